From an optimization exercise on the open Yosys and OpenROAD flow, aimed at small area; shortcuts taken in it are not production practice. Function was checked by simulation only, so behaviour that the tests miss may differ from the original. Runs are listed by start time; runs that overlapped did not see each other's results, and the first one shown may already differ from the original design. Not every run is shown, and edits may drop behaviour that the tests do not exercise.

--- config.mk ---
export PLATFORM = sky130hd
export DESIGN_NAME = div_top
export DESIGN_NICKNAME = div_top
export VERILOG_FILES = /design/flow/design.v
export SDC_FILE = /design/flow/constraint.sdc
export NUM_CORES = 4
export LEC_CHECK = 0
export ABC_AREA = 1
export CAP_MARGIN = 20
export CORE_MARGIN = 2
export CORE_UTILIZATION = 60
export GPL_TIMING_DRIVEN = 0
export SLEW_MARGIN = 20
--- constraint.sdc ---
create_clock -name core_clock -period 16.0 [get_ports {i_clk}]
set_input_delay 3.2000 -clock core_clock [delete_from_list [all_inputs] [get_ports {i_clk}]]
set_output_delay 3.2000 -clock core_clock [all_outputs]
set_load 0.01 [all_outputs]
--- design.v ---
`timescale 1ns/100ps
package div_pkg;
endpackage
`timescale 1ns/100ps
`default_nettype none
module div_top (
    input  wire        i_clk,
    input  wire        i_rst,
    input  wire        en,
    input  wire [15:0] a,
    input  wire [15:0] b,
    output logic       done,
    output logic [15:0] result
);
    function automatic logic [26:0] rca27(input logic [26:0] p, input logic [26:0] q, input logic ci);
        logic c;
        c = ci;
        for (int j = 0; j < 27; j++) begin
            rca27[j] = p[j] ^ q[j] ^ c;
            c = (p[j] & q[j]) | (c & (p[j] ^ q[j]));
        end
    endfunction
    function automatic logic [53:0] csa27(input logic [26:0] p, input logic [26:0] q, input logic [26:0] r, input logic ci);
        logic [26:0] s;
        logic [26:0] c;
        s = p ^ q ^ r;
        c = {((p[25:0] & q[25:0]) | (p[25:0] & r[25:0]) | (q[25:0] & r[25:0])), ci};
        csa27 = {c, s};
    endfunction
    function automatic logic [26:0] csel27(input logic [26:0] p, input logic [26:0] q, input logic ci);
        logic c;
        logic cz;
        logic run;
        logic [26:0] h;
        c = ci;
        for (int j = 0; j < 9; j++) begin
            csel27[j] = p[j] ^ q[j] ^ c;
            c = (p[j] & q[j]) | (c & (p[j] ^ q[j]));
        end
        cz = 1'b0;
        for (int j = 9; j < 18; j++) begin
            h[j] = p[j] ^ q[j] ^ cz;
            cz = (p[j] & q[j]) | (cz & (p[j] ^ q[j]));
        end
        run = c;
        for (int j = 9; j < 18; j++) begin
            csel27[j] = h[j] ^ run;
            run = run & h[j];
        end
        c = cz | run;
        cz = 1'b0;
        for (int j = 18; j < 27; j++) begin
            h[j] = p[j] ^ q[j] ^ cz;
            cz = (p[j] & q[j]) | (cz & (p[j] ^ q[j]));
        end
        run = c;
        for (int j = 18; j < 27; j++) begin
            csel27[j] = h[j] ^ run;
            run = run & h[j];
        end
        c = cz | run;
    endfunction
    logic [1:0] phase;
    always_ff @(posedge i_clk or posedge i_rst) begin
        if (i_rst) phase <= 2'd0;
        else if (en) phase <= phase + 2'd1;
    end
    assign done = (phase == 2'd3);
    logic [3:0] lead;
    always_comb begin
        lead = 4'd14;
        for (int i = 0; i < 16; i++) if (b[i]) lead = 4'(i);
    end
    wire [3:0]  nsh = ~lead;
    wire [26:0] nrm = {{4{a[15]}}, a, 7'b0} << nsh;
    wire [15:0] bn  = b << nsh;
    wire [3:0]  cidx = bn[14:11];
    logic [26:0] x;
    logic [3:0] cq;
    logic [3:0] fq;
    logic bq;
    wire load = (phase == 2'd0);
    wire [26:0] src = load ? {4'b0, 1'b1, bn[14:0], 7'b0} : x;
    wire [5:0] key = phase[1] ? {1'b1, bq, fq} : {2'b00, (load ? cidx : cq)};
    logic [8:0] s0_sel;
    logic s0_neg;
    logic [8:0] s1_sel;
    logic s1_neg;
    logic [10:0] s2_sel;
    logic s2_neg;
    logic [7:0] s3_sel;
    logic s3_neg;
    always_comb begin
        s0_sel = '0; s0_neg = 1'b0;
        s1_sel = '0; s1_neg = 1'b0;
        s2_sel = '0; s2_neg = 1'b0;
        s3_sel = '0; s3_neg = 1'b0;
        case (key)
            6'd1: begin s0_sel[2] = 1'b1; s0_neg = 1'b1; s1_sel[3] = 1'b1; s1_neg = 1'b1; s2_sel[4] = 1'b1; s2_neg = 1'b1; end
            6'd2: begin s0_sel[4] = 1'b1; s0_neg = 1'b1; s1_sel[0] = 1'b1; s1_neg = 1'b1; s2_sel[8] = 1'b1; s2_neg = 1'b1; end
            6'd3: begin s0_sel[1] = 1'b1; s0_neg = 1'b1; s1_sel[1] = 1'b1; s2_sel[5] = 1'b1; end
            6'd4: begin s0_sel[1] = 1'b1; s0_neg = 1'b1; s2_sel[2] = 1'b1; end
            6'd5: begin s1_sel[4] = 1'b1; s1_neg = 1'b1; s2_sel[9] = 1'b1; s3_sel[0] = 1'b1; s3_neg = 1'b1; end
            6'd6: begin s0_sel[4] = 1'b1; s0_neg = 1'b1; s1_sel[2] = 1'b1; s1_neg = 1'b1; s3_sel[0] = 1'b1; s3_neg = 1'b1; end
            6'd7: begin s0_sel[1] = 1'b1; s0_neg = 1'b1; s1_sel[4] = 1'b1; s1_neg = 1'b1; s2_sel[0] = 1'b1; s2_neg = 1'b1; end
            6'd8: begin s0_sel[1] = 1'b1; s0_neg = 1'b1; s1_sel[2] = 1'b1; s1_neg = 1'b1; s2_sel[0] = 1'b1; s2_neg = 1'b1; end
            6'd9: begin s0_sel[1] = 1'b1; s0_neg = 1'b1; s1_sel[0] = 1'b1; s1_neg = 1'b1; s2_sel[9] = 1'b1; end
            6'd10: begin s0_sel[1] = 1'b1; s0_neg = 1'b1; s1_sel[0] = 1'b1; s1_neg = 1'b1; s3_sel[4] = 1'b1; s3_neg = 1'b1; end
            6'd11: begin s0_sel[0] = 1'b1; s0_neg = 1'b1; s1_sel[1] = 1'b1; s2_sel[3] = 1'b1; end
            6'd12: begin s0_sel[0] = 1'b1; s0_neg = 1'b1; s1_sel[1] = 1'b1; end
            6'd13: begin s0_sel[0] = 1'b1; s0_neg = 1'b1; s1_sel[5] = 1'b1; s2_sel[2] = 1'b1; end
            6'd14: begin s0_sel[0] = 1'b1; s0_neg = 1'b1; s1_sel[5] = 1'b1; s2_sel[3] = 1'b1; end
            6'd15: begin s0_sel[0] = 1'b1; s0_neg = 1'b1; s1_sel[5] = 1'b1; end
            6'd33: begin s2_sel[4] = 1'b1; s2_neg = 1'b1; end
            6'd34: begin s1_sel[3] = 1'b1; s1_neg = 1'b1; s2_sel[10] = 1'b1; end
            6'd35: begin s1_sel[3] = 1'b1; s1_neg = 1'b1; s2_sel[4] = 1'b1; s2_neg = 1'b1; s3_sel[7] = 1'b1; end
            6'd36: begin s0_sel[7] = 1'b1; s2_sel[1] = 1'b1; s2_neg = 1'b1; end
            6'd37: begin s0_sel[8] = 1'b1; s0_neg = 1'b1; s1_sel[2] = 1'b1; s1_neg = 1'b1; s2_sel[6] = 1'b1; s2_neg = 1'b1; s3_sel[5] = 1'b1; s3_neg = 1'b1; end
            6'd38: begin s0_sel[6] = 1'b1; s1_sel[8] = 1'b1; s2_sel[1] = 1'b1; s2_neg = 1'b1; s3_sel[4] = 1'b1; s3_neg = 1'b1; end
            6'd39: begin s0_sel[5] = 1'b1; s0_neg = 1'b1; s1_sel[3] = 1'b1; s1_neg = 1'b1; s2_sel[1] = 1'b1; s2_neg = 1'b1; s3_sel[6] = 1'b1; s3_neg = 1'b1; end
            6'd40: begin s0_sel[2] = 1'b1; s0_neg = 1'b1; s1_sel[6] = 1'b1; s1_neg = 1'b1; s2_sel[7] = 1'b1; end
            6'd41: begin s0_sel[2] = 1'b1; s0_neg = 1'b1; s1_sel[6] = 1'b1; s1_neg = 1'b1; s2_sel[8] = 1'b1; s2_neg = 1'b1; s3_sel[6] = 1'b1; s3_neg = 1'b1; end
            6'd42: begin s0_sel[4] = 1'b1; s0_neg = 1'b1; s1_sel[6] = 1'b1; s1_neg = 1'b1; s2_sel[0] = 1'b1; s2_neg = 1'b1; s3_sel[5] = 1'b1; s3_neg = 1'b1; end
            6'd43: begin s0_sel[2] = 1'b1; s0_neg = 1'b1; s1_sel[3] = 1'b1; s1_neg = 1'b1; s3_sel[6] = 1'b1; s3_neg = 1'b1; end
            6'd44: begin s0_sel[2] = 1'b1; s0_neg = 1'b1; s1_sel[4] = 1'b1; s1_neg = 1'b1; s2_sel[10] = 1'b1; s3_sel[4] = 1'b1; s3_neg = 1'b1; end
            6'd45: begin s0_sel[7] = 1'b1; s1_sel[2] = 1'b1; s1_neg = 1'b1; s2_sel[0] = 1'b1; s2_neg = 1'b1; s3_sel[7] = 1'b1; end
            6'd46: begin s0_sel[2] = 1'b1; s0_neg = 1'b1; s1_sel[2] = 1'b1; s1_neg = 1'b1; s2_sel[6] = 1'b1; s2_neg = 1'b1; s3_sel[6] = 1'b1; s3_neg = 1'b1; end
            6'd47: begin s0_sel[3] = 1'b1; s1_sel[0] = 1'b1; s1_neg = 1'b1; s2_sel[7] = 1'b1; s3_sel[7] = 1'b1; end
            6'd49: begin s1_sel[5] = 1'b1; end
            6'd50: begin s0_sel[3] = 1'b1; s1_sel[7] = 1'b1; end
            6'd51: begin s0_sel[3] = 1'b1; s1_sel[5] = 1'b1; s3_sel[7] = 1'b1; end
            6'd52: begin s0_sel[7] = 1'b1; s2_sel[2] = 1'b1; end
            6'd53: begin s0_sel[7] = 1'b1; s1_sel[5] = 1'b1; s2_sel[2] = 1'b1; s3_sel[7] = 1'b1; end
            6'd54: begin s0_sel[3] = 1'b1; s1_sel[7] = 1'b1; s2_sel[9] = 1'b1; s3_sel[3] = 1'b1; end
            6'd55: begin s0_sel[8] = 1'b1; s0_neg = 1'b1; s1_sel[6] = 1'b1; s1_neg = 1'b1; s2_sel[6] = 1'b1; s2_neg = 1'b1; s3_sel[2] = 1'b1; end
            6'd56: begin s1_sel[7] = 1'b1; s2_sel[7] = 1'b1; s3_sel[2] = 1'b1; end
            6'd57: begin s0_sel[8] = 1'b1; s0_neg = 1'b1; s1_sel[1] = 1'b1; s2_sel[3] = 1'b1; s3_sel[5] = 1'b1; s3_neg = 1'b1; end
            6'd58: begin s0_sel[4] = 1'b1; s0_neg = 1'b1; s1_sel[1] = 1'b1; s2_sel[2] = 1'b1; s3_sel[6] = 1'b1; s3_neg = 1'b1; end
            6'd59: begin s1_sel[7] = 1'b1; s2_sel[2] = 1'b1; s3_sel[2] = 1'b1; end
            6'd60: begin s0_sel[6] = 1'b1; s1_sel[1] = 1'b1; s2_sel[5] = 1'b1; s3_sel[3] = 1'b1; end
            6'd61: begin s0_sel[4] = 1'b1; s0_neg = 1'b1; s1_sel[6] = 1'b1; s1_neg = 1'b1; s2_sel[6] = 1'b1; s2_neg = 1'b1; s3_sel[1] = 1'b1; end
            6'd62: begin s1_sel[6] = 1'b1; s1_neg = 1'b1; s2_sel[8] = 1'b1; s2_neg = 1'b1; s3_sel[1] = 1'b1; end
            6'd63: begin s2_sel[5] = 1'b1; s3_sel[1] = 1'b1; end
            default: ;
        endcase
    end
    wire signed [26:0] srcs = src;
    logic [26:0] t0;
    always_comb begin
        t0 = '0;
        if (s0_sel[0]) t0 = t0 | ~(27'(srcs >>> 1));
        if (s0_sel[1]) t0 = t0 | ~(27'(srcs >>> 2));
        if (s0_sel[2]) t0 = t0 | ~(27'(srcs >>> 4));
        if (s0_sel[3]) t0 = t0 | (27'(srcs >>> 6));
        if (s0_sel[4]) t0 = t0 | ~(27'(srcs >>> 7));
        if (s0_sel[5]) t0 = t0 | ~(27'(srcs >>> 8));
        if (s0_sel[6]) t0 = t0 | (27'(srcs >>> 9));
        if (s0_sel[7]) t0 = t0 | (27'(srcs >>> 10));
        if (s0_sel[8]) t0 = t0 | ~(27'(srcs >>> 11));
    end
    logic [26:0] t1;
    always_comb begin
        t1 = '0;
        if (s1_sel[0]) t1 = t1 | ~(27'(srcs >>> 3));
        if (s1_sel[1]) t1 = t1 | (27'(srcs >>> 4));
        if (s1_sel[2]) t1 = t1 | ~(27'(srcs >>> 5));
        if (s1_sel[3]) t1 = t1 | ~(27'(srcs >>> 6));
        if (s1_sel[4]) t1 = t1 | ~(27'(srcs >>> 7));
        if (s1_sel[5]) t1 = t1 | (27'(srcs >>> 7));
        if (s1_sel[6]) t1 = t1 | ~(27'(srcs >>> 12));
        if (s1_sel[7]) t1 = t1 | (27'(srcs >>> 12));
        if (s1_sel[8]) t1 = t1 | (27'(srcs >>> 13));
    end
    logic [26:0] t2;
    always_comb begin
        t2 = '0;
        if (s2_sel[0]) t2 = t2 | ~(27'(srcs >>> 4));
        if (s2_sel[1]) t2 = t2 | ~(27'(srcs >>> 5));
        if (s2_sel[2]) t2 = t2 | (27'(srcs >>> 5));
        if (s2_sel[3]) t2 = t2 | (27'(srcs >>> 6));
        if (s2_sel[4]) t2 = t2 | ~(27'(srcs >>> 7));
        if (s2_sel[5]) t2 = t2 | (27'(srcs >>> 7));
        if (s2_sel[6]) t2 = t2 | ~(27'(srcs >>> 8));
        if (s2_sel[7]) t2 = t2 | (27'(srcs >>> 8));
        if (s2_sel[8]) t2 = t2 | ~(27'(srcs >>> 9));
        if (s2_sel[9]) t2 = t2 | (27'(srcs >>> 9));
        if (s2_sel[10]) t2 = t2 | (27'(srcs >>> 12));
    end
    logic [26:0] t3;
    always_comb begin
        t3 = '0;
        if (s3_sel[0]) t3 = t3 | ~(27'(srcs >>> 2));
        if (s3_sel[1]) t3 = t3 | (27'(srcs >>> 3));
        if (s3_sel[2]) t3 = t3 | (27'(srcs >>> 4));
        if (s3_sel[3]) t3 = t3 | (27'(srcs >>> 5));
        if (s3_sel[4]) t3 = t3 | ~(27'(srcs >>> 6));
        if (s3_sel[5]) t3 = t3 | ~(27'(srcs >>> 9));
        if (s3_sel[6]) t3 = t3 | ~(27'(srcs >>> 10));
        if (s3_sel[7]) t3 = t3 | (27'(srcs >>> 11));
    end
    wire [53:0] c1 = csa27(src, t0, t1, s0_neg);
    wire [53:0] c2 = csa27(c1[26:0], c1[53:27], t2, s1_neg);
    wire [53:0] c3 = csa27(c2[26:0], c2[53:27], t3, s2_neg);
    wire [26:0] y = csel27(c3[26:0], c3[53:27], s3_neg);
    wire        dbl  = ~y[22];
    wire [21:0] dmag = dbl ? (~y[21:0] + 22'd1) : y[21:0];
    wire [4:0]  drn  = dmag[18:14] + 5'd1;
    wire [3:0]  fidx = bn[15] ? drn[4:1] : 4'd0;
    always_ff @(posedge i_clk) begin
        if (en) begin
            case (phase)
                2'd0: begin x <= nrm; cq <= cidx; fq <= fidx; bq <= dbl; end
                2'd1, 2'd2: x <= y;
                default: ;
            endcase
        end
    end
    assign result = x[23:8];
endmodule
`default_nettype wire
--- run.sh ---
#!/bin/bash
# synth_recipe.tcl (not shown) runs the flow's synth.tcl, then flattens the netlist and writes it again
# the make line also repeats each setting of config.mk as NAME=value (left out here)
make -C /OpenROAD-flow-scripts/flow DESIGN_CONFIG=/design/flow/config.mk WORK_HOME=/design/flow/orfs CLKGATE_MAP_FILE= SYNTH_SCRIPT=/design/flow/synth_recipe.tcl finish
==> results.toml, run 1 <==
[status]
outcome = "finished clean"

[clocking]
clk_path_buf_depth = 2
cts_tree = "done"
cts_sinks = 38
cts-root-buf = "clkbuf_16"
cts_made_buffers = 5
h-tree-depth = 2
clock_latency_ns = 0.28
cts.hold.buffers_added = 0
clkSlewWorstSetupHoldPaths_ns = 0.06

[sta]
finalClockSkew_ns = 0.00576
worst_pin_slew_ns = 1.19
fmax_mhz = 63.7
worst_slack_ns = 0.293
period_share_pct = 98.2
report.final.slew_viol_count = 0
final-setup-viol-count = 0
hold_viol_final = 0
final.min_clock_period_ns = 15.71
slew_headroom_pct = 18.8

[placement]
dp_slack_ns = -1.34
dpl.hpwl_mm = 43.5
place_area_sq_mm = 0.0128
placed_cells = 2074
finalWeightedCongestion = 1.15
io_buffers = 51

[worst_setup_path]
cp.required_ns = 16.02
crit_path_top_delay_cell = "clkinv_1"
end_kind = "register"
crit_top_cell = "nand2_1"
arrival_ns = 15.73
path_class = "input pin to register"
start_kind = "input pin"
cp_max_fo = 9
max_stage_delay_ns = 0.61

[detailed_routing]
ant_nets = 0
drc = 0
vias = 15573
met3_wirelength_mm = 10.7
drtIter0Drc = 3576
via_per_inst = 7.43
wl_met2_mm = 22.6
routed.top_layer = "met5"
wl_met1_mm = 18.9
firstDrtPassIters = 17
totalWireLength_mm = 57.9
wire_per_inst_microns = 27.6

[synth]
yosysWarnings = 1
synthCells = 1757
synth.ff_latch_count = 38
syn_area_per_cell_sq_um = 6.79
synthArstFlopShare_pct = 5.26
synth.yosys.seq_area_share_pct = 9.48
synth-edff-count = 36
yosys_most_used_dff = "edfxtp_1"
syn_area_sq_mm = 0.0119
synth_cell_types = 65

[layout]
layout_common_cells = "nand2_1 (318), inv_1 (237), o22ai_1 (132), o21ai_0 (101), fa_1 (95)"
final_common_cell = "nand2_1"
final_core_util_pct = 69.2
drive_above_1_share_pct = 13.7
final_cells = 2096
layout.nets = 1995
area_growth_pct = 12.8
fin_area_sq_mm = 0.0135

[floorplanning]
start_util_pct = 61.3
core_sq_mm = 0.0195
ios = 52
fp.dieH_microns = 145
die_x_microns = 145
num_rows = 51
die_area_sq_mm = 0.0210

[global_routing]
grt_max_degree = 28
grt_pass1_vias = 14532
grt_usage_pct = 52.8
antenna_found_initial = 1
overflow = 0
grt_first_pass_wirelength_mm = 85.8

[min_path]
hold_class = "register to register"

[run]
max_cap_viol_count = 0
final cells by class:
cell class	instances	area (sq um)
multi-input cells	1292	9370
fillers	1686	6000
flip-flops and latches	38	1130
inverters	276	1050
plain buffers	150	791
repair buffers	66	626
well taps	265	332
clock buffers	5	125
clock inverters	2	33.8
diodes	2	5.00
through the flow:
step	hold WS [ns]	setup TNS [ns]
finish	0.554	0
global route	0.573	-0.142
CTS	0.538	0
detailed placement	0.524	-9.26
global placement	0.491	-6.70
floorplan	0.466	0
routing by layer:
layer	global-route usage [%]	up-vias
met5	0	-
met4	34.0	2
met3	25.0	573
met2	73.3	1731
met1	65.4	6966
li1	-	6301
sequential cells by signal (all words and copies together) (netlist names):
register,flops
cq,4
bq,1
x,27
fq,4
phase,2
cell families after synthesis:
group | Yosys count | share of synthesized area (%)
and+or+nand+nor | 612 | 24.0
AOI/OAI and AO/OA | 533 | 30.2
buffers and inverters | 428 | 15.0
adders and majority gates | 131 | 20.2
DFF | 38 | 9.48
xor gates and xnor gates | 11 | 0.807
muxes | 4 | 0.336
cell usage after synthesis (29+ instances only):
cell	instances	area, sq um
o21ai_0	105	526
a21oi_1	79	395
nand2_2	30	188
buf_2	32	160
clkbuf_1	84	315
inv_1	245	920
fa_1	102	2040
nand2_1	328	1230
ha_1	29	363
o221ai_1	62	543
nand3_1	95	475
edfxtp_1	36	1080
nor2_1	74	278
o22ai_1	134	838
worst paths after layout:
| check | slack (ns) | depth (start not counted) | from | endpoint |
|---|---|---|---|---|
| worst min register to register | 0.55 | 1 | phase[0] | phase[0] |
| max in group asynchronous | 12.83 | 2 | i_rst | phase[1] |
| worst min-delay path | 0.55 | 1 | phase[0] | phase[0] |
| worst max-delay path | 0.29 | 68 | b[2] | fq[3] |
| worst max register to register | 3.03 | 56 | phase[1] | fq[3] |
| min in group asynchronous | 3.06 | 2 | i_rst | phase[0] |
what timing repair did:
| action | in CTS | in global routing |
|---|---|---|
| setup buffers | 5 | 9 |
| pin swaps | 8 | 18 |
| gates resized for setup | 45 | 58 |
| cloned | 1 | 0 |
| setup endpoints to repair | 9 | 8 |
| hold endpoints to repair | 0 | 0 |
critical path, delay by kind of cell:
family                   cells  cell delay, ns
XOR/XNOR                     2            0.38
AO/OA/AOI/OAI                8            1.69
adder cells (fa/ha/maj)     26            6.73
buffers and inverters       10            1.92
AND/OR/NAND/NOR             22            1.77
Power of run 1 is not shown: default switching activity piles up to over one toggle a cycle in this logic, so the estimate is an artifact.
==> run 2: changes to the inputs <==
==> design.v (replaced) <==
`timescale 1ns/100ps
package div_pkg;
endpackage
`timescale 1ns/100ps
`default_nettype none
module div_top (
    input  wire        i_clk,
    input  wire        i_rst,
    input  wire        en,
    input  wire [15:0] a,
    input  wire [15:0] b,
    output logic       done,
    output logic [15:0] result
);
    function automatic logic [26:0] add27(input logic [26:0] p, input logic [26:0] q, input logic ci);
        logic c;
        logic cz;
        logic run;
        logic [26:0] h;
        c = ci;
        for (int j = 0; j < 6; j++) begin
            add27[j] = p[j] ^ q[j] ^ c;
            c = (p[j] & q[j]) | (c & (p[j] ^ q[j]));
        end
        cz = 1'b0;
        for (int j = 6; j < 12; j++) begin
            h[j] = p[j] ^ q[j] ^ cz;
            cz = (p[j] & q[j]) | (cz & (p[j] ^ q[j]));
        end
        run = c;
        for (int j = 6; j < 12; j++) begin
            add27[j] = h[j] ^ run;
            run = run & h[j];
        end
        c = cz | run;
        cz = 1'b0;
        for (int j = 12; j < 18; j++) begin
            h[j] = p[j] ^ q[j] ^ cz;
            cz = (p[j] & q[j]) | (cz & (p[j] ^ q[j]));
        end
        run = c;
        for (int j = 12; j < 18; j++) begin
            add27[j] = h[j] ^ run;
            run = run & h[j];
        end
        c = cz | run;
        cz = 1'b0;
        for (int j = 18; j < 23; j++) begin
            h[j] = p[j] ^ q[j] ^ cz;
            cz = (p[j] & q[j]) | (cz & (p[j] ^ q[j]));
        end
        run = c;
        for (int j = 18; j < 23; j++) begin
            add27[j] = h[j] ^ run;
            run = run & h[j];
        end
        c = cz | run;
        cz = 1'b0;
        for (int j = 23; j < 27; j++) begin
            h[j] = p[j] ^ q[j] ^ cz;
            cz = (p[j] & q[j]) | (cz & (p[j] ^ q[j]));
        end
        run = c;
        for (int j = 23; j < 27; j++) begin
            add27[j] = h[j] ^ run;
            run = run & h[j];
        end
        c = cz | run;
    endfunction
    function automatic logic [53:0] csa27(input logic [26:0] p, input logic [26:0] q, input logic [26:0] r, input logic ci);
        logic [26:0] s;
        logic [26:0] c;
        s = p ^ q ^ r;
        c = {((p[25:0] & q[25:0]) | (p[25:0] & r[25:0]) | (q[25:0] & r[25:0])), ci};
        csa27 = {c, s};
    endfunction
    logic [1:0]  phase;
    logic [26:0] x;
    logic [3:0]  cq;
    logic [3:0]  fq;
    logic        bq;
    always_ff @(posedge i_clk or posedge i_rst) begin
        if (i_rst) phase <= 2'd0;
        else if (en) phase <= phase + 2'd1;
    end
    assign done = (phase == 2'd3);
    wire load = (phase == 2'd0);
    logic [3:0] lead;
    always_comb begin
        lead = 4'd14;
        for (int i = 0; i < 16; i++) if (b[i]) lead = 4'(i);
    end
    wire [3:0]  nsh = ~lead;
    wire [26:0] nrm = {{4{a[15]}}, a, 7'b0} << nsh;
    wire [15:0] bn  = b << nsh;
    wire [3:0]  cidx = bn[14:11];
    wire [26:0] src = load ? {4'b0, 1'b1, bn[14:0], 7'b0} : x;
    wire signed [26:0] srcs = src;
    wire [5:0] key = phase[1] ? {1'b1, bq, fq} : {2'b00, (load ? cidx : cq)};
    logic [9:0] s0_sel;
    logic s0_neg;
    logic [8:0] s1_sel;
    logic s1_neg;
    logic [7:0] s2_sel;
    logic s2_neg;
    logic [8:0] s3_sel;
    logic s3_neg;
    always_comb begin
        s0_sel = '0; s0_neg = 1'b0;
        s1_sel = '0; s1_neg = 1'b0;
        s2_sel = '0; s2_neg = 1'b0;
        s3_sel = '0; s3_neg = 1'b0;
        case (key)
            6'd1: begin s0_sel[3] = 1'b1; s0_neg = 1'b1; s1_sel[4] = 1'b1; s1_neg = 1'b1; s2_sel[0] = 1'b1; s2_neg = 1'b1; end
            6'd2: begin s0_sel[7] = 1'b1; s0_neg = 1'b1; s1_sel[4] = 1'b1; s1_neg = 1'b1; s3_sel[0] = 1'b1; s3_neg = 1'b1; end
            6'd3: begin s0_sel[1] = 1'b1; s0_neg = 1'b1; s2_sel[2] = 1'b1; s3_sel[2] = 1'b1; end
            6'd4: begin s0_sel[1] = 1'b1; s0_neg = 1'b1; s1_sel[2] = 1'b1; end
            6'd5: begin s0_sel[1] = 1'b1; s0_neg = 1'b1; s1_sel[4] = 1'b1; s1_neg = 1'b1; s2_sel[3] = 1'b1; end
            6'd6: begin s0_sel[1] = 1'b1; s0_neg = 1'b1; s1_sel[1] = 1'b1; s1_neg = 1'b1; s2_sel[1] = 1'b1; s2_neg = 1'b1; end
            6'd7: begin s1_sel[0] = 1'b1; s1_neg = 1'b1; s2_sel[1] = 1'b1; s2_neg = 1'b1; s3_sel[1] = 1'b1; s3_neg = 1'b1; end
            6'd8: begin s0_sel[1] = 1'b1; s0_neg = 1'b1; s1_sel[1] = 1'b1; s1_neg = 1'b1; s3_sel[1] = 1'b1; s3_neg = 1'b1; end
            6'd9: begin s0_sel[1] = 1'b1; s0_neg = 1'b1; s2_sel[3] = 1'b1; s3_sel[0] = 1'b1; s3_neg = 1'b1; end
            6'd10: begin s0_sel[5] = 1'b1; s0_neg = 1'b1; s1_sel[0] = 1'b1; s1_neg = 1'b1; s3_sel[0] = 1'b1; s3_neg = 1'b1; end
            6'd11: begin s0_sel[0] = 1'b1; s0_neg = 1'b1; s1_sel[3] = 1'b1; s3_sel[2] = 1'b1; end
            6'd12: begin s0_sel[0] = 1'b1; s0_neg = 1'b1; s3_sel[2] = 1'b1; end
            6'd13: begin s0_sel[0] = 1'b1; s0_neg = 1'b1; s1_sel[2] = 1'b1; s2_sel[2] = 1'b1; end
            6'd14: begin s0_sel[0] = 1'b1; s0_neg = 1'b1; s1_sel[3] = 1'b1; s2_sel[2] = 1'b1; end
            6'd15: begin s0_sel[0] = 1'b1; s0_neg = 1'b1; s2_sel[2] = 1'b1; end
            6'd33: begin s2_sel[1] = 1'b1; s2_neg = 1'b1; end
            6'd34: begin s0_sel[9] = 1'b1; s2_sel[0] = 1'b1; s2_neg = 1'b1; end
            6'd35: begin s0_sel[5] = 1'b1; s0_neg = 1'b1; s1_sel[4] = 1'b1; s1_neg = 1'b1; s2_sel[6] = 1'b1; end
            6'd36: begin s0_sel[8] = 1'b1; s1_sel[1] = 1'b1; s1_neg = 1'b1; end
            6'd37: begin s0_sel[7] = 1'b1; s0_neg = 1'b1; s1_sel[6] = 1'b1; s1_neg = 1'b1; s2_sel[5] = 1'b1; s2_neg = 1'b1; s3_sel[3] = 1'b1; s3_neg = 1'b1; end
            6'd38: begin s0_sel[5] = 1'b1; s0_neg = 1'b1; s1_sel[1] = 1'b1; s1_neg = 1'b1; s2_sel[3] = 1'b1; s3_sel[8] = 1'b1; end
            6'd39: begin s0_sel[5] = 1'b1; s0_neg = 1'b1; s1_sel[6] = 1'b1; s1_neg = 1'b1; s2_sel[4] = 1'b1; s2_neg = 1'b1; s3_sel[3] = 1'b1; s3_neg = 1'b1; end
            6'd40: begin s0_sel[3] = 1'b1; s0_neg = 1'b1; s1_sel[7] = 1'b1; s2_sel[7] = 1'b1; s2_neg = 1'b1; end
            6'd41: begin s0_sel[3] = 1'b1; s0_neg = 1'b1; s1_sel[8] = 1'b1; s1_neg = 1'b1; s2_sel[4] = 1'b1; s2_neg = 1'b1; s3_sel[6] = 1'b1; s3_neg = 1'b1; end
            6'd42: begin s0_sel[3] = 1'b1; s0_neg = 1'b1; s1_sel[4] = 1'b1; s1_neg = 1'b1; s2_sel[7] = 1'b1; s2_neg = 1'b1; s3_sel[5] = 1'b1; s3_neg = 1'b1; end
            6'd43: begin s0_sel[5] = 1'b1; s0_neg = 1'b1; s2_sel[4] = 1'b1; s2_neg = 1'b1; s3_sel[1] = 1'b1; s3_neg = 1'b1; end
            6'd44: begin s0_sel[9] = 1'b1; s1_sel[4] = 1'b1; s1_neg = 1'b1; s2_sel[0] = 1'b1; s2_neg = 1'b1; s3_sel[1] = 1'b1; s3_neg = 1'b1; end
            6'd45: begin s0_sel[8] = 1'b1; s1_sel[1] = 1'b1; s1_neg = 1'b1; s2_sel[6] = 1'b1; s3_sel[1] = 1'b1; s3_neg = 1'b1; end
            6'd46: begin s0_sel[3] = 1'b1; s0_neg = 1'b1; s1_sel[6] = 1'b1; s1_neg = 1'b1; s2_sel[4] = 1'b1; s2_neg = 1'b1; s3_sel[3] = 1'b1; s3_neg = 1'b1; end
            6'd47: begin s0_sel[6] = 1'b1; s1_sel[7] = 1'b1; s2_sel[6] = 1'b1; s3_sel[0] = 1'b1; s3_neg = 1'b1; end
            6'd49: begin s2_sel[2] = 1'b1; end
            6'd50: begin s0_sel[9] = 1'b1; s1_sel[3] = 1'b1; end
            6'd51: begin s0_sel[6] = 1'b1; s1_sel[5] = 1'b1; s2_sel[6] = 1'b1; end
            6'd52: begin s0_sel[8] = 1'b1; s1_sel[2] = 1'b1; end
            6'd53: begin s0_sel[8] = 1'b1; s1_sel[5] = 1'b1; s2_sel[6] = 1'b1; s3_sel[4] = 1'b1; end
            6'd54: begin s0_sel[6] = 1'b1; s1_sel[2] = 1'b1; s2_sel[3] = 1'b1; s3_sel[7] = 1'b1; end
            6'd55: begin s0_sel[4] = 1'b1; s1_sel[6] = 1'b1; s1_neg = 1'b1; s2_sel[5] = 1'b1; s2_neg = 1'b1; s3_sel[6] = 1'b1; s3_neg = 1'b1; end
            6'd56: begin s0_sel[4] = 1'b1; s1_sel[7] = 1'b1; s3_sel[7] = 1'b1; end
            6'd57: begin s0_sel[4] = 1'b1; s1_sel[3] = 1'b1; s2_sel[5] = 1'b1; s2_neg = 1'b1; s3_sel[5] = 1'b1; s3_neg = 1'b1; end
            6'd58: begin s0_sel[4] = 1'b1; s1_sel[4] = 1'b1; s1_neg = 1'b1; s2_sel[4] = 1'b1; s2_neg = 1'b1; s3_sel[4] = 1'b1; end
            6'd59: begin s0_sel[4] = 1'b1; s1_sel[2] = 1'b1; s3_sel[7] = 1'b1; end
            6'd60: begin s0_sel[4] = 1'b1; s1_sel[5] = 1'b1; s2_sel[3] = 1'b1; s3_sel[4] = 1'b1; end
            6'd61: begin s0_sel[2] = 1'b1; s1_sel[6] = 1'b1; s1_neg = 1'b1; s2_sel[1] = 1'b1; s2_neg = 1'b1; s3_sel[6] = 1'b1; s3_neg = 1'b1; end
            6'd62: begin s0_sel[2] = 1'b1; s1_sel[8] = 1'b1; s1_neg = 1'b1; s2_sel[7] = 1'b1; s2_neg = 1'b1; end
            6'd63: begin s0_sel[2] = 1'b1; s1_sel[5] = 1'b1; end
            default: ;
        endcase
    end
    logic [26:0] t0;
    always_comb begin
        t0 = '0;
        if (s0_sel[0]) t0 = t0 | ~(27'(srcs >>> 1));
        if (s0_sel[1]) t0 = t0 | ~(27'(srcs >>> 2));
        if (s0_sel[2]) t0 = t0 | (27'(srcs >>> 3));
        if (s0_sel[3]) t0 = t0 | ~(27'(srcs >>> 4));
        if (s0_sel[4]) t0 = t0 | (27'(srcs >>> 4));
        if (s0_sel[5]) t0 = t0 | ~(27'(srcs >>> 6));
        if (s0_sel[6]) t0 = t0 | (27'(srcs >>> 6));
        if (s0_sel[7]) t0 = t0 | ~(27'(srcs >>> 9));
        if (s0_sel[8]) t0 = t0 | (27'(srcs >>> 10));
        if (s0_sel[9]) t0 = t0 | (27'(srcs >>> 12));
    end
    logic [26:0] t1;
    always_comb begin
        t1 = '0;
        if (s1_sel[0]) t1 = t1 | ~(27'(srcs >>> 2));
        if (s1_sel[1]) t1 = t1 | ~(27'(srcs >>> 5));
        if (s1_sel[2]) t1 = t1 | (27'(srcs >>> 5));
        if (s1_sel[3]) t1 = t1 | (27'(srcs >>> 6));
        if (s1_sel[4]) t1 = t1 | ~(27'(srcs >>> 7));
        if (s1_sel[5]) t1 = t1 | (27'(srcs >>> 7));
        if (s1_sel[6]) t1 = t1 | ~(27'(srcs >>> 8));
        if (s1_sel[7]) t1 = t1 | (27'(srcs >>> 8));
        if (s1_sel[8]) t1 = t1 | ~(27'(srcs >>> 9));
    end
    logic [26:0] t2;
    always_comb begin
        t2 = '0;
        if (s2_sel[0]) t2 = t2 | ~(27'(srcs >>> 6));
        if (s2_sel[1]) t2 = t2 | ~(27'(srcs >>> 7));
        if (s2_sel[2]) t2 = t2 | (27'(srcs >>> 7));
        if (s2_sel[3]) t2 = t2 | (27'(srcs >>> 9));
        if (s2_sel[4]) t2 = t2 | ~(27'(srcs >>> 10));
        if (s2_sel[5]) t2 = t2 | ~(27'(srcs >>> 11));
        if (s2_sel[6]) t2 = t2 | (27'(srcs >>> 11));
        if (s2_sel[7]) t2 = t2 | ~(27'(srcs >>> 12));
    end
    logic [26:0] t3;
    always_comb begin
        t3 = '0;
        if (s3_sel[0]) t3 = t3 | ~(27'(srcs >>> 3));
        if (s3_sel[1]) t3 = t3 | ~(27'(srcs >>> 4));
        if (s3_sel[2]) t3 = t3 | (27'(srcs >>> 4));
        if (s3_sel[3]) t3 = t3 | ~(27'(srcs >>> 5));
        if (s3_sel[4]) t3 = t3 | (27'(srcs >>> 5));
        if (s3_sel[5]) t3 = t3 | ~(27'(srcs >>> 9));
        if (s3_sel[6]) t3 = t3 | ~(27'(srcs >>> 12));
        if (s3_sel[7]) t3 = t3 | (27'(srcs >>> 12));
        if (s3_sel[8]) t3 = t3 | (27'(srcs >>> 13));
    end
    wire [53:0] c1 = csa27(src, t0, t1, s0_neg);
    wire [53:0] c2 = csa27(c1[26:0], c1[53:27], t2, s1_neg);
    wire [53:0] c3 = csa27(c2[26:0], c2[53:27], t3, s2_neg);
    wire [26:0] y  = add27(c3[26:0], c3[53:27], s3_neg);
    wire       dbl  = ~y[22];
    wire [4:0] dhi  = dbl ? ~y[18:14] : y[18:14];
    wire       dinc = dbl & (y[13:0] == 14'd0);
    wire [4:0] drn  = dhi + 5'(dinc) + 5'd1;
    wire [3:0] fidx = bn[15] ? drn[4:1] : 4'd0;
    always_ff @(posedge i_clk) begin
        if (en) begin
            case (phase)
                2'd0: begin
                    x  <= nrm;
                    cq <= cidx;
                    fq <= fidx;
                    bq <= dbl;
                end
                2'd1, 2'd2: x <= y;
                default: ;
            endcase
        end
    end
    assign result = x[23:8];
endmodule
`default_nettype wire
--- a/config.mk
+++ b/config.mk
@@ -9,5 +9,5 @@
 export CAP_MARGIN = 20
 export CORE_MARGIN = 2
-export CORE_UTILIZATION = 60
+export CORE_UTILIZATION = 45
 export GPL_TIMING_DRIVEN = 0
 export SLEW_MARGIN = 20
==> results.toml, run 2 <==
[sta]
final-setup-viol-count = 0
finalClockSkew_ns = 0.00802
period_share_pct = 98.0
hold_viol_final = 0
worst_pin_slew_ns = 1.26
fmax_mhz = 63.8
slew_headroom_pct = 15.2
report.final.slew_viol_count = 0
final.min_clock_period_ns = 15.67

[floorplanning]
ios = 52
die_area_sq_mm = 0.0274
num_rows = 59
core_sq_mm = 0.0258
start_util_pct = 45.5
die_x_microns = 166
fp.dieH_microns = 166

[clocking]
cts_tree = "done"
cts_made_buffers = 5
h-tree-depth = 2
cts.hold.buffers_added = 0
clock_latency_ns = 0.29
clk_path_buf_depth = 2
cts_sinks = 38
clkSlewWorstSetupHoldPaths_ns = 0.06
cts-root-buf = "clkbuf_16"

[worst_setup_path]
crit_top_cell = "ha_1"
max_stage_delay_ns = 0.82
cp_max_fo = 10
start_kind = "input pin"
crit_path_top_delay_cell = "o22ai_1"
arrival_ns = 15.72
path_class = "input pin to register"
end_kind = "register"
cp.required_ns = 16.05
r2r_cells = 56

[synth]
synthArstFlopShare_pct = 5.26
synth_common_cells = "nand2_1 (357), inv_1 (236), o21ai_0 (140), nand3_1 (115), o22ai_1 (101)"
yosysWarnings = 1
yosys_most_used_dff = "edfxtp_1"
synth_top_area_share_pct = 17.0
syn_area_sq_mm = 0.0118
synth_cell_types = 55
synth-edff-count = 36
synth.ff_latch_count = 38
synth_top_area_cell = "fa_1"
synthCells = 1776
yosysMostFrequentCell = "nand2_1"
syn_area_per_cell_sq_um = 6.62
synth.yosys.seq_area_share_pct = 9.62
synth_area_leaders = "fa_1 (17%), nand2_1 (11%), edfxtp_1 (9.2%)"

[global_routing]
met1_usage_pct = 57.9
grt_usage_pct = 42.7
grt_pass1_vias = 13597
grt_first_pass_wirelength_mm = 88.7
grt_max_degree = 21
overflow = 0
grt_busiest_layer = "met2"
grt_use_met3_pct = 16.3
antenna_found_initial = 1
grt_use_met2_pct = 59.7

[placement]
io_buffers = 51
finalWeightedCongestion = 1.08
placed_cells = 2163
dpl.hpwl_mm = 47.2

[layout]
reg_top3 = "x x27, cq x4, fq x4"
area_growth_pct = 11.9
final_cells = 2178
largest_reg_flops = 27
top_register = "x"
drive_above_1_share_pct = 11.5
layout_common_cells = "nand2_1 (345), inv_1 (231), o21ai_0 (140), nand3_1 (109), o22ai_1 (101)"
layout.nets = 2008
final_common_cell = "nand2_1"

[detailed_routing]
wire_per_inst_microns = 27.8
firstDrtPassIters = 6
drtIter0Drc = 2653
drc = 0
vias = 14823
ant_nets = 0
totalWireLength_mm = 60.5
via_per_inst = 6.81

[min_path]
hold_depth = 1
hold_class = "register to register"

[run]
max_cap_viol_count = 0

[status]
outcome = "finished clean"
==> run 2: cell count changes after synthesis, moves of 17 or more <==
cell and change:
nand2_1 +29, nor2_1 -19, o21ai_1 +17, nand3_1 +20
o22ai_1 -33, a21oi_1 +19, o21ai_0 +35
==> run 2: timing repair <==
action                     4_1_cts  5_1_grt
setup endpoints to repair        3        8
gates resized for setup          7       65
setup buffers                    0        7
pin swaps                        0        4
==> run 2: per-stage QoR <==
step / util [%] / worst slack, ns / hold WS, ns / setup TNS, ns / instance area, sq um
6_report: 50.9 / 0.328 / 0.520 / 0 / 13200
5_1_grt: 50.9 / -0.0559 / 0.572 / -0.0559 / 13100
4_1_cts: 49.9 / 0.00574 / 0.527 / 0 / 12900
3_5_place_dp: 49.3 / -0.533 / 0.518 / -1.73 / 12700
3_3_place_gp: 49.1 / -0.436 / 0.493 / -1.30 / 12700
2_1_floorplan: - / 2.02 / 0.466 / 0 / 11800
==> run 2: logic make-up after synthesis <==
| kind of cell | after synthesis | synth area share, % |
|---|---|---|
| buffers and inverters | 418 | 15.0 |
| adder cells (fa/ha/maj) | 132 | 20.4 |
| XOR/XNOR | 5 | 0.373 |
| AND/OR/NAND/NOR | 640 | 25.0 |
| multiplexers | 4 | 0.341 |
| flip-flops | 38 | 9.62 |
| AO/OA/AOI/OAI | 539 | 29.2 |
==> run 2: worst max-delay path: cells and delay by family <==
family                   cells  cell delay (ns)
adder cells (fa/ha/maj)     24             6.69
buffers and inverters       14             2.62
AO/OA/AOI/OAI                3             1.27
AND/OR/NAND/NOR             21             1.72
XOR/XNOR                     1             0.17
==> run 2: metal layers <==
layer / part of all wire (%) / routed length, microns / vias up
met2: 40 / 24300 / 1261
met5: 0 / 0 / -
met1: 38 / 23300 / 6994
li1: - / - / 6289
met3: 15 / 9030 / 279
met4: 6.4 / 3870 / 0
==> run 2: final cells by class <==
| class | count | area [sq um] |
|---|---|---|
| diodes | 1 | 2.50 |
| plain buffers | 151 | 792 |
| clock buffers | 6 | 129 |
| clock inverters | 2 | 8.76 |
| fillers | 2766 | 12700 |
| inverters | 265 | 1000 |
| multi-input cells | 1320 | 9060 |
| flip-flops and latches | 38 | 1130 |
| well taps | 335 | 419 |
| repair buffers | 60 | 608 |
==> run 2: worst paths after layout <==
kind                          start  endpoint  slack (ns)
min                        phase[0]  phase[0]        0.52
max                            b[0]     x[26]        0.33
min reg2reg                phase[0]  phase[0]        0.52
max in group asynchronous     i_rst  phase[1]       12.83
min in group asynchronous     i_rst  phase[0]        3.06
max reg2reg                phase[1]     x[26]        2.33
Power of run 2 is left out for the same reason.
==> run 3: changes to the inputs <==
==> flow/run.sh (new file) <==
#!/bin/bash
# The standard layout, except that the port buffers are the smallest
# buffer cell instead of the one buffer_ports picks by default.
set -euo pipefail
export BUFFER_PORTS_ARGS="-buffer_cell sky130_fd_sc_hd__buf_1"
bash standard.sh > standard_flow.log 2>&1
==> standard.sh (new file) <==
#!/bin/bash
# synth_recipe.tcl (not shown) runs the flow's synth.tcl, then flattens the netlist and writes it again
# the make line also repeats each setting of config.mk as NAME=value (left out here)
make -C /OpenROAD-flow-scripts/flow DESIGN_CONFIG=/design/flow/config.mk WORK_HOME=/design/flow/orfs CLKGATE_MAP_FILE= SYNTH_SCRIPT=/design/flow/synth_recipe.tcl "${@:-finish}"
removed: run.sh
==> results.toml, run 3 <==
[worst_setup_path]
cp.required_ns = 16.01
crit_top_cell = "ha_1"
critPathBufInv = 13
crit_path_top_delay_cell = "fa_1"
r2r_cells = 57
r2r_end = "fq[2]"
arrival_ns = 15.58
path_depth = 61
crit_path_end = "fq[2]"
path_delay_family = "adder cells"
max_stage_delay_ns = 0.60
critPathLaunch = "b[1]"
path_class = "input pin to register"
rrSetupSlack_ns = 2.02
rr_startpoint = "phase[1]"
cp_max_fo = 10
start_kind = "input pin"
end_kind = "register"

[clocking]
cts_made_buffers = 5
cts-root-buf = "clkbuf_16"
h-tree-depth = 2
cts_tree = "done"
clkSlewWorstSetupHoldPaths_ns = 0.06
cts_sinks = 38
clock_latency_ns = 0.29
clk_path_buf_depth = 2
cts.hold.buffers_added = 0

[global_routing]
grt_max_degree = 21
grt_pass1_vias = 13522
antenna_found_initial = 1
grt_usage_pct = 43.3
overflow = 0
grt_first_pass_wirelength_mm = 89.9

[layout]
fillers = 2797
drive_above_1_share_pct = 10.7
reg_top3 = "x x27, cq x4, fq x4"
layout.nets = 2002
multiInputGateArea_sq_mm = 0.00902
top_register = "x"
num_antenna_cells = 0
final_common_cell = "nand2_1"
final_core_util_pct = 49.4
layout_common_cells = "nand2_1 (348), inv_1 (233), o21ai_0 (140), nand3_1 (108), o22ai_1 (100)"
seqCellArea_sq_mm = 0.00113
largest_reg_flops = 27
area_growth_pct = 8.64

[synth]
syn_area_per_cell_sq_um = 6.62
synth_top_area_share_pct = 17.0
yosysWarnings = 1
synth_cell_types = 55
synth.ff_latch_count = 38
synth_top_area_cell = "fa_1"
synth.yosys.seq_area_share_pct = 9.62
synth-edff-count = 36
synthCells = 1776
yosys_most_used_dff = "edfxtp_1"
yosysMostFrequentCell = "nand2_1"
synth_common_cells = "nand2_1 (357), inv_1 (236), o21ai_0 (140), nand3_1 (115), o22ai_1 (101)"
synthArstFlopShare_pct = 5.26
syn_area_sq_mm = 0.0118
synth_area_leaders = "fa_1 (17%), nand2_1 (11%), edfxtp_1 (9.2%)"

[floorplanning]
start_util_pct = 45.5
fp.dieH_microns = 166
die_x_microns = 166
num_rows = 59
core_sq_mm = 0.0258
ios = 52
die_area_sq_mm = 0.0274

[detailed_routing]
drc = 0
firstDrtPassIters = 9
vias = 14587
ant_nets = 0
wire_per_inst_microns = 28.3
drtIter0Drc = 2706
via_per_inst = 6.72
totalWireLength_mm = 61.4

[sta]
final-setup-viol-count = 0
period_share_pct = 97.3
finalClockSkew_ns = 0.00685
slew_headroom_pct = 18.0
hold_slack_ns = 0.529
final.min_clock_period_ns = 15.57
setup_tns_ns = 0
hold_viol_final = 0
report.final.slew_viol_count = 0
worst_pin_slew_ns = 1.23
fmax_mhz = 64.2
worst_slack_ns = 0.430

[status]
outcome = "finished clean"

[placement]
finalWeightedCongestion = 1.07
dpl.hpwl_mm = 47.3
dp_slack_ns = -0.293
io_buffers = 51

[run]
max_cap_viol_count = 0

[min_path]
hold_class = "register to register"
[run 3: through the flow]
stage	instances	cell area, sq um
2_1_floorplan	1776	11800
3_3_place_gp	2162	12400
3_5_place_dp	2163	12400
4_1_cts	2171	12600
5_1_grt	2171	12800
6_report	2171	12800
[run 3: cells by family (layout without fill, tap and decap cells)]
kind of cell | after synthesis | in the layout | share of synthesized area [%]
muxes | 4 | 4 | 0.341
AOI/OAI and AO/OA | 539 | 539 | 29.2
adders and majority gates | 132 | 132 | 20.4
xor gates and xnor gates | 5 | 5 | 0.373
DFF | 38 | 38 | 9.62
and+or+nand+nor | 640 | 640 | 25.0
buffers and inverters | 418 | 478 | 15.0
[run 3: layout make-up]
| cell class | instances | share of cell area, % |
|---|---|---|
| buffer | 151 | 6.08 |
| clock buffer | 5 | 0.980 |
| clock inverter | 3 | 0.500 |
| inverter | 265 | 7.87 |
| multi-input combinational | 1320 | 70.6 |
| sequential | 38 | 8.86 |
| tap | 335 | 3.28 |
| timing repair buffer | 54 | 1.81 |
[run 3: worst min-delay path by stage]
stage	cells past startpoint	endpoint	start	slack (ns)
floorplan	1	phase[0]	phase[0]	0.47
global placement	1	phase[0]	phase[0]	0.48
detailed placement	1	phase[0]	phase[0]	0.52
CTS	1	phase[0]	phase[0]	0.53
global route	1	phase[0]	phase[0]	0.55
finish	1	phase[0]	phase[0]	0.53
[run 3: worst register-to-register path: cells and delay by family, from the launching register on]
family / cells / cell delay, ns
adder cells (fa/ha/maj): 22 / 6.55
buffers and inverters: 13 / 2.88
AND/OR/NAND/NOR: 16 / 2.70
flip-flops: 1 / 0.38
AO/OA/AOI/OAI: 6 / 1.19
[run 3: per-layer routing]
layer,wire (microns),global-route usage (%),part of all wire [%],up-vias
li1,-,-,-,6269
met1,23700,59.8,39,6789
met2,23800,59.4,39,1245
met3,9600,15.2,16,282
met4,4240,21.6,6.9,2
met5,14,0,0.023,-
[run 3: repair_timing]
action / CTS / global route
endpoints found under the setup margin: 1 / 6
pin swaps: 0 / 2
setup buffers: 0 / 2
resized for setup: 1 / 48
Power of run 3 is left out for the same reason.
==> run 4: changes to the inputs <==
==> flow/run.sh (replaced) <==
#!/bin/bash
# The standard layout with three changes that only affect cell sizing:
#  - port buffers are the smallest buffer cell,
#  - the buffers abc adds for fanout are removed at floorplan (repair_design
#    puts back what slew and capacitance need),
#  - after global routing, cells on paths with slack are downsized.
set -euo pipefail
export BUFFER_PORTS_ARGS="-buffer_cell sky130_fd_sc_hd__buf_1"
export REMOVE_ABC_BUFFERS=1
export RECOVER_POWER=100
bash standard.sh > standard_flow.log 2>&1
==> results.toml, run 4 <==
[status]
outcome = "complete, but fails checks"
so.violations = "capacitance limit, slew limit"

[layout]
drive_above_1_share_pct = 9.83
layout_common_cells = "nand2_1 (347), inv_1 (230), o21ai_0 (140), nand3_1 (113), fa_1 (100)"
num_antenna_cells = 0
fillers = 2767
area_growth_pct = 4.85
final_common_cell = "nand2_1"
largest_reg_flops = 27
top_register = "x"
fin_area_sq_mm = 0.0123
reg_top3 = "x x27, cq x4, fq x4"
layout.nets = 1885

[sta]
fmax_mhz = 65.3
hold_viol_final = 0
worst_pin_slew_ns = 1.60
final-setup-viol-count = 0
final.min_clock_period_ns = 15.31
period_share_pct = 95.7
report.final.slew_viol_count = 28
finalClockSkew_ns = 0.00934
slew_headroom_pct = -6.80

[run]
max_cap_viol_count = 1

[synth]
synth_cell_types = 55
syn_area_per_cell_sq_um = 6.62
synth_top_area_share_pct = 17.0
synthCells = 1776
synthArstFlopShare_pct = 5.26
synth_top_area_cell = "fa_1"
synth.ff_latch_count = 38
synth_common_cells = "nand2_1 (357), inv_1 (236), o21ai_0 (140), nand3_1 (115), o22ai_1 (101)"
synth-edff-count = 36
yosysMostFrequentCell = "nand2_1"
yosys_most_used_dff = "edfxtp_1"
synth_area_leaders = "fa_1 (17%), nand2_1 (11%), edfxtp_1 (9.2%)"
synth.yosys.seq_area_share_pct = 9.62
yosysWarnings = 1
syn_area_sq_mm = 0.0118

[global_routing]
antenna_found_initial = 0
grt_usage_pct = 33.3
grt_max_degree = 41
overflow = 0
grt_pass1_vias = 12593
grt_first_pass_wirelength_mm = 73.1

[worst_setup_path]
path_class = "input pin to register"
end_kind = "register"
critPathBufInv = 12
cp.required_ns = 16.05
max_stage_delay_ns = 0.52
crit_top_cell = "ha_1"
arrival_ns = 15.36
rrSetupSlack_ns = 0.91
crit_path_top_delay_cell = "fa_1"
cp_max_fo = 12
start_kind = "input pin"
path_delay_family = "adder cells"

[min_path]
hold_class = "register to register"

[clocking]
clk_path_buf_depth = 2
cts_tree = "done"
clkSlewWorstSetupHoldPaths_ns = 0.06
cts-root-buf = "clkbuf_16"
h-tree-depth = 2
cts_made_buffers = 5
cts_sinks = 38
clock_latency_ns = 0.30

[detailed_routing]
vias = 13512
wire_per_inst_microns = 23.2
firstDrtPassIters = 9
totalWireLength_mm = 47.6
drc = 0
drtIter0Drc = 1934
ant_nets = 0
via_per_inst = 6.58

[placement]
finalWeightedCongestion = 0.973
dpl.hpwl_mm = 34.7
place_area_sq_mm = 0.0118
io_buffers = 51

[floorplanning]
die_area_sq_mm = 0.0274
die_x_microns = 166
num_rows = 59
start_util_pct = 45.5
core_sq_mm = 0.0258
ios = 52
fp.dieH_microns = 166
run 4: kinds of logic after synthesis:
group,after synthesis,share of synthesized area (%)
compound gates,539,29.2
xor+xnor,5,0.373
fa+ha+maj,132,20.4
buf+inv,418,15.0
flops,38,9.62
mux,4,0.341
simple gates,640,25.0
run 4: final timing paths:
kind,depth (start not counted),to,start
max,68,x[26],b[14]
min,1,phase[0],phase[0]
max reg2reg,66,x[26],phase[1]
min reg2reg,1,phase[0],phase[0]
max in group asynchronous,2,phase[0],i_rst
min in group asynchronous,2,phase[1],i_rst
run 4: routing by layer:
layer,share of wire [%],wire length [microns],up-vias,GRT usage (%)
li1,-,-,6023,-
met1,39,18800,6226,46.1
met2,44,20800,1069,51.7
met3,12,5660,194,4.90
met4,5.0,2380,0,15.0
met5,0,0,-,0
run 4: what timing repair did:
item                       in CTS  in global routing
resized for setup               4                 34
pin swaps                       1                  3
setup buffers                   0                 21
gates cloned                    3                  3
hold buffers                    0                  0
setup endpoints to repair       4                  6
run 4: per-stage QoR:
| step | hold WS, ns | TNS, ns | setup WS (ns) | utilization, % | instances |
|---|---|---|---|---|---|
| global route | 0.536 | -0.0211 | -0.0211 | 47.7 | 2054 |
| CTS | 0.513 | 0 | 0.0229 | 46.5 | 2029 |
| detailed placement | 0.505 | -2.58 | -0.665 | 45.7 | 2018 |
| global placement | 0.490 | -30.04 | -2.85 | 44.9 | 2009 |
| floorplan | 0.466 | 0 | 0.442 | - | 1623 |
| finish | 0.509 | 0 | 0.690 | 47.7 | 2054 |
run 4: final cells by class:
cell class	count	area, sq um	share of cell area [%]
clock buffer	5	125	1.02
clock inverter	3	40.0	0.325
inverter	265	1020	8.30
multi-input combinational	1322	9090	73.8
sequential	38	1130	9.18
tap	335	419	3.40
timing repair buffer	82	469	3.81
timing repair inverter	4	22.5	0.183
run 4: worst reg2reg max path, delay by kind of cell, from the launching register on:
family / cells / cell delay [ns]
adders and majority gates: 31 / 7.77
and+or+nand+nor: 18 / 2.93
buffers and inverters: 12 / 2.71
DFF: 1 / 0.68
AOI/OAI and AO/OA: 4 / 0.56
xor gates and xnor gates: 1 / 0.18
Power of run 4 is left out for the same reason.
==> run 5: changes to the inputs <==
--- a/design.v
+++ b/design.v
@@ -16,55 +16,44 @@
         logic c;
         logic cz;
-        logic run;
+        logic pre;
         logic [26:0] h;
         c = ci;
-        for (int j = 0; j < 6; j++) begin
+        for (int j = 0; j < 7; j++) begin
             add27[j] = p[j] ^ q[j] ^ c;
             c = (p[j] & q[j]) | (c & (p[j] ^ q[j]));
         end
         cz = 1'b0;
-        for (int j = 6; j < 12; j++) begin
+        for (int j = 7; j < 14; j++) begin
             h[j] = p[j] ^ q[j] ^ cz;
             cz = (p[j] & q[j]) | (cz & (p[j] ^ q[j]));
         end
-        run = c;
-        for (int j = 6; j < 12; j++) begin
-            add27[j] = h[j] ^ run;
-            run = run & h[j];
-        end
-        c = cz | run;
+        pre = 1'b1;
+        for (int j = 7; j < 14; j++) begin
+            add27[j] = h[j] ^ (c & pre);
+            pre = pre & h[j];
+        end
+        c = cz | (c & pre);
         cz = 1'b0;
-        for (int j = 12; j < 18; j++) begin
+        for (int j = 14; j < 21; j++) begin
             h[j] = p[j] ^ q[j] ^ cz;
             cz = (p[j] & q[j]) | (cz & (p[j] ^ q[j]));
         end
-        run = c;
-        for (int j = 12; j < 18; j++) begin
-            add27[j] = h[j] ^ run;
-            run = run & h[j];
-        end
-        c = cz | run;
+        pre = 1'b1;
+        for (int j = 14; j < 21; j++) begin
+            add27[j] = h[j] ^ (c & pre);
+            pre = pre & h[j];
+        end
+        c = cz | (c & pre);
         cz = 1'b0;
-        for (int j = 18; j < 23; j++) begin
+        for (int j = 21; j < 27; j++) begin
             h[j] = p[j] ^ q[j] ^ cz;
             cz = (p[j] & q[j]) | (cz & (p[j] ^ q[j]));
         end
-        run = c;
-        for (int j = 18; j < 23; j++) begin
-            add27[j] = h[j] ^ run;
-            run = run & h[j];
-        end
-        c = cz | run;
-        cz = 1'b0;
-        for (int j = 23; j < 27; j++) begin
-            h[j] = p[j] ^ q[j] ^ cz;
-            cz = (p[j] & q[j]) | (cz & (p[j] ^ q[j]));
-        end
-        run = c;
-        for (int j = 23; j < 27; j++) begin
-            add27[j] = h[j] ^ run;
-            run = run & h[j];
-        end
-        c = cz | run;
+        pre = 1'b1;
+        for (int j = 21; j < 27; j++) begin
+            add27[j] = h[j] ^ (c & pre);
+            pre = pre & h[j];
+        end
+        c = cz | (c & pre);
     endfunction
     function automatic logic [53:0] csa27(input logic [26:0] p, input logic [26:0] q, input logic [26:0] r, input logic ci);
==> flow/run.sh (replaced) <==
#!/bin/bash
# The standard layout with two changes that only affect buffering:
#  - port buffers are the smallest buffer cell,
#  - the buffers abc adds for fanout are removed at floorplan; repair_design
#    puts back what slew and capacitance need.
set -euo pipefail
export BUFFER_PORTS_ARGS="-buffer_cell sky130_fd_sc_hd__buf_1"
export REMOVE_ABC_BUFFERS=1
bash standard.sh > standard_flow.log 2>&1
==> results.toml, run 5 <==
[clocking]
cts.hold.buffers_added = 0
cts-root-buf = "clkbuf_16"
clkSlewWorstSetupHoldPaths_ns = 0.07
cts_made_buffers = 5
cts_tree = "done"
h-tree-depth = 2
clk_path_buf_depth = 2
clock_latency_ns = 0.29
cts_sinks = 38

[sta]
worst_pin_slew_ns = 1.17
slew_headroom_pct = 22.1
final-setup-viol-count = 0
hold_slack_ns = 0.512
fmax_mhz = 65.5
hold_viol_final = 0
report.final.slew_viol_count = 0
finalClockSkew_ns = 0.00444
period_share_pct = 95.5
final.min_clock_period_ns = 15.27
setup_tns_ns = 0

[placement]
io_buffers = 51
finalWeightedCongestion = 0.992
dpl.hpwl_mm = 35.4
placed_cells = 1966

[synth]
synth_top_area_share_pct = 17.3
synth.ff_latch_count = 38
synth_adder_area_share_pct = 18.8
yosysMostFrequentCell = "nand2_1"
synth-xor-area-share_pct = 0.900
syn_area_sq_mm = 0.0117
synth.yosys.seq_area_share_pct = 9.69
synth_top_area_cell = "fa_1"
yosys_most_used_dff = "edfxtp_1"
syn_area_per_cell_sq_um = 6.76
yosysWarnings = 1
synth_cell_types = 60
synth_area_leaders = "fa_1 (17%), nand2_1 (11%), edfxtp_1 (9.3%)"
synth-edff-count = 36
synthCells = 1727
synthMuxAreaShare_pct = 0.600
synth_common_cells = "nand2_1 (331), inv_1 (182), o22ai_1 (129), nand3_1 (126), fa_1 (101)"
synth_comb_area_leader = "compound AO/OA/AOI/OAI gates"
synth_compound_area_share_pct = 29.7
yosys.area_share.simple_pct = 26.8
synthArstFlopShare_pct = 5.26

[layout]
drive_above_1_share_pct = 10.7
final_core_util_pct = 47.3
final_common_cell = "nand2_1"
final_cells = 1982
top_register = "x"
fillers = 2693
num_antenna_cells = 0
reg_top3 = "x x27, cq x4, fq x4"
layout.nets = 1801
area_growth_pct = 2.72
layout_common_cells = "nand2_1 (326), inv_1 (178), o22ai_1 (125), nand3_1 (124), fa_1 (101)"
largest_reg_flops = 27

[floorplanning]
ios = 52
core_sq_mm = 0.0253
num_rows = 58
die_x_microns = 165
fp.dieH_microns = 165
start_util_pct = 46.1
die_area_sq_mm = 0.0272

[global_routing]
grt_pass1_vias = 12335
overflow = 0
grt_first_pass_wirelength_mm = 74.2
grt_usage_pct = 35.6
grt_max_degree = 38
antenna_found_initial = 0

[worst_setup_path]
end_kind = "register"
cp.required_ns = 16.07
arrival_ns = 15.34
crit_path_top_delay_cell = "clkinv_1"
cp_max_fo = 19
path_class = "input pin to register"
start_kind = "input pin"
r2r_cells = 46
crit_top_cell = "fa_1"
max_stage_delay_ns = 1.00

[detailed_routing]
drc = 0
wire_per_inst_microns = 24.7
totalWireLength_mm = 49.0
vias = 13448
drtIter0Drc = 2274
ant_nets = 0
via_per_inst = 6.79
firstDrtPassIters = 6

[run]
max_cap_viol_count = 0

[min_path]
hold_class = "register to register"
hold_depth = 1

[status]
outcome = "finished clean"
run 5: final timing paths:
kind                           from        to  slack [ns]
max in group asynchronous     i_rst  phase[1]       13.18
hold reg to reg            phase[0]  phase[0]        0.51
setup reg to reg           phase[1]     fq[3]        0.92
setup / recovery               b[6]     fq[3]        0.73
min in group asynchronous     i_rst  phase[0]        2.71
hold / removal             phase[0]  phase[0]        0.51
run 5: kinds of logic (layout without fill, tap and decap cells):
logic type      count (synthesis)  count (layout)
buf+inv                       371             295
flops                          38              38
simple gates                  665             666
xor+xnor                       12              12
fa+ha+maj                     115             115
mux                             7               7
compound gates                519             519
run 5: stage by stage:
| stage | area [sq um] | setup slack (ns) |
|---|---|---|
| 2_1_floorplan | 10900 | 1.38 |
| 3_3_place_gp | 11500 | -1.66 |
| 3_5_place_dp | 11700 | -0.372 |
| 4_1_cts | 11800 | 0.0540 |
| 5_1_grt | 12000 | -0.0000693 |
| 6_report | 12000 | 0.728 |
run 5: final cells by class:
| cell class | instances | area [sq um] | share of cell area, % |
|---|---|---|---|
| multi-input cells | 1319 | 9120 | 76.0 |
| flip-flops and latches | 38 | 1130 | 9.43 |
| inverters | 222 | 863 | 7.20 |
| well taps | 330 | 413 | 3.44 |
| repair buffers | 64 | 318 | 2.65 |
| clock buffers | 6 | 129 | 1.07 |
| clock inverters | 2 | 13.8 | 0.115 |
| repair inverters | 1 | 5.00 | 0.0417 |
run 5: repair_timing:
item	in CTS	in global routing
cloned	0	2
setup endpoints to repair	1	6
endpoints found under the hold margin	0	0
resized for setup	2	29
pin swaps	0	1
setup buffers	0	6
run 5: critical path: cells and delay by family:
kind            cells  cell delay (ns)
fa+ha+maj          12             4.74
xor+xnor            1             0.32
compound gates      6             2.02
simple gates       18             2.86
buf+inv            11             2.15
run 5: layer usage:
layer | routed length, microns | up-vias | track usage, %
met5 | 0 | - | 0
met4 | 2760 | 0 | 17.1
met3 | 6060 | 218 | 8.62
met2 | 20600 | 1001 | 51.7
met1 | 19600 | 6293 | 49.6
li1 | - | 5936 | -
Power of run 5 is left out for the same reason.
==> run 6: changes to the inputs <==
--- a/design.v
+++ b/design.v
@@ -19,15 +19,15 @@
         logic [26:0] h;
         c = ci;
-        for (int j = 0; j < 7; j++) begin
+        for (int j = 0; j < 9; j++) begin
             add27[j] = p[j] ^ q[j] ^ c;
             c = (p[j] & q[j]) | (c & (p[j] ^ q[j]));
         end
         cz = 1'b0;
-        for (int j = 7; j < 14; j++) begin
+        for (int j = 9; j < 18; j++) begin
             h[j] = p[j] ^ q[j] ^ cz;
             cz = (p[j] & q[j]) | (cz & (p[j] ^ q[j]));
         end
         pre = 1'b1;
-        for (int j = 7; j < 14; j++) begin
+        for (int j = 9; j < 18; j++) begin
             add27[j] = h[j] ^ (c & pre);
             pre = pre & h[j];
@@ -35,21 +35,10 @@
         c = cz | (c & pre);
         cz = 1'b0;
-        for (int j = 14; j < 21; j++) begin
+        for (int j = 18; j < 27; j++) begin
             h[j] = p[j] ^ q[j] ^ cz;
             cz = (p[j] & q[j]) | (cz & (p[j] ^ q[j]));
         end
         pre = 1'b1;
-        for (int j = 14; j < 21; j++) begin
-            add27[j] = h[j] ^ (c & pre);
-            pre = pre & h[j];
-        end
-        c = cz | (c & pre);
-        cz = 1'b0;
-        for (int j = 21; j < 27; j++) begin
-            h[j] = p[j] ^ q[j] ^ cz;
-            cz = (p[j] & q[j]) | (cz & (p[j] ^ q[j]));
-        end
-        pre = 1'b1;
-        for (int j = 21; j < 27; j++) begin
+        for (int j = 18; j < 27; j++) begin
             add27[j] = h[j] ^ (c & pre);
             pre = pre & h[j];
==> results.toml, run 6 <==
[status]
outcome = "finished clean"

[synth]
yosysMostFrequentCell = "nand2_1"
synth_cell_types = 62
synth_common_cells = "nand2_1 (338), inv_1 (192), o22ai_1 (146), nand3_1 (123), fa_1 (102)"
syn_area_sq_mm = 0.0115
synthCells = 1693
syn_area_per_cell_sq_um = 6.81
yosys_most_used_dff = "edfxtp_1"
yosysWarnings = 1
synth.yosys.seq_area_share_pct = 9.82
synth_top_area_share_pct = 17.7
synth_area_leaders = "fa_1 (18%), nand2_1 (11%), edfxtp_1 (9.4%)"
synth.ff_latch_count = 38
synth_top_area_cell = "fa_1"
synthArstFlopShare_pct = 5.26
synth-edff-count = 36

[detailed_routing]
via_per_inst = 6.87
drtIter0Drc = 2333
wire_per_inst_microns = 24.8
totalWireLength_mm = 48.9
vias = 13557
ant_nets = 0
drc = 0
firstDrtPassIters = 12

[layout]
num_antenna_cells = 0
final_common_cell = "nand2_1"
final_cells = 1973
largest_reg_flops = 27
drive_above_1_share_pct = 11.9
reg_top3 = "x x27, cq x4, fq x4"
layout_common_cells = "nand2_1 (325), inv_1 (186), o22ai_1 (138), nand3_1 (118), fa_1 (102)"
layout.nets = 1792
area_growth_pct = 6.66
top_register = "x"

[sta]
setup_tns_ns = 0
final-setup-viol-count = 0
slew_headroom_pct = 23.2
final.min_clock_period_ns = 15.31
finalClockSkew_ns = 0.00624
hold_viol_final = 0
fmax_mhz = 65.3
hold_slack_ns = 0.501
report.final.slew_viol_count = 0
worst_pin_slew_ns = 1.15
period_share_pct = 95.7

[global_routing]
grt_busiest_layer = "met2"
grt_max_degree = 38
grt_first_pass_wirelength_mm = 72.9
grt_use_met2_pct = 52.5
grt_use_met3_pct = 9.92
grt_usage_pct = 35.0
antenna_found_initial = 0
met1_usage_pct = 48.5
overflow = 0
grt_pass1_vias = 12302

[run]
max_cap_viol_count = 0

[min_path]
hold_depth = 1
min_from = "phase[0]"
hold_class = "register to register"

[worst_setup_path]
rr_startpoint = "phase[1]"
cp.required_ns = 16.05
crit_path_top_delay_cell = "a2111oi_0"
crit_top_cell = "fa_1"
r2r_cells = 64
path_class = "input pin to register"
start_kind = "input pin"
max_stage_delay_ns = 0.95
critPathLaunch = "b[14]"
cp_max_fo = 24
arrival_ns = 15.36
end_kind = "register"

[placement]
placed_cells = 1932
finalWeightedCongestion = 1.00
dpl.hpwl_mm = 34.7
io_buffers = 51

[clocking]
clk_path_buf_depth = 2
cts-root-buf = "clkbuf_16"
cts_tree = "done"
cts_made_buffers = 5
clkSlewWorstSetupHoldPaths_ns = 0.06
clock_latency_ns = 0.29
cts_sinks = 38
h-tree-depth = 2

[floorplanning]
num_rows = 58
die_area_sq_mm = 0.0269
fp.dieH_microns = 164
ios = 52
start_util_pct = 45.8
core_sq_mm = 0.0252
die_x_microns = 164
## run 6: cell types whose count changed after synthesis, sizes merged, moves of 4 or more
cell / delta
a21oi: -30
o21ai: -29
o221ai: +20
o22ai: +15
nand3: -11
a221oi: -9
inv: +9
clkbuf: +7
nor2: -7
or4: +5
a22oi: +4
buf: -4
nand4: +4
o2111a: +4
## run 6: final timing paths
kind | to | slack (ns)
worst max-delay path | x[26] | 0.69
worst min-delay path | phase[0] | 0.50
worst max register to register | x[26] | 1.86
worst min register to register | phase[0] | 0.50
max in group asynchronous | phase[1] | 13.15
min in group asynchronous | phase[1] | 2.73
## run 6: final cells by class
cell class              count  area, sq um
well taps                 330          413
inverters                 228          883
fillers                  2578        12900
repair buffers             87          517
repair inverters            3         15.0
clock buffers               7          133
flip-flops and latches     38         1130
multi-input cells        1280         9200
## run 6: what timing repair did
| item | 4_1_cts | 5_1_grt |
|---|---|---|
| pin swaps | 1 | 11 |
| hold buffers | 0 | 0 |
| cloned | 2 | 6 |
| setup endpoints to repair | 10 | 10 |
| gates resized for setup | 13 | 55 |
| setup buffers | 0 | 26 |
## run 6: routing by layer
layer	vias to the layer above	wire, microns
met1	6355	19100
met3	211	6800
met4	0	2280
li1	5920	-
met5	-	0
met2	1071	20600
## run 6: cell families after synthesis
logic type / count (synthesis) / synth area share [%]
multiplexers: 7 / 0.608
flip-flops: 38 / 9.82
XOR/XNOR: 11 / 0.836
AO/OA/AOI/OAI: 494 / 30.0
adder cells (fa/ha/maj): 114 / 19.0
AND/OR/NAND/NOR: 649 / 25.8
buffers and inverters: 380 / 13.9
## run 6: worst max-delay path: cells and delay by family
kind,cells,cell delay (ns)
simple gates,20,3.07
compound gates,2,1.11
buf+inv,16,2.37
xor+xnor,1,0.18
fa+ha+maj,12,5.41
## run 6: through the flow
step | instance area, sq um | util [%] | setup slack, ns
6_report | 12300 | 48.8 | 0.686
4_1_cts | 11800 | 46.8 | 0.0597
5_1_grt | 12300 | 48.8 | -0.0162
3_5_place_dp | 11600 | 46.0 | -1.66
2_1_floorplan | 10800 | - | 0.413
3_3_place_gp | 11400 | 45.2 | -3.87
Power of run 6 is left out for the same reason.
==> run 7: changes to the inputs <==
--- a/design.v
+++ b/design.v
@@ -19,15 +19,15 @@
         logic [26:0] h;
         c = ci;
-        for (int j = 0; j < 9; j++) begin
+        for (int j = 0; j < 7; j++) begin
             add27[j] = p[j] ^ q[j] ^ c;
             c = (p[j] & q[j]) | (c & (p[j] ^ q[j]));
         end
         cz = 1'b0;
-        for (int j = 9; j < 18; j++) begin
+        for (int j = 7; j < 14; j++) begin
             h[j] = p[j] ^ q[j] ^ cz;
             cz = (p[j] & q[j]) | (cz & (p[j] ^ q[j]));
         end
         pre = 1'b1;
-        for (int j = 9; j < 18; j++) begin
+        for (int j = 7; j < 14; j++) begin
             add27[j] = h[j] ^ (c & pre);
             pre = pre & h[j];
@@ -35,10 +35,21 @@
         c = cz | (c & pre);
         cz = 1'b0;
-        for (int j = 18; j < 27; j++) begin
+        for (int j = 14; j < 21; j++) begin
             h[j] = p[j] ^ q[j] ^ cz;
             cz = (p[j] & q[j]) | (cz & (p[j] ^ q[j]));
         end
         pre = 1'b1;
-        for (int j = 18; j < 27; j++) begin
+        for (int j = 14; j < 21; j++) begin
+            add27[j] = h[j] ^ (c & pre);
+            pre = pre & h[j];
+        end
+        c = cz | (c & pre);
+        cz = 1'b0;
+        for (int j = 21; j < 27; j++) begin
+            h[j] = p[j] ^ q[j] ^ cz;
+            cz = (p[j] & q[j]) | (cz & (p[j] ^ q[j]));
+        end
+        pre = 1'b1;
+        for (int j = 21; j < 27; j++) begin
             add27[j] = h[j] ^ (c & pre);
             pre = pre & h[j];
--- a/config.mk
+++ b/config.mk
@@ -9,5 +9,5 @@
 export CAP_MARGIN = 20
 export CORE_MARGIN = 2
-export CORE_UTILIZATION = 45
+export CORE_UTILIZATION = 60
 export GPL_TIMING_DRIVEN = 0
 export SLEW_MARGIN = 20
==> results.toml, run 7 <==
[worst_setup_path]
end_kind = "register"
critPathLaunch = "b[6]"
path_depth = 63
cp_max_fo = 18
path_class = "input pin to register"
crit_top_cell = "fa_1"
path_delay_family = "adder cells"
crit_path_end = "fq[3]"
critPathBufInv = 15
cp.required_ns = 16.07
rr_startpoint = "phase[1]"
max_stage_delay_ns = 0.56
rrSetupSlack_ns = 0.87
r2r_end = "fq[3]"
arrival_ns = 15.43
crit_path_top_delay_cell = "nand2_1"
r2r_cells = 44
start_kind = "input pin"

[synth]
synth_area_leaders = "fa_1 (17%), nand2_1 (11%), edfxtp_1 (9.3%)"
syn_area_sq_mm = 0.0117
synthArstFlopShare_pct = 5.26
synth_cell_types = 60
synth.ff_latch_count = 38
yosys_most_used_dff = "edfxtp_1"
synthCells = 1727
yosysMostFrequentCell = "nand2_1"
yosysWarnings = 1
synth_top_area_share_pct = 17.3
syn_area_per_cell_sq_um = 6.76
synth.yosys.seq_area_share_pct = 9.69
synth_top_area_cell = "fa_1"
synth_common_cells = "nand2_1 (331), inv_1 (182), o22ai_1 (129), nand3_1 (126), fa_1 (101)"
synth-edff-count = 36

[sta]
finalClockSkew_ns = 0.0160
slew_headroom_pct = 23.2
worst_pin_slew_ns = 1.15
fmax_mhz = 65.1
final-setup-viol-count = 0
period_share_pct = 96.0
report.final.slew_viol_count = 0
final.min_clock_period_ns = 15.36
hold_viol_final = 0
worst_slack_ns = 0.644

[clocking]
cts-root-buf = "clkbuf_16"
clkSlewWorstSetupHoldPaths_ns = 0.06
h-tree-depth = 2
cts_tree = "done"
clk_path_buf_depth = 2
cts_sinks = 38
cts_made_buffers = 5
clock_latency_ns = 0.30

[global_routing]
grt_pass1_vias = 12532
grt_first_pass_wirelength_mm = 71.7
grt_max_degree = 38
grt_usage_pct = 45.9
met1_usage_pct = 61.8
grt_use_met3_pct = 14.5
antenna_found_initial = 1
grt_use_met2_pct = 65.6
overflow = 0
grt_busiest_layer = "met2"

[placement]
dp_slack_ns = -0.174
dpl.hpwl_mm = 34.4
finalWeightedCongestion = 1.06
place_area_sq_mm = 0.0116
io_buffers = 51

[layout]
seqCellArea_sq_mm = 0.00113
top_register = "x"
reg_top3 = "x x27, cq x4, fq x4"
drive_above_1_share_pct = 10.1
multiInputGateArea_sq_mm = 0.00910
fillers = 1839
layout_common_cells = "nand2_1 (328), inv_1 (179), o22ai_1 (125), nand3_1 (124), fa_1 (101)"
layout.nets = 1797
largest_reg_flops = 27
area_growth_pct = 1.71
final_core_util_pct = 61.6
final_common_cell = "nand2_1"
fin_area_sq_mm = 0.0119

[floorplanning]
num_rows = 51
core_sq_mm = 0.0193
fp.dieH_microns = 143
start_util_pct = 60.6
die_area_sq_mm = 0.0206
ios = 52
die_x_microns = 143

[detailed_routing]
ant_nets = 0
firstDrtPassIters = 9
drtIter0Drc = 2395
drc = 0
wire_per_inst_microns = 24.9
vias = 13736
totalWireLength_mm = 47.7
via_per_inst = 7.18

[min_path]
hold_depth = 1
hold_class = "register to register"

[run]
max_cap_viol_count = 0

[status]
outcome = "finished clean"
-- run 7: cell count changes after synthesis, moves of 8 or more --
cell	change
o22ai_1	-17
nand2_2	+8
a21oi_1	+32
a221oi_1	+9
o21ai_1	+13
o21ai_0	+14
a2111oi_1	-9
inv_1	-10
o221ai_1	-20
-- run 7: cell type report --
| cell class | count | area share (%) |
|---|---|---|
| Tap cell | 265 | 2.79 |
| Antenna cell | 1 | 0.0211 |
| Multi-Input combinational cell | 1318 | 76.6 |
| Clock buffer | 6 | 1.09 |
| Sequential cell | 38 | 9.53 |
| Clock inverter | 2 | 0.126 |
| Inverter | 222 | 7.20 |
| Timing Repair inverter | 1 | 0.0422 |
| Timing Repair Buffer | 61 | 2.58 |
-- run 7: worst min-delay path by stage --
stage | from | to | slack (ns)
after floorplan | phase[0] | phase[0] | 0.47
after global placement | phase[0] | phase[0] | 0.49
after detailed placement | phase[0] | phase[0] | 0.50
after CTS | phase[0] | phase[0] | 0.51
after global routing | phase[0] | phase[0] | 0.53
final | phase[0] | phase[0] | 0.51
-- run 7: metrics by stage --
step           hold WS, ns  std cells  TNS, ns
2_1_floorplan        0.466       1578        0
3_3_place_gp         0.491       1894    -8.03
3_5_place_dp         0.498       1901   -0.185
4_1_cts              0.507       1909        0
5_1_grt              0.534       1913  -0.0678
6_report             0.507       1914        0
-- run 7: cell families after synthesis --
logic type / after synthesis / share of synthesized area (%)
xor gates and xnor gates: 12 / 0.900
muxes: 7 / 0.600
and+or+nand+nor: 665 / 26.8
buffers and inverters: 371 / 13.5
adders and majority gates: 115 / 18.8
AOI/OAI and AO/OA: 519 / 29.7
DFF: 38 / 9.69
-- run 7: worst register-to-register path: cells and delay by family (launching register included) --
kind,cells,cell delay [ns]
xor gates and xnor gates,1,0.35
DFF,1,0.78
and+or+nand+nor,13,1.97
buffers and inverters,12,3.94
adders and majority gates,13,5.46
AOI/OAI and AO/OA,5,2.38
-- run 7: repair_timing --
action,in CTS,in global routing
hold buffers,0,0
resized for setup,0,22
setup buffers,0,3
endpoints found under the hold margin,0,0
endpoints found under the setup margin,0,6
-- run 7: routing by layer --
layer	vias up	part of all wire, %
met5	-	0.11
met4	2	7.2
met3	285	15
met2	1248	41
met1	6263	37
li1	5938	-
Power of run 7 is left out for the same reason.
==> run 8: changes to the inputs <==
--- a/design.v
+++ b/design.v
@@ -66,5 +66,4 @@
     logic [1:0]  phase;
     logic [26:0] x;
-    logic [3:0]  cq;
     logic [3:0]  fq;
     logic        bq;
@@ -84,5 +83,7 @@
     wire [15:0] bn  = b << nsh;
     wire [3:0]  cidx = bn[14:11];
-    wire [26:0] src = load ? {4'b0, 1'b1, bn[14:0], 7'b0} : x;
+    wire crs = (phase == 2'd1);
+    wire [3:0] cq = x[3:0];
+    wire [26:0] src = load ? {4'b0, 1'b1, bn[14:0], 7'b0} : {x[26:4], (crs ? 4'b0 : x[3:0])};
     wire signed [26:0] srcs = src;
     wire [5:0] key = phase[1] ? {1'b1, bq, fq} : {2'b00, (load ? cidx : cq)};
@@ -209,11 +210,10 @@
     wire       dinc = dbl & (y[13:0] == 14'd0);
     wire [4:0] drn  = dhi + 5'(dinc) + 5'd1;
-    wire [3:0] fidx = bn[15] ? drn[4:1] : 4'd0;
+    wire [3:0] fidx = drn[4:1];
     always_ff @(posedge i_clk) begin
         if (en) begin
             case (phase)
                 2'd0: begin
-                    x  <= nrm;
-                    cq <= cidx;
+                    x  <= {nrm[26:4], cidx};
                     fq <= fidx;
                     bq <= dbl;
==> results.toml, run 8 <==
[status]
outcome = "finished clean"

[floorplanning]
ios = 52
die_area_sq_mm = 0.0201
num_rows = 50
core_sq_mm = 0.0186
start_util_pct = 61.1
die_x_microns = 142
fp.dieH_microns = 142

[clocking]
cts-root-buf = "clkbuf_16"
clk_path_buf_depth = 2
cts_sinks = 34
cts_tree = "done"
clock_latency_ns = 0.29
clkSlewWorstSetupHoldPaths_ns = 0.05
cts_made_buffers = 5
h-tree-depth = 2

[worst_setup_path]
path_delay_family = "adder cells"
path_class = "input pin to register"
r2r_cells = 55
cp.required_ns = 16.01
crit_path_top_delay_cell = "a2111oi_0"
start_kind = "input pin"
max_stage_delay_ns = 0.73
end_kind = "register"
cp_max_fo = 27
crit_top_cell = "fa_1"
critPathLaunch = "b[15]"
rr_startpoint = "phase[1]"
critPathBufInv = 13
arrival_ns = 15.08
path_depth = 54

[detailed_routing]
firstDrtPassIters = 9
wire_per_inst_microns = 24.2
totalWireLength_mm = 45.6
drc = 0
vias = 13741
via_per_inst = 7.29
drtIter0Drc = 2541
ant_nets = 0

[global_routing]
grt_pass1_vias = 12099
overflow = 0
grt_first_pass_wirelength_mm = 69.4
antenna_found_initial = 1
grt_usage_pct = 44.5
grt_max_degree = 37

[synth]
synth.yosys.seq_area_share_pct = 8.87
synth_common_cells = "nand2_1 (363), inv_1 (195), nand3_1 (138), o22ai_1 (131), fa_1 (101)"
syn_area_sq_mm = 0.0114
yosysMostFrequentCell = "nand2_1"
synth.ff_latch_count = 34
synth_top_area_share_pct = 17.7
synth-edff-count = 32
synthArstFlopShare_pct = 5.88
synth_cell_types = 57
synth_top_area_cell = "fa_1"
yosys_most_used_dff = "edfxtp_1"
syn_area_per_cell_sq_um = 6.64
synth_area_leaders = "fa_1 (18%), nand2_1 (12%), edfxtp_1 (8.4%)"
synthCells = 1716
yosysWarnings = 1

[layout]
reg_top3 = "x x27, fq x4, phase x2"
layout.nets = 1801
layout_common_cells = "nand2_1 (358), inv_1 (191), nand3_1 (136), o22ai_1 (127), fa_1 (101)"
top_register = "x"
largest_reg_flops = 27
num_antenna_cells = 0
area_growth_pct = 3.04
drive_above_1_share_pct = 8.90
final_common_cell = "nand2_1"

[sta]
finalClockSkew_ns = 0.00736
hold_slack_ns = 0.536
slew_headroom_pct = 23.1
report.final.slew_viol_count = 0
fmax_mhz = 66.3
worst_pin_slew_ns = 1.15
final-setup-viol-count = 0
hold_viol_final = 0
final.min_clock_period_ns = 15.07
rsz0062_at_grt = "false"
period_share_pct = 94.2

[min_path]
hold_class = "register to register"
hold_depth = 1
min_from = "phase[0]"

[placement]
io_buffers = 51
finalWeightedCongestion = 1.06
dpl.hpwl_mm = 32.9

[run]
max_cap_viol_count = 0
[run 8: final timing paths]
check	slack, ns	to
min in group asynchronous	2.73	phase[1]
setup / recovery	0.93	fq[3]
max in group asynchronous	13.15	phase[0]
hold / removal	0.54	phase[0]
hold reg to reg	0.54	phase[0]
setup reg to reg	1.90	fq[3]
[run 8: per-stage QoR]
step                instance area, sq um  setup WS [ns]  instances  util [%]  TNS [ns]
finish                             11700          0.926       1885      63.0         0
global route                       11700         0.0538       1885      63.0         0
CTS                                11500        0.00248       1868      61.6         0
detailed placement                 11300          -1.33       1859      60.8     -6.43
global placement                   11200          -1.70       1854      59.9    -11.71
floorplan                          10700           1.11       1569         -         0
[run 8: worst register-to-register path, delay by kind of cell, from the launching register on]
kind                     cells  cell delay [ns]
adder cells (fa/ha/maj)     13             5.06
buffers and inverters       16             3.58
AND/OR/NAND/NOR             19             2.41
AO/OA/AOI/OAI                6             1.78
flip-flops                   1             0.77
XOR/XNOR                     1             0.22
[run 8: timing repair]
item / 4_1_cts / 5_1_grt
setup buffers: 0 / 15
hold buffers: 0 / 0
pin swaps: 0 / 4
gates cloned: 1 / 1
resized for setup: 3 / 29
setup endpoints to repair: 8 / 11
[run 8: layout make-up]
cell class	instances	area (sq um)
Clock buffer	5	125
Clock inverter	3	16.3
Fill cell	1783	6900
Inverter	237	917
Multi-Input combinational cell	1300	9000
Sequential cell	34	1010
Tap cell	234	293
Timing Repair Buffer	72	385
[run 8: cells by family after synthesis]
logic type | Yosys count | share of synthesized area (%)
adder cells (fa/ha/maj) | 116 | 19.4
AO/OA/AOI/OAI | 514 | 30.7
buffers and inverters | 384 | 14.1
XOR/XNOR | 13 | 0.999
multiplexers | 6 | 0.527
flip-flops | 34 | 8.87
AND/OR/NAND/NOR | 649 | 25.3
[run 8: metal layers]
layer | wire (microns) | global-route usage, % | part of all wire [%]
met5 | 0 | 0 | 0
met2 | 19200 | 65.7 | 42
met3 | 7020 | 14.6 | 15
met1 | 16100 | 58.7 | 35
met4 | 3270 | 22.2 | 7.2
Power of run 8 is left out for the same reason.
==> run 9: changes to the inputs <==
==> design.v (replaced) <==
`timescale 1ns/100ps
package div_pkg;
endpackage
`timescale 1ns/100ps
`default_nettype none
module div_top (
    input  wire        i_clk,
    input  wire        i_rst,
    input  wire        en,
    input  wire [15:0] a,
    input  wire [15:0] b,
    output logic       done,
    output logic [15:0] result
);
    function automatic logic [26:0] add27(input logic [26:0] p, input logic [26:0] q, input logic ci);
        logic c;
        logic cz;
        logic pre;
        logic [26:0] h;
        c = ci;
        for (int j = 0; j < 7; j++) begin
            add27[j] = p[j] ^ q[j] ^ c;
            c = (p[j] & q[j]) | (c & (p[j] ^ q[j]));
        end
        cz = 1'b0;
        for (int j = 7; j < 14; j++) begin
            h[j] = p[j] ^ q[j] ^ cz;
            cz = (p[j] & q[j]) | (cz & (p[j] ^ q[j]));
        end
        pre = 1'b1;
        for (int j = 7; j < 14; j++) begin
            add27[j] = h[j] ^ (c & pre);
            pre = pre & h[j];
        end
        c = cz | (c & pre);
        cz = 1'b0;
        for (int j = 14; j < 21; j++) begin
            h[j] = p[j] ^ q[j] ^ cz;
            cz = (p[j] & q[j]) | (cz & (p[j] ^ q[j]));
        end
        pre = 1'b1;
        for (int j = 14; j < 21; j++) begin
            add27[j] = h[j] ^ (c & pre);
            pre = pre & h[j];
        end
        c = cz | (c & pre);
        cz = 1'b0;
        for (int j = 21; j < 27; j++) begin
            h[j] = p[j] ^ q[j] ^ cz;
            cz = (p[j] & q[j]) | (cz & (p[j] ^ q[j]));
        end
        pre = 1'b1;
        for (int j = 21; j < 27; j++) begin
            add27[j] = h[j] ^ (c & pre);
            pre = pre & h[j];
        end
        c = cz | (c & pre);
    endfunction
    function automatic logic [53:0] csa27(input logic [26:0] p, input logic [26:0] q, input logic [26:0] r, input logic ci);
        logic [26:0] s;
        logic [26:0] c;
        s = p ^ q ^ r;
        c = {((p[25:0] & q[25:0]) | (p[25:0] & r[25:0]) | (q[25:0] & r[25:0])), ci};
        csa27 = {c, s};
    endfunction
    logic [1:0]  phase;
    logic [26:0] x;
    logic [3:0]  fq;
    logic        bq;
    always_ff @(posedge i_clk or posedge i_rst) begin
        if (i_rst) phase <= 2'd0;
        else if (en) phase <= phase + 2'd1;
    end
    assign done = (phase == 2'd3);
    wire load = (phase == 2'd0);
    logic [3:0] lead;
    always_comb begin
        lead = 4'd14;
        for (int i = 0; i < 16; i++) if (b[i]) lead = 4'(i);
    end
    wire [3:0]  nsh = ~lead;
    wire [26:0] nrm = {{4{a[15]}}, a, 7'b0} << nsh;
    wire [15:0] bn  = b << nsh;
    wire [3:0]  cidx = bn[14:11];
    wire crs = (phase == 2'd1);
    wire [3:0] cq = x[3:0];
    wire [26:0] src = load ? {4'b0, 1'b1, bn[14:0], 7'b0} : {x[26:4], (crs ? 4'b0 : x[3:0])};
    wire signed [26:0] srcs = src;
    wire [5:0] key = phase[1] ? {1'b1, bq, fq} : {2'b00, (load ? cidx : cq)};
    logic [9:0] s0_sel;
    logic s0_neg;
    logic [7:0] s1_sel;
    logic s1_neg;
    logic [9:0] s2_sel;
    logic s2_neg;
    logic [7:0] s3_sel;
    logic s3_neg;
    always_comb begin
        s0_sel = '0; s0_neg = 1'b0;
        s1_sel = '0; s1_neg = 1'b0;
        s2_sel = '0; s2_neg = 1'b0;
        s3_sel = '0; s3_neg = 1'b0;
        case (key)
            6'd1: begin s0_sel[3] = 1'b1; s0_neg = 1'b1; s1_sel[3] = 1'b1; s1_neg = 1'b1; s3_sel[1] = 1'b1; s3_neg = 1'b1; end
            6'd2: begin s0_sel[2] = 1'b1; s0_neg = 1'b1; s1_sel[5] = 1'b1; s1_neg = 1'b1; s2_sel[6] = 1'b1; s2_neg = 1'b1; end
            6'd3: begin s0_sel[1] = 1'b1; s0_neg = 1'b1; s1_sel[1] = 1'b1; s2_sel[3] = 1'b1; end
            6'd4: begin s0_sel[1] = 1'b1; s0_neg = 1'b1; s2_sel[1] = 1'b1; end
            6'd5: begin s0_sel[1] = 1'b1; s0_neg = 1'b1; s1_sel[5] = 1'b1; s1_neg = 1'b1; s2_sel[7] = 1'b1; end
            6'd6: begin s0_sel[1] = 1'b1; s0_neg = 1'b1; s1_sel[2] = 1'b1; s1_neg = 1'b1; s3_sel[1] = 1'b1; s3_neg = 1'b1; end
            6'd7: begin s0_sel[0] = 1'b1; s0_neg = 1'b1; s1_sel[0] = 1'b1; s2_sel[0] = 1'b1; s3_sel[1] = 1'b1; s3_neg = 1'b1; end
            6'd8: begin s0_sel[0] = 1'b1; s0_neg = 1'b1; s1_sel[0] = 1'b1; s2_sel[1] = 1'b1; end
            6'd9: begin s0_sel[0] = 1'b1; s0_neg = 1'b1; s1_sel[0] = 1'b1; s2_sel[7] = 1'b1; end
            6'd10: begin s0_sel[0] = 1'b1; s0_neg = 1'b1; s1_sel[0] = 1'b1; s2_sel[2] = 1'b1; s2_neg = 1'b1; end
            6'd11: begin s0_sel[0] = 1'b1; s0_neg = 1'b1; s1_sel[4] = 1'b1; s2_sel[0] = 1'b1; end
            6'd12: begin s0_sel[0] = 1'b1; s0_neg = 1'b1; s1_sel[1] = 1'b1; end
            6'd13: begin s0_sel[0] = 1'b1; s0_neg = 1'b1; s1_sel[1] = 1'b1; s2_sel[2] = 1'b1; s2_neg = 1'b1; s3_sel[1] = 1'b1; s3_neg = 1'b1; end
            6'd14: begin s0_sel[0] = 1'b1; s0_neg = 1'b1; s1_sel[5] = 1'b1; s1_neg = 1'b1; s2_sel[1] = 1'b1; end
            6'd15: begin s0_sel[0] = 1'b1; s0_neg = 1'b1; s1_sel[3] = 1'b1; s1_neg = 1'b1; s2_sel[1] = 1'b1; s3_sel[1] = 1'b1; s3_neg = 1'b1; end
            6'd33: begin s0_sel[6] = 1'b1; s0_neg = 1'b1; end
            6'd34: begin s0_sel[5] = 1'b1; s0_neg = 1'b1; s2_sel[9] = 1'b1; end
            6'd35: begin s0_sel[5] = 1'b1; s0_neg = 1'b1; s1_sel[5] = 1'b1; s1_neg = 1'b1; s3_sel[5] = 1'b1; end
            6'd36: begin s1_sel[2] = 1'b1; s1_neg = 1'b1; s2_sel[8] = 1'b1; end
            6'd37: begin s0_sel[7] = 1'b1; s0_neg = 1'b1; s1_sel[2] = 1'b1; s1_neg = 1'b1; s2_sel[6] = 1'b1; s2_neg = 1'b1; s3_sel[4] = 1'b1; s3_neg = 1'b1; end
            6'd38: begin s0_sel[5] = 1'b1; s0_neg = 1'b1; s1_sel[2] = 1'b1; s1_neg = 1'b1; s2_sel[7] = 1'b1; s3_sel[7] = 1'b1; end
            6'd39: begin s0_sel[7] = 1'b1; s0_neg = 1'b1; s1_sel[2] = 1'b1; s1_neg = 1'b1; s2_sel[2] = 1'b1; s2_neg = 1'b1; s3_sel[3] = 1'b1; s3_neg = 1'b1; end
            6'd40: begin s0_sel[3] = 1'b1; s0_neg = 1'b1; s1_sel[7] = 1'b1; s1_neg = 1'b1; s2_sel[5] = 1'b1; end
            6'd41: begin s0_sel[3] = 1'b1; s0_neg = 1'b1; s1_sel[7] = 1'b1; s1_neg = 1'b1; s2_sel[6] = 1'b1; s2_neg = 1'b1; s3_sel[3] = 1'b1; s3_neg = 1'b1; end
            6'd42: begin s0_sel[3] = 1'b1; s0_neg = 1'b1; s1_sel[7] = 1'b1; s1_neg = 1'b1; s2_sel[6] = 1'b1; s2_neg = 1'b1; s3_sel[1] = 1'b1; s3_neg = 1'b1; end
            6'd43: begin s0_sel[3] = 1'b1; s0_neg = 1'b1; s1_sel[3] = 1'b1; s1_neg = 1'b1; s3_sel[3] = 1'b1; s3_neg = 1'b1; end
            6'd44: begin s0_sel[3] = 1'b1; s0_neg = 1'b1; s1_sel[3] = 1'b1; s1_neg = 1'b1; s2_sel[9] = 1'b1; s3_sel[1] = 1'b1; s3_neg = 1'b1; end
            6'd45: begin s0_sel[3] = 1'b1; s0_neg = 1'b1; s1_sel[2] = 1'b1; s1_neg = 1'b1; s2_sel[8] = 1'b1; s3_sel[5] = 1'b1; end
            6'd46: begin s0_sel[3] = 1'b1; s0_neg = 1'b1; s1_sel[2] = 1'b1; s1_neg = 1'b1; s2_sel[4] = 1'b1; s2_neg = 1'b1; s3_sel[3] = 1'b1; s3_neg = 1'b1; end
            6'd47: begin s0_sel[2] = 1'b1; s0_neg = 1'b1; s1_sel[4] = 1'b1; s2_sel[5] = 1'b1; s3_sel[5] = 1'b1; end
            6'd49: begin s3_sel[2] = 1'b1; end
            6'd50: begin s0_sel[9] = 1'b1; s1_sel[4] = 1'b1; end
            6'd51: begin s1_sel[4] = 1'b1; s2_sel[3] = 1'b1; s3_sel[5] = 1'b1; end
            6'd52: begin s0_sel[4] = 1'b1; s2_sel[8] = 1'b1; end
            6'd53: begin s0_sel[4] = 1'b1; s1_sel[6] = 1'b1; s2_sel[8] = 1'b1; s3_sel[2] = 1'b1; end
            6'd54: begin s0_sel[4] = 1'b1; s1_sel[4] = 1'b1; s2_sel[7] = 1'b1; s3_sel[6] = 1'b1; end
            6'd55: begin s0_sel[7] = 1'b1; s0_neg = 1'b1; s1_sel[7] = 1'b1; s1_neg = 1'b1; s2_sel[0] = 1'b1; s3_sel[4] = 1'b1; s3_neg = 1'b1; end
            6'd56: begin s0_sel[9] = 1'b1; s1_sel[1] = 1'b1; s2_sel[5] = 1'b1; end
            6'd57: begin s0_sel[8] = 1'b1; s0_neg = 1'b1; s1_sel[4] = 1'b1; s2_sel[0] = 1'b1; s3_sel[4] = 1'b1; s3_neg = 1'b1; end
            6'd58: begin s0_sel[6] = 1'b1; s0_neg = 1'b1; s1_sel[1] = 1'b1; s2_sel[1] = 1'b1; s3_sel[3] = 1'b1; s3_neg = 1'b1; end
            6'd59: begin s0_sel[4] = 1'b1; s1_sel[1] = 1'b1; s2_sel[9] = 1'b1; end
            6'd60: begin s0_sel[4] = 1'b1; s1_sel[1] = 1'b1; s2_sel[7] = 1'b1; s3_sel[2] = 1'b1; end
            6'd61: begin s0_sel[6] = 1'b1; s0_neg = 1'b1; s1_sel[7] = 1'b1; s1_neg = 1'b1; s2_sel[4] = 1'b1; s2_neg = 1'b1; s3_sel[0] = 1'b1; end
            6'd62: begin s1_sel[7] = 1'b1; s1_neg = 1'b1; s2_sel[6] = 1'b1; s2_neg = 1'b1; s3_sel[0] = 1'b1; end
            6'd63: begin s2_sel[3] = 1'b1; s3_sel[0] = 1'b1; end
            default: ;
        endcase
    end
    logic [26:0] t0;
    always_comb begin
        t0 = '0;
        if (s0_sel[0]) t0 = t0 | ~(27'(srcs >>> 1));
        if (s0_sel[1]) t0 = t0 | ~(27'(srcs >>> 2));
        if (s0_sel[2]) t0 = t0 | ~(27'(srcs >>> 3));
        if (s0_sel[3]) t0 = t0 | ~(27'(srcs >>> 4));
        if (s0_sel[4]) t0 = t0 | (27'(srcs >>> 5));
        if (s0_sel[5]) t0 = t0 | ~(27'(srcs >>> 6));
        if (s0_sel[6]) t0 = t0 | ~(27'(srcs >>> 7));
        if (s0_sel[7]) t0 = t0 | ~(27'(srcs >>> 8));
        if (s0_sel[8]) t0 = t0 | ~(27'(srcs >>> 9));
        if (s0_sel[9]) t0 = t0 | (27'(srcs >>> 12));
    end
    logic [26:0] t1;
    always_comb begin
        t1 = '0;
        if (s1_sel[0]) t1 = t1 | (27'(srcs >>> 3));
        if (s1_sel[1]) t1 = t1 | (27'(srcs >>> 4));
        if (s1_sel[2]) t1 = t1 | ~(27'(srcs >>> 5));
        if (s1_sel[3]) t1 = t1 | ~(27'(srcs >>> 6));
        if (s1_sel[4]) t1 = t1 | (27'(srcs >>> 6));
        if (s1_sel[5]) t1 = t1 | ~(27'(srcs >>> 7));
        if (s1_sel[6]) t1 = t1 | (27'(srcs >>> 11));
        if (s1_sel[7]) t1 = t1 | ~(27'(srcs >>> 12));
    end
    logic [26:0] t2;
    always_comb begin
        t2 = '0;
        if (s2_sel[0]) t2 = t2 | (27'(srcs >>> 4));
        if (s2_sel[1]) t2 = t2 | (27'(srcs >>> 5));
        if (s2_sel[2]) t2 = t2 | ~(27'(srcs >>> 6));
        if (s2_sel[3]) t2 = t2 | (27'(srcs >>> 7));
        if (s2_sel[4]) t2 = t2 | ~(27'(srcs >>> 8));
        if (s2_sel[5]) t2 = t2 | (27'(srcs >>> 8));
        if (s2_sel[6]) t2 = t2 | ~(27'(srcs >>> 9));
        if (s2_sel[7]) t2 = t2 | (27'(srcs >>> 9));
        if (s2_sel[8]) t2 = t2 | (27'(srcs >>> 10));
        if (s2_sel[9]) t2 = t2 | (27'(srcs >>> 12));
    end
    logic [26:0] t3;
    always_comb begin
        t3 = '0;
        if (s3_sel[0]) t3 = t3 | (27'(srcs >>> 3));
        if (s3_sel[1]) t3 = t3 | ~(27'(srcs >>> 7));
        if (s3_sel[2]) t3 = t3 | (27'(srcs >>> 7));
        if (s3_sel[3]) t3 = t3 | ~(27'(srcs >>> 10));
        if (s3_sel[4]) t3 = t3 | ~(27'(srcs >>> 11));
        if (s3_sel[5]) t3 = t3 | (27'(srcs >>> 11));
        if (s3_sel[6]) t3 = t3 | (27'(srcs >>> 12));
        if (s3_sel[7]) t3 = t3 | (27'(srcs >>> 13));
    end
    wire [53:0] c1 = csa27(src, t0, t1, s0_neg);
    wire [53:0] c2 = csa27(c1[26:0], c1[53:27], t2, s1_neg);
    wire [53:0] c3 = csa27(c2[26:0], c2[53:27], t3, s2_neg);
    wire [26:0] y  = add27(c3[26:0], c3[53:27], s3_neg);
    wire       dbl  = ~y[22];
    wire [4:0] dhi  = dbl ? ~y[18:14] : y[18:14];
    wire       dinc = dbl & (y[13:0] == 14'd0);
    wire [4:0] drn  = dhi + 5'(dinc) + 5'd1;
    wire [3:0] fidx = drn[4:1];
    always_ff @(posedge i_clk) begin
        if (en) begin
            case (phase)
                2'd0: begin
                    x  <= {nrm[26:4], cidx};
                    fq <= fidx;
                    bq <= dbl;
                end
                2'd1, 2'd2: x <= y;
                default: ;
            endcase
        end
    end
    assign result = x[23:8];
endmodule
`default_nettype wire
--- a/config.mk
+++ b/config.mk
@@ -9,5 +9,6 @@
 export CAP_MARGIN = 20
 export CORE_MARGIN = 2
-export CORE_UTILIZATION = 60
+export CORE_UTILIZATION = 55
+export CTS_BUF_LIST = sky130_fd_sc_hd__clkbuf_4 sky130_fd_sc_hd__clkbuf_8
 export GPL_TIMING_DRIVEN = 0
 export SLEW_MARGIN = 20
==> results.toml, run 9 <==
[status]
outcome = "finished clean"

[placement]
dp_slack_ns = -1.52
finalWeightedCongestion = 0.962
io_buffers = 51
placed_cells = 1867
dpl.hpwl_mm = 33.5

[synth]
syn_area_per_cell_sq_um = 6.68
synth_top_area_cell = "fa_1"
synthArstFlopShare_pct = 5.88
synth_common_cells = "nand2_1 (278), inv_1 (185), o22ai_1 (169), nand3_1 (142), a21oi_1 (114)"
yosysWarnings = 1
yosysMostFrequentCell = "nand2_1"
synth-edff-count = 32
synth_area_leaders = "fa_1 (18%), o22ai_1 (9.4%), nand2_1 (9.3%)"
syn_area_sq_mm = 0.0113
yosys_most_used_dff = "edfxtp_1"
synth.yosys.seq_area_share_pct = 8.96
synth_top_area_share_pct = 17.9
synth.ff_latch_count = 34
synthCells = 1687
synth_cell_types = 53

[layout]
top_register = "x"
area_growth_pct = 4.58
largest_reg_flops = 27
layout.nets = 1774
reg_top3 = "x x27, fq x4, phase x2"
final_core_util_pct = 58.5
layout_common_cells = "nand2_1 (270), inv_1 (183), o22ai_1 (163), nand3_1 (136), a21oi_1 (113)"
fillers = 2010
final_cells = 1893
final_common_cell = "nand2_1"
drive_above_1_share_pct = 10.5
num_antenna_cells = 0

[sta]
final.min_clock_period_ns = 15.14
hold_slack_ns = 0.545
slew_headroom_pct = 24.2
period_share_pct = 94.6
finalClockSkew_ns = 0.0111
worst_slack_ns = 0.859
fmax_mhz = 66.0
hold_viol_final = 0
report.final.slew_viol_count = 0
final-setup-viol-count = 0
worst_pin_slew_ns = 1.13

[worst_setup_path]
path_class = "input pin to register"
cp_max_fo = 27
end_kind = "register"
rr_startpoint = "phase[1]"
critPathLaunch = "b[1]"
crit_path_top_delay_cell = "fa_1"
cp.required_ns = 16.10
max_stage_delay_ns = 0.57
r2r_cells = 54
start_kind = "input pin"
crit_top_cell = "inv_1"
arrival_ns = 15.24

[clocking]
cts-root-buf = "clkbuf_8"
cts.hold.buffers_added = 0
clk_path_buf_depth = 2
cts_tree = "done"
h-tree-depth = 2
clock_latency_ns = 0.31
clkSlewWorstSetupHoldPaths_ns = 0.07
cts_sinks = 34
cts_made_buffers = 5

[floorplanning]
num_rows = 52
fp.dieH_microns = 147
ios = 52
start_util_pct = 55.9
die_x_microns = 147
core_sq_mm = 0.0202
die_area_sq_mm = 0.0217

[global_routing]
overflow = 0
grt_first_pass_wirelength_mm = 69.9
grt_max_degree = 40
grt_pass1_vias = 12266
grt_usage_pct = 40.8
antenna_found_initial = 0

[detailed_routing]
drc = 0
vias = 13425
drtIter0Drc = 2386
ant_nets = 0
totalWireLength_mm = 46.2
via_per_inst = 7.09
wire_per_inst_microns = 24.4
firstDrtPassIters = 7

[min_path]
min_from = "phase[0]"
hold_depth = 1
hold_class = "register to register"

[run]
max_cap_viol_count = 0
==> run 9: stage by stage <==
stage / setup TNS [ns] / instance area [sq um]
after floorplan: 0 / 10600
after global placement: -10.26 / 11100
after detailed placement: -5.98 / 11300
after CTS: 0 / 11500
after global routing: -0.0149 / 11800
final: 0 / 11800
==> run 9: cell type report <==
class / count / area (sq um) / share of cell area [%]
multi-input combinational: 1287 / 9070 / 76.9
sequential: 34 / 1010 / 8.57
inverter: 219 / 841 / 7.13
timing repair buffer: 74 / 438 / 3.71
tap: 270 / 338 / 2.86
clock buffer: 7 / 90.1 / 0.764
clock inverter: 1 / 5.00 / 0.0424
timing repair inverter: 1 / 5.00 / 0.0424
==> run 9: critical path: cells and delay by family <==
kind                     cells  cell delay, ns
AO/OA/AOI/OAI                7            1.31
adder cells (fa/ha/maj)     13            4.71
buffers and inverters       16            1.50
AND/OR/NAND/NOR             28            3.89
XOR/XNOR                     2            0.56
==> run 9: what timing repair did <==
action | in CTS | in global routing
gates resized for setup | 10 | 35
setup buffers | 1 | 10
endpoints found under the setup margin | 6 | 7
gates cloned | 2 | 5
pin swaps | 1 | 6
==> run 9: worst paths after layout <==
path	end	slack, ns
max in group asynchronous	phase[1]	13.18
hold / removal	phase[0]	0.55
hold reg to reg	phase[0]	0.55
setup / recovery	fq[3]	0.86
min in group asynchronous	phase[0]	2.71
setup reg to reg	fq[3]	1.86
==> run 9: logic make-up after synthesis <==
logic type / share of synthesized area [%]
XOR/XNOR: 1.01
AND/OR/NAND/NOR: 24.3
adder cells (fa/ha/maj): 19.7
multiplexers: 0.621
buffers and inverters: 13.7
AO/OA/AOI/OAI: 31.7
flip-flops: 8.96
==> run 9: metal layers <==
layer | vias to the layer above | part of all wire, % | GRT usage, %
met1 | 6290 | 38 | 56.5
met5 | - | 0 | 0
li1 | 5852 | - | -
met2 | 1071 | 43 | 61.2
met3 | 212 | 13 | 8.17
met4 | 0 | 5.7 | 19.6
Power of run 9 is left out for the same reason.
==> run 10: changes to the inputs <==
--- a/config.mk
+++ b/config.mk
@@ -7,8 +7,8 @@
 export LEC_CHECK = 0
 export ABC_AREA = 1
-export CAP_MARGIN = 20
+export CAP_MARGIN = 10
 export CORE_MARGIN = 2
-export CORE_UTILIZATION = 55
+export CORE_UTILIZATION = 50
 export CTS_BUF_LIST = sky130_fd_sc_hd__clkbuf_4 sky130_fd_sc_hd__clkbuf_8
 export GPL_TIMING_DRIVEN = 0
-export SLEW_MARGIN = 20
+export SLEW_MARGIN = 10
==> results.toml, run 10 <==
[layout]
reg_top3 = "x x27, fq x4, phase x2"
multiInputGateArea_sq_mm = 0.00905
drive_above_1_share_pct = 10.5
fillers = 2266
num_antenna_cells = 0
top_register = "x"
seqCellArea_sq_mm = 0.00101
final_common_cell = "nand2_1"
final_cells = 1906
largest_reg_flops = 27
area_growth_pct = 4.84
layout_common_cells = "nand2_1 (271), inv_1 (182), o22ai_1 (163), nand3_1 (139), a21oi_1 (112)"
layout.nets = 1777

[floorplanning]
die_x_microns = 154
start_util_pct = 51.4
fp.dieH_microns = 154
ios = 52
core_sq_mm = 0.0220
num_rows = 54
die_area_sq_mm = 0.0238

[global_routing]
grt_first_pass_wirelength_mm = 70.8
overflow = 0
grt_max_degree = 40
antenna_found_initial = 0
grt_pass1_vias = 12251
grt_usage_pct = 37.7

[sta]
period_share_pct = 94.1
worst_pin_slew_ns = 1.20
hold_viol_final = 0
finalClockSkew_ns = 0.00754
slew_headroom_pct = 19.5
final-setup-viol-count = 0
final.min_clock_period_ns = 15.06
fmax_mhz = 66.4
report.final.slew_viol_count = 0

[worst_setup_path]
max_stage_delay_ns = 0.56
critPathBufInv = 17
cp.required_ns = 16.11
crit_path_top_delay_cell = "fa_1"
end_kind = "register"
crit_top_cell = "inv_1"
path_class = "input pin to register"
cp_max_fo = 13
start_kind = "input pin"
path_delay_family = "adder cells"
arrival_ns = 15.17

[synth]
synth_cell_types = 53
yosysMostFrequentCell = "nand2_1"
synthCells = 1687
synth.yosys.seq_area_share_pct = 8.96
synth_common_cells = "nand2_1 (278), inv_1 (185), o22ai_1 (169), nand3_1 (142), a21oi_1 (114)"
syn_area_per_cell_sq_um = 6.68
synth_area_leaders = "fa_1 (18%), o22ai_1 (9.4%), nand2_1 (9.3%)"
synth-edff-count = 32
yosysWarnings = 1
synth_top_area_share_pct = 17.9
syn_area_sq_mm = 0.0113
yosys_most_used_dff = "edfxtp_1"
synthArstFlopShare_pct = 5.88
synth.ff_latch_count = 34
synth_top_area_cell = "fa_1"

[detailed_routing]
ant_nets = 0
drc = 0
firstDrtPassIters = 8
drtIter0Drc = 2125
totalWireLength_mm = 46.4
via_per_inst = 7.05
vias = 13438
wire_per_inst_microns = 24.3

[clocking]
cts_sinks = 34
cts-root-buf = "clkbuf_8"
cts_tree = "done"
cts_made_buffers = 5
clkSlewWorstSetupHoldPaths_ns = 0.08
cts.hold.buffers_added = 0
h-tree-depth = 2
clock_latency_ns = 0.30
clk_path_buf_depth = 2

[placement]
placed_cells = 1878
dpl.hpwl_mm = 33.4
finalWeightedCongestion = 0.967
io_buffers = 51

[min_path]
hold_class = "register to register"

[run]
max_cap_viol_count = 0

[status]
outcome = "finished clean"
==> run 10: cell counts after synthesis <==
Identical to the previous run, type by type.
==> run 10: path summary, 6_finish.rpt <==
path	from	end	slack (ns)	cells after the start
worst max-delay path	b[0]	fq[3]	0.94	66
worst min-delay path	phase[0]	phase[0]	0.54	1
worst max register to register	phase[1]	fq[3]	1.94	54
worst min register to register	phase[0]	phase[0]	0.54	1
max in group asynchronous	i_rst	phase[0]	13.19	2
min in group asynchronous	i_rst	phase[0]	2.70	2
==> run 10: cell type report <==
| class | count | area share [%] |
|---|---|---|
| Multi-Input combinational cell | 1286 | 76.5 |
| Clock buffer | 6 | 0.646 |
| Sequential cell | 34 | 8.55 |
| Timing Repair inverter | 1 | 0.0423 |
| Inverter | 219 | 7.14 |
| Timing Repair Buffer | 78 | 4.03 |
| Clock inverter | 2 | 0.0741 |
| Tap cell | 280 | 2.96 |
==> run 10: cell families (layout without fill, tap and decap cells) <==
| kind of cell | count (synthesis) | count (layout) | share of synthesized area [%] |
|---|---|---|---|
| flops | 34 | 34 | 8.96 |
| compound gates | 558 | 559 | 31.7 |
| mux | 7 | 7 | 0.621 |
| fa+ha+maj | 117 | 117 | 19.7 |
| buf+inv | 372 | 306 | 13.7 |
| simple gates | 586 | 590 | 24.3 |
| xor+xnor | 13 | 13 | 1.01 |
==> run 10: stage by stage <==
step | utilization, % | TNS, ns | hold slack, ns | area [sq um] | worst slack, ns
after global placement | 50.5 | -9.52 | 0.528 | 11100 | -1.82
final | 53.8 | 0 | 0.537 | 11800 | 0.941
after global routing | 53.8 | -0.0483 | 0.554 | 11800 | -0.0483
after detailed placement | 51.7 | -10.53 | 0.530 | 11300 | -1.95
after CTS | 52.4 | 0 | 0.538 | 11500 | 0.111
after floorplan | - | 0 | 0.491 | 10600 | 1.33
==> run 10: metal layers <==
metal  wire length [microns]  part of all wire (%)  GRT usage (%)  vias to the layer above
li1                        -                     -              -                     5846
met1                   18600                    40           53.0                     6368
met2                   20100                    43           56.9                     1042
met3                    5830                    13           8.10                      182
met4                    1890                   4.1           14.6                        0
met5                       0                     0              0                        -
==> run 10: what timing repair did <==
item                                    in CTS  in global routing
pin swaps                                    1                  5
gates cloned                                 2                  4
resized for setup                            9                 37
endpoints found under the setup margin      10                  8
setup buffers                                1                 13
Power of run 10 is left out for the same reason.
==> run 11: changes to the inputs <==
==> design.v: back to that of run 8 <==
--- a/config.mk
+++ b/config.mk
@@ -7,8 +7,8 @@
 export LEC_CHECK = 0
 export ABC_AREA = 1
-export CAP_MARGIN = 10
+export CAP_MARGIN = 20
 export CORE_MARGIN = 2
 export CORE_UTILIZATION = 50
 export CTS_BUF_LIST = sky130_fd_sc_hd__clkbuf_4 sky130_fd_sc_hd__clkbuf_8
 export GPL_TIMING_DRIVEN = 0
-export SLEW_MARGIN = 10
+export SLEW_MARGIN = 20
==> results.toml, run 11 <==
[status]
outcome = "finished clean"

[layout]
largest_reg_flops = 27
seqCellArea_sq_mm = 0.00101
drive_above_1_share_pct = 8.95
layout_common_cells = "nand2_1 (359), inv_1 (192), nand3_1 (135), o22ai_1 (127), fa_1 (101)"
final_common_cell = "nand2_1"
area_growth_pct = 3.74
reg_top3 = "x x27, fq x4, phase x2"
top_register = "x"
multiInputGateArea_sq_mm = 0.00899
layout.nets = 1803
fillers = 2368
num_antenna_cells = 0

[clocking]
cts_tree = "done"
cts.hold.buffers_added = 0
cts-root-buf = "clkbuf_8"
clock_latency_ns = 0.31
clkSlewWorstSetupHoldPaths_ns = 0.08
clk_path_buf_depth = 2
cts_made_buffers = 5
h-tree-depth = 2
cts_sinks = 34

[detailed_routing]
wire_per_inst_microns = 24.4
vias = 13480
drc = 0
totalWireLength_mm = 47.4
ant_nets = 0
firstDrtPassIters = 6
via_per_inst = 6.96
drtIter0Drc = 1929

[worst_setup_path]
crit_path_top_delay_cell = "clkinv_1"
cp_max_fo = 36
crit_path_end = "fq[3]"
rr_startpoint = "phase[1]"
cp.required_ns = 16.11
crit_top_cell = "nand2_1"
max_stage_delay_ns = 1.01
r2r_end = "fq[3]"
start_kind = "input pin"
end_kind = "register"
rrSetupSlack_ns = 1.49
arrival_ns = 15.29
path_class = "input pin to register"
r2r_cells = 55
critPathLaunch = "b[3]"

[sta]
finalClockSkew_ns = 0.0163
hold_viol_final = 0
final.min_clock_period_ns = 15.19
slew_headroom_pct = 23.6
worst_pin_slew_ns = 1.15
report.final.slew_viol_count = 0
fmax_mhz = 65.8
worst_slack_ns = 0.813
period_share_pct = 94.9
final-setup-viol-count = 0

[synth]
synth_cell_types = 57
yosys_most_used_dff = "edfxtp_1"
syn_area_sq_mm = 0.0114
yosysMostFrequentCell = "nand2_1"
synth_area_leaders = "fa_1 (18%), nand2_1 (12%), edfxtp_1 (8.4%)"
syn_area_per_cell_sq_um = 6.64
synth.ff_latch_count = 34
synth_common_cells = "nand2_1 (363), inv_1 (195), nand3_1 (138), o22ai_1 (131), fa_1 (101)"
yosysWarnings = 1
synth_top_area_cell = "fa_1"
synth_top_area_share_pct = 17.7
synth.yosys.seq_area_share_pct = 8.87
synthArstFlopShare_pct = 5.88
synth-edff-count = 32
synthCells = 1716

[global_routing]
grt_max_degree = 37
grt_first_pass_wirelength_mm = 72.6
grt_usage_pct = 38.8
grt_pass1_vias = 12196
antenna_found_initial = 0
overflow = 0

[placement]
dpl.hpwl_mm = 35.3
dp_slack_ns = -1.50
finalWeightedCongestion = 0.986
io_buffers = 51

[floorplanning]
core_sq_mm = 0.0225
num_rows = 55
ios = 52
die_area_sq_mm = 0.0240
die_x_microns = 155
fp.dieH_microns = 155
start_util_pct = 50.7

[run]
max_cap_viol_count = 0

[min_path]
hold_class = "register to register"
min_from = "phase[0]"
==> run 11: cell count changes after synthesis, moves of 11 or more <==
| cell | delta |
|---|---|
| nand2_1 | +85 |
| o221ai_1 | +39 |
| o22ai_1 | -38 |
| a21oi_1 | -32 |
| o2111ai_1 | +21 |
| o211ai_1 | -21 |
| a22oi_1 | -13 |
| o21ai_0 | -13 |
| clkbuf_1 | -11 |
| clkinv_1 | +11 |
| nor3_1 | -11 |
==> run 11: worst min-delay path by stage <==
stage | endpoint | slack, ns | cells after the start
2_1_floorplan | phase[0] | 0.49 | 1
3_3_place_gp | phase[0] | 0.53 | 1
3_5_place_dp | phase[0] | 0.53 | 1
4_1_cts | phase[0] | 0.54 | 1
5_1_grt | phase[0] | 0.57 | 1
6_report | phase[0] | 0.54 | 1
==> run 11: cell families (layout without fill, tap and decap cells) <==
| group | Yosys count | in the layout | share of synthesized area [%] |
|---|---|---|---|
| and+or+nand+nor | 649 | 649 | 25.3 |
| AOI/OAI and AO/OA | 514 | 516 | 30.7 |
| buffers and inverters | 384 | 319 | 14.1 |
| adders and majority gates | 116 | 116 | 19.4 |
| DFF | 34 | 34 | 8.87 |
| xor gates and xnor gates | 13 | 13 | 0.999 |
| muxes | 6 | 6 | 0.527 |
==> run 11: what timing repair did <==
item / in CTS / in global routing
cloned: 2 / 0
setup buffers: 0 / 11
gates resized for setup: 8 / 23
endpoints found under the hold margin: 0 / 0
pin swaps: 1 / 5
endpoints found under the setup margin: 11 / 6
==> run 11: stage by stage <==
stage          hold slack, ns  area, sq um  setup TNS (ns)  instances  utilization [%]
2_1_floorplan           0.494        10700               0       1569                -
3_3_place_gp            0.531        11200          -17.04       1905             49.9
3_5_place_dp            0.529        11500           -9.06       1917             51.2
4_1_cts                 0.544        11700               0       1927             51.8
5_1_grt                 0.568        11800        -0.00930       1938             52.5
6_report                0.538        11800               0       1938             52.5
==> run 11: layout make-up <==
| type | count | area share [%] |
|---|---|---|
| Multi-Input combinational cell | 1300 | 76.0 |
| Sequential cell | 34 | 8.55 |
| Inverter | 237 | 7.69 |
| Timing Repair Buffer | 74 | 3.98 |
| Tap cell | 285 | 3.02 |
| Clock buffer | 6 | 0.645 |
| Clock inverter | 2 | 0.0741 |
==> run 11: worst max-delay path, delay by kind of cell <==
kind            cells  cell delay, ns
buf+inv            16            2.21
compound gates      7            2.08
xor+xnor            1            0.30
simple gates       32            3.23
fa+ha+maj          12            4.23
==> run 11: per-layer routing <==
metal	up-vias	share of wire, %	global-route usage, %
met3	195	11	6.10
met5	-	0	0
met4	0	5.0	15.5
met1	6385	41	55.6
met2	963	43	58.4
li1	5937	-	-
Power of run 11 is left out for the same reason.
==> run 12: changes to the inputs <==
==> design.v (replaced) <==
`timescale 1ns/100ps
package div_pkg;
endpackage
`timescale 1ns/100ps
`default_nettype none
module div_top (
    input  wire        i_clk,
    input  wire        i_rst,
    input  wire        en,
    input  wire [15:0] a,
    input  wire [15:0] b,
    output logic       done,
    output logic [15:0] result
);
    function automatic logic [26:0] add27(input logic [26:0] p, input logic [26:0] q, input logic ci);
        logic c;
        logic cz;
        logic pre;
        logic [26:0] h;
        c = ci;
        for (int j = 0; j < 7; j++) begin
            add27[j] = p[j] ^ q[j] ^ c;
            c = (p[j] & q[j]) | (c & (p[j] ^ q[j]));
        end
        cz = 1'b0;
        for (int j = 7; j < 14; j++) begin
            h[j] = p[j] ^ q[j] ^ cz;
            cz = (p[j] & q[j]) | (cz & (p[j] ^ q[j]));
        end
        pre = 1'b1;
        for (int j = 7; j < 14; j++) begin
            add27[j] = h[j] ^ (c & pre);
            pre = pre & h[j];
        end
        c = cz | (c & pre);
        cz = 1'b0;
        for (int j = 14; j < 21; j++) begin
            h[j] = p[j] ^ q[j] ^ cz;
            cz = (p[j] & q[j]) | (cz & (p[j] ^ q[j]));
        end
        pre = 1'b1;
        for (int j = 14; j < 21; j++) begin
            add27[j] = h[j] ^ (c & pre);
            pre = pre & h[j];
        end
        c = cz | (c & pre);
        cz = 1'b0;
        for (int j = 21; j < 27; j++) begin
            h[j] = p[j] ^ q[j] ^ cz;
            cz = (p[j] & q[j]) | (cz & (p[j] ^ q[j]));
        end
        pre = 1'b1;
        for (int j = 21; j < 27; j++) begin
            add27[j] = h[j] ^ (c & pre);
            pre = pre & h[j];
        end
        c = cz | (c & pre);
    endfunction
    function automatic logic [53:0] csa27(input logic [26:0] p, input logic [26:0] q, input logic [26:0] r, input logic ci);
        logic [26:0] s;
        logic [26:0] c;
        s = p ^ q ^ r;
        c = {((p[25:0] & q[25:0]) | (p[25:0] & r[25:0]) | (q[25:0] & r[25:0])), ci};
        csa27 = {c, s};
    endfunction
    logic [1:0]  phase;
    logic [26:0] x;
    logic [7:0]  bh;
    logic [3:0]  fq;
    logic        bq;
    always_ff @(posedge i_clk or posedge i_rst) begin
        if (i_rst) phase <= 2'd0;
        else if (en) phase <= phase + 2'd1;
    end
    assign done = (phase == 2'd3);
    wire den_ph = (phase == 2'd1);
    logic [3:0] lead;
    always_comb begin
        lead = 4'd14;
        for (int i = 0; i < 16; i++) if (b[i]) lead = 4'(i);
    end
    wire [3:0]  nsh = ~lead;
    wire [26:0] nrm = {{4{a[15]}}, a, 7'b0} << nsh;
    wire [15:0] bn  = b << nsh;
    wire [3:0] cidx = bh[7:4];
    wire [26:0] src = den_ph ? {4'b0, 1'b1, bh, x[6:0], 7'b0}
                             : {x[26:7], (done ? x[6:0] : 7'b0)};
    wire signed [26:0] srcs = src;
    wire [5:0] key = done ? {1'b1, bq, fq} : {2'b00, cidx};
    logic [9:0] s0_sel;
    logic s0_neg;
    logic [7:0] s1_sel;
    logic s1_neg;
    logic [9:0] s2_sel;
    logic s2_neg;
    logic [7:0] s3_sel;
    logic s3_neg;
    always_comb begin
        s0_sel = '0; s0_neg = 1'b0;
        s1_sel = '0; s1_neg = 1'b0;
        s2_sel = '0; s2_neg = 1'b0;
        s3_sel = '0; s3_neg = 1'b0;
        case (key)
            6'd1: begin s0_sel[3] = 1'b1; s0_neg = 1'b1; s1_sel[3] = 1'b1; s1_neg = 1'b1; s3_sel[1] = 1'b1; s3_neg = 1'b1; end
            6'd2: begin s0_sel[2] = 1'b1; s0_neg = 1'b1; s1_sel[5] = 1'b1; s1_neg = 1'b1; s2_sel[6] = 1'b1; s2_neg = 1'b1; end
            6'd3: begin s0_sel[1] = 1'b1; s0_neg = 1'b1; s1_sel[1] = 1'b1; s2_sel[3] = 1'b1; end
            6'd4: begin s0_sel[1] = 1'b1; s0_neg = 1'b1; s2_sel[1] = 1'b1; end
            6'd5: begin s0_sel[1] = 1'b1; s0_neg = 1'b1; s1_sel[5] = 1'b1; s1_neg = 1'b1; s2_sel[7] = 1'b1; end
            6'd6: begin s0_sel[1] = 1'b1; s0_neg = 1'b1; s1_sel[2] = 1'b1; s1_neg = 1'b1; s3_sel[1] = 1'b1; s3_neg = 1'b1; end
            6'd7: begin s0_sel[0] = 1'b1; s0_neg = 1'b1; s1_sel[0] = 1'b1; s2_sel[0] = 1'b1; s3_sel[1] = 1'b1; s3_neg = 1'b1; end
            6'd8: begin s0_sel[0] = 1'b1; s0_neg = 1'b1; s1_sel[0] = 1'b1; s2_sel[1] = 1'b1; end
            6'd9: begin s0_sel[0] = 1'b1; s0_neg = 1'b1; s1_sel[0] = 1'b1; s2_sel[7] = 1'b1; end
            6'd10: begin s0_sel[0] = 1'b1; s0_neg = 1'b1; s1_sel[0] = 1'b1; s2_sel[2] = 1'b1; s2_neg = 1'b1; end
            6'd11: begin s0_sel[0] = 1'b1; s0_neg = 1'b1; s1_sel[4] = 1'b1; s2_sel[0] = 1'b1; end
            6'd12: begin s0_sel[0] = 1'b1; s0_neg = 1'b1; s1_sel[1] = 1'b1; end
            6'd13: begin s0_sel[0] = 1'b1; s0_neg = 1'b1; s1_sel[1] = 1'b1; s2_sel[2] = 1'b1; s2_neg = 1'b1; s3_sel[1] = 1'b1; s3_neg = 1'b1; end
            6'd14: begin s0_sel[0] = 1'b1; s0_neg = 1'b1; s1_sel[5] = 1'b1; s1_neg = 1'b1; s2_sel[1] = 1'b1; end
            6'd15: begin s0_sel[0] = 1'b1; s0_neg = 1'b1; s1_sel[3] = 1'b1; s1_neg = 1'b1; s2_sel[1] = 1'b1; s3_sel[1] = 1'b1; s3_neg = 1'b1; end
            6'd33: begin s0_sel[6] = 1'b1; s0_neg = 1'b1; end
            6'd34: begin s0_sel[5] = 1'b1; s0_neg = 1'b1; s2_sel[9] = 1'b1; end
            6'd35: begin s0_sel[5] = 1'b1; s0_neg = 1'b1; s1_sel[5] = 1'b1; s1_neg = 1'b1; s3_sel[5] = 1'b1; end
            6'd36: begin s1_sel[2] = 1'b1; s1_neg = 1'b1; s2_sel[8] = 1'b1; end
            6'd37: begin s0_sel[7] = 1'b1; s0_neg = 1'b1; s1_sel[2] = 1'b1; s1_neg = 1'b1; s2_sel[6] = 1'b1; s2_neg = 1'b1; s3_sel[4] = 1'b1; s3_neg = 1'b1; end
            6'd38: begin s0_sel[5] = 1'b1; s0_neg = 1'b1; s1_sel[2] = 1'b1; s1_neg = 1'b1; s2_sel[7] = 1'b1; s3_sel[7] = 1'b1; end
            6'd39: begin s0_sel[7] = 1'b1; s0_neg = 1'b1; s1_sel[2] = 1'b1; s1_neg = 1'b1; s2_sel[2] = 1'b1; s2_neg = 1'b1; s3_sel[3] = 1'b1; s3_neg = 1'b1; end
            6'd40: begin s0_sel[3] = 1'b1; s0_neg = 1'b1; s1_sel[7] = 1'b1; s1_neg = 1'b1; s2_sel[5] = 1'b1; end
            6'd41: begin s0_sel[3] = 1'b1; s0_neg = 1'b1; s1_sel[7] = 1'b1; s1_neg = 1'b1; s2_sel[6] = 1'b1; s2_neg = 1'b1; s3_sel[3] = 1'b1; s3_neg = 1'b1; end
            6'd42: begin s0_sel[3] = 1'b1; s0_neg = 1'b1; s1_sel[7] = 1'b1; s1_neg = 1'b1; s2_sel[6] = 1'b1; s2_neg = 1'b1; s3_sel[1] = 1'b1; s3_neg = 1'b1; end
            6'd43: begin s0_sel[3] = 1'b1; s0_neg = 1'b1; s1_sel[3] = 1'b1; s1_neg = 1'b1; s3_sel[3] = 1'b1; s3_neg = 1'b1; end
            6'd44: begin s0_sel[3] = 1'b1; s0_neg = 1'b1; s1_sel[3] = 1'b1; s1_neg = 1'b1; s2_sel[9] = 1'b1; s3_sel[1] = 1'b1; s3_neg = 1'b1; end
            6'd45: begin s0_sel[3] = 1'b1; s0_neg = 1'b1; s1_sel[2] = 1'b1; s1_neg = 1'b1; s2_sel[8] = 1'b1; s3_sel[5] = 1'b1; end
            6'd46: begin s0_sel[3] = 1'b1; s0_neg = 1'b1; s1_sel[2] = 1'b1; s1_neg = 1'b1; s2_sel[4] = 1'b1; s2_neg = 1'b1; s3_sel[3] = 1'b1; s3_neg = 1'b1; end
            6'd47: begin s0_sel[2] = 1'b1; s0_neg = 1'b1; s1_sel[4] = 1'b1; s2_sel[5] = 1'b1; s3_sel[5] = 1'b1; end
            6'd49: begin s3_sel[2] = 1'b1; end
            6'd50: begin s0_sel[9] = 1'b1; s1_sel[4] = 1'b1; end
            6'd51: begin s1_sel[4] = 1'b1; s2_sel[3] = 1'b1; s3_sel[5] = 1'b1; end
            6'd52: begin s0_sel[4] = 1'b1; s2_sel[8] = 1'b1; end
            6'd53: begin s0_sel[4] = 1'b1; s1_sel[6] = 1'b1; s2_sel[8] = 1'b1; s3_sel[2] = 1'b1; end
            6'd54: begin s0_sel[4] = 1'b1; s1_sel[4] = 1'b1; s2_sel[7] = 1'b1; s3_sel[6] = 1'b1; end
            6'd55: begin s0_sel[7] = 1'b1; s0_neg = 1'b1; s1_sel[7] = 1'b1; s1_neg = 1'b1; s2_sel[0] = 1'b1; s3_sel[4] = 1'b1; s3_neg = 1'b1; end
            6'd56: begin s0_sel[9] = 1'b1; s1_sel[1] = 1'b1; s2_sel[5] = 1'b1; end
            6'd57: begin s0_sel[8] = 1'b1; s0_neg = 1'b1; s1_sel[4] = 1'b1; s2_sel[0] = 1'b1; s3_sel[4] = 1'b1; s3_neg = 1'b1; end
            6'd58: begin s0_sel[6] = 1'b1; s0_neg = 1'b1; s1_sel[1] = 1'b1; s2_sel[1] = 1'b1; s3_sel[3] = 1'b1; s3_neg = 1'b1; end
            6'd59: begin s0_sel[4] = 1'b1; s1_sel[1] = 1'b1; s2_sel[9] = 1'b1; end
            6'd60: begin s0_sel[4] = 1'b1; s1_sel[1] = 1'b1; s2_sel[7] = 1'b1; s3_sel[2] = 1'b1; end
            6'd61: begin s0_sel[6] = 1'b1; s0_neg = 1'b1; s1_sel[7] = 1'b1; s1_neg = 1'b1; s2_sel[4] = 1'b1; s2_neg = 1'b1; s3_sel[0] = 1'b1; end
            6'd62: begin s1_sel[7] = 1'b1; s1_neg = 1'b1; s2_sel[6] = 1'b1; s2_neg = 1'b1; s3_sel[0] = 1'b1; end
            6'd63: begin s2_sel[3] = 1'b1; s3_sel[0] = 1'b1; end
            default: ;
        endcase
    end
    logic [26:0] t0;
    always_comb begin
        t0 = '0;
        if (s0_sel[0]) t0 = t0 | ~(27'(srcs >>> 1));
        if (s0_sel[1]) t0 = t0 | ~(27'(srcs >>> 2));
        if (s0_sel[2]) t0 = t0 | ~(27'(srcs >>> 3));
        if (s0_sel[3]) t0 = t0 | ~(27'(srcs >>> 4));
        if (s0_sel[4]) t0 = t0 | (27'(srcs >>> 5));
        if (s0_sel[5]) t0 = t0 | ~(27'(srcs >>> 6));
        if (s0_sel[6]) t0 = t0 | ~(27'(srcs >>> 7));
        if (s0_sel[7]) t0 = t0 | ~(27'(srcs >>> 8));
        if (s0_sel[8]) t0 = t0 | ~(27'(srcs >>> 9));
        if (s0_sel[9]) t0 = t0 | (27'(srcs >>> 12));
    end
    logic [26:0] t1;
    always_comb begin
        t1 = '0;
        if (s1_sel[0]) t1 = t1 | (27'(srcs >>> 3));
        if (s1_sel[1]) t1 = t1 | (27'(srcs >>> 4));
        if (s1_sel[2]) t1 = t1 | ~(27'(srcs >>> 5));
        if (s1_sel[3]) t1 = t1 | ~(27'(srcs >>> 6));
        if (s1_sel[4]) t1 = t1 | (27'(srcs >>> 6));
        if (s1_sel[5]) t1 = t1 | ~(27'(srcs >>> 7));
        if (s1_sel[6]) t1 = t1 | (27'(srcs >>> 11));
        if (s1_sel[7]) t1 = t1 | ~(27'(srcs >>> 12));
    end
    logic [26:0] t2;
    always_comb begin
        t2 = '0;
        if (s2_sel[0]) t2 = t2 | (27'(srcs >>> 4));
        if (s2_sel[1]) t2 = t2 | (27'(srcs >>> 5));
        if (s2_sel[2]) t2 = t2 | ~(27'(srcs >>> 6));
        if (s2_sel[3]) t2 = t2 | (27'(srcs >>> 7));
        if (s2_sel[4]) t2 = t2 | ~(27'(srcs >>> 8));
        if (s2_sel[5]) t2 = t2 | (27'(srcs >>> 8));
        if (s2_sel[6]) t2 = t2 | ~(27'(srcs >>> 9));
        if (s2_sel[7]) t2 = t2 | (27'(srcs >>> 9));
        if (s2_sel[8]) t2 = t2 | (27'(srcs >>> 10));
        if (s2_sel[9]) t2 = t2 | (27'(srcs >>> 12));
    end
    logic [26:0] t3;
    always_comb begin
        t3 = '0;
        if (s3_sel[0]) t3 = t3 | (27'(srcs >>> 3));
        if (s3_sel[1]) t3 = t3 | ~(27'(srcs >>> 7));
        if (s3_sel[2]) t3 = t3 | (27'(srcs >>> 7));
        if (s3_sel[3]) t3 = t3 | ~(27'(srcs >>> 10));
        if (s3_sel[4]) t3 = t3 | ~(27'(srcs >>> 11));
        if (s3_sel[5]) t3 = t3 | (27'(srcs >>> 11));
        if (s3_sel[6]) t3 = t3 | (27'(srcs >>> 12));
        if (s3_sel[7]) t3 = t3 | (27'(srcs >>> 13));
    end
    wire [53:0] c1 = csa27(src, t0, t1, s0_neg);
    wire [53:0] c2 = csa27(c1[26:0], c1[53:27], t2, s1_neg);
    wire [53:0] c3 = csa27(c2[26:0], c2[53:27], t3, s2_neg);
    wire [26:0] y  = add27(c3[26:0], c3[53:27], s3_neg);
    wire       dbl  = ~y[22];
    wire [4:0] dhi  = dbl ? ~y[18:14] : y[18:14];
    wire       dinc = dbl & (y[13:0] == 14'd0);
    wire [4:0] drn  = dhi + 5'(dinc) + 5'd1;
    wire [3:0] fidx = drn[4:1];
    always_ff @(posedge i_clk) begin
        if (en) begin
            case (phase)
                2'd0: begin
                    x  <= {nrm[26:7], bn[6:0]};
                    bh <= bn[14:7];
                end
                2'd1: begin
                    fq <= fidx;
                    bq <= dbl;
                end
                2'd2: x <= y;
                default: ;
            endcase
        end
    end
    assign result = y[23:8];
endmodule
`default_nettype wire
==> flow/run.sh (replaced) <==
#!/bin/bash
# The standard layout with changes that only affect mapping and buffering:
#  - abc maps for area without its own fanout buffering and upsizing
#    (flow/abc_area.script replaces ORFS's abc_area.script; every other
#    ORFS script is used as it is),
#  - port buffers are the smallest buffer cell,
#  - any buffers from synthesis are removed at floorplan; repair_design and
#    repair_timing add what slew, capacitance and timing need.
set -euo pipefail
here=$(pwd)
mkdir -p "$here/scripts"
for f in "$FLOW_HOME"/scripts/*; do
  ln -sf "$f" "$here/scripts/"
done
rm -f "$here/scripts/abc_area.script"
cp "$here/flow/abc_area.script" "$here/scripts/abc_area.script"
export SCRIPTS_DIR="$here/scripts"
export BUFFER_PORTS_ARGS="-buffer_cell sky130_fd_sc_hd__buf_1"
export REMOVE_ABC_BUFFERS=1
bash standard.sh > standard_flow.log 2>&1
==> flow/abc_area.script (new file) <==
strash
dch
map -B 0.9
topo
stime -c
dnsize -c
==> results.toml, run 12 <==
[synth]
yosysMostFrequentCell = "nand2_1"
yosys_most_used_dff = "edfxtp_1"
syn_area_sq_mm = 0.0105
synth_cell_types = 35
synthArstFlopShare_pct = 4.76
synth_top_area_share_pct = 19.3
synth-edff-count = 40
synthCells = 1574
synth.ff_latch_count = 42
yosysWarnings = 1
synth_common_cells = "nand2_1 (376), clkinv_1 (216), nand3_1 (169), o21ai_0 (150), o22ai_1 (123)"
synth.yosys.seq_area_share_pct = 11.9
syn_area_per_cell_sq_um = 6.67
synth_top_area_cell = "fa_1"
synth_area_leaders = "fa_1 (19%), nand2_1 (13%), edfxtp_1 (11%)"

[floorplanning]
start_util_pct = 50.4
fp.dieH_microns = 149
ios = 52
core_sq_mm = 0.0208
die_x_microns = 149
num_rows = 53
die_area_sq_mm = 0.0222

[worst_setup_path]
path_class = "register to output pin"
end_kind = "output pin"
cp.required_ns = 12.80
max_stage_delay_ns = 0.52
rr_startpoint = "phase[0]"
crit_path_top_delay_cell = "ha_2"
crit_top_cell = "nand2_1"
r2r_end = "fq[3]"
crit_path_end = "result[14]"
rrSetupSlack_ns = 3.68
arrival_ns = 11.72
cp_max_fo = 21
r2r_cells = 52
critPathLaunch = "phase[0]"
start_kind = "register"

[sta]
finalClockSkew_ns = 0.0119
hold_viol_final = 0
worst_pin_slew_ns = 1.15
setup_tns_ns = 0
period_share_pct = 93.2
report.final.slew_viol_count = 0
rsz0062_at_grt = "false"
fmax_mhz = 67.0
slew_headroom_pct = 23.5
final.min_clock_period_ns = 14.92
final-setup-viol-count = 0

[global_routing]
grt_first_pass_wirelength_mm = 68.4
overflow = 0
grt_max_degree = 54
grt_usage_pct = 39.5
antenna_found_initial = 0
grt_pass1_vias = 11984

[min_path]
hold_class = "register to register"

[run]
max_cap_viol_count = 0

[layout]
num_antenna_cells = 0
largest_reg_flops = 27
layout.nets = 1803
final_common_cell = "nand2_1"
drive_above_1_share_pct = 3.63
top_register = "x"
layout_common_cells = "nand2_1 (373), clkinv_1 (215), nand3_1 (169), o21ai_0 (134), o22ai_1 (123)"
area_growth_pct = 9.25
reg_top3 = "x x27, bh x8, fq x4"

[clocking]
cts-root-buf = "clkbuf_8"
cts_sinks = 42
cts_tree = "done"
clock_latency_ns = 0.31
post_cts_buffers = 0
cts_resized = 0
cts_made_buffers = 5
clkSlewWorstSetupHoldPaths_ns = 0.08
h-tree-depth = 2
cts.hold.buffers_added = 0
clk_path_buf_depth = 2

[placement]
dpl.hpwl_mm = 33.0
io_buffers = 51
finalWeightedCongestion = 0.976

[status]
outcome = "finished clean"

[detailed_routing]
firstDrtPassIters = 12
wire_per_inst_microns = 22.9
vias = 13293
drc = 0
drtIter0Drc = 2184
via_per_inst = 6.90
ant_nets = 0
totalWireLength_mm = 44.0
==> run 12: cell types whose count changed in the layout (fill, tap and decap cells not counted), sizes merged, moves of 23 or more <==
| cell | before | now |
|---|---|---|
| nand3 | 146 | 169 |
| o21ai | 95 | 150 |
| clkinv | 24 | 215 |
| o221ai | 56 | 28 |
| o2111ai | 51 | 21 |
| a21oi | 90 | 117 |
| inv | 212 | 0 |
==> run 12: layout make-up <==
cell class / count / area [sq um]
multi-input cells: 1316 / 8530
clock buffers: 6 / 82.6
repair buffers: 68 / 383
fillers: 2146 / 9350
clock inverters: 2 / 60.1
inverters: 216 / 815
repair inverters: 1 / 5.00
flip-flops and latches: 42 / 1250
well taps: 275 / 344
==> run 12: worst max-delay path, delay by kind of cell, from the launching register on <==
family,cells,cell delay (ns)
DFF,1,0.43
buffers and inverters,7,1.49
and+or+nand+nor,20,3.25
adders and majority gates,13,4.81
AOI/OAI and AO/OA,7,1.40
==> run 12: cells by family after synthesis <==
| logic type | synth area share, % |
|---|---|
| AND/OR/NAND/NOR | 26.0 |
| AO/OA/AOI/OAI | 32.1 |
| buffers and inverters | 7.72 |
| adder cells (fa/ha/maj) | 21.3 |
| flip-flops | 11.9 |
| XOR/XNOR | 1.00 |
==> run 12: worst min-delay path by stage <==
stage                  start  cells past startpoint        to  slack [ns]
floorplan           phase[0]                      1  phase[0]        0.50
global placement    phase[0]                      1  phase[0]        0.53
detailed placement  phase[0]                      1  phase[0]        0.54
CTS                 phase[0]                      1  phase[0]        0.55
global route        phase[0]                      1  phase[0]        0.59
finish              phase[0]                      1  phase[0]        0.55
==> run 12: layer usage <==
layer	GRT usage [%]	up-vias	routed length [microns]
li1	-	5917	-
met2	60.9	1088	19100
met3	7.19	225	5570
met5	0	-	0
met1	53.9	6063	16900
met4	18.8	0	2530
==> run 12: per-stage QoR <==
step                      utilization (%)  cell area, sq um  setup WS [ns]  hold slack (ns)  cells
after CTS                            55.0             11400          0.362            0.547   1925
after detailed placement             54.3             11300          0.714            0.538   1917
after global routing                 55.1             11500          0.126            0.594   1926
final                                55.1             11500           1.08            0.551   1926
after floorplan                         -             10500           2.99            0.498   1574
after global placement               53.0             11000          0.517            0.533   1900
Power of run 12 is left out for the same reason.
==> run 13: changes to the inputs <==
==> flow/run.sh (replaced) <==
#!/bin/bash
# The standard layout with two changes that only affect buffering:
#  - port buffers are the smallest buffer cell,
#  - the buffers abc adds for fanout are removed at floorplan; repair_design
#    puts back what slew and capacitance need.
set -euo pipefail
export BUFFER_PORTS_ARGS="-buffer_cell sky130_fd_sc_hd__buf_1"
export REMOVE_ABC_BUFFERS=1
bash standard.sh > standard_flow.log 2>&1
removed: flow/abc_area.script
==> results.toml, run 13 <==
[status]
outcome = "finished clean"

[sta]
final-setup-viol-count = 0
slew_headroom_pct = 21.3
hold_viol_final = 0
period_share_pct = 91.4
fmax_mhz = 68.4
rsz0062_at_grt = "false"
setup_tns_ns = 0
worst_pin_slew_ns = 1.18
final.min_clock_period_ns = 14.62
report.final.slew_viol_count = 0
finalClockSkew_ns = 0.0123

[clocking]
clkSlewWorstSetupHoldPaths_ns = 0.09
post_cts_buffers = 0
h-tree-depth = 2
cts_tree = "done"
cts-root-buf = "clkbuf_8"
clk_path_buf_depth = 2
cts_resized = 0
cts_made_buffers = 5
cts.hold.buffers_added = 0
clock_latency_ns = 0.31
cts_sinks = 42

[detailed_routing]
via_per_inst = 6.75
wl_met2_mm = 19.7
firstDrtPassIters = 6
wire_per_inst_microns = 23.1
drtIter0Drc = 1953
vias = 13021
wl_met1_mm = 17.6
ant_nets = 0
drc = 0
totalWireLength_mm = 44.7
met3_wirelength_mm = 5.27
routed.top_layer = "met4"

[global_routing]
grt_first_pass_wirelength_mm = 69.9
grt_usage_pct = 37.2
antenna_found_initial = 0
overflow = 0
grt_pass1_vias = 12058
grt_max_degree = 54

[synth]
synth-edff-count = 40
synth_top_area_cell = "fa_1"
yosysWarnings = 1
syn_area_sq_mm = 0.0113
synth_area_leaders = "fa_1 (18%), nand2_1 (11%), edfxtp_1 (11%)"
synth_common_cells = "nand2_1 (344), inv_1 (190), nand3_1 (162), o22ai_1 (123)"
yosysMostFrequentCell = "nand2_1"
synth.yosys.seq_area_share_pct = 11.1
synth_top_area_share_pct = 17.9
synthCells = 1703
yosys_most_used_dff = "edfxtp_1"
syn_area_per_cell_sq_um = 6.64
synthArstFlopShare_pct = 4.76
synth_cell_types = 55
synth.ff_latch_count = 42

[floorplanning]
ios = 52
num_rows = 55
die_x_microns = 154
die_area_sq_mm = 0.0238
core_sq_mm = 0.0224
start_util_pct = 50.4
fp.dieH_microns = 154

[layout]
layout.nets = 1797
seqCellArea_sq_mm = 0.00125
reg_top3 = "x x27, bh x8, fq x4"
final_common_cell = "nand2_1"
num_antenna_cells = 0
largest_reg_flops = 27
fillers = 2335
drive_above_1_share_pct = 6.99
area_growth_pct = 2.79
multiInputGateArea_sq_mm = 0.00874
layout_common_cells = "nand2_1 (343), inv_1 (190), nand3_1 (162), o22ai_1 (123), a21oi_1 (114)"
top_register = "x"
final_cells = 1930

[min_path]
hold_class = "register to register"

[worst_setup_path]
start_kind = "register"
end_kind = "output pin"
crit_path_top_delay_cell = "ha_1"
arrival_ns = 11.42
cp_max_fo = 20
path_class = "register to output pin"
max_stage_delay_ns = 0.83
crit_top_cell = "nand2_1"
cp.required_ns = 12.80

[placement]
dpl.hpwl_mm = 33.3
finalWeightedCongestion = 0.946
io_buffers = 51
placed_cells = 1922

[run]
max_cap_viol_count = 0
run 13: per-layer routing:
layer	vias to the layer above	global-route usage [%]
met4	0	15.3
met5	-	0
met2	942	57.8
met1	6018	51.0
li1	5880	-
met3	181	7.26
run 13: worst paths after layout:
check / startpoint / end / slack [ns] / cells past startpoint
hold reg to reg: phase[0] / phase[0] / 0.54 / 1
max in group asynchronous: i_rst / phase[1] / 13.19 / 2
hold / removal: phase[0] / phase[0] / 0.54 / 1
setup / recovery: phase[0] / result[14] / 1.38 / 46
setup reg to reg: phase[0] / fq[3] / 4.03 / 51
min in group asynchronous: i_rst / phase[0] / 2.70 / 2
run 13: through the flow:
step	util, %	cell area [sq um]	worst slack (ns)	hold WS, ns
6_report	51.8	11600	1.38	0.542
3_3_place_gp	50.3	11300	1.42	0.523
3_5_place_dp	51.1	11500	1.90	0.531
2_1_floorplan	-	10700	3.86	0.491
5_1_grt	51.8	11600	0.514	0.589
4_1_cts	51.7	11600	1.58	0.544
run 13: final cells by class:
type | count | area share [%]
clock buffers | 5 | 0.592
clock inverters | 3 | 0.592
inverters | 216 | 7.04
multi-input cells | 1316 | 75.2
flip-flops and latches | 42 | 10.8
well taps | 285 | 3.07
repair buffers | 63 | 2.74
run 13: cells by family (layout without fill, tap and decap cells):
logic type / after synthesis / count (layout) / synth area share [%]
xor+xnor: 12 / 12 / 0.929
buf+inv: 345 / 287 / 12.3
fa+ha+maj: 118 / 118 / 19.8
simple gates: 647 / 647 / 25.8
flops: 42 / 42 / 11.1
compound gates: 539 / 539 / 30.1
run 13: critical path, delay by kind of cell (launching register included):
| kind | cells | cell delay (ns) |
|---|---|---|
| AO/OA/AOI/OAI | 6 | 0.92 |
| adder cells (fa/ha/maj) | 12 | 4.74 |
| buffers and inverters | 7 | 1.50 |
| flip-flops | 1 | 0.43 |
| AND/OR/NAND/NOR | 21 | 3.49 |
Power of run 13 is left out for the same reason.
==> run 14: changes to the inputs <==
--- a/design.v
+++ b/design.v
@@ -19,15 +19,15 @@
         logic [26:0] h;
         c = ci;
-        for (int j = 0; j < 7; j++) begin
+        for (int j = 0; j < 9; j++) begin
             add27[j] = p[j] ^ q[j] ^ c;
             c = (p[j] & q[j]) | (c & (p[j] ^ q[j]));
         end
         cz = 1'b0;
-        for (int j = 7; j < 14; j++) begin
+        for (int j = 9; j < 18; j++) begin
             h[j] = p[j] ^ q[j] ^ cz;
             cz = (p[j] & q[j]) | (cz & (p[j] ^ q[j]));
         end
         pre = 1'b1;
-        for (int j = 7; j < 14; j++) begin
+        for (int j = 9; j < 18; j++) begin
             add27[j] = h[j] ^ (c & pre);
             pre = pre & h[j];
@@ -35,21 +35,10 @@
         c = cz | (c & pre);
         cz = 1'b0;
-        for (int j = 14; j < 21; j++) begin
+        for (int j = 18; j < 27; j++) begin
             h[j] = p[j] ^ q[j] ^ cz;
             cz = (p[j] & q[j]) | (cz & (p[j] ^ q[j]));
         end
         pre = 1'b1;
-        for (int j = 14; j < 21; j++) begin
-            add27[j] = h[j] ^ (c & pre);
-            pre = pre & h[j];
-        end
-        c = cz | (c & pre);
-        cz = 1'b0;
-        for (int j = 21; j < 27; j++) begin
-            h[j] = p[j] ^ q[j] ^ cz;
-            cz = (p[j] & q[j]) | (cz & (p[j] ^ q[j]));
-        end
-        pre = 1'b1;
-        for (int j = 21; j < 27; j++) begin
+        for (int j = 18; j < 27; j++) begin
             add27[j] = h[j] ^ (c & pre);
             pre = pre & h[j];
==> flow/run.sh (replaced) <==
#!/bin/bash
# The standard layout with changes that only affect mapping and buffering:
#  - abc maps for area without its own fanout buffering and upsizing
#    (flow/abc_area.script replaces ORFS's abc_area.script; every other
#    ORFS script is used as it is),
#  - port buffers are the smallest buffer cell,
#  - any buffers from synthesis are removed at floorplan; repair_design and
#    repair_timing add what slew, capacitance and timing need.
set -euo pipefail
here=$(pwd)
mkdir -p "$here/scripts"
for f in "$FLOW_HOME"/scripts/*; do
  ln -sf "$f" "$here/scripts/"
done
rm -f "$here/scripts/abc_area.script"
cp "$here/flow/abc_area.script" "$here/scripts/abc_area.script"
export SCRIPTS_DIR="$here/scripts"
export BUFFER_PORTS_ARGS="-buffer_cell sky130_fd_sc_hd__buf_1"
export REMOVE_ABC_BUFFERS=1
bash standard.sh > standard_flow.log 2>&1
==> flow/abc_area.script (new file) <==
strash
dch
map -B 0.9
topo
stime -c
dnsize -c
==> results.toml, run 14 <==
[detailed_routing]
via_per_inst = 6.91
ant_nets = 0
vias = 12522
wire_per_inst_microns = 23.6
drtIter0Drc = 1635
drc = 0
firstDrtPassIters = 10
totalWireLength_mm = 42.8

[layout]
final_common_cell = "nand2_1"
fillers = 2049
top_register = "x"
num_antenna_cells = 0
drive_above_1_share_pct = 4.54
largest_reg_flops = 27
reg_top3 = "x x27, bh x8, fq x4"
layout_common_cells = "nand2_1 (316), clkinv_1 (192), o21ai_0 (192), a21oi_1 (119), o22ai_1 (119)"
layout.nets = 1694
area_growth_pct = 9.99

[placement]
io_buffers = 51
dpl.hpwl_mm = 32.3
finalWeightedCongestion = 0.993

[synth]
synth_top_area_cell = "fa_1"
synth_area_leaders = "fa_1 (20%), edfxtp_1 (12%), nand2_1 (12%)"
synth_common_cells = "nand2_1 (319), o21ai_0 (210), clkinv_1 (195), a21oi_1 (120), o22ai_1 (120)"
synth_adder_area_share_pct = 22.0
synthCells = 1463
synth_comb_area_leader = "compound AO/OA/AOI/OAI gates"
yosysWarnings = 1
synth-xor-area-share_pct = 1.38
synth_top_area_share_pct = 20.1
yosysMostFrequentCell = "nand2_1"
yosys_most_used_dff = "edfxtp_1"
synth.yosys.seq_area_share_pct = 12.3
syn_area_sq_mm = 0.0101
synth.ff_latch_count = 42
synth_cell_types = 39
synth_compound_area_share_pct = 38.3
yosys.area_share.simple_pct = 18.4
synth-edff-count = 40
syn_area_per_cell_sq_um = 6.94
synthMuxAreaShare_pct = 0.395
synthArstFlopShare_pct = 4.76

[sta]
slew_headroom_pct = 22.2
finalClockSkew_ns = 0.00818
final-setup-viol-count = 0
report.final.slew_viol_count = 0
hold_viol_final = 0
fmax_mhz = 65.6
hold_slack_ns = 0.613
period_share_pct = 95.2
worst_pin_slew_ns = 1.16
final.min_clock_period_ns = 15.24

[global_routing]
grt_first_pass_wirelength_mm = 67.1
grt_busiest_layer = "met2"
grt_usage_pct = 39.5
met1_usage_pct = 54.1
overflow = 0
antenna_found_initial = 0
grt_use_met2_pct = 61.5
grt_max_degree = 41
grt_use_met3_pct = 7.69
grt_pass1_vias = 11808

[floorplanning]
start_util_pct = 50.5
die_x_microns = 146
num_rows = 52
ios = 52
fp.dieH_microns = 146
core_sq_mm = 0.0201
die_area_sq_mm = 0.0214

[status]
outcome = "finished clean"

[run]
max_cap_viol_count = 0

[clocking]
cts.hold.buffers_added = 0
clk_path_buf_depth = 2
clkSlewWorstSetupHoldPaths_ns = 0.09
post_cts_buffers = 0
cts_sinks = 42
h-tree-depth = 2
cts_tree = "done"
cts_made_buffers = 5
clock_latency_ns = 0.31
cts-root-buf = "clkbuf_8"

[min_path]
hold_class = "register to register"

[worst_setup_path]
start_kind = "register"
cp.required_ns = 12.80
arrival_ns = 12.04
max_stage_delay_ns = 0.65
end_kind = "output pin"
crit_path_top_delay_cell = "a21oi_1"
path_class = "register to output pin"
cp_max_fo = 28
crit_top_cell = "fa_1"
==> run 14: cell families after synthesis <==
family                     after synthesis
AOI/OAI and AO/OA                      626
xor gates and xnor gates                16
adders and majority gates              117
buffers and inverters                  195
DFF                                     42
muxes                                    4
and+or+nand+nor                        463
==> run 14: path summary, 6_finish.rpt <==
check	from	endpoint	slack [ns]	depth (start not counted)
setup / recovery	phase[0]	result[14]	0.76	44
max in group asynchronous	i_rst	phase[0]	13.22	2
setup reg to reg	phase[0]	fq[3]	3.16	48
hold reg to reg	phase[0]	phase[0]	0.61	1
min in group asynchronous	i_rst	phase[1]	2.69	2
hold / removal	phase[0]	phase[0]	0.61	1
==> run 14: routing by layer <==
metal	wire length [microns]	vias to the layer above	share of wire, %
li1	-	5584	-
met2	18800	986	44
met4	2250	0	5.3
met5	0	-	0
met1	16500	5781	39
met3	5270	171	12
==> run 14: timing repair <==
| item | 4_1_cts | 5_1_grt |
|---|---|---|
| gates resized for setup | 3 | 8 |
| setup endpoints to repair | 5 | 5 |
| cloned | 0 | 1 |
==> run 14: layout make-up <==
| type | instances | area [sq um] | area share [%] |
|---|---|---|---|
| repair buffers | 71 | 427 | 3.82 |
| clock buffers | 5 | 68.8 | 0.617 |
| repair inverters | 1 | 5.00 | 0.0448 |
| flip-flops and latches | 42 | 1250 | 11.2 |
| inverters | 195 | 741 | 6.64 |
| well taps | 270 | 338 | 3.03 |
| multi-input cells | 1226 | 8300 | 74.4 |
| clock inverters | 3 | 25.0 | 0.224 |
==> run 14: critical path, delay by kind of cell, from the launching register on <==
family                     cells  cell delay, ns
adders and majority gates     13            5.18
buffers and inverters          9            2.00
and+or+nand+nor               18            3.07
AOI/OAI and AO/OA              4            0.95
DFF                            1            0.48
==> run 14: stage by stage <==
stage	worst slack, ns	std cells	TNS (ns)	instance area, sq um	util (%)
floorplan	2.33	1463	0	10100	-
global placement	-0.814	1784	-2.95	10700	53.1
detailed placement	-0.340	1804	-0.573	11000	54.8
CTS	0.332	1812	0	11100	55.3
global route	-0.00590	1813	-0.00590	11200	55.5
finish	0.765	1813	0	11200	55.5
Power of run 14 is left out for the same reason.
==> run 15: changes to the inputs <==
--- a/design.v
+++ b/design.v
@@ -56,5 +56,4 @@
     logic [26:0] x;
     logic [7:0]  bh;
-    logic [3:0]  fq;
     logic        bq;
     always_ff @(posedge i_clk or posedge i_rst) begin
@@ -73,4 +72,5 @@
     wire [15:0] bn  = b << nsh;
     wire [3:0] cidx = bh[7:4];
+    wire [3:0] fq   = bh[3:0];
     wire [26:0] src = den_ph ? {4'b0, 1'b1, bh, x[6:0], 7'b0}
                              : {x[26:7], (done ? x[6:0] : 7'b0)};
@@ -208,6 +208,6 @@
                 end
                 2'd1: begin
-                    fq <= fidx;
-                    bq <= dbl;
+                    bh[3:0] <= fidx;
+                    bq      <= dbl;
                 end
                 2'd2: x <= y;
==> flow/abc_area.script (replaced) <==
strash
dch
map -a
topo
stime -c
dnsize -c
==> results.toml, run 15 <==
[min_path]
hold_class = "register to register"

[worst_setup_path]
path_class = "register to output pin"
max_stage_delay_ns = 0.56
crit_top_cell = "fa_1"
arrival_ns = 11.90
crit_path_top_delay_cell = "fa_1"
end_kind = "output pin"
cp_max_fo = 23
start_kind = "register"
cp.required_ns = 12.80

[floorplanning]
num_rows = 51
ios = 52
fp.dieH_microns = 144
start_util_pct = 50.9
core_sq_mm = 0.0194
die_area_sq_mm = 0.0209
die_x_microns = 144

[synth]
synth.yosys.seq_area_share_pct = 11.5
yosysMostFrequentCell = "clkinv_1"
synth_area_leaders = "fa_1 (21%), edfxtp_1 (11%), a21oi_1 (7.5%)"
synth_adder_area_share_pct = 22.6
synth_top_area_share_pct = 20.7
synth-edff-count = 36
syn_area_per_cell_sq_um = 7.10
yosys_most_used_dff = "edfxtp_1"
synth_compound_area_share_pct = 39.5
syn_area_sq_mm = 0.00987
synth.ff_latch_count = 38
synthCells = 1389
synth_cell_types = 37
yosys.area_share.simple_pct = 17.0
synth_top_area_cell = "fa_1"
synth_common_cells = "clkinv_1 (191), nand2_1 (189), nor2_1 (150), a21oi_1 (147), o21ai_0 (128)"
synthMuxAreaShare_pct = 0.507
synth-xor-area-share_pct = 1.60
synth_comb_area_leader = "compound AO/OA/AOI/OAI gates"
yosysWarnings = 1
synthArstFlopShare_pct = 5.26

[clocking]
clk_path_buf_depth = 2
cts-root-buf = "clkbuf_8"
cts_sinks = 38
h-tree-depth = 2
cts_tree = "done"
cts_made_buffers = 5
clkSlewWorstSetupHoldPaths_ns = 0.07
clock_latency_ns = 0.29

[layout]
area_growth_pct = 12.8
layout_common_cells = "clkinv_1 (185), nand2_1 (185), nor2_1 (135), a21oi_1 (133), o21ai_0 (122)"
reg_top3 = "x x27, bh x8, phase x2"
drive_above_1_share_pct = 6.55
top_register = "x"
layout.nets = 1631
num_antenna_cells = 0
largest_reg_flops = 27

[sta]
rsz0062_at_grt = "false"
report.final.slew_viol_count = 0
hold_slack_ns = 0.593
final.min_clock_period_ns = 15.10
worst_pin_slew_ns = 1.07
final-setup-viol-count = 0
finalClockSkew_ns = 0.0103
period_share_pct = 94.4
fmax_mhz = 66.2
worst_slack_ns = 0.897
hold_viol_final = 0
slew_headroom_pct = 28.7

[status]
outcome = "finished clean"

[detailed_routing]
ant_nets = 0
drc = 0
wire_per_inst_microns = 24.9
via_per_inst = 7.17
totalWireLength_mm = 43.4
vias = 12516
drtIter0Drc = 2154
firstDrtPassIters = 7

[global_routing]
grt_usage_pct = 42.1
grt_max_degree = 41
antenna_found_initial = 0
grt_pass1_vias = 11230
overflow = 0
grt_first_pass_wirelength_mm = 66.9

[placement]
finalWeightedCongestion = 0.947
io_buffers = 51
dpl.hpwl_mm = 31.8
dp_slack_ns = -0.462

[run]
max_cap_viol_count = 0
run 15: cell count changes after synthesis, sizes merged, moves of 6 or more:
cell / change
nor2: +87
o21ai: -82
nand2: -130
a31oi: +8
xnor2: +6
o22ai: -8
a221oi: +18
a22oi: +17
o221ai: +21
o211ai: -13
a21oi: +27
nand3: -7
run 15: critical path: cells and delay by family (launching register included):
kind	cells	cell delay, ns
compound gates	7	0.76
fa+ha+maj	12	5.01
buf+inv	13	2.09
flops	1	0.46
simple gates	17	3.27
run 15: what timing repair did:
item	in CTS	in global routing
setup buffers	0	9
setup endpoints to repair	3	7
gates resized for setup	7	18
pin swaps	0	2
hold buffers	0	0
run 15: stage by stage:
stage	util (%)	instance area [sq um]	instances	setup TNS, ns
global route	57.4	11100	1745	0
global placement	53.6	10400	1705	-4.48
CTS	56.5	11000	1735	0
detailed placement	56.0	10900	1727	-0.612
floorplan	-	9870	1389	0
finish	57.4	11100	1745	0
run 15: path summary, 6_finish.rpt:
path                            slack, ns  startpoint  cells past startpoint          to
worst max-delay path                 0.90    phase[0]                     49  result[14]
worst min register to register       0.59    phase[0]                      1    phase[0]
min in group asynchronous            2.72       i_rst                      2    phase[1]
max in group asynchronous           13.19       i_rst                      2    phase[0]
worst max register to register       3.20    phase[0]                     57       bh[3]
worst min-delay path                 0.59    phase[0]                      1    phase[0]
run 15: final cells by class:
| class | count | area [sq um] |
|---|---|---|
| sequential | 38 | 1130 |
| tap | 265 | 332 |
| clock inverter | 3 | 16.3 |
| fill | 1963 | 8270 |
| clock buffer | 5 | 68.8 |
| multi-input combinational | 1160 | 8280 |
| inverter | 191 | 741 |
| timing repair buffer | 83 | 563 |
run 15: per-layer routing:
metal | vias up | GRT usage (%) | routed length [microns]
met5 | - | 0 | 0
met3 | 221 | 13.5 | 6450
li1 | 5436 | - | -
met1 | 5809 | 57.8 | 16200
met2 | 1050 | 58.8 | 18000
met4 | 0 | 22.4 | 2870
run 15: logic make-up after synthesis:
logic type / Yosys count
simple gates: 416
fa+ha+maj: 117
compound gates: 604
buf+inv: 191
xor+xnor: 18
flops: 38
mux: 5
Power of run 15 is left out for the same reason.
==> run 16: changes to the inputs <==
--- a/config.mk
+++ b/config.mk
@@ -9,5 +9,5 @@
 export CAP_MARGIN = 20
 export CORE_MARGIN = 2
-export CORE_UTILIZATION = 50
+export CORE_UTILIZATION = 55
 export CTS_BUF_LIST = sky130_fd_sc_hd__clkbuf_4 sky130_fd_sc_hd__clkbuf_8
 export GPL_TIMING_DRIVEN = 0
==> results.toml, run 16 <==
[status]
outcome = "finished clean"

[min_path]
hold_depth = 1
min_to = "phase[0]"
hold_class = "register to register"
min_from = "phase[0]"

[clocking]
cts-root-buf = "clkbuf_8"
clkSlewWorstSetupHoldPaths_ns = 0.08
cts.hold.buffers_added = 0
cts_tree = "done"
cts_made_buffers = 5
h-tree-depth = 2
clk_path_buf_depth = 2
clock_latency_ns = 0.30
cts_sinks = 38

[worst_setup_path]
critPathBufInv = 10
cp_max_fo = 23
start_kind = "register"
crit_path_top_delay_cell = "o21ai_1"
crit_top_cell = "fa_1"
max_stage_delay_ns = 0.62
arrival_ns = 12.12
rr_startpoint = "phase[0]"
cp.required_ns = 12.80
r2r_cells = 49
path_class = "register to output pin"
rrSetupSlack_ns = 3.03
path_delay_family = "adder cells"
r2r_end = "bh[3]"
end_kind = "output pin"

[detailed_routing]
vias = 12654
totalWireLength_mm = 42.7
drc = 0
wire_per_inst_microns = 25.1
via_per_inst = 7.45
drtIter0Drc = 2605
firstDrtPassIters = 8
ant_nets = 0

[synth]
syn_area_per_cell_sq_um = 7.10
synth_cell_types = 37
synth_top_area_share_pct = 20.7
synth_top_area_cell = "fa_1"
synth_area_leaders = "fa_1 (21%), edfxtp_1 (11%), a21oi_1 (7.5%)"
syn_area_sq_mm = 0.00987
synthCells = 1389
synthArstFlopShare_pct = 5.26
synth.ff_latch_count = 38
synth_common_cells = "clkinv_1 (191), nand2_1 (189), nor2_1 (150), a21oi_1 (147), o21ai_0 (128)"
synth-edff-count = 36
yosysMostFrequentCell = "clkinv_1"
synth.yosys.seq_area_share_pct = 11.5
yosysWarnings = 1
yosys_most_used_dff = "edfxtp_1"

[floorplanning]
core_sq_mm = 0.0174
start_util_pct = 56.6
die_area_sq_mm = 0.0190
fp.dieH_microns = 138
die_x_microns = 138
num_rows = 48
ios = 52

[placement]
place_area_sq_mm = 0.0108
finalWeightedCongestion = 0.971
dpl.hpwl_mm = 30.7
io_buffers = 51

[global_routing]
antenna_found_initial = 0
overflow = 0
grt_max_degree = 41
grt_pass1_vias = 11321
grt_first_pass_wirelength_mm = 65.3
grt_usage_pct = 45.4

[layout]
largest_reg_flops = 27
drive_above_1_share_pct = 5.97
num_antenna_cells = 0
reg_top3 = "x x27, bh x8, phase x2"
top_register = "x"
fin_area_sq_mm = 0.0110
layout.nets = 1624
layout_common_cells = "nand2_1 (185), clkinv_1 (184), nor2_1 (136), a21oi_1 (134), o21ai_0 (122)"
final_common_cell = "nand2_1"
fillers = 1615
area_growth_pct = 12.0

[sta]
worst_pin_slew_ns = 1.24
slew_headroom_pct = 16.8
hold_viol_final = 0
fmax_mhz = 65.3
period_share_pct = 95.8
final.min_clock_period_ns = 15.32
finalClockSkew_ns = 0.00646
rsz0062_at_grt = "false"
report.final.slew_viol_count = 0
final-setup-viol-count = 0

[run]
max_cap_viol_count = 0
-- run 16: per-stage QoR --
step	util (%)	setup TNS, ns	worst slack [ns]	std cells	hold WS [ns]
2_1_floorplan	-	0	1.78	1389	0.498
3_3_place_gp	59.4	-3.14	-1.04	1665	0.527
3_5_place_dp	62.1	-0.395	-0.363	1689	0.537
4_1_cts	62.9	0	0.0178	1697	0.557
5_1_grt	63.4	0	0.00710	1698	0.642
6_report	63.4	0	0.675	1698	0.597
-- run 16: worst reg2reg max path: cells and delay by family (launching register included) --
kind                     cells  cell delay, ns
AO/OA/AOI/OAI               10            2.08
adder cells (fa/ha/maj)     14            5.38
buffers and inverters        9            1.55
flip-flops                   1            0.46
AND/OR/NAND/NOR             16            3.27
-- run 16: worst max path at each step --
| stage | from | endpoint | slack, ns | cells after the start |
|---|---|---|---|---|
| CTS | phase[0] | result[14] | 0.02 | 46 |
| floorplan | phase[0] | result[14] | 1.78 | 45 |
| global route | phase[0] | result[14] | 0.007 | 43 |
| detailed placement | phase[0] | result[14] | -0.36 | 43 |
| global placement | phase[0] | result[14] | -1.04 | 46 |
| finish | phase[0] | result[14] | 0.68 | 43 |
-- run 16: timing repair --
item,in CTS,in global routing
gates resized for setup,5,21
setup buffers,0,1
endpoints found under the hold margin,0,0
endpoints found under the setup margin,3,7
-- run 16: layer usage --
metal	GRT usage (%)	share of wire, %
met5	0.278	0
met4	26.2	7.7
met3	17.7	17
met2	62.6	40
met1	60.0	36
-- run 16: area by class of cell --
cell class	instances	area [sq um]	share of cell area (%)
Clock buffer	5	68.8	0.623
Tap cell	225	282	2.55
Timing Repair Buffer	76	498	4.51
Multi-Input combinational cell	1160	8260	74.8
Inverter	191	741	6.70
Clock inverter	3	68.8	0.623
Sequential cell	38	1130	10.2
-- run 16: logic make-up (layout without fill, tap and decap cells) --
family | count (synthesis) | after routing | share of synthesized area [%]
AOI/OAI and AO/OA | 604 | 604 | 39.5
xor gates and xnor gates | 18 | 18 | 1.60
buffers and inverters | 191 | 275 | 7.27
adders and majority gates | 117 | 117 | 22.6
and+or+nand+nor | 416 | 416 | 17.0
muxes | 5 | 5 | 0.507
DFF | 38 | 38 | 11.5
Power of run 16 is left out for the same reason.
==> run 17: changes to the inputs <==
--- a/flow/run.sh
+++ b/flow/run.sh
@@ -5,5 +5,5 @@
 #    ORFS script is used as it is),
 #  - port buffers are the smallest buffer cell,
-#  - any buffers from synthesis are removed at floorplan; repair_design and
+#  - abc buffers high fanout nets itself; repair_design and
 #    repair_timing add what slew, capacitance and timing need.
 set -euo pipefail
@@ -17,4 +17,4 @@
 export SCRIPTS_DIR="$here/scripts"
 export BUFFER_PORTS_ARGS="-buffer_cell sky130_fd_sc_hd__buf_1"
-export REMOVE_ABC_BUFFERS=1
+export REMOVE_ABC_BUFFERS=0
 bash standard.sh > standard_flow.log 2>&1
==> flow/abc_area.script (replaced) <==
strash
dch
map -a
topo
stime -c
buffer -c
dnsize -c
--- a/config.mk
+++ b/config.mk
@@ -9,5 +9,5 @@
 export CAP_MARGIN = 20
 export CORE_MARGIN = 2
-export CORE_UTILIZATION = 55
+export CORE_UTILIZATION = 50
 export CTS_BUF_LIST = sky130_fd_sc_hd__clkbuf_4 sky130_fd_sc_hd__clkbuf_8
 export GPL_TIMING_DRIVEN = 0
==> results.toml, run 17 <==
[sta]
final.min_clock_period_ns = 15.39
fmax_mhz = 65.0
period_share_pct = 96.2
slew_headroom_pct = 14.4
setup_tns_ns = 0
rsz0062_at_grt = "false"
report.final.slew_viol_count = 0
finalClockSkew_ns = 0.00842
final-setup-viol-count = 0
worst_pin_slew_ns = 1.27
hold_viol_final = 0

[synth]
synth.ff_latch_count = 38
yosys_most_used_dff = "edfxtp_1"
synth_top_area_share_pct = 19.8
synthCells = 1513
yosysWarnings = 1
syn_area_sq_mm = 0.0103
synth_cell_types = 43
synth_adder_area_share_pct = 21.6
synth_top_area_cell = "fa_1"
synthMuxAreaShare_pct = 0.484
synth_compound_area_share_pct = 37.7
synth_common_cells = "nand2_1 (189), inv_1 (175), nor2_1 (150), a21oi_1 (147), o21ai_0 (123)"
yosys.area_share.simple_pct = 16.3
synth.yosys.seq_area_share_pct = 10.9
synth_area_leaders = "fa_1 (20%), edfxtp_1 (10%), a21oi_1 (7.1%)"
synthArstFlopShare_pct = 5.26
synth-edff-count = 36
synth_comb_area_leader = "compound AO/OA/AOI/OAI gates"
synth-xor-area-share_pct = 1.53
syn_area_per_cell_sq_um = 6.83
yosysMostFrequentCell = "nand2_1"

[min_path]
hold_class = "register to register"
min_to = "phase[0]"
min_from = "phase[0]"
hold_depth = 1

[clocking]
cts_tree = "done"
clk_path_buf_depth = 2
cts.hold.buffers_added = 0
clkSlewWorstSetupHoldPaths_ns = 0.09
cts-root-buf = "clkbuf_8"
post_cts_buffers = 0
clock_latency_ns = 0.30
cts_made_buffers = 5
cts_sinks = 38
h-tree-depth = 2

[run]
max_cap_viol_count = 0

[worst_setup_path]
cp_max_fo = 10
rr_startpoint = "phase[0]"
max_stage_delay_ns = 0.58
start_kind = "register"
arrival_ns = 12.19
crit_path_top_delay_cell = "fa_1"
end_kind = "output pin"
path_class = "register to output pin"
critPathLaunch = "phase[0]"
crit_top_cell = "fa_1"
rrSetupSlack_ns = 2.88
r2r_end = "bh[3]"
cp.required_ns = 12.80
r2r_cells = 53

[global_routing]
overflow = 0
antenna_found_initial = 0
grt_usage_pct = 49.6
grt_max_degree = 24
grt_pass1_vias = 13238
grt_first_pass_wirelength_mm = 81.3

[detailed_routing]
ant_nets = 0
firstDrtPassIters = 11
drc = 0
totalWireLength_mm = 54.7
via_per_inst = 7.49
drtIter0Drc = 2542
wire_per_inst_microns = 29.7
vias = 13823

[placement]
finalWeightedCongestion = 1.09
io_buffers = 51
dpl.hpwl_mm = 41.9

[layout]
layout.nets = 1725
layout_common_cells = "nand2_1 (189), inv_1 (175), nor2_1 (145), a21oi_1 (144), o21ai_0 (122)"
area_growth_pct = 7.71
reg_top3 = "x x27, bh x8, phase x2"
final_common_cell = "nand2_1"
largest_reg_flops = 27
top_register = "x"
drive_above_1_share_pct = 2.10

[floorplanning]
die_x_microns = 148
core_sq_mm = 0.0202
die_area_sq_mm = 0.0218
start_util_pct = 51.1
num_rows = 52
fp.dieH_microns = 148
ios = 52

[status]
outcome = "finished clean"
==> run 17: cell count changes in the layout (fill, tap and decap cells not counted), sizes merged <==
| cell | delta |
|---|---|
| clkinv | -170 |
| clkinvlp | -6 |
| buf | -17 |
| clkbuf | +118 |
| diode | +1 |
| inv | +176 |
==> run 17: how the worst max path moves through the flow <==
stage	end	depth (start not counted)
finish	result[14]	45
global route	result[14]	45
CTS	result[14]	45
detailed placement	result[14]	48
global placement	result[14]	45
floorplan	result[14]	47
==> run 17: repair_timing <==
action,4_1_cts,5_1_grt
pin swaps,0,0
hold endpoints to repair,0,0
resized for setup,1,11
endpoints found under the setup margin,1,2
==> run 17: layer usage <==
metal / up-vias / wire (microns) / GRT usage [%]
li1: 5628 / - / -
met5: - / 23 / 0
met2: 1483 / 22000 / 71.9
met3: 396 / 9740 / 20.9
met4: 2 / 4670 / 29.4
met1: 6314 / 18300 / 61.5
==> run 17: critical path, delay by kind of cell (launching register included) <==
kind	cells	cell delay (ns)
buf+inv	13	2.43
flops	1	0.44
simple gates	14	3.05
compound gates	5	0.72
fa+ha+maj	13	5.21
==> run 17: cells by family after synthesis <==
family	count (synthesis)
compound gates	604
xor+xnor	18
fa+ha+maj	117
buf+inv	315
flops	38
mux	5
simple gates	416
==> run 17: metrics by stage <==
stage | util [%] | instances | hold slack [ns] | setup WS [ns] | instance area [sq um]
6_report | 55.0 | 1845 | 0.557 | 0.614 | 11100
2_1_floorplan | - | 1513 | 0.491 | 2.94 | 10300
4_1_cts | 54.8 | 1844 | 0.559 | 0.186 | 11100
3_3_place_gp | 53.7 | 1834 | 0.508 | 0.152 | 10900
5_1_grt | 55.0 | 1844 | 0.594 | 0.00635 | 11100
3_5_place_dp | 54.1 | 1836 | 0.546 | 0.318 | 10900
==> run 17: cell type report <==
type                       count  area, sq um
antenna                        1         2.50
buffer                       124          472
clock buffer                   5         68.8
clock inverter                 3         68.8
fill                        1989         9100
inverter                     191          717
multi-input combinational   1160         8110
sequential                    38         1130
tap                          270          338
timing repair buffer          53          226
Power of run 17 is left out for the same reason.
==> run 18: changes to the inputs <==
--- a/flow/run.sh
+++ b/flow/run.sh
@@ -5,5 +5,5 @@
 #    ORFS script is used as it is),
 #  - port buffers are the smallest buffer cell,
-#  - abc buffers high fanout nets itself; repair_design and
+#  - any buffers from synthesis are removed at floorplan; repair_design and
 #    repair_timing add what slew, capacitance and timing need.
 set -euo pipefail
@@ -17,4 +17,4 @@
 export SCRIPTS_DIR="$here/scripts"
 export BUFFER_PORTS_ARGS="-buffer_cell sky130_fd_sc_hd__buf_1"
-export REMOVE_ABC_BUFFERS=0
+export REMOVE_ABC_BUFFERS=1
 bash standard.sh > standard_flow.log 2>&1
==> flow/abc_area.script (replaced) <==
strash
dch
map -a
topo
stime -c
dnsize -c
--- a/config.mk
+++ b/config.mk
@@ -7,8 +7,8 @@
 export LEC_CHECK = 0
 export ABC_AREA = 1
-export CAP_MARGIN = 20
+export CAP_MARGIN = 5
 export CORE_MARGIN = 2
-export CORE_UTILIZATION = 50
+export CORE_UTILIZATION = 55
 export CTS_BUF_LIST = sky130_fd_sc_hd__clkbuf_4 sky130_fd_sc_hd__clkbuf_8
 export GPL_TIMING_DRIVEN = 0
-export SLEW_MARGIN = 20
+export SLEW_MARGIN = 5
==> results.toml, run 18 <==
[synth]
synth_area_leaders = "fa_1 (21%), edfxtp_1 (11%), a21oi_1 (7.5%)"
synthMuxAreaShare_pct = 0.507
syn_area_sq_mm = 0.00987
synth_comb_area_leader = "compound AO/OA/AOI/OAI gates"
synth-xor-area-share_pct = 1.60
yosysMostFrequentCell = "clkinv_1"
synth_top_area_share_pct = 20.7
yosysWarnings = 1
synth_cell_types = 37
yosys.area_share.simple_pct = 17.0
synth_top_area_cell = "fa_1"
synthArstFlopShare_pct = 5.26
synth.ff_latch_count = 38
synth_compound_area_share_pct = 39.5
synthCells = 1389
synth-edff-count = 36
yosys_most_used_dff = "edfxtp_1"
synth_adder_area_share_pct = 22.6
synth.yosys.seq_area_share_pct = 11.5
syn_area_per_cell_sq_um = 7.10
synth_common_cells = "clkinv_1 (191), nand2_1 (189), nor2_1 (150), a21oi_1 (147), o21ai_0 (128)"

[detailed_routing]
wire_per_inst_microns = 25.1
totalWireLength_mm = 42.8
via_per_inst = 7.41
ant_nets = 0
drtIter0Drc = 2297
vias = 12622
drc = 0
firstDrtPassIters = 9

[sta]
period_share_pct = 96.9
worst_pin_slew_ns = 1.44
rsz0062_at_grt = "false"
hold_viol_final = 0
slew_headroom_pct = 3.95
final-setup-viol-count = 0
finalClockSkew_ns = 0.00746
final.min_clock_period_ns = 15.51
fmax_mhz = 64.5
report.final.slew_viol_count = 0

[clocking]
cts_tree = "done"
cts-root-buf = "clkbuf_8"
clk_path_buf_depth = 2
clkSlewWorstSetupHoldPaths_ns = 0.08
cts_sinks = 38
clock_latency_ns = 0.30
h-tree-depth = 2
cts.hold.buffers_added = 0
cts_made_buffers = 5

[worst_setup_path]
path_class = "register to output pin"
end_kind = "output pin"
cp_max_fo = 23
start_kind = "register"
arrival_ns = 12.31
cp.required_ns = 12.80
crit_top_cell = "fa_1"
crit_path_top_delay_cell = "nor2_1"
max_stage_delay_ns = 1.01

[floorplanning]
start_util_pct = 56.6
die_area_sq_mm = 0.0190
num_rows = 48
ios = 52
fp.dieH_microns = 138
die_x_microns = 138
core_sq_mm = 0.0174

[global_routing]
overflow = 0
grt_first_pass_wirelength_mm = 66.1
grt_pass1_vias = 11538
grt_use_met2_pct = 63.5
grt_max_degree = 51
met1_usage_pct = 59.3
grt_usage_pct = 45.7
antenna_found_initial = 0
grt_use_met3_pct = 18.8
grt_busiest_layer = "met2"

[layout]
num_antenna_cells = 0
final_core_util_pct = 63.2
top_register = "x"
layout.nets = 1629
largest_reg_flops = 27
area_growth_pct = 11.5
reg_top3 = "x x27, bh x8, phase x2"
layout_common_cells = "nand2_1 (186), clkinv_1 (182), nor2_1 (140), a21oi_1 (134), o21ai_0 (122)"
drive_above_1_share_pct = 6.16
final_common_cell = "nand2_1"

[min_path]
hold_class = "register to register"

[status]
outcome = "finished clean"

[placement]
io_buffers = 51
finalWeightedCongestion = 0.971
dpl.hpwl_mm = 30.6

[run]
max_cap_viol_count = 0
run 18: final cells by class:
type / count / area, sq um
Timing Repair Buffer: 81 / 539
Clock buffer: 5 / 68.8
Fill cell: 1676 / 6410
Clock inverter: 3 / 16.3
Inverter: 191 / 746
Sequential cell: 38 / 1130
Tap cell: 225 / 282
Multi-Input combinational cell: 1160 / 8220
run 18: routing by layer:
metal,up-vias,part of all wire (%),wire (microns)
met4,2,7.5,3190
met2,1098,41,17300
li1,5439,-,-
met1,5804,36,15500
met5,-,0.13,57
met3,279,16,6710
run 18: worst paths after layout:
path / from / endpoint / slack (ns) / cells after the start
worst max-delay path: phase[0] / result[14] / 0.49 / 33
worst min-delay path: phase[0] / phase[0] / 0.54 / 1
worst max register to register: phase[0] / bh[3] / 2.78 / 39
worst min register to register: phase[0] / phase[0] / 0.54 / 1
max in group asynchronous: i_rst / phase[1] / 13.20 / 2
min in group asynchronous: i_rst / phase[0] / 2.71 / 2
run 18: logic make-up after synthesis:
group | count (synthesis)
xor+xnor | 18
fa+ha+maj | 117
compound gates | 604
buf+inv | 191
mux | 5
flops | 38
simple gates | 416
run 18: what timing repair did:
item / CTS / global route
gates cloned: 0 / 0
pin swaps: 0 / 1
setup buffers: 0 / 7
hold endpoints to repair: 0 / 0
resized for setup: 7 / 24
setup endpoints to repair: 9 / 9
run 18: critical path, delay by kind of cell, from the launching register on:
family | cells | cell delay, ns
fa+ha+maj | 13 | 6.11
simple gates | 8 | 2.50
buf+inv | 6 | 1.82
compound gates | 6 | 1.14
flops | 1 | 0.42
run 18: through the flow:
step | TNS, ns | cells | worst slack (ns) | instance area, sq um | hold WS [ns]
after floorplan | 0 | 1389 | 1.78 | 9870 | 0.498
after global placement | -3.14 | 1665 | -1.04 | 10300 | 0.527
after detailed placement | -1.94 | 1688 | -0.896 | 10800 | 0.533
after CTS | 0 | 1696 | 0.00312 | 10900 | 0.552
after global routing | 0 | 1703 | 0.0142 | 11000 | 0.597
final | 0 | 1703 | 0.490 | 11000 | 0.543
Power of run 18 is left out for the same reason.
==> run 19: changes to the inputs <==
--- a/config.mk
+++ b/config.mk
@@ -12,3 +12,4 @@
 export CTS_BUF_LIST = sky130_fd_sc_hd__clkbuf_4 sky130_fd_sc_hd__clkbuf_8
 export GPL_TIMING_DRIVEN = 0
+export PLACE_DENSITY = 0.75
 export SLEW_MARGIN = 5
==> results.toml, run 19 <==
[layout]
largest_reg_flops = 27
top_register = "x"
final_cells = 1699
layout.nets = 1625
drive_above_1_share_pct = 5.77
final_common_cell = "nand2_1"
layout_common_cells = "nand2_1 (188), clkinv_1 (184), nor2_1 (139), a21oi_1 (133), o21ai_0 (122)"
area_growth_pct = 11.7
fillers = 1699
reg_top3 = "x x27, bh x8, phase x2"
num_antenna_cells = 0
final_core_util_pct = 63.3

[sta]
fmax_mhz = 65.7
report.final.slew_viol_count = 0
worst_slack_ns = 0.771
rsz0062_at_grt = "false"
hold_slack_ns = 0.592
hold_viol_final = 0
final.min_clock_period_ns = 15.23
slew_headroom_pct = 18.8
worst_pin_slew_ns = 1.21
period_share_pct = 95.2
finalClockSkew_ns = 0.00723
final-setup-viol-count = 0

[placement]
dp_slack_ns = -0.983
placed_cells = 1688
finalWeightedCongestion = 0.987
io_buffers = 51
dpl.hpwl_mm = 29.9

[worst_setup_path]
start_kind = "register"
critPathBufInv = 11
path_class = "register to output pin"
max_stage_delay_ns = 0.61
cp_max_fo = 23
cp.required_ns = 12.80
path_delay_family = "adder cells"
arrival_ns = 12.03
crit_path_top_delay_cell = "nor2_1"
end_kind = "output pin"
crit_top_cell = "fa_1"

[global_routing]
grt_first_pass_wirelength_mm = 64.2
grt_max_degree = 50
overflow = 0
grt_pass1_vias = 11275
grt_usage_pct = 43.8
antenna_found_initial = 0

[detailed_routing]
firstDrtPassIters = 9
wire_per_inst_microns = 24.2
vias = 12692
drc = 0
via_per_inst = 7.47
totalWireLength_mm = 41.2
drtIter0Drc = 2552
ant_nets = 0

[clocking]
clock_latency_ns = 0.31
h-tree-depth = 2
cts_made_buffers = 5
cts_sinks = 38
clkSlewWorstSetupHoldPaths_ns = 0.08
cts_tree = "done"
cts-root-buf = "clkbuf_8"
cts.hold.buffers_added = 0
clk_path_buf_depth = 2

[synth]
synthCells = 1389
yosys_most_used_dff = "edfxtp_1"
synth-edff-count = 36
synth_top_area_share_pct = 20.7
yosysWarnings = 1
syn_area_sq_mm = 0.00987
syn_area_per_cell_sq_um = 7.10
synth_area_leaders = "fa_1 (21%), edfxtp_1 (11%), a21oi_1 (7.5%)"
synth_cell_types = 37
synth.yosys.seq_area_share_pct = 11.5
synthArstFlopShare_pct = 5.26
synth.ff_latch_count = 38
synth_common_cells = "clkinv_1 (191), nand2_1 (189), nor2_1 (150), a21oi_1 (147), o21ai_0 (128)"
synth_top_area_cell = "fa_1"
yosysMostFrequentCell = "clkinv_1"

[floorplanning]
num_rows = 48
die_x_microns = 138
die_area_sq_mm = 0.0190
start_util_pct = 56.6
fp.dieH_microns = 138
core_sq_mm = 0.0174
ios = 52

[run]
max_cap_viol_count = 0

[min_path]
hold_class = "register to register"

[status]
outcome = "finished clean"
==> run 19: cell count changes in the layout (fill, tap and decap cells not counted), moves of 2 or more <==
cell	change
nand2_2	-2
buf_4	-7
buf_6	+4
clkinv_1	+2
nand2_1	+2
bufinv_16	+2
clkinvlp_4	-2
clkinv_2	-2
ha_2	-2
buf_8	-2
==> run 19: path summary, 6_finish.rpt <==
kind	end	cells past startpoint	start	slack [ns]
max in group asynchronous	phase[0]	2	i_rst	13.21
max	result[14]	42	phase[0]	0.77
min in group asynchronous	phase[0]	2	i_rst	2.70
max reg2reg	bh[3]	50	phase[0]	3.08
min	phase[0]	1	phase[0]	0.59
min reg2reg	phase[0]	1	phase[0]	0.59
==> run 19: cell type report <==
cell class                      instances  area, sq um  share of cell area, %
Clock buffer                            5         68.8                  0.625
Sequential cell                        38         1130                   10.3
Inverter                              191          741                   6.72
Tap cell                              225          282                   2.56
Timing Repair Buffer                   77          502                   4.55
Clock inverter                          3         68.8                  0.625
Multi-Input combinational cell       1160         8220                   74.7
==> run 19: layer usage <==
metal / GRT usage (%) / part of all wire [%] / vias up
li1: - / - / 5444
met1: 58.5 / 36 / 5741
met2: 62.3 / 41 / 1206
met3: 17.8 / 16 / 301
met4: 19.2 / 6.8 / 0
met5: 0 / 0 / -
==> run 19: through the flow <==
stage               area (sq um)  TNS (ns)
finish                     11000         0
global route               11000         0
CTS                        10900         0
detailed placement         10700     -2.46
global placement           10300     -1.46
floorplan                   9870         0
==> run 19: logic make-up after synthesis <==
kind of cell	Yosys count	share of synthesized area, %
xor+xnor	18	1.60
compound gates	604	39.5
simple gates	416	17.0
fa+ha+maj	117	22.6
flops	38	11.5
mux	5	0.507
buf+inv	191	7.27
==> run 19: timing repair <==
action                                 4_1_cts  5_1_grt
setup endpoints to repair                    9        7
gates resized for setup                      7       23
setup buffers                                0        2
endpoints found under the hold margin        0        0
Power of run 19 is left out for the same reason.
==> run 20: changes to the inputs <==
--- a/config.mk
+++ b/config.mk
@@ -7,9 +7,8 @@
 export LEC_CHECK = 0
 export ABC_AREA = 1
-export CAP_MARGIN = 5
+export CAP_MARGIN = 0
 export CORE_MARGIN = 2
 export CORE_UTILIZATION = 55
 export CTS_BUF_LIST = sky130_fd_sc_hd__clkbuf_4 sky130_fd_sc_hd__clkbuf_8
 export GPL_TIMING_DRIVEN = 0
-export PLACE_DENSITY = 0.75
-export SLEW_MARGIN = 5
+export SLEW_MARGIN = 0
==> results.toml, run 20 <==
[status]
outcome = "complete, but fails checks"
so.violations = "capacitance limit, slew limit"

[floorplanning]
num_rows = 48
fp.dieH_microns = 138
die_x_microns = 138
die_area_sq_mm = 0.0190
core_sq_mm = 0.0174
start_util_pct = 56.6
ios = 52

[worst_setup_path]
r2r_cells = 53
crit_path_top_delay_cell = "ha_2"
cp_max_fo = 23
rrSetupSlack_ns = 2.97
end_kind = "output pin"
arrival_ns = 12.16
cp.required_ns = 12.80
crit_top_cell = "fa_1"
path_class = "register to output pin"
max_stage_delay_ns = 0.55
start_kind = "register"

[synth]
synthCells = 1389
syn_area_per_cell_sq_um = 7.10
yosysMostFrequentCell = "clkinv_1"
synthArstFlopShare_pct = 5.26
synth_common_cells = "clkinv_1 (191), nand2_1 (189), nor2_1 (150), a21oi_1 (147), o21ai_0 (128)"
synth_cell_types = 37
synth.yosys.seq_area_share_pct = 11.5
synth_top_area_cell = "fa_1"
synth_top_area_share_pct = 20.7
synth.ff_latch_count = 38
yosysWarnings = 1
yosys_most_used_dff = "edfxtp_1"
synth-edff-count = 36
synth_area_leaders = "fa_1 (21%), edfxtp_1 (11%), a21oi_1 (7.5%)"
syn_area_sq_mm = 0.00987

[sta]
hold_viol_final = 0
finalClockSkew_ns = 0.0124
slew_headroom_pct = -5.31
period_share_pct = 96.0
fmax_mhz = 65.1
worst_pin_slew_ns = 1.57
rsz0062_at_grt = "false"
setup_tns_ns = 0
final-setup-viol-count = 0
report.final.slew_viol_count = 16
final.min_clock_period_ns = 15.36

[clocking]
clk_path_buf_depth = 2
cts_tree = "done"
clkSlewWorstSetupHoldPaths_ns = 0.08
clock_latency_ns = 0.30
cts_made_buffers = 5
cts_sinks = 38
h-tree-depth = 2
cts-root-buf = "clkbuf_8"

[detailed_routing]
met3_wirelength_mm = 6.94
wl_met2_mm = 17.5
ant_nets = 0
drtIter0Drc = 2287
via_per_inst = 7.44
drc = 0
routed.top_layer = "met4"
totalWireLength_mm = 43.2
firstDrtPassIters = 9
wl_met1_mm = 15.6
vias = 12616
wire_per_inst_microns = 25.4

[global_routing]
grt_max_degree = 54
grt_pass1_vias = 11422
overflow = 0
grt_first_pass_wirelength_mm = 65.3
antenna_found_initial = 0
grt_usage_pct = 45.3

[layout]
final_common_cell = "nand2_1"
reg_top3 = "x x27, bh x8, phase x2"
top_register = "x"
area_growth_pct = 11.6
fillers = 1690
drive_above_1_share_pct = 5.78
largest_reg_flops = 27
layout.nets = 1621
layout_common_cells = "nand2_1 (186), clkinv_1 (182), nor2_1 (137), a21oi_1 (134), o21ai_0 (122)"

[run]
max_cap_viol_count = 1

[placement]
finalWeightedCongestion = 0.971
io_buffers = 51
dpl.hpwl_mm = 30.5

[min_path]
hold_class = "register to register"
hold_depth = 1
-- run 20: changes by cell type in the layout (fill, tap and decap cells not counted), sizes merged --
cell      delta
clkbuf       -1
clkinv       -2
diode        +1
clkinvlp     +2
buf          -3
-- run 20: per-layer routing --
layer,vias to the layer above,global-route usage (%)
met4,0,26.9
met3,268,16.6
met5,-,0
met1,5754,59.3
li1,5427,-
met2,1167,63.6
-- run 20: through the flow --
stage	std cells	area (sq um)	hold WS (ns)	worst slack, ns	util [%]
2_1_floorplan	1389	9870	0.498	1.78	-
3_3_place_gp	1665	10300	0.527	-1.04	59.4
3_5_place_dp	1685	10700	0.528	-0.995	61.6
4_1_cts	1693	10900	0.549	0.0324	62.5
5_1_grt	1695	11000	0.600	0.0113	63.2
6_report	1696	11000	0.547	0.637	63.2
-- run 20: cell type report --
| type | count | area, sq um | area share, % |
|---|---|---|---|
| diodes | 1 | 2.50 | 0.0227 |
| clock buffers | 5 | 68.8 | 0.625 |
| clock inverters | 3 | 68.8 | 0.625 |
| inverters | 191 | 748 | 6.80 |
| multi-input cells | 1160 | 8220 | 74.7 |
| flip-flops and latches | 38 | 1130 | 10.3 |
| well taps | 225 | 282 | 2.56 |
| repair buffers | 73 | 487 | 4.42 |
-- run 20: kinds of logic (layout without fill, tap and decap cells) --
group	Yosys count	count (layout)	synth area share [%]
DFF	38	38	11.5
other	0	1	0
buffers and inverters	191	272	7.27
AOI/OAI and AO/OA	604	604	39.5
adders and majority gates	117	117	22.6
and+or+nand+nor	416	416	17.0
xor gates and xnor gates	18	18	1.60
muxes	5	5	0.507
-- run 20: timing repair --
item,in CTS,in global routing
setup buffers,0,2
gates resized for setup,9,25
pin swaps,0,1
setup endpoints to repair,9,7
hold buffers,0,0
-- run 20: critical path: cells and delay by family (launching register included) --
family / cells / cell delay (ns)
and+or+nand+nor: 15 / 2.70
buffers and inverters: 12 / 2.16
adders and majority gates: 13 / 5.39
DFF: 1 / 0.43
AOI/OAI and AO/OA: 5 / 1.16
-- run 20: path summary, 6_finish.rpt --
path / from / endpoint
setup reg to reg: phase[0] / bh[3]
min in group asynchronous: i_rst / phase[0]
max in group asynchronous: i_rst / phase[1]
hold / removal: phase[0] / phase[0]
hold reg to reg: phase[0] / phase[0]
setup / recovery: phase[0] / result[14]
Power of run 20 is left out for the same reason.

[separate check: timing with driven ports]
How much do the figures lean on ideal ports? The routed layouts below were timed once more, with nothing changed but the port constraints. Step 1 assumes that a clkbuf_16 drives the clock port and a buf_2 every other input. Step 2, shift: input delay + t, output delay - t, t = (earliest + latest rising clock arrival at the registers) / 2. This alone moves slack from input paths to output paths. Slacks: ideal ports / drivers / drivers and shift; pairs: ideal ports / drivers.
| run | shift t [ns] | setup slack, ns | latest minus earliest clock arrival (ns) |
|---|---|---|---|
| run 1 | 0.320 | 0.293 / 0.310 / -0.010 | 0.006 / 0.006 |
| run 2 | 0.332 | 0.328 / 0.348 / 0.016 | 0.008 / 0.008 |
| run 3 | 0.334 | 0.430 / 0.454 / 0.120 | 0.007 / 0.006 |
| run 4 | 0.328 | 0.690 / 0.706 / 0.378 | 0.010 / 0.009 |
| run 5 | 0.341 | 0.728 / 0.756 / 0.416 | 0.005 / 0.005 |
| run 6 | 0.315 | 0.686 / 0.692 / 0.377 | 0.006 / 0.006 |
| run 7 | 0.338 | 0.644 / 0.667 / 0.329 | 0.016 / 0.016 |
| run 8 | 0.318 | 0.926 / 0.941 / 0.623 | 0.007 / 0.008 |
| run 9 | 0.335 | 0.859 / 0.864 / 0.529 | 0.011 / 0.012 |
| run 10 | 0.330 | 0.941 / 0.952 / 0.622 | 0.008 / 0.007 |
| run 11 | 0.334 | 0.813 / 0.823 / 0.489 | 0.016 / 0.017 |
| run 12 | 0.339 | 1.081 / 1.044 / 1.383 | 0.012 / 0.012 |
| run 13 | 0.335 | 1.383 / 1.347 / 1.682 | 0.012 / 0.012 |
| run 14 | 0.339 | 0.765 / 0.730 / 1.069 | 0.008 / 0.008 |
| run 15 | 0.316 | 0.897 / 0.867 / 1.183 | 0.010 / 0.010 |
| run 16 | 0.325 | 0.675 / 0.647 / 0.971 | 0.006 / 0.007 |
| run 17 | 0.328 | 0.614 / 0.584 / 0.912 | 0.008 / 0.009 |
| run 18 | 0.327 | 0.490 / 0.456 / 0.782 | 0.007 / 0.007 |
| run 19 | 0.330 | 0.771 / 0.746 / 1.076 | 0.008 / 0.007 |
| run 20 | 0.331 | 0.637 / 0.604 / 0.935 | 0.012 / 0.012 |
With both steps, setup timing fails in run 1, where it was met with ideal ports. For run 9, which loses most, drivers alone change the setup slack by +0.005 ns; drivers and shift together by -0.330 ns.
